Context: an optimization exercise on an open-source flow, tuned for small area, a short achievable clock period and few clock cycles per item. The choices shown serve that exercise and are no tape-out recipe.
The RTL was checked by simulation tests, not by an equivalence proof against the original design.
Runs are listed by start time; runs that overlapped did not see each other's results, and the first one shown may already differ from the original design.
Not every run is shown, and edits may drop behaviour that the tests do not exercise.
Power and IR drop assume default switching activity.

==> design/flow/design.v <==
package rss_pkg;
    localparam int SAMPLE_BITS = 16;
    localparam int COUNT_BITS  = 16;
    localparam logic [COUNT_BITS-1:0] COUNT_MAX = {COUNT_BITS{1'b1}};
    localparam int TOTAL_W = 16;
    localparam int MEAN_W  = 24;
    localparam int EXT_W   = 16;
    localparam int DEV_W   = 23;
    localparam int SUM_W   = SAMPLE_BITS + COUNT_BITS;
    localparam int SQ_W    = 2 * SAMPLE_BITS + COUNT_BITS;
    localparam int SQ_HALF = SQ_W / 2;
    localparam int MUL_W  = 32;
    localparam int PROD_W = 2 * MUL_W;
    localparam int ACC_W  = PROD_W + 2;
    localparam int MEAN_FRAC = 8;
    localparam int ROOT_FRAC = 8;
    localparam int D_W    = 62;
    localparam int NUM_W  = 64;
    localparam int ITER_W = (NUM_W + 2 * ROOT_FRAC) / 2;
    localparam int RAD_W  = 2 * ITER_W;
    localparam int REM_W  = ITER_W + 2;
    localparam int CNT_W  = $clog2(ITER_W + 1);
    localparam logic OP_DIV  = 1'b0;
    localparam logic OP_SQRT = 1'b1;
endpackage
import rss_pkg::*;
module rss_cs_unit
(
    input  logic                   clk,
    input  logic                   rst_n,
    input  logic                   cmd_start,
    input  logic                   cmd_op,
    input  logic [NUM_W-1:0]       opnd,
    input  logic [COUNT_BITS-1:0]  den,
    output logic                   stat_busy,
    output logic                   stat_done,
    output logic [ITER_W-1:0]      result
);
    logic [RAD_W-1:0]  src_reg;
    logic [REM_W-1:0]  rem_reg;
    logic [ITER_W-1:0] q_reg;
    logic [CNT_W-1:0]  cnt_reg;
    logic              op_reg;
    logic              busy_reg;
    logic              done_reg;
    logic [REM_W-1:0]  rem_shift;
    logic [REM_W-1:0]  trial;
    logic [REM_W:0]    diff;
    logic              fits;
    logic [REM_W-1:0]  rem_next;
    logic [ITER_W-1:0] q_next;
    logic [RAD_W-1:0]  src_next;
    always_comb
    begin
        if (op_reg == OP_SQRT)
        begin
            rem_shift = {rem_reg[REM_W-3:0], src_reg[RAD_W-1 -: 2]};
            trial     = {q_reg, 2'b01};
            src_next  = {src_reg[RAD_W-3:0], 2'b00};
        end
        else
        begin
            rem_shift = {rem_reg[REM_W-2:0], src_reg[RAD_W-1]};
            trial     = {{(REM_W-COUNT_BITS){1'b0}}, den};
            src_next  = {src_reg[RAD_W-2:0], 1'b0};
        end
        diff     = {1'b0, rem_shift} - {1'b0, trial};
        fits     = ~diff[REM_W];
        rem_next = fits ? diff[REM_W-1:0] : rem_shift;
        q_next   = {q_reg[ITER_W-2:0], fits};
    end
    always_ff @(posedge clk or negedge rst_n)
    begin
        if (!rst_n)
        begin
            src_reg  <= '0;
            rem_reg  <= '0;
            q_reg    <= '0;
            cnt_reg  <= '0;
            op_reg   <= OP_DIV;
            busy_reg <= 1'b0;
            done_reg <= 1'b0;
        end
        else
        begin
            done_reg <= 1'b0;
            if (cmd_start)
            begin
                op_reg   <= cmd_op;
                rem_reg  <= '0;
                q_reg    <= '0;
                cnt_reg  <= CNT_W'(ITER_W);
                busy_reg <= 1'b1;
                if (cmd_op == OP_SQRT)
                begin
                    src_reg <= {opnd, {(2*ROOT_FRAC){1'b0}}};
                end
                else
                begin
                    src_reg <= {opnd[ITER_W-1:0], {ITER_W{1'b0}}};
                end
            end
            else if (busy_reg)
            begin
                src_reg <= src_next;
                rem_reg <= rem_next;
                q_reg   <= q_next;
                cnt_reg <= cnt_reg - 1'b1;
                if (cnt_reg == CNT_W'(1))
                begin
                    busy_reg <= 1'b0;
                    done_reg <= 1'b1;
                end
            end
        end
    end
    assign stat_busy = busy_reg;
    assign stat_done = done_reg;
    assign result    = q_reg;
endmodule
import rss_pkg::*;
module running_sample_statistics
(
    input  logic                clk,
    input  logic                rst_n,
    input  logic                in_valid,
    output logic                in_stall,
    input  logic [15:0]         sample,
    output logic                out_valid,
    input  logic                out_stall,
    output logic [TOTAL_W-1:0]  sample_total,
    output logic [MEAN_W-1:0]   mean_value,
    output logic [EXT_W-1:0]    lowest_seen,
    output logic [EXT_W-1:0]    highest_seen,
    output logic [DEV_W-1:0]    std_deviation,
    output logic                dropped
);
    typedef enum logic [3:0] {
        ST_IDLE,
        ST_SQS,
        ST_UPDATE,
        ST_MAG,
        ST_MUL_S1,
        ST_MUL_LO,
        ST_MUL_HI,
        ST_ACC,
        ST_SQRT_GO,
        ST_SQRT_WAIT,
        ST_DEV_GO,
        ST_DEV_WAIT,
        ST_MEAN_GO,
        ST_MEAN_WAIT,
        ST_OUT
    } state_t;
    state_t                  state_reg;
    logic [SAMPLE_BITS-1:0]  sample_reg;
    logic [COUNT_BITS-1:0]   count_reg;
    logic [SUM_W-1:0]        sum_reg;
    logic [SQ_W-1:0]         square_sum_reg;
    logic [SAMPLE_BITS-1:0]  min_reg;
    logic [SAMPLE_BITS-1:0]  max_reg;
    logic [SUM_W-1:0]        mag_reg;
    logic [PROD_W-1:0]       prod_reg;
    logic [ACC_W-1:0]        acc_reg;
    logic                    drop_reg;
    logic [DEV_W-1:0]        dev_reg;
    logic [MEAN_W-1:0]       mean_reg;
    logic                    out_valid_reg;
    logic [TOTAL_W-1:0]      total_out_reg;
    logic [MEAN_W-1:0]       mean_out_reg;
    logic [EXT_W-1:0]        low_out_reg;
    logic [EXT_W-1:0]        high_out_reg;
    logic [DEV_W-1:0]        dev_out_reg;
    logic                    drop_out_reg;
    logic [SAMPLE_BITS-1:0]  smag;
    logic                    sum_neg;
    logic [MUL_W-1:0]        mul_a;
    logic [MUL_W-1:0]        mul_b;
    logic [NUM_W-1:0]        radicand;
    logic [MEAN_W-1:0]       quot_low;
    logic                    cmd_start;
    logic                    cmd_op;
    logic                    stat_busy;
    logic                    stat_done;
    logic [NUM_W-1:0]        opnd;
    logic [ITER_W-1:0]       result;
    assign smag    = sample_reg[SAMPLE_BITS-1] ? (~sample_reg + 1'b1) : sample_reg;
    assign sum_neg = sum_reg[SUM_W-1];
    assign radicand = acc_reg[ACC_W-1] ? '0 : {{(NUM_W-D_W){1'b0}}, acc_reg[D_W-1:0]};
    assign quot_low = result[MEAN_W-1:0];
    always_comb
    begin
        case (state_reg)
            ST_SQS:
            begin
                mul_a = MUL_W'(smag);
                mul_b = MUL_W'(smag);
            end
            ST_MUL_S1:
            begin
                mul_a = MUL_W'(mag_reg);
                mul_b = MUL_W'(mag_reg);
            end
            ST_MUL_LO:
            begin
                mul_a = MUL_W'(count_reg);
                mul_b = MUL_W'(square_sum_reg[SQ_HALF-1:0]);
            end
            ST_MUL_HI:
            begin
                mul_a = MUL_W'(count_reg);
                mul_b = MUL_W'(square_sum_reg[SQ_W-1:SQ_HALF]);
            end
            default:
            begin
                mul_a = '0;
                mul_b = '0;
            end
        endcase
    end
    always_comb
    begin
        cmd_start = 1'b0;
        cmd_op    = OP_DIV;
        opnd      = '0;
        case (state_reg)
            ST_SQRT_GO:
            begin
                cmd_start = 1'b1;
                cmd_op    = OP_SQRT;
                opnd      = radicand;
            end
            ST_DEV_GO:
            begin
                cmd_start = 1'b1;
                opnd      = NUM_W'(result);
            end
            ST_MEAN_GO:
            begin
                cmd_start = 1'b1;
                opnd      = NUM_W'({mag_reg, {MEAN_FRAC{1'b0}}});
            end
            default:
            begin
                cmd_start = 1'b0;
            end
        endcase
    end
    rss_cs_unit u_cs_unit (
        .clk    (clk),
        .rst_n  (rst_n),
        .cmd_start (cmd_start),
        .cmd_op    (cmd_op),
        .opnd   (opnd),
        .den    (count_reg),
        .stat_busy (stat_busy),
        .stat_done (stat_done),
        .result (result)
    );
    always_ff @(posedge clk or negedge rst_n)
    begin
        if (!rst_n)
        begin
            state_reg      <= ST_IDLE;
            sample_reg     <= '0;
            count_reg      <= '0;
            sum_reg        <= '0;
            square_sum_reg <= '0;
            min_reg        <= '0;
            max_reg        <= '0;
            mag_reg        <= '0;
            prod_reg       <= '0;
            acc_reg        <= '0;
            drop_reg       <= 1'b0;
            dev_reg        <= '0;
            mean_reg       <= '0;
            out_valid_reg  <= 1'b0;
            total_out_reg  <= '0;
            mean_out_reg   <= '0;
            low_out_reg    <= '0;
            high_out_reg   <= '0;
            dev_out_reg    <= '0;
            drop_out_reg   <= 1'b0;
        end
        else
        begin
            prod_reg <= mul_a * mul_b;
            if (out_valid_reg && !out_stall && state_reg != ST_OUT)
            begin
                out_valid_reg <= 1'b0;
            end
            case (state_reg)
                ST_IDLE:
                begin
                    if (in_valid)
                    begin
                        sample_reg <= sample[SAMPLE_BITS-1:0];
                        state_reg  <= ST_SQS;
                    end
                end
                ST_SQS:
                begin
                    state_reg <= ST_UPDATE;
                end
                ST_UPDATE:
                begin
                    drop_reg <= (count_reg == COUNT_MAX);
                    if (count_reg != COUNT_MAX)
                    begin
                        if (count_reg == '0)
                        begin
                            min_reg <= sample_reg;
                            max_reg <= sample_reg;
                        end
                        else
                        begin
                            if ($signed(sample_reg) < $signed(min_reg))
                            begin
                                min_reg <= sample_reg;
                            end
                            if ($signed(sample_reg) > $signed(max_reg))
                            begin
                                max_reg <= sample_reg;
                            end
                        end
                        count_reg      <= count_reg + 1'b1;
                        sum_reg        <= sum_reg + {{(SUM_W-SAMPLE_BITS){sample_reg[SAMPLE_BITS-1]}},
                                                     sample_reg};
                        square_sum_reg <= square_sum_reg + SQ_W'(prod_reg[2*SAMPLE_BITS-1:0]);
                    end
                    state_reg <= ST_MAG;
                end
                ST_MAG:
                begin
                    mag_reg   <= sum_neg ? (~sum_reg + 1'b1) : sum_reg;
                    state_reg <= ST_MUL_S1;
                end
                ST_MUL_S1:
                begin
                    state_reg <= ST_MUL_LO;
                end
                ST_MUL_LO:
                begin
                    acc_reg   <= '0 - ACC_W'(prod_reg);
                    state_reg <= ST_MUL_HI;
                end
                ST_MUL_HI:
                begin
                    acc_reg   <= acc_reg + ACC_W'(prod_reg);
                    state_reg <= ST_ACC;
                end
                ST_ACC:
                begin
                    acc_reg   <= acc_reg + (ACC_W'(prod_reg) << SQ_HALF);
                    state_reg <= ST_SQRT_GO;
                end
                ST_SQRT_GO:
                begin
                    state_reg <= ST_SQRT_WAIT;
                end
                ST_SQRT_WAIT:
                begin
                    if (stat_done)
                    begin
                        state_reg <= ST_DEV_GO;
                    end
                end
                ST_DEV_GO:
                begin
                    state_reg <= ST_DEV_WAIT;
                end
                ST_DEV_WAIT:
                begin
                    if (stat_done)
                    begin
                        dev_reg   <= result[DEV_W-1:0];
                        state_reg <= ST_MEAN_GO;
                    end
                end
                ST_MEAN_GO:
                begin
                    state_reg <= ST_MEAN_WAIT;
                end
                ST_MEAN_WAIT:
                begin
                    if (stat_done)
                    begin
                        mean_reg  <= sum_neg ? ('0 - quot_low) : quot_low;
                        state_reg <= ST_OUT;
                    end
                end
                ST_OUT:
                begin
                    if (!out_valid_reg || !out_stall)
                    begin
                        out_valid_reg <= 1'b1;
                        total_out_reg <= TOTAL_W'(count_reg);
                        mean_out_reg  <= mean_reg;
                        low_out_reg   <= EXT_W'(min_reg);
                        high_out_reg  <= EXT_W'(max_reg);
                        dev_out_reg   <= dev_reg;
                        drop_out_reg  <= drop_reg;
                        state_reg     <= ST_IDLE;
                    end
                end
                default:
                begin
                    state_reg <= ST_IDLE;
                end
            endcase
        end
    end
    assign in_stall      = (state_reg != ST_IDLE);
    assign out_valid     = out_valid_reg;
    assign sample_total  = total_out_reg;
    assign mean_value    = mean_out_reg;
    assign lowest_seen   = low_out_reg;
    assign highest_seen  = high_out_reg;
    assign std_deviation = dev_out_reg;
    assign dropped       = drop_out_reg;
endmodule
==> design/flow/run.sh <==
#!/bin/bash
# synth_recipe.tcl (not shown) runs the flow's synth.tcl, then flattens the netlist and writes it again
# the make line also repeats each setting of config.mk as NAME=value (left out here)
make -C /OpenROAD-flow-scripts/flow DESIGN_CONFIG=/design/flow/config.mk WORK_HOME=/design/flow/orfs CLKGATE_MAP_FILE= SYNTH_SCRIPT=/design/flow/synth_recipe.tcl finish
==> design/flow/config.mk <==
export PLATFORM = sky130hd
export DESIGN_NAME = running_sample_statistics
export DESIGN_NICKNAME = running_sample_statistics
export VERILOG_FILES = /design/flow/design.v
export SDC_FILE = /design/flow/constraint.sdc
export NUM_CORES = 4
export LEC_CHECK = 0
export CAP_MARGIN = 20
export CORE_MARGIN = 2
export CORE_UTILIZATION = 40
export SLEW_MARGIN = 20
==> design/flow/constraint.sdc <==
create_clock -name core_clock -period 11.0 [get_ports {clk}]
set_input_delay 2.2000 -clock core_clock [delete_from_list [all_inputs] [get_ports {clk}]]
set_output_delay 2.2000 -clock core_clock [all_outputs]
set_load 0.01 [all_outputs]
==> flow_summary.json, run 1 <==
{
  "finalNonFillerCells": 10615,
  "finalHoldViolCount": 0,
  "slew_viol_final": 0,
  "cpMostUsedCell": "fa_1",
  "p_seq_share_pct": 22.2,
  "path_depth": 34,
  "r2r-end": "prod_reg[61]",
  "routed_wirelength_mm": 253.8,
  "netlist.area_leader.share_pct": 24.94,
  "min_path_type": "reg -> reg",
  "chipHeight_um": 429.2,
  "area_growth_pct": 10.02,
  "synthFlopType": "dfrtp_1",
  "ant_nets": 0,
  "rsz0062_at_grt": "no",
  "drive_gt1_share_pct": 7.849,
  "grt_pass1_vias": 60584,
  "power_frac_comb_pct": 63.8,
  "clock_skew_ns": 0.03366,
  "irDropWorstVdd_mv": 0.2275,
  "slew_headroom_pct": 24.12,
  "max_freq_mhz": 92.94,
  "finalSetupViolations": 0,
  "dpl.cell_count": 10483,
  "largest_reg_flops": 66,
  "cts_tree": "done",
  "cts.sinks": 609,
  "fp-row-count": 156,
  "crit_required_ns": 11.56,
  "fin_util_pct": 44.16,
  "initial_core_util_pct": 40.14,
  "worst_slew_pin_slew_ns": 1.138,
  "synth_warnings": 2,
  "finish.net_count": 9621,
  "gp_congestion": 1.002,
  "cp_top_family": "adder cells",
  "htreeDepth": 3,
  "antenna_found_initial": 9,
  "async_flop_share_pct": 100.0,
  "seq_area_frac_synth_pct": 21.08,
  "yosys-top-cells-area": "fa_1 25%, dfrtp_1 21%, ha_1 8.9%",
  "gr-total-overflow": 0,
  "crit_path_start": "sample_reg[2]",
  "critPathBufInv": 7,
  "worst-setup-path-type": "reg -> reg",
  "maxCapViolCount": 0,
  "crit_fanout": 9,
  "synth_cells": 8177,
  "ios": 118,
  "endpoint_kind": "flop",
  "firstDrtPassIters": 8,
  "cts_buffers": 72,
  "multi_input_area_mm2": 0.05148,
  "synth_edf_count": 0,
  "clk_latency_ns": 0.68,
  "p_clk_share_pct": 14.0,
  "period_share_pct": 97.82,
  "r2r_cells": 34,
  "rr_startpoint": "sample_reg[2]",
  "worst-r2r-setup-slack_ns": 0.24,
  "ctsHoldBuffers": 0,
  "routed_via_density": 5.673,
  "io_buffers": 117,
  "grt_max_degree": 175,
  "drt_iter0_drc": 5435,
  "cp.arrival_ns": 11.32,
  "die_w_um": 429.2,
  "route.detailed.drc": 0,
  "fin_crit_ns": 10.76,
  "max_stage_delay_ns": 0.63,
  "seqCellArea_mm2": 0.01525,
  "p_switching_uw": 9043,
  "syn_avg_cell_area_um2": 8.843,
  "clkTransAtPathRegs_ns": 0.06,
  "synth_area_mm2": 0.07231,
  "status": "finished clean",
  "synth_seq_cells": 609,
  "grt_pass1_wl_mm": 385.7,
  "core_area_mm2": 0.1802,
  "root_buffer": "clkbuf_16",
  "power_density_mw_per_mm2": 223.7,
  "clockBufferDepth": 3,
  "setup.worst_path.end": "prod_reg[61]",
  "switching_share_pct": 50.81,
  "cpMaxStageDelayCell": "fa_1",
  "yosysTopAreaCell": "fa_1",
  "drt-wirelength-per-cell_um": 23.91,
  "nFillCells": 17646,
  "grtUsageTotal_pct": 27.50,
  "yosysUniqueCellTypes": 90,
  "intPower_uw": 8753,
  "crit_path_start_kind": "flop",
  "leakage_uw": 0.04072,
  "place_hpwl_mm": 199.7,
  "dieArea_mm2": 0.1842,
  "via_count": 60216
}
worst min-delay path, delay by kind of cell, from the launching register on:
| kind | cells | cell delay (ns) |
|---|---|---|
| flip-flops | 1 | 0.34 |
| AND/OR/NAND/NOR | 1 | 0.05 |
| AO/OA/AOI/OAI | 1 | 0.06 |
stage by stage:
step	worst slack [ns]	hold WS, ns	total power (uW)	area [um2]	TNS (ns)
6_report	0.2402	0.4765	17800	79550	0
5_1_grt	0.01298	0.5034	19080	79550	0
4_1_cts	0.1645	0.4814	17670	79540	0
3_5_place_dp	-0.05264	0.4672	15080	77110	-0.05264
3_3_place_gp	-0.002994	0.4586	14920	77100	-0.002994
2_1_floorplan	1.395	0.4460	11390	72310	0
synth_stat cells, drive strengths merged, types with 97 or more instances:
library cell / count
nor2: 703
xor2: 199
clkbuf: 402
a21oi: 446
xnor2: 188
ha: 512
inv: 1110
a21o: 173
mux2: 189
mux2i: 97
dfrtp: 609
nand2: 1029
fa: 901
o21ai: 453
layer usage:
layer	wire length, um	part of all wire, %	global-route usage (%)	vias to the layer above
li1	-	-	-	26913
met1	111400	44	38.80	30423
met2	111000	44	41.98	2381
met3	19690	7.8	4.891	483
met4	11660	4.6	10.55	16
met5	103	0.041	0	-
how the worst min path moves through the flow:
| stage | start | end | slack, ns | cells past startpoint |
|---|---|---|---|---|
| 6_report | high_out_reg[14] | high_out_reg[14] | 0.48 | 2 |
| 5_1_grt | dev_reg[0] | dev_reg[0] | 0.50 | 2 |
| 4_1_cts | mean_reg[16] | mean_reg[16] | 0.48 | 2 |
| 3_5_place_dp | mean_reg[16] | mean_reg[16] | 0.47 | 2 |
| 3_3_place_gp | mean_reg[9] | mean_reg[9] | 0.46 | 2 |
| 2_1_floorplan | dev_reg[0] | dev_reg[0] | 0.45 | 2 |
cell type report:
class | instances | share of cell area (%)
Clock buffer | 100 | 2.561
Tap cell | 2370 | 3.728
Timing Repair Buffer | 376 | 4.077
Clock inverter | 29 | 0.4828
Inverter | 1117 | 5.270
Antenna cell | 2 | 0.006291
Multi-Input combinational cell | 6012 | 64.71
Sequential cell | 609 | 19.17
kinds of logic after synthesis:
group | Yosys count | share of synthesized area [%]
AND/OR/NAND/NOR | 2324 | 14.05
XOR/XNOR | 387 | 4.687
AO/OA/AOI/OAI | 1602 | 14.00
buffers and inverters | 1556 | 8.095
multiplexers | 286 | 4.286
flip-flops | 609 | 21.08
adder cells (fa/ha/maj) | 1413 | 33.80
cells in the final DEF, fill, tap and decap left out, types with 172 or more instances in the layout:
cell,instances
nand2_1,1026
xnor2_1,188
o21ai_0,446
ha_1,512
inv_1,1109
fa_1,901
nor2_1,695
xor2_1,199
a21o_1,172
dfrtp_1,606
a21oi_1,437
mux2_2,189
buf_4,248
power groups by stage:
stage | Clock (uW) | Combinational (uW) | Sequential [uW]
detailed placement | 0 | 11100 | 3960
CTS | 2550 | 11200 | 3920
global placement | 0 | 11000 | 3940
finish | 2490 | 11300 | 3950
floorplan | 0 | 7960 | 3420
global route | 2630 | 12400 | 4010
repair_timing:
action,CTS,global route
setup endpoints to repair,2,10
setup buffers,0,0
cloned,0,0
endpoints found under the hold margin,0,0
gates resized for setup,2,4
Testbench counts, summed over its fixed seeds: cycles 276,488, items 2,048.
==> run 2: changes to the inputs <==
==> design/flow/design.v (replaced) <==
package rss_pkg;
    localparam int SAMPLE_BITS = 16;
    localparam int COUNT_BITS  = 16;
    localparam logic [COUNT_BITS-1:0] COUNT_MAX = {COUNT_BITS{1'b1}};
    localparam int TOTAL_W = 16;
    localparam int MEAN_W  = 24;
    localparam int EXT_W   = 16;
    localparam int DEV_W   = 23;
    localparam int SUM_W   = SAMPLE_BITS + COUNT_BITS;
    localparam int SQ_W    = 2 * SAMPLE_BITS + COUNT_BITS;
    localparam int SQ_HALF = SQ_W / 2;
    localparam int MUL_W  = 32;
    localparam int PROD_W = 2 * MUL_W;
    localparam int ACC_W  = PROD_W + 2;
    localparam int MEAN_FRAC = 8;
    localparam int ROOT_FRAC = 8;
    localparam int D_W    = 62;
    localparam int NUM_W  = 64;
    localparam int ITER_W = (NUM_W + 2 * ROOT_FRAC) / 2;
    localparam int RAD_W  = 2 * ITER_W;
    localparam int REM_W  = ITER_W + 2;
    localparam int CNT_W  = $clog2(ITER_W + 1);
    localparam logic OP_DIV  = 1'b0;
    localparam logic OP_SQRT = 1'b1;
endpackage
module running_sample_statistics
(
    input  logic        clk,
    input  logic        rst_n,
    input  logic        in_valid,
    output logic        in_stall,
    input  logic [15:0] sample,
    output logic        out_valid,
    input  logic        out_stall,
    output logic [15:0] sample_total,
    output logic [23:0] mean_value,
    output logic [15:0] lowest_seen,
    output logic [15:0] highest_seen,
    output logic [22:0] std_deviation,
    output logic        dropped
);
    logic en;
    logic sk_v;
    assign en = ~sk_v;
    logic [15:0] m_h;
    logic [31:0] s1_h;
    logic [45:0] s2_h;
    logic [61:0] d_h;
    logic [15:0] m_t;
    logic [31:0] s1_t;
    logic [31:0] s1n_t;
    logic        dropz;
    logic [15:0] min_t;
    logic [15:0] max_t;
    logic [15:0] x0;
    logic [15:0] xA;
    logic [33:0] yA;
    logic [30:0] sqA;
    logic [15:0] xB;
    logic [47:0] dB;
    logic [15:0] xC;
    logic [6:0] p1_r;
    logic [5:0] p1_q;
    logic [49:0] p1_d;
    logic [15:0] p1_x;
    logic [9:0] p2_r;
    logic [8:0] p2_q;
    logic [43:0] p2_d;
    logic [15:0] p2_x;
    logic [11:0] p3_r;
    logic [10:0] p3_q;
    logic [39:0] p3_d;
    logic [15:0] p3_x;
    logic [13:0] p4_r;
    logic [12:0] p4_q;
    logic [35:0] p4_d;
    logic [15:0] p4_x;
    logic [15:0] p5_r;
    logic [14:0] p5_q;
    logic [31:0] p5_d;
    logic [15:0] p5_x;
    logic [17:0] p6_r;
    logic [16:0] p6_q;
    logic [27:0] p6_d;
    logic [15:0] p6_x;
    logic [19:0] p7_r;
    logic [18:0] p7_q;
    logic [23:0] p7_d;
    logic [15:0] p7_x;
    logic [21:0] p8_r;
    logic [20:0] p8_q;
    logic [19:0] p8_d;
    logic [15:0] p8_x;
    logic [23:0] p9_r;
    logic [22:0] p9_q;
    logic [15:0] p9_d;
    logic [15:0] p9_x;
    logic [25:0] p10_r;
    logic [24:0] p10_q;
    logic [11:0] p10_d;
    logic [15:0] p10_x;
    logic [27:0] p11_r;
    logic [26:0] p11_q;
    logic [7:0] p11_d;
    logic [15:0] p11_x;
    logic [29:0] p12_r;
    logic [28:0] p12_q;
    logic [3:0] p12_d;
    logic [15:0] p12_x;
    logic [31:0] p13_r;
    logic [30:0] p13_q;
    logic [15:0] p13_x;
    logic [32:0] p14_r;
    logic [31:0] p14_q;
    logic [15:0] p14_x;
    logic [33:0] p15_r;
    logic [32:0] p15_q;
    logic [15:0] p15_x;
    logic [35:0] p16_r;
    logic [34:0] p16_q;
    logic [15:0] p16_x;
    logic [37:0] p17_r;
    logic [36:0] p17_q;
    logic [15:0] p17_x;
    logic [38:0] p18_q;
    logic [15:0] p18_x;
    logic [15:0] t1_dr;
    logic [20:0] t1_drem;
    logic [1:0] t1_dq;
    logic [15:0] t1_mr;
    logic [13:0] t1_mrem;
    logic [1:0] t1_mq;
    logic t1_neg;
    logic [15:0] t1_m;
    logic t1_drop;
    logic [15:0] t1_x;
    logic [15:0] t2_dr;
    logic [18:0] t2_drem;
    logic [3:0] t2_dq;
    logic [15:0] t2_mr;
    logic [11:0] t2_mrem;
    logic [3:0] t2_mq;
    logic t2_neg;
    logic [15:0] t2_m;
    logic t2_drop;
    logic [15:0] t2_x;
    logic [15:0] t3_dr;
    logic [16:0] t3_drem;
    logic [5:0] t3_dq;
    logic [15:0] t3_mr;
    logic [9:0] t3_mrem;
    logic [5:0] t3_mq;
    logic t3_neg;
    logic [15:0] t3_m;
    logic t3_drop;
    logic [15:0] t3_x;
    logic [15:0] t4_dr;
    logic [14:0] t4_drem;
    logic [7:0] t4_dq;
    logic [15:0] t4_mr;
    logic [7:0] t4_mrem;
    logic [7:0] t4_mq;
    logic t4_neg;
    logic [15:0] t4_m;
    logic t4_drop;
    logic [15:0] t4_x;
    logic [15:0] t5_dr;
    logic [12:0] t5_drem;
    logic [9:0] t5_dq;
    logic [15:0] t5_mr;
    logic [5:0] t5_mrem;
    logic [9:0] t5_mq;
    logic t5_neg;
    logic [15:0] t5_m;
    logic t5_drop;
    logic [15:0] t5_x;
    logic [15:0] t6_dr;
    logic [10:0] t6_drem;
    logic [11:0] t6_dq;
    logic [15:0] t6_mr;
    logic [3:0] t6_mrem;
    logic [11:0] t6_mq;
    logic t6_neg;
    logic [15:0] t6_m;
    logic t6_drop;
    logic [15:0] t6_x;
    logic [15:0] t7_dr;
    logic [8:0] t7_drem;
    logic [13:0] t7_dq;
    logic [15:0] t7_mr;
    logic [1:0] t7_mrem;
    logic [13:0] t7_mq;
    logic t7_neg;
    logic [15:0] t7_m;
    logic t7_drop;
    logic [15:0] t7_x;
    logic [15:0] t8_dr;
    logic [6:0] t8_drem;
    logic [15:0] t8_dq;
    logic [15:0] t8_mr;
    logic [15:0] t8_mq;
    logic t8_neg;
    logic [15:0] t8_m;
    logic t8_drop;
    logic [15:0] t8_x;
    logic [15:0] t9_dr;
    logic [4:0] t9_drem;
    logic [17:0] t9_dq;
    logic [15:0] t9_mr;
    logic [17:0] t9_mq;
    logic t9_neg;
    logic [15:0] t9_m;
    logic t9_drop;
    logic [15:0] t9_x;
    logic [15:0] t10_dr;
    logic [2:0] t10_drem;
    logic [19:0] t10_dq;
    logic [15:0] t10_mr;
    logic [19:0] t10_mq;
    logic t10_neg;
    logic [15:0] t10_m;
    logic t10_drop;
    logic [15:0] t10_x;
    logic [15:0] t11_dr;
    logic t11_drem;
    logic [21:0] t11_dq;
    logic [15:0] t11_mr;
    logic [21:0] t11_mq;
    logic t11_neg;
    logic [15:0] t11_m;
    logic t11_drop;
    logic [15:0] t11_x;
    logic [22:0] t12_dq;
    logic [23:0] t12_mq;
    logic t12_neg;
    logic [15:0] t12_m;
    logic t12_drop;
    logic [15:0] t12_x;
    logic v0;
    logic vA;
    logic updA;
    logic vB;
    logic updB;
    logic vC;
    logic p1_v;
    logic p2_v;
    logic p3_v;
    logic p4_v;
    logic p5_v;
    logic p6_v;
    logic p7_v;
    logic p8_v;
    logic p9_v;
    logic p10_v;
    logic p11_v;
    logic p12_v;
    logic p13_v;
    logic p14_v;
    logic p15_v;
    logic p16_v;
    logic p17_v;
    logic p18_v;
    logic t1_v;
    logic t2_v;
    logic t3_v;
    logic t4_v;
    logic t5_v;
    logic t6_v;
    logic t7_v;
    logic t8_v;
    logic t9_v;
    logic t10_v;
    logic t11_v;
    logic t12_v;
    logic        updA_c;
    assign updA_c = v0 & ~(&m_h);
    logic signed [33:0] yA_c;
    assign yA_c = $signed({1'b0, m_h}) * $signed(x0) - $signed({{1{s1_h[31]}}, s1_h, 1'b0});
    logic [30:0] sqA_c;
    logic signed [31:0] sqA_full;
    assign sqA_full = $signed(x0) * $signed(x0);
    assign sqA_c = sqA_full[30:0];
    logic signed [49:0] xyB;
    assign xyB = $signed(xA) * $signed(yA);
    logic [49:0] dB_full;
    assign dB_full = xyB + {4'd0, s2_h};
    logic [47:0] dB_c;
    assign dB_c = dB_full[47:0];
    logic [59:0] sdr0;
    assign sdr0 = d_h[59:0];
    logic [1:0] srs0;
    assign srs0 = d_h[61:60];
    logic [2:0] sdf0;
    assign sdf0 = {1'b0, srs0} - 3'(2'b01);
    logic sft0;
    assign sft0 = ~sdf0[2];
    logic [1:0] sr0;
    assign sr0 = sft0 ? sdf0[1:0] : srs0[1:0];
    logic sq0;
    assign sq0 = sft0;
    logic [57:0] sdr1;
    assign sdr1 = sdr0[57:0];
    logic [3:0] srs1;
    assign srs1 = {sr0, sdr0[59:58]};
    logic [4:0] sdf1;
    assign sdf1 = {1'b0, srs1} - 5'({sq0, 2'b01});
    logic sft1;
    assign sft1 = ~sdf1[4];
    logic [2:0] sr1;
    assign sr1 = sft1 ? sdf1[2:0] : srs1[2:0];
    logic [1:0] sq1;
    assign sq1 = {sq0, sft1};
    logic [55:0] sdr2;
    assign sdr2 = sdr1[55:0];
    logic [4:0] srs2;
    assign srs2 = {sr1, sdr1[57:56]};
    logic [5:0] sdf2;
    assign sdf2 = {1'b0, srs2} - 6'({sq1, 2'b01});
    logic sft2;
    assign sft2 = ~sdf2[5];
    logic [3:0] sr2;
    assign sr2 = sft2 ? sdf2[3:0] : srs2[3:0];
    logic [2:0] sq2;
    assign sq2 = {sq1, sft2};
    logic [53:0] sdr3;
    assign sdr3 = sdr2[53:0];
    logic [5:0] srs3;
    assign srs3 = {sr2, sdr2[55:54]};
    logic [6:0] sdf3;
    assign sdf3 = {1'b0, srs3} - 7'({sq2, 2'b01});
    logic sft3;
    assign sft3 = ~sdf3[6];
    logic [4:0] sr3;
    assign sr3 = sft3 ? sdf3[4:0] : srs3[4:0];
    logic [3:0] sq3;
    assign sq3 = {sq2, sft3};
    logic [51:0] sdr4;
    assign sdr4 = sdr3[51:0];
    logic [6:0] srs4;
    assign srs4 = {sr3, sdr3[53:52]};
    logic [7:0] sdf4;
    assign sdf4 = {1'b0, srs4} - 8'({sq3, 2'b01});
    logic sft4;
    assign sft4 = ~sdf4[7];
    logic [5:0] sr4;
    assign sr4 = sft4 ? sdf4[5:0] : srs4[5:0];
    logic [4:0] sq4;
    assign sq4 = {sq3, sft4};
    logic [49:0] sdr5;
    assign sdr5 = sdr4[49:0];
    logic [7:0] srs5;
    assign srs5 = {sr4, sdr4[51:50]};
    logic [8:0] sdf5;
    assign sdf5 = {1'b0, srs5} - 9'({sq4, 2'b01});
    logic sft5;
    assign sft5 = ~sdf5[8];
    logic [6:0] sr5;
    assign sr5 = sft5 ? sdf5[6:0] : srs5[6:0];
    logic [5:0] sq5;
    assign sq5 = {sq4, sft5};
    logic [47:0] sdr6;
    assign sdr6 = p1_d[47:0];
    logic [8:0] srs6;
    assign srs6 = {p1_r, p1_d[49:48]};
    logic [9:0] sdf6;
    assign sdf6 = {1'b0, srs6} - 10'({p1_q, 2'b01});
    logic sft6;
    assign sft6 = ~sdf6[9];
    logic [7:0] sr6;
    assign sr6 = sft6 ? sdf6[7:0] : srs6[7:0];
    logic [6:0] sq6;
    assign sq6 = {p1_q, sft6};
    logic [45:0] sdr7;
    assign sdr7 = sdr6[45:0];
    logic [9:0] srs7;
    assign srs7 = {sr6, sdr6[47:46]};
    logic [10:0] sdf7;
    assign sdf7 = {1'b0, srs7} - 11'({sq6, 2'b01});
    logic sft7;
    assign sft7 = ~sdf7[10];
    logic [8:0] sr7;
    assign sr7 = sft7 ? sdf7[8:0] : srs7[8:0];
    logic [7:0] sq7;
    assign sq7 = {sq6, sft7};
    logic [43:0] sdr8;
    assign sdr8 = sdr7[43:0];
    logic [10:0] srs8;
    assign srs8 = {sr7, sdr7[45:44]};
    logic [11:0] sdf8;
    assign sdf8 = {1'b0, srs8} - 12'({sq7, 2'b01});
    logic sft8;
    assign sft8 = ~sdf8[11];
    logic [9:0] sr8;
    assign sr8 = sft8 ? sdf8[9:0] : srs8[9:0];
    logic [8:0] sq8;
    assign sq8 = {sq7, sft8};
    logic [41:0] sdr9;
    assign sdr9 = p2_d[41:0];
    logic [11:0] srs9;
    assign srs9 = {p2_r, p2_d[43:42]};
    logic [12:0] sdf9;
    assign sdf9 = {1'b0, srs9} - 13'({p2_q, 2'b01});
    logic sft9;
    assign sft9 = ~sdf9[12];
    logic [10:0] sr9;
    assign sr9 = sft9 ? sdf9[10:0] : srs9[10:0];
    logic [9:0] sq9;
    assign sq9 = {p2_q, sft9};
    logic [39:0] sdr10;
    assign sdr10 = sdr9[39:0];
    logic [12:0] srs10;
    assign srs10 = {sr9, sdr9[41:40]};
    logic [13:0] sdf10;
    assign sdf10 = {1'b0, srs10} - 14'({sq9, 2'b01});
    logic sft10;
    assign sft10 = ~sdf10[13];
    logic [11:0] sr10;
    assign sr10 = sft10 ? sdf10[11:0] : srs10[11:0];
    logic [10:0] sq10;
    assign sq10 = {sq9, sft10};
    logic [37:0] sdr11;
    assign sdr11 = p3_d[37:0];
    logic [13:0] srs11;
    assign srs11 = {p3_r, p3_d[39:38]};
    logic [14:0] sdf11;
    assign sdf11 = {1'b0, srs11} - 15'({p3_q, 2'b01});
    logic sft11;
    assign sft11 = ~sdf11[14];
    logic [12:0] sr11;
    assign sr11 = sft11 ? sdf11[12:0] : srs11[12:0];
    logic [11:0] sq11;
    assign sq11 = {p3_q, sft11};
    logic [35:0] sdr12;
    assign sdr12 = sdr11[35:0];
    logic [14:0] srs12;
    assign srs12 = {sr11, sdr11[37:36]};
    logic [15:0] sdf12;
    assign sdf12 = {1'b0, srs12} - 16'({sq11, 2'b01});
    logic sft12;
    assign sft12 = ~sdf12[15];
    logic [13:0] sr12;
    assign sr12 = sft12 ? sdf12[13:0] : srs12[13:0];
    logic [12:0] sq12;
    assign sq12 = {sq11, sft12};
    logic [33:0] sdr13;
    assign sdr13 = p4_d[33:0];
    logic [15:0] srs13;
    assign srs13 = {p4_r, p4_d[35:34]};
    logic [16:0] sdf13;
    assign sdf13 = {1'b0, srs13} - 17'({p4_q, 2'b01});
    logic sft13;
    assign sft13 = ~sdf13[16];
    logic [14:0] sr13;
    assign sr13 = sft13 ? sdf13[14:0] : srs13[14:0];
    logic [13:0] sq13;
    assign sq13 = {p4_q, sft13};
    logic [31:0] sdr14;
    assign sdr14 = sdr13[31:0];
    logic [16:0] srs14;
    assign srs14 = {sr13, sdr13[33:32]};
    logic [17:0] sdf14;
    assign sdf14 = {1'b0, srs14} - 18'({sq13, 2'b01});
    logic sft14;
    assign sft14 = ~sdf14[17];
    logic [15:0] sr14;
    assign sr14 = sft14 ? sdf14[15:0] : srs14[15:0];
    logic [14:0] sq14;
    assign sq14 = {sq13, sft14};
    logic [29:0] sdr15;
    assign sdr15 = p5_d[29:0];
    logic [17:0] srs15;
    assign srs15 = {p5_r, p5_d[31:30]};
    logic [18:0] sdf15;
    assign sdf15 = {1'b0, srs15} - 19'({p5_q, 2'b01});
    logic sft15;
    assign sft15 = ~sdf15[18];
    logic [16:0] sr15;
    assign sr15 = sft15 ? sdf15[16:0] : srs15[16:0];
    logic [15:0] sq15;
    assign sq15 = {p5_q, sft15};
    logic [27:0] sdr16;
    assign sdr16 = sdr15[27:0];
    logic [18:0] srs16;
    assign srs16 = {sr15, sdr15[29:28]};
    logic [19:0] sdf16;
    assign sdf16 = {1'b0, srs16} - 20'({sq15, 2'b01});
    logic sft16;
    assign sft16 = ~sdf16[19];
    logic [17:0] sr16;
    assign sr16 = sft16 ? sdf16[17:0] : srs16[17:0];
    logic [16:0] sq16;
    assign sq16 = {sq15, sft16};
    logic [25:0] sdr17;
    assign sdr17 = p6_d[25:0];
    logic [19:0] srs17;
    assign srs17 = {p6_r, p6_d[27:26]};
    logic [20:0] sdf17;
    assign sdf17 = {1'b0, srs17} - 21'({p6_q, 2'b01});
    logic sft17;
    assign sft17 = ~sdf17[20];
    logic [18:0] sr17;
    assign sr17 = sft17 ? sdf17[18:0] : srs17[18:0];
    logic [17:0] sq17;
    assign sq17 = {p6_q, sft17};
    logic [23:0] sdr18;
    assign sdr18 = sdr17[23:0];
    logic [20:0] srs18;
    assign srs18 = {sr17, sdr17[25:24]};
    logic [21:0] sdf18;
    assign sdf18 = {1'b0, srs18} - 22'({sq17, 2'b01});
    logic sft18;
    assign sft18 = ~sdf18[21];
    logic [19:0] sr18;
    assign sr18 = sft18 ? sdf18[19:0] : srs18[19:0];
    logic [18:0] sq18;
    assign sq18 = {sq17, sft18};
    logic [21:0] sdr19;
    assign sdr19 = p7_d[21:0];
    logic [21:0] srs19;
    assign srs19 = {p7_r, p7_d[23:22]};
    logic [22:0] sdf19;
    assign sdf19 = {1'b0, srs19} - 23'({p7_q, 2'b01});
    logic sft19;
    assign sft19 = ~sdf19[22];
    logic [20:0] sr19;
    assign sr19 = sft19 ? sdf19[20:0] : srs19[20:0];
    logic [19:0] sq19;
    assign sq19 = {p7_q, sft19};
    logic [19:0] sdr20;
    assign sdr20 = sdr19[19:0];
    logic [22:0] srs20;
    assign srs20 = {sr19, sdr19[21:20]};
    logic [23:0] sdf20;
    assign sdf20 = {1'b0, srs20} - 24'({sq19, 2'b01});
    logic sft20;
    assign sft20 = ~sdf20[23];
    logic [21:0] sr20;
    assign sr20 = sft20 ? sdf20[21:0] : srs20[21:0];
    logic [20:0] sq20;
    assign sq20 = {sq19, sft20};
    logic [17:0] sdr21;
    assign sdr21 = p8_d[17:0];
    logic [23:0] srs21;
    assign srs21 = {p8_r, p8_d[19:18]};
    logic [24:0] sdf21;
    assign sdf21 = {1'b0, srs21} - 25'({p8_q, 2'b01});
    logic sft21;
    assign sft21 = ~sdf21[24];
    logic [22:0] sr21;
    assign sr21 = sft21 ? sdf21[22:0] : srs21[22:0];
    logic [21:0] sq21;
    assign sq21 = {p8_q, sft21};
    logic [15:0] sdr22;
    assign sdr22 = sdr21[15:0];
    logic [24:0] srs22;
    assign srs22 = {sr21, sdr21[17:16]};
    logic [25:0] sdf22;
    assign sdf22 = {1'b0, srs22} - 26'({sq21, 2'b01});
    logic sft22;
    assign sft22 = ~sdf22[25];
    logic [23:0] sr22;
    assign sr22 = sft22 ? sdf22[23:0] : srs22[23:0];
    logic [22:0] sq22;
    assign sq22 = {sq21, sft22};
    logic [13:0] sdr23;
    assign sdr23 = p9_d[13:0];
    logic [25:0] srs23;
    assign srs23 = {p9_r, p9_d[15:14]};
    logic [26:0] sdf23;
    assign sdf23 = {1'b0, srs23} - 27'({p9_q, 2'b01});
    logic sft23;
    assign sft23 = ~sdf23[26];
    logic [24:0] sr23;
    assign sr23 = sft23 ? sdf23[24:0] : srs23[24:0];
    logic [23:0] sq23;
    assign sq23 = {p9_q, sft23};
    logic [11:0] sdr24;
    assign sdr24 = sdr23[11:0];
    logic [26:0] srs24;
    assign srs24 = {sr23, sdr23[13:12]};
    logic [27:0] sdf24;
    assign sdf24 = {1'b0, srs24} - 28'({sq23, 2'b01});
    logic sft24;
    assign sft24 = ~sdf24[27];
    logic [25:0] sr24;
    assign sr24 = sft24 ? sdf24[25:0] : srs24[25:0];
    logic [24:0] sq24;
    assign sq24 = {sq23, sft24};
    logic [9:0] sdr25;
    assign sdr25 = p10_d[9:0];
    logic [27:0] srs25;
    assign srs25 = {p10_r, p10_d[11:10]};
    logic [28:0] sdf25;
    assign sdf25 = {1'b0, srs25} - 29'({p10_q, 2'b01});
    logic sft25;
    assign sft25 = ~sdf25[28];
    logic [26:0] sr25;
    assign sr25 = sft25 ? sdf25[26:0] : srs25[26:0];
    logic [25:0] sq25;
    assign sq25 = {p10_q, sft25};
    logic [7:0] sdr26;
    assign sdr26 = sdr25[7:0];
    logic [28:0] srs26;
    assign srs26 = {sr25, sdr25[9:8]};
    logic [29:0] sdf26;
    assign sdf26 = {1'b0, srs26} - 30'({sq25, 2'b01});
    logic sft26;
    assign sft26 = ~sdf26[29];
    logic [27:0] sr26;
    assign sr26 = sft26 ? sdf26[27:0] : srs26[27:0];
    logic [26:0] sq26;
    assign sq26 = {sq25, sft26};
    logic [5:0] sdr27;
    assign sdr27 = p11_d[5:0];
    logic [29:0] srs27;
    assign srs27 = {p11_r, p11_d[7:6]};
    logic [30:0] sdf27;
    assign sdf27 = {1'b0, srs27} - 31'({p11_q, 2'b01});
    logic sft27;
    assign sft27 = ~sdf27[30];
    logic [28:0] sr27;
    assign sr27 = sft27 ? sdf27[28:0] : srs27[28:0];
    logic [27:0] sq27;
    assign sq27 = {p11_q, sft27};
    logic [3:0] sdr28;
    assign sdr28 = sdr27[3:0];
    logic [30:0] srs28;
    assign srs28 = {sr27, sdr27[5:4]};
    logic [31:0] sdf28;
    assign sdf28 = {1'b0, srs28} - 32'({sq27, 2'b01});
    logic sft28;
    assign sft28 = ~sdf28[31];
    logic [29:0] sr28;
    assign sr28 = sft28 ? sdf28[29:0] : srs28[29:0];
    logic [28:0] sq28;
    assign sq28 = {sq27, sft28};
    logic [1:0] sdr29;
    assign sdr29 = p12_d[1:0];
    logic [31:0] srs29;
    assign srs29 = {p12_r, p12_d[3:2]};
    logic [32:0] sdf29;
    assign sdf29 = {1'b0, srs29} - 33'({p12_q, 2'b01});
    logic sft29;
    assign sft29 = ~sdf29[32];
    logic [30:0] sr29;
    assign sr29 = sft29 ? sdf29[30:0] : srs29[30:0];
    logic [29:0] sq29;
    assign sq29 = {p12_q, sft29};
    logic [32:0] srs30;
    assign srs30 = {sr29, sdr29[1:0]};
    logic [33:0] sdf30;
    assign sdf30 = {1'b0, srs30} - 34'({sq29, 2'b01});
    logic sft30;
    assign sft30 = ~sdf30[33];
    logic [31:0] sr30;
    assign sr30 = sft30 ? sdf30[31:0] : srs30[31:0];
    logic [30:0] sq30;
    assign sq30 = {sq29, sft30};
    logic [33:0] srs31;
    assign srs31 = {p13_r, 2'b00};
    logic [34:0] sdf31;
    assign sdf31 = {1'b0, srs31} - 35'({p13_q, 2'b01});
    logic sft31;
    assign sft31 = ~sdf31[34];
    logic [32:0] sr31;
    assign sr31 = sft31 ? sdf31[32:0] : srs31[32:0];
    logic [31:0] sq31;
    assign sq31 = {p13_q, sft31};
    logic [34:0] srs32;
    assign srs32 = {p14_r, 2'b00};
    logic [35:0] sdf32;
    assign sdf32 = {1'b0, srs32} - 36'({p14_q, 2'b01});
    logic sft32;
    assign sft32 = ~sdf32[35];
    logic [33:0] sr32;
    assign sr32 = sft32 ? sdf32[33:0] : srs32[33:0];
    logic [32:0] sq32;
    assign sq32 = {p14_q, sft32};
    logic [35:0] srs33;
    assign srs33 = {p15_r, 2'b00};
    logic [36:0] sdf33;
    assign sdf33 = {1'b0, srs33} - 37'({p15_q, 2'b01});
    logic sft33;
    assign sft33 = ~sdf33[36];
    logic [34:0] sr33;
    assign sr33 = sft33 ? sdf33[34:0] : srs33[34:0];
    logic [33:0] sq33;
    assign sq33 = {p15_q, sft33};
    logic [36:0] srs34;
    assign srs34 = {sr33, 2'b00};
    logic [37:0] sdf34;
    assign sdf34 = {1'b0, srs34} - 38'({sq33, 2'b01});
    logic sft34;
    assign sft34 = ~sdf34[37];
    logic [35:0] sr34;
    assign sr34 = sft34 ? sdf34[35:0] : srs34[35:0];
    logic [34:0] sq34;
    assign sq34 = {sq33, sft34};
    logic [37:0] srs35;
    assign srs35 = {p16_r, 2'b00};
    logic [38:0] sdf35;
    assign sdf35 = {1'b0, srs35} - 39'({p16_q, 2'b01});
    logic sft35;
    assign sft35 = ~sdf35[38];
    logic [36:0] sr35;
    assign sr35 = sft35 ? sdf35[36:0] : srs35[36:0];
    logic [35:0] sq35;
    assign sq35 = {p16_q, sft35};
    logic [38:0] srs36;
    assign srs36 = {sr35, 2'b00};
    logic [39:0] sdf36;
    assign sdf36 = {1'b0, srs36} - 40'({sq35, 2'b01});
    logic sft36;
    assign sft36 = ~sdf36[39];
    logic [37:0] sr36;
    assign sr36 = sft36 ? sdf36[37:0] : srs36[37:0];
    logic [36:0] sq36;
    assign sq36 = {sq35, sft36};
    logic [39:0] srs37;
    assign srs37 = {p17_r, 2'b00};
    logic [40:0] sdf37;
    assign sdf37 = {1'b0, srs37} - 41'({p17_q, 2'b01});
    logic sft37;
    assign sft37 = ~sdf37[40];
    logic [38:0] sr37;
    assign sr37 = sft37 ? sdf37[38:0] : srs37[38:0];
    logic [37:0] sq37;
    assign sq37 = {p17_q, sft37};
    logic [40:0] srs38;
    assign srs38 = {sr37, 2'b00};
    logic [41:0] sdf38;
    assign sdf38 = {1'b0, srs38} - 42'({sq37, 2'b01});
    logic sft38;
    assign sft38 = ~sdf38[41];
    logic [39:0] sr38;
    assign sr38 = sft38 ? sdf38[39:0] : srs38[39:0];
    logic [38:0] sq38;
    assign sq38 = {sq37, sft38};
    logic [31:0] s1abs;
    assign s1abs = s1_t[31] ? s1n_t : s1_t;
    logic [16:0] drs0;
    assign drs0 = 17'({p18_q[38:23], p18_q[22:0][22]});
    logic [17:0] ddf0;
    assign ddf0 = {1'b0, drs0} - {2'b00, m_t};
    logic dft0;
    assign dft0 = ~ddf0[17];
    logic [15:0] dr0;
    assign dr0 = dft0 ? ddf0[15:0] : drs0[15:0];
    logic [21:0] dre0;
    assign dre0 = p18_q[22:0][21:0];
    logic dq0;
    assign dq0 = dft0;
    logic [14:0] mre0;
    assign mre0 = s1abs[15:0][14:0];
    logic [16:0] mrs0;
    assign mrs0 = 17'({s1abs[30:16], s1abs[15:0][15]});
    logic [17:0] mdf0;
    assign mdf0 = {1'b0, mrs0} - {2'b00, m_t};
    logic mft0;
    assign mft0 = ~mdf0[17];
    logic [15:0] mr0;
    assign mr0 = mft0 ? mdf0[15:0] : mrs0[15:0];
    logic mq0;
    assign mq0 = mft0;
    logic [16:0] drs1;
    assign drs1 = 17'({dr0, dre0[21]});
    logic [17:0] ddf1;
    assign ddf1 = {1'b0, drs1} - {2'b00, m_t};
    logic dft1;
    assign dft1 = ~ddf1[17];
    logic [15:0] dr1;
    assign dr1 = dft1 ? ddf1[15:0] : drs1[15:0];
    logic [20:0] dre1;
    assign dre1 = dre0[20:0];
    logic [1:0] dq1;
    assign dq1 = {dq0, dft1};
    logic [13:0] mre1;
    assign mre1 = mre0[13:0];
    logic [16:0] mrs1;
    assign mrs1 = 17'({mr0, mre0[14]});
    logic [17:0] mdf1;
    assign mdf1 = {1'b0, mrs1} - {2'b00, m_t};
    logic mft1;
    assign mft1 = ~mdf1[17];
    logic [15:0] mr1;
    assign mr1 = mft1 ? mdf1[15:0] : mrs1[15:0];
    logic [1:0] mq1;
    assign mq1 = {mq0, mft1};
    logic [16:0] drs2;
    assign drs2 = 17'({t1_dr, t1_drem[20]});
    logic [17:0] ddf2;
    assign ddf2 = {1'b0, drs2} - {2'b00, t1_m};
    logic dft2;
    assign dft2 = ~ddf2[17];
    logic [15:0] dr2;
    assign dr2 = dft2 ? ddf2[15:0] : drs2[15:0];
    logic [19:0] dre2;
    assign dre2 = t1_drem[19:0];
    logic [2:0] dq2;
    assign dq2 = {t1_dq, dft2};
    logic [12:0] mre2;
    assign mre2 = t1_mrem[12:0];
    logic [16:0] mrs2;
    assign mrs2 = 17'({t1_mr, t1_mrem[13]});
    logic [17:0] mdf2;
    assign mdf2 = {1'b0, mrs2} - {2'b00, t1_m};
    logic mft2;
    assign mft2 = ~mdf2[17];
    logic [15:0] mr2;
    assign mr2 = mft2 ? mdf2[15:0] : mrs2[15:0];
    logic [2:0] mq2;
    assign mq2 = {t1_mq, mft2};
    logic [16:0] drs3;
    assign drs3 = 17'({dr2, dre2[19]});
    logic [17:0] ddf3;
    assign ddf3 = {1'b0, drs3} - {2'b00, t1_m};
    logic dft3;
    assign dft3 = ~ddf3[17];
    logic [15:0] dr3;
    assign dr3 = dft3 ? ddf3[15:0] : drs3[15:0];
    logic [18:0] dre3;
    assign dre3 = dre2[18:0];
    logic [3:0] dq3;
    assign dq3 = {dq2, dft3};
    logic [11:0] mre3;
    assign mre3 = mre2[11:0];
    logic [16:0] mrs3;
    assign mrs3 = 17'({mr2, mre2[12]});
    logic [17:0] mdf3;
    assign mdf3 = {1'b0, mrs3} - {2'b00, t1_m};
    logic mft3;
    assign mft3 = ~mdf3[17];
    logic [15:0] mr3;
    assign mr3 = mft3 ? mdf3[15:0] : mrs3[15:0];
    logic [3:0] mq3;
    assign mq3 = {mq2, mft3};
    logic [16:0] drs4;
    assign drs4 = 17'({t2_dr, t2_drem[18]});
    logic [17:0] ddf4;
    assign ddf4 = {1'b0, drs4} - {2'b00, t2_m};
    logic dft4;
    assign dft4 = ~ddf4[17];
    logic [15:0] dr4;
    assign dr4 = dft4 ? ddf4[15:0] : drs4[15:0];
    logic [17:0] dre4;
    assign dre4 = t2_drem[17:0];
    logic [4:0] dq4;
    assign dq4 = {t2_dq, dft4};
    logic [10:0] mre4;
    assign mre4 = t2_mrem[10:0];
    logic [16:0] mrs4;
    assign mrs4 = 17'({t2_mr, t2_mrem[11]});
    logic [17:0] mdf4;
    assign mdf4 = {1'b0, mrs4} - {2'b00, t2_m};
    logic mft4;
    assign mft4 = ~mdf4[17];
    logic [15:0] mr4;
    assign mr4 = mft4 ? mdf4[15:0] : mrs4[15:0];
    logic [4:0] mq4;
    assign mq4 = {t2_mq, mft4};
    logic [16:0] drs5;
    assign drs5 = 17'({dr4, dre4[17]});
    logic [17:0] ddf5;
    assign ddf5 = {1'b0, drs5} - {2'b00, t2_m};
    logic dft5;
    assign dft5 = ~ddf5[17];
    logic [15:0] dr5;
    assign dr5 = dft5 ? ddf5[15:0] : drs5[15:0];
    logic [16:0] dre5;
    assign dre5 = dre4[16:0];
    logic [5:0] dq5;
    assign dq5 = {dq4, dft5};
    logic [9:0] mre5;
    assign mre5 = mre4[9:0];
    logic [16:0] mrs5;
    assign mrs5 = 17'({mr4, mre4[10]});
    logic [17:0] mdf5;
    assign mdf5 = {1'b0, mrs5} - {2'b00, t2_m};
    logic mft5;
    assign mft5 = ~mdf5[17];
    logic [15:0] mr5;
    assign mr5 = mft5 ? mdf5[15:0] : mrs5[15:0];
    logic [5:0] mq5;
    assign mq5 = {mq4, mft5};
    logic [16:0] drs6;
    assign drs6 = 17'({t3_dr, t3_drem[16]});
    logic [17:0] ddf6;
    assign ddf6 = {1'b0, drs6} - {2'b00, t3_m};
    logic dft6;
    assign dft6 = ~ddf6[17];
    logic [15:0] dr6;
    assign dr6 = dft6 ? ddf6[15:0] : drs6[15:0];
    logic [15:0] dre6;
    assign dre6 = t3_drem[15:0];
    logic [6:0] dq6;
    assign dq6 = {t3_dq, dft6};
    logic [8:0] mre6;
    assign mre6 = t3_mrem[8:0];
    logic [16:0] mrs6;
    assign mrs6 = 17'({t3_mr, t3_mrem[9]});
    logic [17:0] mdf6;
    assign mdf6 = {1'b0, mrs6} - {2'b00, t3_m};
    logic mft6;
    assign mft6 = ~mdf6[17];
    logic [15:0] mr6;
    assign mr6 = mft6 ? mdf6[15:0] : mrs6[15:0];
    logic [6:0] mq6;
    assign mq6 = {t3_mq, mft6};
    logic [16:0] drs7;
    assign drs7 = 17'({dr6, dre6[15]});
    logic [17:0] ddf7;
    assign ddf7 = {1'b0, drs7} - {2'b00, t3_m};
    logic dft7;
    assign dft7 = ~ddf7[17];
    logic [15:0] dr7;
    assign dr7 = dft7 ? ddf7[15:0] : drs7[15:0];
    logic [14:0] dre7;
    assign dre7 = dre6[14:0];
    logic [7:0] dq7;
    assign dq7 = {dq6, dft7};
    logic [7:0] mre7;
    assign mre7 = mre6[7:0];
    logic [16:0] mrs7;
    assign mrs7 = 17'({mr6, mre6[8]});
    logic [17:0] mdf7;
    assign mdf7 = {1'b0, mrs7} - {2'b00, t3_m};
    logic mft7;
    assign mft7 = ~mdf7[17];
    logic [15:0] mr7;
    assign mr7 = mft7 ? mdf7[15:0] : mrs7[15:0];
    logic [7:0] mq7;
    assign mq7 = {mq6, mft7};
    logic [16:0] drs8;
    assign drs8 = 17'({t4_dr, t4_drem[14]});
    logic [17:0] ddf8;
    assign ddf8 = {1'b0, drs8} - {2'b00, t4_m};
    logic dft8;
    assign dft8 = ~ddf8[17];
    logic [15:0] dr8;
    assign dr8 = dft8 ? ddf8[15:0] : drs8[15:0];
    logic [13:0] dre8;
    assign dre8 = t4_drem[13:0];
    logic [8:0] dq8;
    assign dq8 = {t4_dq, dft8};
    logic [6:0] mre8;
    assign mre8 = t4_mrem[6:0];
    logic [16:0] mrs8;
    assign mrs8 = 17'({t4_mr, t4_mrem[7]});
    logic [17:0] mdf8;
    assign mdf8 = {1'b0, mrs8} - {2'b00, t4_m};
    logic mft8;
    assign mft8 = ~mdf8[17];
    logic [15:0] mr8;
    assign mr8 = mft8 ? mdf8[15:0] : mrs8[15:0];
    logic [8:0] mq8;
    assign mq8 = {t4_mq, mft8};
    logic [16:0] drs9;
    assign drs9 = 17'({dr8, dre8[13]});
    logic [17:0] ddf9;
    assign ddf9 = {1'b0, drs9} - {2'b00, t4_m};
    logic dft9;
    assign dft9 = ~ddf9[17];
    logic [15:0] dr9;
    assign dr9 = dft9 ? ddf9[15:0] : drs9[15:0];
    logic [12:0] dre9;
    assign dre9 = dre8[12:0];
    logic [9:0] dq9;
    assign dq9 = {dq8, dft9};
    logic [5:0] mre9;
    assign mre9 = mre8[5:0];
    logic [16:0] mrs9;
    assign mrs9 = 17'({mr8, mre8[6]});
    logic [17:0] mdf9;
    assign mdf9 = {1'b0, mrs9} - {2'b00, t4_m};
    logic mft9;
    assign mft9 = ~mdf9[17];
    logic [15:0] mr9;
    assign mr9 = mft9 ? mdf9[15:0] : mrs9[15:0];
    logic [9:0] mq9;
    assign mq9 = {mq8, mft9};
    logic [16:0] drs10;
    assign drs10 = 17'({t5_dr, t5_drem[12]});
    logic [17:0] ddf10;
    assign ddf10 = {1'b0, drs10} - {2'b00, t5_m};
    logic dft10;
    assign dft10 = ~ddf10[17];
    logic [15:0] dr10;
    assign dr10 = dft10 ? ddf10[15:0] : drs10[15:0];
    logic [11:0] dre10;
    assign dre10 = t5_drem[11:0];
    logic [10:0] dq10;
    assign dq10 = {t5_dq, dft10};
    logic [4:0] mre10;
    assign mre10 = t5_mrem[4:0];
    logic [16:0] mrs10;
    assign mrs10 = 17'({t5_mr, t5_mrem[5]});
    logic [17:0] mdf10;
    assign mdf10 = {1'b0, mrs10} - {2'b00, t5_m};
    logic mft10;
    assign mft10 = ~mdf10[17];
    logic [15:0] mr10;
    assign mr10 = mft10 ? mdf10[15:0] : mrs10[15:0];
    logic [10:0] mq10;
    assign mq10 = {t5_mq, mft10};
    logic [16:0] drs11;
    assign drs11 = 17'({dr10, dre10[11]});
    logic [17:0] ddf11;
    assign ddf11 = {1'b0, drs11} - {2'b00, t5_m};
    logic dft11;
    assign dft11 = ~ddf11[17];
    logic [15:0] dr11;
    assign dr11 = dft11 ? ddf11[15:0] : drs11[15:0];
    logic [10:0] dre11;
    assign dre11 = dre10[10:0];
    logic [11:0] dq11;
    assign dq11 = {dq10, dft11};
    logic [3:0] mre11;
    assign mre11 = mre10[3:0];
    logic [16:0] mrs11;
    assign mrs11 = 17'({mr10, mre10[4]});
    logic [17:0] mdf11;
    assign mdf11 = {1'b0, mrs11} - {2'b00, t5_m};
    logic mft11;
    assign mft11 = ~mdf11[17];
    logic [15:0] mr11;
    assign mr11 = mft11 ? mdf11[15:0] : mrs11[15:0];
    logic [11:0] mq11;
    assign mq11 = {mq10, mft11};
    logic [16:0] drs12;
    assign drs12 = 17'({t6_dr, t6_drem[10]});
    logic [17:0] ddf12;
    assign ddf12 = {1'b0, drs12} - {2'b00, t6_m};
    logic dft12;
    assign dft12 = ~ddf12[17];
    logic [15:0] dr12;
    assign dr12 = dft12 ? ddf12[15:0] : drs12[15:0];
    logic [9:0] dre12;
    assign dre12 = t6_drem[9:0];
    logic [12:0] dq12;
    assign dq12 = {t6_dq, dft12};
    logic [2:0] mre12;
    assign mre12 = t6_mrem[2:0];
    logic [16:0] mrs12;
    assign mrs12 = 17'({t6_mr, t6_mrem[3]});
    logic [17:0] mdf12;
    assign mdf12 = {1'b0, mrs12} - {2'b00, t6_m};
    logic mft12;
    assign mft12 = ~mdf12[17];
    logic [15:0] mr12;
    assign mr12 = mft12 ? mdf12[15:0] : mrs12[15:0];
    logic [12:0] mq12;
    assign mq12 = {t6_mq, mft12};
    logic [16:0] drs13;
    assign drs13 = 17'({dr12, dre12[9]});
    logic [17:0] ddf13;
    assign ddf13 = {1'b0, drs13} - {2'b00, t6_m};
    logic dft13;
    assign dft13 = ~ddf13[17];
    logic [15:0] dr13;
    assign dr13 = dft13 ? ddf13[15:0] : drs13[15:0];
    logic [8:0] dre13;
    assign dre13 = dre12[8:0];
    logic [13:0] dq13;
    assign dq13 = {dq12, dft13};
    logic [1:0] mre13;
    assign mre13 = mre12[1:0];
    logic [16:0] mrs13;
    assign mrs13 = 17'({mr12, mre12[2]});
    logic [17:0] mdf13;
    assign mdf13 = {1'b0, mrs13} - {2'b00, t6_m};
    logic mft13;
    assign mft13 = ~mdf13[17];
    logic [15:0] mr13;
    assign mr13 = mft13 ? mdf13[15:0] : mrs13[15:0];
    logic [13:0] mq13;
    assign mq13 = {mq12, mft13};
    logic [16:0] drs14;
    assign drs14 = 17'({t7_dr, t7_drem[8]});
    logic [17:0] ddf14;
    assign ddf14 = {1'b0, drs14} - {2'b00, t7_m};
    logic dft14;
    assign dft14 = ~ddf14[17];
    logic [15:0] dr14;
    assign dr14 = dft14 ? ddf14[15:0] : drs14[15:0];
    logic [7:0] dre14;
    assign dre14 = t7_drem[7:0];
    logic [14:0] dq14;
    assign dq14 = {t7_dq, dft14};
    logic [0:0] mre14;
    assign mre14 = t7_mrem[0:0];
    logic [16:0] mrs14;
    assign mrs14 = 17'({t7_mr, t7_mrem[1]});
    logic [17:0] mdf14;
    assign mdf14 = {1'b0, mrs14} - {2'b00, t7_m};
    logic mft14;
    assign mft14 = ~mdf14[17];
    logic [15:0] mr14;
    assign mr14 = mft14 ? mdf14[15:0] : mrs14[15:0];
    logic [14:0] mq14;
    assign mq14 = {t7_mq, mft14};
    logic [16:0] drs15;
    assign drs15 = 17'({dr14, dre14[7]});
    logic [17:0] ddf15;
    assign ddf15 = {1'b0, drs15} - {2'b00, t7_m};
    logic dft15;
    assign dft15 = ~ddf15[17];
    logic [15:0] dr15;
    assign dr15 = dft15 ? ddf15[15:0] : drs15[15:0];
    logic [6:0] dre15;
    assign dre15 = dre14[6:0];
    logic [15:0] dq15;
    assign dq15 = {dq14, dft15};
    logic [16:0] mrs15;
    assign mrs15 = 17'({mr14, mre14});
    logic [17:0] mdf15;
    assign mdf15 = {1'b0, mrs15} - {2'b00, t7_m};
    logic mft15;
    assign mft15 = ~mdf15[17];
    logic [15:0] mr15;
    assign mr15 = mft15 ? mdf15[15:0] : mrs15[15:0];
    logic [15:0] mq15;
    assign mq15 = {mq14, mft15};
    logic [16:0] drs16;
    assign drs16 = 17'({t8_dr, t8_drem[6]});
    logic [17:0] ddf16;
    assign ddf16 = {1'b0, drs16} - {2'b00, t8_m};
    logic dft16;
    assign dft16 = ~ddf16[17];
    logic [15:0] dr16;
    assign dr16 = dft16 ? ddf16[15:0] : drs16[15:0];
    logic [5:0] dre16;
    assign dre16 = t8_drem[5:0];
    logic [16:0] dq16;
    assign dq16 = {t8_dq, dft16};
    logic [16:0] mrs16;
    assign mrs16 = 17'({t8_mr, 1'b0});
    logic [17:0] mdf16;
    assign mdf16 = {1'b0, mrs16} - {2'b00, t8_m};
    logic mft16;
    assign mft16 = ~mdf16[17];
    logic [15:0] mr16;
    assign mr16 = mft16 ? mdf16[15:0] : mrs16[15:0];
    logic [16:0] mq16;
    assign mq16 = {t8_mq, mft16};
    logic [16:0] drs17;
    assign drs17 = 17'({dr16, dre16[5]});
    logic [17:0] ddf17;
    assign ddf17 = {1'b0, drs17} - {2'b00, t8_m};
    logic dft17;
    assign dft17 = ~ddf17[17];
    logic [15:0] dr17;
    assign dr17 = dft17 ? ddf17[15:0] : drs17[15:0];
    logic [4:0] dre17;
    assign dre17 = dre16[4:0];
    logic [17:0] dq17;
    assign dq17 = {dq16, dft17};
    logic [16:0] mrs17;
    assign mrs17 = 17'({mr16, 1'b0});
    logic [17:0] mdf17;
    assign mdf17 = {1'b0, mrs17} - {2'b00, t8_m};
    logic mft17;
    assign mft17 = ~mdf17[17];
    logic [15:0] mr17;
    assign mr17 = mft17 ? mdf17[15:0] : mrs17[15:0];
    logic [17:0] mq17;
    assign mq17 = {mq16, mft17};
    logic [16:0] drs18;
    assign drs18 = 17'({t9_dr, t9_drem[4]});
    logic [17:0] ddf18;
    assign ddf18 = {1'b0, drs18} - {2'b00, t9_m};
    logic dft18;
    assign dft18 = ~ddf18[17];
    logic [15:0] dr18;
    assign dr18 = dft18 ? ddf18[15:0] : drs18[15:0];
    logic [3:0] dre18;
    assign dre18 = t9_drem[3:0];
    logic [18:0] dq18;
    assign dq18 = {t9_dq, dft18};
    logic [16:0] mrs18;
    assign mrs18 = 17'({t9_mr, 1'b0});
    logic [17:0] mdf18;
    assign mdf18 = {1'b0, mrs18} - {2'b00, t9_m};
    logic mft18;
    assign mft18 = ~mdf18[17];
    logic [15:0] mr18;
    assign mr18 = mft18 ? mdf18[15:0] : mrs18[15:0];
    logic [18:0] mq18;
    assign mq18 = {t9_mq, mft18};
    logic [16:0] drs19;
    assign drs19 = 17'({dr18, dre18[3]});
    logic [17:0] ddf19;
    assign ddf19 = {1'b0, drs19} - {2'b00, t9_m};
    logic dft19;
    assign dft19 = ~ddf19[17];
    logic [15:0] dr19;
    assign dr19 = dft19 ? ddf19[15:0] : drs19[15:0];
    logic [2:0] dre19;
    assign dre19 = dre18[2:0];
    logic [19:0] dq19;
    assign dq19 = {dq18, dft19};
    logic [16:0] mrs19;
    assign mrs19 = 17'({mr18, 1'b0});
    logic [17:0] mdf19;
    assign mdf19 = {1'b0, mrs19} - {2'b00, t9_m};
    logic mft19;
    assign mft19 = ~mdf19[17];
    logic [15:0] mr19;
    assign mr19 = mft19 ? mdf19[15:0] : mrs19[15:0];
    logic [19:0] mq19;
    assign mq19 = {mq18, mft19};
    logic [16:0] drs20;
    assign drs20 = 17'({t10_dr, t10_drem[2]});
    logic [17:0] ddf20;
    assign ddf20 = {1'b0, drs20} - {2'b00, t10_m};
    logic dft20;
    assign dft20 = ~ddf20[17];
    logic [15:0] dr20;
    assign dr20 = dft20 ? ddf20[15:0] : drs20[15:0];
    logic [1:0] dre20;
    assign dre20 = t10_drem[1:0];
    logic [20:0] dq20;
    assign dq20 = {t10_dq, dft20};
    logic [16:0] mrs20;
    assign mrs20 = 17'({t10_mr, 1'b0});
    logic [17:0] mdf20;
    assign mdf20 = {1'b0, mrs20} - {2'b00, t10_m};
    logic mft20;
    assign mft20 = ~mdf20[17];
    logic [15:0] mr20;
    assign mr20 = mft20 ? mdf20[15:0] : mrs20[15:0];
    logic [20:0] mq20;
    assign mq20 = {t10_mq, mft20};
    logic [16:0] drs21;
    assign drs21 = 17'({dr20, dre20[1]});
    logic [17:0] ddf21;
    assign ddf21 = {1'b0, drs21} - {2'b00, t10_m};
    logic dft21;
    assign dft21 = ~ddf21[17];
    logic [15:0] dr21;
    assign dr21 = dft21 ? ddf21[15:0] : drs21[15:0];
    logic [0:0] dre21;
    assign dre21 = dre20[0:0];
    logic [21:0] dq21;
    assign dq21 = {dq20, dft21};
    logic [16:0] mrs21;
    assign mrs21 = 17'({mr20, 1'b0});
    logic [17:0] mdf21;
    assign mdf21 = {1'b0, mrs21} - {2'b00, t10_m};
    logic mft21;
    assign mft21 = ~mdf21[17];
    logic [15:0] mr21;
    assign mr21 = mft21 ? mdf21[15:0] : mrs21[15:0];
    logic [21:0] mq21;
    assign mq21 = {mq20, mft21};
    logic [16:0] drs22;
    assign drs22 = 17'({t11_dr, t11_drem});
    logic [17:0] ddf22;
    assign ddf22 = {1'b0, drs22} - {2'b00, t11_m};
    logic dft22;
    assign dft22 = ~ddf22[17];
    logic [15:0] dr22;
    assign dr22 = dft22 ? ddf22[15:0] : drs22[15:0];
    logic [22:0] dq22;
    assign dq22 = {t11_dq, dft22};
    logic [16:0] mrs22;
    assign mrs22 = 17'({t11_mr, 1'b0});
    logic [17:0] mdf22;
    assign mdf22 = {1'b0, mrs22} - {2'b00, t11_m};
    logic mft22;
    assign mft22 = ~mdf22[17];
    logic [15:0] mr22;
    assign mr22 = mft22 ? mdf22[15:0] : mrs22[15:0];
    logic [22:0] mq22;
    assign mq22 = {t11_mq, mft22};
    logic [16:0] mrs23;
    assign mrs23 = 17'({mr22, 1'b0});
    logic [17:0] mdf23;
    assign mdf23 = {1'b0, mrs23} - {2'b00, t11_m};
    logic mft23;
    assign mft23 = ~mdf23[17];
    logic [15:0] mr23;
    assign mr23 = mft23 ? mdf23[15:0] : mrs23[15:0];
    logic [23:0] mq23;
    assign mq23 = {mq22, mft23};
    logic updz;
    assign updz = p17_v & ~(&m_t);
    always_ff @(posedge clk)
    begin
        if (en)
        begin
            x0 <= sample;
            xA <= x0;
            yA <= yA_c;
            sqA <= sqA_c;
            xB <= xA;
            dB <= dB_c;
            xC <= xB;
            p1_r <= sr5;
            p1_q <= sq5;
            p1_d <= sdr5;
            p1_x <= xC;
            p2_r <= sr8;
            p2_q <= sq8;
            p2_d <= sdr8;
            p2_x <= p1_x;
            p3_r <= sr10;
            p3_q <= sq10;
            p3_d <= sdr10;
            p3_x <= p2_x;
            p4_r <= sr12;
            p4_q <= sq12;
            p4_d <= sdr12;
            p4_x <= p3_x;
            p5_r <= sr14;
            p5_q <= sq14;
            p5_d <= sdr14;
            p5_x <= p4_x;
            p6_r <= sr16;
            p6_q <= sq16;
            p6_d <= sdr16;
            p6_x <= p5_x;
            p7_r <= sr18;
            p7_q <= sq18;
            p7_d <= sdr18;
            p7_x <= p6_x;
            p8_r <= sr20;
            p8_q <= sq20;
            p8_d <= sdr20;
            p8_x <= p7_x;
            p9_r <= sr22;
            p9_q <= sq22;
            p9_d <= sdr22;
            p9_x <= p8_x;
            p10_r <= sr24;
            p10_q <= sq24;
            p10_d <= sdr24;
            p10_x <= p9_x;
            p11_r <= sr26;
            p11_q <= sq26;
            p11_d <= sdr26;
            p11_x <= p10_x;
            p12_r <= sr28;
            p12_q <= sq28;
            p12_d <= sdr28;
            p12_x <= p11_x;
            p13_r <= sr30;
            p13_q <= sq30;
            p13_x <= p12_x;
            p14_r <= sr31;
            p14_q <= sq31;
            p14_x <= p13_x;
            p15_r <= sr32;
            p15_q <= sq32;
            p15_x <= p14_x;
            p16_r <= sr34;
            p16_q <= sq34;
            p16_x <= p15_x;
            p17_r <= sr36;
            p17_q <= sq36;
            p17_x <= p16_x;
            p18_q <= sq38;
            p18_x <= p17_x;
            t1_dr <= dr1;
            t1_drem <= dre1;
            t1_dq <= dq1;
            t1_mr <= mr1;
            t1_mrem <= mre1;
            t1_mq <= mq1;
            t1_neg <= s1_t[31];
            t1_m <= m_t;
            t1_drop <= dropz;
            t1_x <= p18_x;
            t2_dr <= dr3;
            t2_drem <= dre3;
            t2_dq <= dq3;
            t2_mr <= mr3;
            t2_mrem <= mre3;
            t2_mq <= mq3;
            t2_neg <= t1_neg;
            t2_m <= t1_m;
            t2_drop <= t1_drop;
            t2_x <= t1_x;
            t3_dr <= dr5;
            t3_drem <= dre5;
            t3_dq <= dq5;
            t3_mr <= mr5;
            t3_mrem <= mre5;
            t3_mq <= mq5;
            t3_neg <= t2_neg;
            t3_m <= t2_m;
            t3_drop <= t2_drop;
            t3_x <= t2_x;
            t4_dr <= dr7;
            t4_drem <= dre7;
            t4_dq <= dq7;
            t4_mr <= mr7;
            t4_mrem <= mre7;
            t4_mq <= mq7;
            t4_neg <= t3_neg;
            t4_m <= t3_m;
            t4_drop <= t3_drop;
            t4_x <= t3_x;
            t5_dr <= dr9;
            t5_drem <= dre9;
            t5_dq <= dq9;
            t5_mr <= mr9;
            t5_mrem <= mre9;
            t5_mq <= mq9;
            t5_neg <= t4_neg;
            t5_m <= t4_m;
            t5_drop <= t4_drop;
            t5_x <= t4_x;
            t6_dr <= dr11;
            t6_drem <= dre11;
            t6_dq <= dq11;
            t6_mr <= mr11;
            t6_mrem <= mre11;
            t6_mq <= mq11;
            t6_neg <= t5_neg;
            t6_m <= t5_m;
            t6_drop <= t5_drop;
            t6_x <= t5_x;
            t7_dr <= dr13;
            t7_drem <= dre13;
            t7_dq <= dq13;
            t7_mr <= mr13;
            t7_mrem <= mre13;
            t7_mq <= mq13;
            t7_neg <= t6_neg;
            t7_m <= t6_m;
            t7_drop <= t6_drop;
            t7_x <= t6_x;
            t8_dr <= dr15;
            t8_drem <= dre15;
            t8_dq <= dq15;
            t8_mr <= mr15;
            t8_mq <= mq15;
            t8_neg <= t7_neg;
            t8_m <= t7_m;
            t8_drop <= t7_drop;
            t8_x <= t7_x;
            t9_dr <= dr17;
            t9_drem <= dre17;
            t9_dq <= dq17;
            t9_mr <= mr17;
            t9_mq <= mq17;
            t9_neg <= t8_neg;
            t9_m <= t8_m;
            t9_drop <= t8_drop;
            t9_x <= t8_x;
            t10_dr <= dr19;
            t10_drem <= dre19;
            t10_dq <= dq19;
            t10_mr <= mr19;
            t10_mq <= mq19;
            t10_neg <= t9_neg;
            t10_m <= t9_m;
            t10_drop <= t9_drop;
            t10_x <= t9_x;
            t11_dr <= dr21;
            t11_drem <= dre21;
            t11_dq <= dq21;
            t11_mr <= mr21;
            t11_mq <= mq21;
            t11_neg <= t10_neg;
            t11_m <= t10_m;
            t11_drop <= t10_drop;
            t11_x <= t10_x;
            t12_dq <= dq22;
            t12_mq <= mq23;
            t12_neg <= t11_neg;
            t12_m <= t11_m;
            t12_drop <= t11_drop;
            t12_x <= t11_x;
        end
    end
    always_ff @(posedge clk or negedge rst_n)
    begin
        if (!rst_n)
        begin
            v0 <= 1'b0;
            vA <= 1'b0;
            updA <= 1'b0;
            vB <= 1'b0;
            updB <= 1'b0;
            vC <= 1'b0;
            p1_v <= 1'b0;
            p2_v <= 1'b0;
            p3_v <= 1'b0;
            p4_v <= 1'b0;
            p5_v <= 1'b0;
            p6_v <= 1'b0;
            p7_v <= 1'b0;
            p8_v <= 1'b0;
            p9_v <= 1'b0;
            p10_v <= 1'b0;
            p11_v <= 1'b0;
            p12_v <= 1'b0;
            p13_v <= 1'b0;
            p14_v <= 1'b0;
            p15_v <= 1'b0;
            p16_v <= 1'b0;
            p17_v <= 1'b0;
            p18_v <= 1'b0;
            t1_v <= 1'b0;
            t2_v <= 1'b0;
            t3_v <= 1'b0;
            t4_v <= 1'b0;
            t5_v <= 1'b0;
            t6_v <= 1'b0;
            t7_v <= 1'b0;
            t8_v <= 1'b0;
            t9_v <= 1'b0;
            t10_v <= 1'b0;
            t11_v <= 1'b0;
            t12_v <= 1'b0;
            m_h   <= '0;
            s1_h  <= '0;
            s2_h  <= '0;
            d_h   <= '0;
            m_t   <= '0;
            s1_t  <= '0;
            s1n_t <= '0;
            dropz <= 1'b0;
            min_t <= '0;
            max_t <= '0;
        end
        else if (en)
        begin
            v0 <= in_valid;
            vA <= v0;
            updA <= updA_c;
            vB <= vA;
            updB <= updA;
            vC <= vB;
            p1_v <= vC;
            p2_v <= p1_v;
            p3_v <= p2_v;
            p4_v <= p3_v;
            p5_v <= p4_v;
            p6_v <= p5_v;
            p7_v <= p6_v;
            p8_v <= p7_v;
            p9_v <= p8_v;
            p10_v <= p9_v;
            p11_v <= p10_v;
            p12_v <= p11_v;
            p13_v <= p12_v;
            p14_v <= p13_v;
            p15_v <= p14_v;
            p16_v <= p15_v;
            p17_v <= p16_v;
            p18_v <= p17_v;
            t1_v <= p18_v;
            t2_v <= t1_v;
            t3_v <= t2_v;
            t4_v <= t3_v;
            t5_v <= t4_v;
            t6_v <= t5_v;
            t7_v <= t6_v;
            t8_v <= t7_v;
            t9_v <= t8_v;
            t10_v <= t9_v;
            t11_v <= t10_v;
            t12_v <= t11_v;
            if (updA_c)
            begin
                m_h  <= m_h + 16'd1;
                s1_h <= s1_h + {{16{x0[15]}}, x0};
            end
            if (updA)
                s2_h <= s2_h + {15'd0, sqA};
            if (updB)
                d_h <= d_h + {14'd0, dB};
            if (p17_v)
                dropz <= &m_t;
            if (updz)
            begin
                m_t  <= m_t + 16'd1;
                s1_t <= s1_t + {{16{p17_x[15]}}, p17_x};
                s1n_t <= s1n_t - {{16{p17_x[15]}}, p17_x};
            end
            if (t11_v && !t11_drop)
            begin
                if (t11_m == 16'd1)
                begin
                    min_t <= t11_x;
                    max_t <= t11_x;
                end
                else
                begin
                    if ($signed(t11_x) < $signed(min_t)) min_t <= t11_x;
                    if ($signed(t11_x) > $signed(max_t)) max_t <= t11_x;
                end
            end
        end
    end
    logic [95:0] res_c;
    logic [23:0] mean_o;
    assign mean_o = t12_neg ? (24'd0 - t12_mq) : t12_mq;
    assign res_c = {t12_m, mean_o, min_t, max_t, t12_dq, t12_drop};
    logic [95:0] out_r;
    logic [95:0] sk_r;
    logic        ov;
    logic        pop;
    logic        push;
    assign pop  = ov & ~out_stall;
    assign push = en & t12_v;
    always_ff @(posedge clk or negedge rst_n)
    begin
        if (!rst_n)
        begin
            ov   <= 1'b0;
            sk_v <= 1'b0;
        end
        else
        begin
            if (sk_v)
            begin
                if (pop) sk_v <= 1'b0;
            end
            else if (push)
            begin
                if (ov && !pop) sk_v <= 1'b1;
                ov <= 1'b1;
            end
            else if (pop)
                ov <= 1'b0;
        end
    end
    always_ff @(posedge clk)
    begin
        if (sk_v)
        begin
            if (pop) out_r <= sk_r;
        end
        else if (push)
        begin
            if (ov && !pop) sk_r <= res_c;
            else out_r <= res_c;
        end
    end
    assign in_stall      = sk_v;
    assign out_valid     = ov;
    assign sample_total  = out_r[95:80];
    assign mean_value    = out_r[79:56];
    assign lowest_seen   = out_r[55:40];
    assign highest_seen  = out_r[39:24];
    assign std_deviation = out_r[23:1];
    assign dropped       = out_r[0];
endmodule
==> flow_summary.json, run 2 <==
{
  "status": "finished clean",
  "grt_pass1_wl_mm": 833.6,
  "route.detailed.drc": 0,
  "slew_headroom_pct": 26.34,
  "cts_setup_buffers": 0,
  "gr-total-overflow": 0,
  "drt_iter0_drc": 8277,
  "dieArea_mm2": 0.5821,
  "finish.net_count": 24736,
  "synth_area_mm2": 0.2304,
  "antenna_found_initial": 6,
  "gp_congestion": 0.8624,
  "cts_buffers": 382,
  "synth_warnings": 1,
  "finalHoldViolCount": 0,
  "io_buffers": 117,
  "finalNonFillerCells": 29490,
  "cp.arrival_ns": 8.99,
  "period_share_pct": 74.94,
  "cts_resized": 0,
  "drive_gt1_share_pct": 7.972,
  "layout_commonest_cell": "edfxtp_1",
  "cpMostUsedCell": "o21a_1",
  "rsz0062_at_grt": "no",
  "synth_seq_cells": 3325,
  "die_w_um": 762.9,
  "chipHeight_um": 762.9,
  "endpoint_kind": "flop",
  "rr_startpoint": "p16_q[0]",
  "netlist.area_leader.share_pct": 39.35,
  "r2r_cells": 30,
  "post-synth-top-count-cell": "edfxtp_1",
  "clockBufferDepth": 4,
  "seq_area_frac_synth_pct": 42.67,
  "routed_wirelength_mm": 524.5,
  "r2r-end": "p17_r[6]",
  "ys_top_cells_by_count": "3019 x edfxtp_1, 2599 x inv_1, 2058 x ha_1, 1874 x nand2_1, 1330 x a21oi_1",
  "ios": 118,
  "setup_ws_ns": 2.757,
  "syn_avg_cell_area_um2": 10.76,
  "routed_via_density": 5.173,
  "grt_pass1_vias": 152435,
  "dpl.cell_count": 28778,
  "fin_crit_ns": 8.243,
  "yosysTopAreaCell": "edfxtp_1",
  "max_stage_delay_ns": 0.54,
  "dpl_cell_area_mm2": 0.2408,
  "cts.sinks": 3325,
  "crit_fanout": 19,
  "grt_max_degree": 201,
  "slew_viol_final": 0,
  "final_cell_mix": "3019 x edfxtp_1, 2598 x inv_1, 2058 x ha_1",
  "drt-wirelength-per-cell_um": 17.79,
  "worst_slew_pin_slew_ns": 1.105,
  "min_path_type": "reg -> reg",
  "yosys-top-cells-area": "edfxtp_1 39%, ha_1 11%, fa_1 9.2%",
  "synth_edf_count": 3019,
  "clk_latency_ns": 1.02,
  "dpl_worst_slack_ns": 2.666,
  "crit_required_ns": 11.74,
  "maxCapViolCount": 0,
  "yosysUniqueCellTypes": 112,
  "initial_core_util_pct": 40.17,
  "synth_cells": 21405,
  "setup.worst_path.end": "p17_r[6]",
  "worst-setup-path-type": "reg -> reg",
  "worst-r2r-setup-slack_ns": 2.76,
  "via_count": 152549,
  "ant_nets": 0,
  "crit_path_start_kind": "flop",
  "synthFlopType": "edfxtp_1",
  "ctsHoldBuffers": 0,
  "htreeDepth": 5,
  "tns_ns": 0,
  "clkTransAtPathRegs_ns": 0.06,
  "core_area_mm2": 0.5736,
  "clock_skew_ns": 0.09025,
  "cts_tree": "done",
  "root_buffer": "clkbuf_16",
  "fp-row-count": 278,
  "place_hpwl_mm": 400.4,
  "grtUsageTotal_pct": 17.65,
  "finalSetupViolations": 0,
  "crit_path_start": "p16_q[0]",
  "async_flop_share_pct": 9.203,
  "cpMaxStageDelayCell": "nand2_1",
  "final_area_mm2": 0.2539,
  "max_freq_mhz": 121.3,
  "firstDrtPassIters": 8,
  "area_growth_pct": 10.22
}
[run 2: cell count changes after synthesis, moves of 365 or more]
cell	delta
a21o_1	+365
mux2_2	+564
inv_1	+1490
nand2_1	+846
o21ai_0	+706
ha_1	+1546
edfxtp_1	+3019
nor2_1	+614
a21oi_1	+884
xnor2_1	+724
[run 2: worst max-delay path: cells and delay by family (launching register included)]
family                     cells  cell delay (ns)
and+or+nand+nor                3             0.82
buffers and inverters          4             0.79
DFF                            1             0.39
muxes                          2             0.82
adders and majority gates      3             0.87
AOI/OAI and AO/OA             18             4.28
[run 2: worst min-delay path by stage]
| stage | cells after the start | start | endpoint |
|---|---|---|---|
| 6_report | 0 | p11_x[11] | p12_x[11] |
| 5_1_grt | 0 | p11_x[11] | p12_x[11] |
| 4_1_cts | 0 | p11_x[11] | p12_x[11] |
| 3_5_place_dp | 0 | p9_d[0] | p10_d[0] |
| 3_3_place_gp | 0 | p7_d[0] | p8_d[0] |
| 2_1_floorplan | 0 | p9_d[0] | p10_d[0] |
[run 2: logic make-up after synthesis]
| group | share of synthesized area [%] |
|---|---|
| AND/OR/NAND/NOR | 10.51 |
| AO/OA/AOI/OAI | 12.46 |
| flip-flops | 42.67 |
| adder cells (fa/ha/maj) | 20.35 |
| buffers and inverters | 5.050 |
| XOR/XNOR | 4.950 |
| multiplexers | 4.007 |
[run 2: area by class of cell]
class	instances	area, um2
repair buffers	280	2532
inverters	2609	9809
flip-flops and latches	3325	98320
diodes	4	10.01
multi-input cells	15004	120700
clock inverters	254	3157
fillers	53347	319600
well taps	7560	9459
clock buffers	454	9976
[run 2: per-stage QoR]
stage / utilization [%] / hold WS, ns
after floorplan: - / 0.4003
after global placement: 41.98 / 0.4005
after detailed placement: 41.98 / 0.4045
after CTS: 44.27 / 0.3629
after global routing: 44.27 / 0.3835
final: 44.27 / 0.3729
[run 2: per-layer routing]
metal  wire length [um]  track usage, %  share of wire [%]
met5                  0               0                  0
met4              17500           5.373                3.3
met3              16190           1.645                3.1
met2             263200           31.79                 50
met1             227600           22.38                 43
Testbench counts for the RTL of run 2, summed over its fixed seeds: cycles 2,328, items 2,048.
Power of run 2 is left out: the tool's default activity adds up to more than one toggle a clock period on the data nets, which glitch-free logic cannot reach.
==> run 3: changes to the inputs <==
--- a/design/flow/config.mk
+++ b/design/flow/config.mk
@@ -7,5 +7,6 @@
 export LEC_CHECK = 0
 export CAP_MARGIN = 20
 export CORE_MARGIN = 2
-export CORE_UTILIZATION = 40
+export CORE_UTILIZATION = 55
+export GPL_TIMING_DRIVEN = 0
 export SLEW_MARGIN = 20
==> flow_summary.json, run 3 <==
{
  "hp-start": "p15_x[2]",
  "nFillCells": 34888,
  "grt_max_degree": 160,
  "yosys-top-cells-area": "edfxtp_1 39%, ha_1 11%, fa_1 9.2%",
  "route.met3.wl_mm": 18.58,
  "crit_required_ns": 11.70,
  "cpMaxStageDelayCell": "clkbuf_1",
  "max_stage_delay_ns": 0.63,
  "met1Wirelength_mm": 236.1,
  "synthMuxAreaShare_pct": 4.007,
  "firstDrtPassIters": 6,
  "holdWs_ns": 0.3711,
  "synth_edf_count": 3019,
  "place_hpwl_mm": 444.5,
  "clockBufferDepth": 4,
  "seq_area_frac_synth_pct": 42.67,
  "slew_viol_final": 0,
  "seqCellArea_mm2": 0.09831,
  "synthFlopType": "edfxtp_1",
  "drive_gt1_share_pct": 7.450,
  "htreeDepth": 5,
  "maxUsedRoutingLayer": "met4",
  "area_growth_pct": 9.401,
  "synth_area_mm2": 0.2304,
  "synth_seq_cells": 3325,
  "ys_top_cells_by_count": "3019 x edfxtp_1, 2599 x inv_1, 2058 x ha_1, 1874 x nand2_1, 1330 x a21oi_1",
  "gr-total-overflow": 0,
  "core_area_mm2": 0.4169,
  "cp.arrival_ns": 10.22,
  "slew_headroom_pct": 17.33,
  "post-synth-top-count-cell": "edfxtp_1",
  "fin_util_pct": 60.45,
  "via_count": 154946,
  "cts_tree": "done",
  "max_freq_mhz": 105.0,
  "antenna_found_initial": 13,
  "synth_cells": 21405,
  "dieArea_mm2": 0.4241,
  "yosys.area_share.simple_pct": 10.51,
  "route.detailed.drc": 0,
  "clock_skew_ns": 0.06312,
  "tns_ns": 0,
  "fin_crit_ns": 9.520,
  "clkTransAtPathRegs_ns": 0.06,
  "worst-setup-path-type": "reg -> reg",
  "synth_compound_area_share_pct": 12.46,
  "yosys.area_share.adder_pct": 20.35,
  "drt_iter0_drc": 9989,
  "routed_via_density": 5.578,
  "finalSetupViolations": 0,
  "layout_commonest_cell": "edfxtp_1",
  "ant_nets": 0,
  "root_buffer": "clkbuf_16",
  "min_path_type": "reg -> reg",
  "finalHoldViolCount": 0,
  "routed_wirelength_mm": 563.5,
  "io_buffers": 117,
  "crit_path_start_kind": "flop",
  "synth_xor_area_share_pct": 4.950,
  "gp_congestion": 0.9163,
  "synth_warnings": 1,
  "cts.sinks": 3325,
  "cts_setup_buffers": 0,
  "syn_avg_cell_area_um2": 10.76,
  "ctsHoldBuffers": 0,
  "clk_latency_ns": 0.97,
  "fp-row-count": 237,
  "final_cell_mix": "3019 x edfxtp_1, 2598 x inv_1, 2058 x ha_1",
  "period_share_pct": 86.54,
  "grt_pass1_vias": 154414,
  "cpMostUsedCell": "o21ai_0",
  "ios": 118,
  "async_flop_share_pct": 9.203,
  "yosysTopAreaCell": "edfxtp_1",
  "cts_resized": 0,
  "dr_wl_met2_mm": 279.5,
  "rr_startpoint": "s1_t[31]",
  "crit_path_start": "s1_t[31]",
  "die_w_um": 651.2,
  "netlist.area_leader.share_pct": 39.35,
  "initial_core_util_pct": 55.26,
  "drt-wirelength-per-cell_um": 20.29,
  "worst_slew_pin_slew_ns": 1.227,
  "yosysUniqueCellTypes": 112,
  "grtUsageTotal_pct": 26.41,
  "synth_comb_area_leader": "adder cells",
  "endpoint_kind": "flop",
  "rsz0062_at_grt": "no",
  "multi_input_area_mm2": 0.1205,
  "finish.net_count": 25066,
  "crit_fanout": 10,
  "cts_buffers": 366,
  "grt_pass1_wl_mm": 877.4,
  "status": "finished clean",
  "chipHeight_um": 651.2,
  "maxCapViolCount": 0
}
run 3: area by class of cell:
class	count	share of cell area (%)
multi-input cells	15004	47.80
flip-flops and latches	3325	39.01
inverters	2609	3.886
clock buffers	461	3.877
well taps	5497	2.729
clock inverters	216	1.006
repair buffers	159	0.8995
plain buffers	467	0.7555
diodes	41	0.04071
run 3: logic make-up after synthesis:
family                   Yosys count
AND/OR/NAND/NOR                 5213
AO/OA/AOI/OAI                   4547
flip-flops                      3325
adder cells (fa/ha/maj)         3114
buffers and inverters           3076
XOR/XNOR                        1302
multiplexers                     828
run 3: final timing paths:
kind | to | slack [ns] | cells past startpoint
worst max-delay path | t1_mr[8] | 1.48 | 36
worst min-delay path | p16_x[2] | 0.37 | 0
worst max register to register | t1_mr[8] | 1.48 | 36
worst min register to register | p16_x[2] | 0.37 | 0
max in group asynchronous | min_t[2] | 8.38 | 4
min in group asynchronous | d_h[60] | 1.28 | 2
run 3: routing by layer:
| metal | GRT usage (%) | vias to the layer above |
|---|---|---|
| met2 | 46.53 | 2941 |
| met1 | 33.07 | 74709 |
| met4 | 11.87 | 0 |
| li1 | - | 76308 |
| met5 | 0 | - |
| met3 | 2.295 | 988 |
run 3: metrics by stage:
step / instance area (um2) / setup WS [ns] / std cells
finish: 252000 / 1.480 / 27779
CTS: 251900 / 1.344 / 27738
detailed placement: 239600 / 1.389 / 27061
global placement: 238500 / -8.015 / 27019
floorplan: 230500 / -0.3007 / 21405
global route: 252000 / 0.5573 / 27774
run 3: critical path: cells and delay by family, from the launching register on:
| kind | cells | cell delay, ns |
|---|---|---|
| muxes | 3 | 1.34 |
| AOI/OAI and AO/OA | 18 | 3.85 |
| adders and majority gates | 3 | 0.89 |
| DFF | 1 | 0.38 |
| buffers and inverters | 8 | 2.29 |
| and+or+nand+nor | 4 | 0.48 |
Power of run 3 is left out for the same reason.
==> run 4: changes to the inputs <==
==> design/flow/design.v (replaced) <==
package rss_pkg;
    localparam int SAMPLE_BITS = 16;
    localparam int COUNT_BITS  = 16;
    localparam logic [COUNT_BITS-1:0] COUNT_MAX = {COUNT_BITS{1'b1}};
    localparam int TOTAL_W = 16;
    localparam int MEAN_W  = 24;
    localparam int EXT_W   = 16;
    localparam int DEV_W   = 23;
    localparam int SUM_W   = SAMPLE_BITS + COUNT_BITS;
    localparam int SQ_W    = 2 * SAMPLE_BITS + COUNT_BITS;
    localparam int SQ_HALF = SQ_W / 2;
    localparam int MUL_W  = 32;
    localparam int PROD_W = 2 * MUL_W;
    localparam int ACC_W  = PROD_W + 2;
    localparam int MEAN_FRAC = 8;
    localparam int ROOT_FRAC = 8;
    localparam int D_W    = 62;
    localparam int NUM_W  = 64;
    localparam int ITER_W = (NUM_W + 2 * ROOT_FRAC) / 2;
    localparam int RAD_W  = 2 * ITER_W;
    localparam int REM_W  = ITER_W + 2;
    localparam int CNT_W  = $clog2(ITER_W + 1);
    localparam logic OP_DIV  = 1'b0;
    localparam logic OP_SQRT = 1'b1;
endpackage
module running_sample_statistics
(
    input  logic        clk,
    input  logic        rst_n,
    input  logic        in_valid,
    output logic        in_stall,
    input  logic [15:0] sample,
    output logic        out_valid,
    input  logic        out_stall,
    output logic [15:0] sample_total,
    output logic [23:0] mean_value,
    output logic [15:0] lowest_seen,
    output logic [15:0] highest_seen,
    output logic [22:0] std_deviation,
    output logic        dropped
);
    logic [15:0] m_h;
    logic [31:0] s1_h;
    logic [45:0] s2_h;
    logic [61:0] d_h;
    logic [15:0] m_t;
    logic [31:0] s1_t;
    logic [31:0] s1n_t;
    logic [31:0] s1a_t;
    logic [15:0] min_t;
    logic [15:0] max_t;
    logic        fb_f;
    logic        fb_r;
    logic        fb_any;
    logic [15:0] fb_x;
    logic        fb_u;
    logic        disc;
    logic [6:0]  rcnt;
    logic        stall_r;
    logic [15:0] s0_x;
    logic s0_u;
    logic [15:0] a1_x;
    logic a1_u;
    logic [24:0] a1_pmh;
    logic [23:0] a1_pml;
    logic [31:0] a1_s1b;
    logic [14:0] a1_sqh;
    logic [16:0] a1_sqm;
    logic [15:0] a1_sql;
    logic [15:0] a2_x;
    logic a2_u;
    logic [33:0] a2_y;
    logic [30:0] a2_sq;
    logic [15:0] b1_x;
    logic b1_u;
    logic [41:0] b1_ph;
    logic [41:0] b1_pl;
    logic [30:0] b1_sq;
    logic [15:0] b2_x;
    logic b2_u;
    logic [47:0] b2_dl;
    logic [15:0] c_x;
    logic c_u;
    logic [5:0] p1_rm;
    logic [4:0] p1_q;
    logic [51:0] p1_d;
    logic [15:0] p1_x;
    logic p1_u;
    logic [8:0] p2_rm;
    logic [7:0] p2_q;
    logic [45:0] p2_d;
    logic [15:0] p2_x;
    logic p2_u;
    logic [10:0] p3_rm;
    logic [9:0] p3_q;
    logic [41:0] p3_d;
    logic [15:0] p3_x;
    logic p3_u;
    logic [12:0] p4_rm;
    logic [11:0] p4_q;
    logic [37:0] p4_d;
    logic [15:0] p4_x;
    logic p4_u;
    logic [14:0] p5_rm;
    logic [13:0] p5_q;
    logic [33:0] p5_d;
    logic [15:0] p5_x;
    logic p5_u;
    logic [16:0] p6_rm;
    logic [15:0] p6_q;
    logic [29:0] p6_d;
    logic [15:0] p6_x;
    logic p6_u;
    logic [18:0] p7_rm;
    logic [17:0] p7_q;
    logic [25:0] p7_d;
    logic [15:0] p7_x;
    logic p7_u;
    logic [20:0] p8_rm;
    logic [19:0] p8_q;
    logic [21:0] p8_d;
    logic [15:0] p8_mr;
    logic [13:0] p8_mrem;
    logic [1:0] p8_mq;
    logic [15:0] p8_dr;
    logic [1:0] p8_dq;
    logic [15:0] p8_m;
    logic p8_neg;
    logic [15:0] p8_x;
    logic p8_u;
    logic [22:0] p9_rm;
    logic [21:0] p9_q;
    logic [17:0] p9_d;
    logic [15:0] p9_mr;
    logic [11:0] p9_mrem;
    logic [3:0] p9_mq;
    logic [15:0] p9_dr;
    logic [3:0] p9_dq;
    logic [15:0] p9_m;
    logic p9_neg;
    logic [15:0] p9_x;
    logic p9_u;
    logic [24:0] p10_rm;
    logic [23:0] p10_q;
    logic [13:0] p10_d;
    logic [15:0] p10_mr;
    logic [9:0] p10_mrem;
    logic [5:0] p10_mq;
    logic [15:0] p10_dr;
    logic [5:0] p10_dq;
    logic [15:0] p10_m;
    logic p10_neg;
    logic [15:0] p10_x;
    logic p10_u;
    logic [26:0] p11_rm;
    logic [25:0] p11_q;
    logic [9:0] p11_d;
    logic [15:0] p11_mr;
    logic [7:0] p11_mrem;
    logic [7:0] p11_mq;
    logic [15:0] p11_dr;
    logic [7:0] p11_dq;
    logic [15:0] p11_m;
    logic p11_neg;
    logic [15:0] p11_x;
    logic p11_u;
    logic [28:0] p12_rm;
    logic [27:0] p12_q;
    logic [5:0] p12_d;
    logic [15:0] p12_mr;
    logic [5:0] p12_mrem;
    logic [9:0] p12_mq;
    logic [15:0] p12_dr;
    logic [9:0] p12_dq;
    logic [15:0] p12_m;
    logic p12_neg;
    logic [15:0] p12_x;
    logic p12_u;
    logic [30:0] p13_rm;
    logic [29:0] p13_q;
    logic [1:0] p13_d;
    logic [15:0] p13_mr;
    logic [3:0] p13_mrem;
    logic [11:0] p13_mq;
    logic [15:0] p13_dr;
    logic [11:0] p13_dq;
    logic [15:0] p13_m;
    logic p13_neg;
    logic [15:0] p13_x;
    logic p13_u;
    logic [32:0] p14_rm;
    logic [31:0] p14_q;
    logic [15:0] p14_mr;
    logic [1:0] p14_mrem;
    logic [13:0] p14_mq;
    logic [15:0] p14_dr;
    logic [13:0] p14_dq;
    logic [15:0] p14_m;
    logic p14_neg;
    logic [15:0] p14_x;
    logic p14_u;
    logic [34:0] p15_rm;
    logic [33:0] p15_q;
    logic [15:0] p15_mr;
    logic [15:0] p15_mq;
    logic [15:0] p15_dr;
    logic [15:0] p15_dq;
    logic [15:0] p15_m;
    logic p15_neg;
    logic [15:0] p15_x;
    logic p15_u;
    logic [36:0] p16_rm;
    logic [35:0] p16_q;
    logic [15:0] p16_mr;
    logic [17:0] p16_mq;
    logic [15:0] p16_dr;
    logic [17:0] p16_dq;
    logic [15:0] p16_m;
    logic p16_neg;
    logic [15:0] p16_x;
    logic p16_u;
    logic [38:0] p17_rm;
    logic [37:0] p17_q;
    logic [15:0] p17_mr;
    logic [19:0] p17_mq;
    logic [15:0] p17_dr;
    logic [19:0] p17_dq;
    logic [15:0] p17_m;
    logic p17_neg;
    logic [15:0] p17_x;
    logic p17_u;
    logic [38:0] p18_q;
    logic [15:0] p18_mr;
    logic [21:0] p18_mq;
    logic [15:0] p18_dr;
    logic [21:0] p18_dq;
    logic [15:0] p18_m;
    logic p18_neg;
    logic [15:0] p18_x;
    logic p18_u;
    logic [23:0] p19_mq;
    logic [22:0] p19_dq;
    logic [15:0] p19_m;
    logic p19_neg;
    logic [15:0] p19_x;
    logic p19_u;
    logic s0_v;
    logic s0_r;
    logic a1_v;
    logic a1_r;
    logic a2_v;
    logic a2_r;
    logic b1_v;
    logic b1_r;
    logic b2_v;
    logic b2_r;
    logic c_v;
    logic c_r;
    logic p1_v;
    logic p1_r;
    logic p2_v;
    logic p2_r;
    logic p3_v;
    logic p3_r;
    logic p4_v;
    logic p4_r;
    logic p5_v;
    logic p5_r;
    logic p6_v;
    logic p6_r;
    logic p7_v;
    logic p7_r;
    logic p8_v;
    logic p8_r;
    logic p9_v;
    logic p9_r;
    logic p10_v;
    logic p10_r;
    logic p11_v;
    logic p11_r;
    logic p12_v;
    logic p12_r;
    logic p13_v;
    logic p13_r;
    logic p14_v;
    logic p14_r;
    logic p15_v;
    logic p15_r;
    logic p16_v;
    logic p16_r;
    logic p17_v;
    logic p17_r;
    logic p18_v;
    logic p18_r;
    logic p19_v;
    logic p19_r;
    assign fb_any = fb_f | fb_r;
    logic        ua_c;
    assign ua_c = s0_v ? ~(&m_h) : s0_u;
    logic signed [24:0] pmh_c;
    assign pmh_c = $signed({1'b0, m_h}) * $signed(s0_x[15:8]);
    logic [23:0] pml_c;
    assign pml_c = m_h * s0_x[7:0];
    logic signed [15:0] sqh_c;
    assign sqh_c = $signed(s0_x[15:8]) * $signed(s0_x[15:8]);
    logic signed [16:0] sqm_c;
    assign sqm_c = $signed(s0_x[15:8]) * $signed({1'b0, s0_x[7:0]});
    logic [15:0] sql_c;
    assign sql_c = s0_x[7:0] * s0_x[7:0];
    logic signed [33:0] y_c;
    assign y_c = ($signed(a1_pmh) <<< 8) + $signed({1'b0, a1_pml}) - $signed({a1_s1b[31], a1_s1b, 1'b0});
    logic signed [32:0] sq_full;
    assign sq_full = $signed({1'b0, a1_sqh, 16'd0}) + ($signed(a1_sqm) <<< 9) + $signed({1'b0, a1_sql});
    logic signed [41:0] ph_c;
    assign ph_c = $signed(a2_x[15:8]) * $signed(a2_y);
    logic signed [42:0] pl_c;
    assign pl_c = $signed({1'b0, a2_x[7:0]}) * $signed(a2_y);
    logic [49:0] dl_full;
    assign dl_full = {b1_ph, 8'd0} + {{8{b1_pl[41]}}, b1_pl} + {4'd0, s2_h};
    logic [59:0] sdr0;
    assign sdr0 = d_h[59:0];
    logic [1:0] srs0;
    assign srs0 = d_h[61:60];
    logic [2:0] sdf0;
    assign sdf0 = {1'b0, srs0} - 3'(2'b01);
    logic sft0;
    assign sft0 = ~sdf0[2];
    logic [1:0] sr0;
    assign sr0 = sft0 ? sdf0[1:0] : srs0[1:0];
    logic sq0;
    assign sq0 = ~sft0;
    logic [57:0] sdr1;
    assign sdr1 = sdr0[57:0];
    logic [3:0] srs1;
    assign srs1 = {sr0, sdr0[59:58]};
    logic [4:0] sdf1;
    assign sdf1 = {1'b0, srs1} + {{2{1'b1}}, sq0, 2'b10} + 5'(1);
    logic sft1;
    assign sft1 = ~sdf1[4];
    logic [2:0] sr1;
    assign sr1 = sft1 ? sdf1[2:0] : srs1[2:0];
    logic [1:0] sq1;
    assign sq1 = {sq0, ~sft1};
    logic [55:0] sdr2;
    assign sdr2 = sdr1[55:0];
    logic [4:0] srs2;
    assign srs2 = {sr1, sdr1[57:56]};
    logic [5:0] sdf2;
    assign sdf2 = {1'b0, srs2} + {{2{1'b1}}, sq1, 2'b10} + 6'(1);
    logic sft2;
    assign sft2 = ~sdf2[5];
    logic [3:0] sr2;
    assign sr2 = sft2 ? sdf2[3:0] : srs2[3:0];
    logic [2:0] sq2;
    assign sq2 = {sq1, ~sft2};
    logic [53:0] sdr3;
    assign sdr3 = sdr2[53:0];
    logic [5:0] srs3;
    assign srs3 = {sr2, sdr2[55:54]};
    logic [6:0] sdf3;
    assign sdf3 = {1'b0, srs3} + {{2{1'b1}}, sq2, 2'b10} + 7'(1);
    logic sft3;
    assign sft3 = ~sdf3[6];
    logic [4:0] sr3;
    assign sr3 = sft3 ? sdf3[4:0] : srs3[4:0];
    logic [3:0] sq3;
    assign sq3 = {sq2, ~sft3};
    logic [51:0] sdr4;
    assign sdr4 = sdr3[51:0];
    logic [6:0] srs4;
    assign srs4 = {sr3, sdr3[53:52]};
    logic [7:0] sdf4;
    assign sdf4 = {1'b0, srs4} + {{2{1'b1}}, sq3, 2'b10} + 8'(1);
    logic sft4;
    assign sft4 = ~sdf4[7];
    logic [5:0] sr4;
    assign sr4 = sft4 ? sdf4[5:0] : srs4[5:0];
    logic [4:0] sq4;
    assign sq4 = {sq3, ~sft4};
    logic [49:0] sdr5;
    assign sdr5 = p1_d[49:0];
    logic [7:0] srs5;
    assign srs5 = {p1_rm, p1_d[51:50]};
    logic [8:0] sdf5;
    assign sdf5 = {1'b0, srs5} + {{2{1'b1}}, p1_q, 2'b10} + 9'(1);
    logic sft5;
    assign sft5 = ~sdf5[8];
    logic [6:0] sr5;
    assign sr5 = sft5 ? sdf5[6:0] : srs5[6:0];
    logic [5:0] sq5;
    assign sq5 = {p1_q, ~sft5};
    logic [47:0] sdr6;
    assign sdr6 = sdr5[47:0];
    logic [8:0] srs6;
    assign srs6 = {sr5, sdr5[49:48]};
    logic [9:0] sdf6;
    assign sdf6 = {1'b0, srs6} + {{2{1'b1}}, sq5, 2'b10} + 10'(1);
    logic sft6;
    assign sft6 = ~sdf6[9];
    logic [7:0] sr6;
    assign sr6 = sft6 ? sdf6[7:0] : srs6[7:0];
    logic [6:0] sq6;
    assign sq6 = {sq5, ~sft6};
    logic [45:0] sdr7;
    assign sdr7 = sdr6[45:0];
    logic [9:0] srs7;
    assign srs7 = {sr6, sdr6[47:46]};
    logic [10:0] sdf7;
    assign sdf7 = {1'b0, srs7} + {{2{1'b1}}, sq6, 2'b10} + 11'(1);
    logic sft7;
    assign sft7 = ~sdf7[10];
    logic [8:0] sr7;
    assign sr7 = sft7 ? sdf7[8:0] : srs7[8:0];
    logic [7:0] sq7;
    assign sq7 = {sq6, ~sft7};
    logic [43:0] sdr8;
    assign sdr8 = p2_d[43:0];
    logic [10:0] srs8;
    assign srs8 = {p2_rm, p2_d[45:44]};
    logic [11:0] sdf8;
    assign sdf8 = {1'b0, srs8} + {{2{1'b1}}, p2_q, 2'b10} + 12'(1);
    logic sft8;
    assign sft8 = ~sdf8[11];
    logic [9:0] sr8;
    assign sr8 = sft8 ? sdf8[9:0] : srs8[9:0];
    logic [8:0] sq8;
    assign sq8 = {p2_q, ~sft8};
    logic [41:0] sdr9;
    assign sdr9 = sdr8[41:0];
    logic [11:0] srs9;
    assign srs9 = {sr8, sdr8[43:42]};
    logic [12:0] sdf9;
    assign sdf9 = {1'b0, srs9} + {{2{1'b1}}, sq8, 2'b10} + 13'(1);
    logic sft9;
    assign sft9 = ~sdf9[12];
    logic [10:0] sr9;
    assign sr9 = sft9 ? sdf9[10:0] : srs9[10:0];
    logic [9:0] sq9;
    assign sq9 = {sq8, ~sft9};
    logic [39:0] sdr10;
    assign sdr10 = p3_d[39:0];
    logic [12:0] srs10;
    assign srs10 = {p3_rm, p3_d[41:40]};
    logic [13:0] sdf10;
    assign sdf10 = {1'b0, srs10} + {{2{1'b1}}, p3_q, 2'b10} + 14'(1);
    logic sft10;
    assign sft10 = ~sdf10[13];
    logic [11:0] sr10;
    assign sr10 = sft10 ? sdf10[11:0] : srs10[11:0];
    logic [10:0] sq10;
    assign sq10 = {p3_q, ~sft10};
    logic [37:0] sdr11;
    assign sdr11 = sdr10[37:0];
    logic [13:0] srs11;
    assign srs11 = {sr10, sdr10[39:38]};
    logic [14:0] sdf11;
    assign sdf11 = {1'b0, srs11} + {{2{1'b1}}, sq10, 2'b10} + 15'(1);
    logic sft11;
    assign sft11 = ~sdf11[14];
    logic [12:0] sr11;
    assign sr11 = sft11 ? sdf11[12:0] : srs11[12:0];
    logic [11:0] sq11;
    assign sq11 = {sq10, ~sft11};
    logic [35:0] sdr12;
    assign sdr12 = p4_d[35:0];
    logic [14:0] srs12;
    assign srs12 = {p4_rm, p4_d[37:36]};
    logic [15:0] sdf12;
    assign sdf12 = {1'b0, srs12} + {{2{1'b1}}, p4_q, 2'b10} + 16'(1);
    logic sft12;
    assign sft12 = ~sdf12[15];
    logic [13:0] sr12;
    assign sr12 = sft12 ? sdf12[13:0] : srs12[13:0];
    logic [12:0] sq12;
    assign sq12 = {p4_q, ~sft12};
    logic [33:0] sdr13;
    assign sdr13 = sdr12[33:0];
    logic [15:0] srs13;
    assign srs13 = {sr12, sdr12[35:34]};
    logic [16:0] sdf13;
    assign sdf13 = {1'b0, srs13} + {{2{1'b1}}, sq12, 2'b10} + 17'(1);
    logic sft13;
    assign sft13 = ~sdf13[16];
    logic [14:0] sr13;
    assign sr13 = sft13 ? sdf13[14:0] : srs13[14:0];
    logic [13:0] sq13;
    assign sq13 = {sq12, ~sft13};
    logic [31:0] sdr14;
    assign sdr14 = p5_d[31:0];
    logic [16:0] srs14;
    assign srs14 = {p5_rm, p5_d[33:32]};
    logic [17:0] sdf14;
    assign sdf14 = {1'b0, srs14} + {{2{1'b1}}, p5_q, 2'b10} + 18'(1);
    logic sft14;
    assign sft14 = ~sdf14[17];
    logic [15:0] sr14;
    assign sr14 = sft14 ? sdf14[15:0] : srs14[15:0];
    logic [14:0] sq14;
    assign sq14 = {p5_q, ~sft14};
    logic [29:0] sdr15;
    assign sdr15 = sdr14[29:0];
    logic [17:0] srs15;
    assign srs15 = {sr14, sdr14[31:30]};
    logic [18:0] sdf15;
    assign sdf15 = {1'b0, srs15} + {{2{1'b1}}, sq14, 2'b10} + 19'(1);
    logic sft15;
    assign sft15 = ~sdf15[18];
    logic [16:0] sr15;
    assign sr15 = sft15 ? sdf15[16:0] : srs15[16:0];
    logic [15:0] sq15;
    assign sq15 = {sq14, ~sft15};
    logic [27:0] sdr16;
    assign sdr16 = p6_d[27:0];
    logic [18:0] srs16;
    assign srs16 = {p6_rm, p6_d[29:28]};
    logic [19:0] sdf16;
    assign sdf16 = {1'b0, srs16} + {{2{1'b1}}, p6_q, 2'b10} + 20'(1);
    logic sft16;
    assign sft16 = ~sdf16[19];
    logic [17:0] sr16;
    assign sr16 = sft16 ? sdf16[17:0] : srs16[17:0];
    logic [16:0] sq16;
    assign sq16 = {p6_q, ~sft16};
    logic [25:0] sdr17;
    assign sdr17 = sdr16[25:0];
    logic [19:0] srs17;
    assign srs17 = {sr16, sdr16[27:26]};
    logic [20:0] sdf17;
    assign sdf17 = {1'b0, srs17} + {{2{1'b1}}, sq16, 2'b10} + 21'(1);
    logic sft17;
    assign sft17 = ~sdf17[20];
    logic [18:0] sr17;
    assign sr17 = sft17 ? sdf17[18:0] : srs17[18:0];
    logic [17:0] sq17;
    assign sq17 = {sq16, ~sft17};
    logic [15:0] nm_t;
    assign nm_t = ~m_t;
    logic [23:0] sdr18;
    assign sdr18 = p7_d[23:0];
    logic [20:0] srs18;
    assign srs18 = {p7_rm, p7_d[25:24]};
    logic [21:0] sdf18;
    assign sdf18 = {1'b0, srs18} + {{2{1'b1}}, p7_q, 2'b10} + 22'(1);
    logic sft18;
    assign sft18 = ~sdf18[21];
    logic [19:0] sr18;
    assign sr18 = sft18 ? sdf18[19:0] : srs18[19:0];
    logic [18:0] sq18;
    assign sq18 = {p7_q, ~sft18};
    logic [21:0] sdr19;
    assign sdr19 = sdr18[21:0];
    logic [21:0] srs19;
    assign srs19 = {sr18, sdr18[23:22]};
    logic [22:0] sdf19;
    assign sdf19 = {1'b0, srs19} + {{2{1'b1}}, sq18, 2'b10} + 23'(1);
    logic sft19;
    assign sft19 = ~sdf19[22];
    logic [20:0] sr19;
    assign sr19 = sft19 ? sdf19[20:0] : srs19[20:0];
    logic [19:0] sq19;
    assign sq19 = {sq18, ~sft19};
    logic [14:0] mre0;
    assign mre0 = s1a_t[15:0][14:0];
    logic [16:0] mrs0;
    assign mrs0 = 17'({s1a_t[30:16], s1a_t[15:0][15]});
    logic [17:0] mdf0;
    assign mdf0 = {1'b0, mrs0} + {2'b11, nm_t} + 18'd1;
    logic mft0;
    assign mft0 = ~mdf0[17];
    logic [15:0] mr0;
    assign mr0 = mft0 ? mdf0[15:0] : mrs0[15:0];
    logic mq0;
    assign mq0 = mft0;
    logic [13:0] mre1;
    assign mre1 = mre0[13:0];
    logic [16:0] mrs1;
    assign mrs1 = 17'({mr0, mre0[14]});
    logic [17:0] mdf1;
    assign mdf1 = {1'b0, mrs1} + {2'b11, nm_t} + 18'd1;
    logic mft1;
    assign mft1 = ~mdf1[17];
    logic [15:0] mr1;
    assign mr1 = mft1 ? mdf1[15:0] : mrs1[15:0];
    logic [1:0] mq1;
    assign mq1 = {mq0, mft1};
    logic [16:0] drs0;
    assign drs0 = 17'({(~p7_q[17:2]), ~p7_q[1]});
    logic [17:0] ddf0;
    assign ddf0 = {1'b0, drs0} + {2'b11, nm_t} + 18'd1;
    logic dft0;
    assign dft0 = ~ddf0[17];
    logic [15:0] dr0;
    assign dr0 = dft0 ? ddf0[15:0] : drs0[15:0];
    logic dq0;
    assign dq0 = dft0;
    logic [16:0] drs1;
    assign drs1 = 17'({dr0, ~p7_q[0]});
    logic [17:0] ddf1;
    assign ddf1 = {1'b0, drs1} + {2'b11, nm_t} + 18'd1;
    logic dft1;
    assign dft1 = ~ddf1[17];
    logic [15:0] dr1;
    assign dr1 = dft1 ? ddf1[15:0] : drs1[15:0];
    logic [1:0] dq1;
    assign dq1 = {dq0, dft1};
    logic [19:0] sdr20;
    assign sdr20 = p8_d[19:0];
    logic [22:0] srs20;
    assign srs20 = {p8_rm, p8_d[21:20]};
    logic [23:0] sdf20;
    assign sdf20 = {1'b0, srs20} + {{2{1'b1}}, p8_q, 2'b10} + 24'(1);
    logic sft20;
    assign sft20 = ~sdf20[23];
    logic [21:0] sr20;
    assign sr20 = sft20 ? sdf20[21:0] : srs20[21:0];
    logic [20:0] sq20;
    assign sq20 = {p8_q, ~sft20};
    logic [17:0] sdr21;
    assign sdr21 = sdr20[17:0];
    logic [23:0] srs21;
    assign srs21 = {sr20, sdr20[19:18]};
    logic [24:0] sdf21;
    assign sdf21 = {1'b0, srs21} + {{2{1'b1}}, sq20, 2'b10} + 25'(1);
    logic sft21;
    assign sft21 = ~sdf21[24];
    logic [22:0] sr21;
    assign sr21 = sft21 ? sdf21[22:0] : srs21[22:0];
    logic [21:0] sq21;
    assign sq21 = {sq20, ~sft21};
    logic [12:0] mre2;
    assign mre2 = p8_mrem[12:0];
    logic [16:0] mrs2;
    assign mrs2 = 17'({p8_mr, p8_mrem[13]});
    logic [17:0] mdf2;
    assign mdf2 = {1'b0, mrs2} + {2'b11, p8_m} + 18'd1;
    logic mft2;
    assign mft2 = ~mdf2[17];
    logic [15:0] mr2;
    assign mr2 = mft2 ? mdf2[15:0] : mrs2[15:0];
    logic [2:0] mq2;
    assign mq2 = {p8_mq, mft2};
    logic [11:0] mre3;
    assign mre3 = mre2[11:0];
    logic [16:0] mrs3;
    assign mrs3 = 17'({mr2, mre2[12]});
    logic [17:0] mdf3;
    assign mdf3 = {1'b0, mrs3} + {2'b11, p8_m} + 18'd1;
    logic mft3;
    assign mft3 = ~mdf3[17];
    logic [15:0] mr3;
    assign mr3 = mft3 ? mdf3[15:0] : mrs3[15:0];
    logic [3:0] mq3;
    assign mq3 = {mq2, mft3};
    logic [16:0] drs2;
    assign drs2 = 17'({p8_dr, ~p8_q[1]});
    logic [17:0] ddf2;
    assign ddf2 = {1'b0, drs2} + {2'b11, p8_m} + 18'd1;
    logic dft2;
    assign dft2 = ~ddf2[17];
    logic [15:0] dr2;
    assign dr2 = dft2 ? ddf2[15:0] : drs2[15:0];
    logic [2:0] dq2;
    assign dq2 = {p8_dq, dft2};
    logic [16:0] drs3;
    assign drs3 = 17'({dr2, ~p8_q[0]});
    logic [17:0] ddf3;
    assign ddf3 = {1'b0, drs3} + {2'b11, p8_m} + 18'd1;
    logic dft3;
    assign dft3 = ~ddf3[17];
    logic [15:0] dr3;
    assign dr3 = dft3 ? ddf3[15:0] : drs3[15:0];
    logic [3:0] dq3;
    assign dq3 = {dq2, dft3};
    logic [15:0] sdr22;
    assign sdr22 = p9_d[15:0];
    logic [24:0] srs22;
    assign srs22 = {p9_rm, p9_d[17:16]};
    logic [25:0] sdf22;
    assign sdf22 = {1'b0, srs22} + {{2{1'b1}}, p9_q, 2'b10} + 26'(1);
    logic sft22;
    assign sft22 = ~sdf22[25];
    logic [23:0] sr22;
    assign sr22 = sft22 ? sdf22[23:0] : srs22[23:0];
    logic [22:0] sq22;
    assign sq22 = {p9_q, ~sft22};
    logic [13:0] sdr23;
    assign sdr23 = sdr22[13:0];
    logic [25:0] srs23;
    assign srs23 = {sr22, sdr22[15:14]};
    logic [26:0] sdf23;
    assign sdf23 = {1'b0, srs23} + {{2{1'b1}}, sq22, 2'b10} + 27'(1);
    logic sft23;
    assign sft23 = ~sdf23[26];
    logic [24:0] sr23;
    assign sr23 = sft23 ? sdf23[24:0] : srs23[24:0];
    logic [23:0] sq23;
    assign sq23 = {sq22, ~sft23};
    logic [10:0] mre4;
    assign mre4 = p9_mrem[10:0];
    logic [16:0] mrs4;
    assign mrs4 = 17'({p9_mr, p9_mrem[11]});
    logic [17:0] mdf4;
    assign mdf4 = {1'b0, mrs4} + {2'b11, p9_m} + 18'd1;
    logic mft4;
    assign mft4 = ~mdf4[17];
    logic [15:0] mr4;
    assign mr4 = mft4 ? mdf4[15:0] : mrs4[15:0];
    logic [4:0] mq4;
    assign mq4 = {p9_mq, mft4};
    logic [9:0] mre5;
    assign mre5 = mre4[9:0];
    logic [16:0] mrs5;
    assign mrs5 = 17'({mr4, mre4[10]});
    logic [17:0] mdf5;
    assign mdf5 = {1'b0, mrs5} + {2'b11, p9_m} + 18'd1;
    logic mft5;
    assign mft5 = ~mdf5[17];
    logic [15:0] mr5;
    assign mr5 = mft5 ? mdf5[15:0] : mrs5[15:0];
    logic [5:0] mq5;
    assign mq5 = {mq4, mft5};
    logic [16:0] drs4;
    assign drs4 = 17'({p9_dr, ~p9_q[1]});
    logic [17:0] ddf4;
    assign ddf4 = {1'b0, drs4} + {2'b11, p9_m} + 18'd1;
    logic dft4;
    assign dft4 = ~ddf4[17];
    logic [15:0] dr4;
    assign dr4 = dft4 ? ddf4[15:0] : drs4[15:0];
    logic [4:0] dq4;
    assign dq4 = {p9_dq, dft4};
    logic [16:0] drs5;
    assign drs5 = 17'({dr4, ~p9_q[0]});
    logic [17:0] ddf5;
    assign ddf5 = {1'b0, drs5} + {2'b11, p9_m} + 18'd1;
    logic dft5;
    assign dft5 = ~ddf5[17];
    logic [15:0] dr5;
    assign dr5 = dft5 ? ddf5[15:0] : drs5[15:0];
    logic [5:0] dq5;
    assign dq5 = {dq4, dft5};
    logic [11:0] sdr24;
    assign sdr24 = p10_d[11:0];
    logic [26:0] srs24;
    assign srs24 = {p10_rm, p10_d[13:12]};
    logic [27:0] sdf24;
    assign sdf24 = {1'b0, srs24} + {{2{1'b1}}, p10_q, 2'b10} + 28'(1);
    logic sft24;
    assign sft24 = ~sdf24[27];
    logic [25:0] sr24;
    assign sr24 = sft24 ? sdf24[25:0] : srs24[25:0];
    logic [24:0] sq24;
    assign sq24 = {p10_q, ~sft24};
    logic [9:0] sdr25;
    assign sdr25 = sdr24[9:0];
    logic [27:0] srs25;
    assign srs25 = {sr24, sdr24[11:10]};
    logic [28:0] sdf25;
    assign sdf25 = {1'b0, srs25} + {{2{1'b1}}, sq24, 2'b10} + 29'(1);
    logic sft25;
    assign sft25 = ~sdf25[28];
    logic [26:0] sr25;
    assign sr25 = sft25 ? sdf25[26:0] : srs25[26:0];
    logic [25:0] sq25;
    assign sq25 = {sq24, ~sft25};
    logic [8:0] mre6;
    assign mre6 = p10_mrem[8:0];
    logic [16:0] mrs6;
    assign mrs6 = 17'({p10_mr, p10_mrem[9]});
    logic [17:0] mdf6;
    assign mdf6 = {1'b0, mrs6} + {2'b11, p10_m} + 18'd1;
    logic mft6;
    assign mft6 = ~mdf6[17];
    logic [15:0] mr6;
    assign mr6 = mft6 ? mdf6[15:0] : mrs6[15:0];
    logic [6:0] mq6;
    assign mq6 = {p10_mq, mft6};
    logic [7:0] mre7;
    assign mre7 = mre6[7:0];
    logic [16:0] mrs7;
    assign mrs7 = 17'({mr6, mre6[8]});
    logic [17:0] mdf7;
    assign mdf7 = {1'b0, mrs7} + {2'b11, p10_m} + 18'd1;
    logic mft7;
    assign mft7 = ~mdf7[17];
    logic [15:0] mr7;
    assign mr7 = mft7 ? mdf7[15:0] : mrs7[15:0];
    logic [7:0] mq7;
    assign mq7 = {mq6, mft7};
    logic [16:0] drs6;
    assign drs6 = 17'({p10_dr, ~p10_q[1]});
    logic [17:0] ddf6;
    assign ddf6 = {1'b0, drs6} + {2'b11, p10_m} + 18'd1;
    logic dft6;
    assign dft6 = ~ddf6[17];
    logic [15:0] dr6;
    assign dr6 = dft6 ? ddf6[15:0] : drs6[15:0];
    logic [6:0] dq6;
    assign dq6 = {p10_dq, dft6};
    logic [16:0] drs7;
    assign drs7 = 17'({dr6, ~p10_q[0]});
    logic [17:0] ddf7;
    assign ddf7 = {1'b0, drs7} + {2'b11, p10_m} + 18'd1;
    logic dft7;
    assign dft7 = ~ddf7[17];
    logic [15:0] dr7;
    assign dr7 = dft7 ? ddf7[15:0] : drs7[15:0];
    logic [7:0] dq7;
    assign dq7 = {dq6, dft7};
    logic [7:0] sdr26;
    assign sdr26 = p11_d[7:0];
    logic [28:0] srs26;
    assign srs26 = {p11_rm, p11_d[9:8]};
    logic [29:0] sdf26;
    assign sdf26 = {1'b0, srs26} + {{2{1'b1}}, p11_q, 2'b10} + 30'(1);
    logic sft26;
    assign sft26 = ~sdf26[29];
    logic [27:0] sr26;
    assign sr26 = sft26 ? sdf26[27:0] : srs26[27:0];
    logic [26:0] sq26;
    assign sq26 = {p11_q, ~sft26};
    logic [5:0] sdr27;
    assign sdr27 = sdr26[5:0];
    logic [29:0] srs27;
    assign srs27 = {sr26, sdr26[7:6]};
    logic [30:0] sdf27;
    assign sdf27 = {1'b0, srs27} + {{2{1'b1}}, sq26, 2'b10} + 31'(1);
    logic sft27;
    assign sft27 = ~sdf27[30];
    logic [28:0] sr27;
    assign sr27 = sft27 ? sdf27[28:0] : srs27[28:0];
    logic [27:0] sq27;
    assign sq27 = {sq26, ~sft27};
    logic [6:0] mre8;
    assign mre8 = p11_mrem[6:0];
    logic [16:0] mrs8;
    assign mrs8 = 17'({p11_mr, p11_mrem[7]});
    logic [17:0] mdf8;
    assign mdf8 = {1'b0, mrs8} + {2'b11, p11_m} + 18'd1;
    logic mft8;
    assign mft8 = ~mdf8[17];
    logic [15:0] mr8;
    assign mr8 = mft8 ? mdf8[15:0] : mrs8[15:0];
    logic [8:0] mq8;
    assign mq8 = {p11_mq, mft8};
    logic [5:0] mre9;
    assign mre9 = mre8[5:0];
    logic [16:0] mrs9;
    assign mrs9 = 17'({mr8, mre8[6]});
    logic [17:0] mdf9;
    assign mdf9 = {1'b0, mrs9} + {2'b11, p11_m} + 18'd1;
    logic mft9;
    assign mft9 = ~mdf9[17];
    logic [15:0] mr9;
    assign mr9 = mft9 ? mdf9[15:0] : mrs9[15:0];
    logic [9:0] mq9;
    assign mq9 = {mq8, mft9};
    logic [16:0] drs8;
    assign drs8 = 17'({p11_dr, ~p11_q[1]});
    logic [17:0] ddf8;
    assign ddf8 = {1'b0, drs8} + {2'b11, p11_m} + 18'd1;
    logic dft8;
    assign dft8 = ~ddf8[17];
    logic [15:0] dr8;
    assign dr8 = dft8 ? ddf8[15:0] : drs8[15:0];
    logic [8:0] dq8;
    assign dq8 = {p11_dq, dft8};
    logic [16:0] drs9;
    assign drs9 = 17'({dr8, ~p11_q[0]});
    logic [17:0] ddf9;
    assign ddf9 = {1'b0, drs9} + {2'b11, p11_m} + 18'd1;
    logic dft9;
    assign dft9 = ~ddf9[17];
    logic [15:0] dr9;
    assign dr9 = dft9 ? ddf9[15:0] : drs9[15:0];
    logic [9:0] dq9;
    assign dq9 = {dq8, dft9};
    logic [3:0] sdr28;
    assign sdr28 = p12_d[3:0];
    logic [30:0] srs28;
    assign srs28 = {p12_rm, p12_d[5:4]};
    logic [31:0] sdf28;
    assign sdf28 = {1'b0, srs28} + {{2{1'b1}}, p12_q, 2'b10} + 32'(1);
    logic sft28;
    assign sft28 = ~sdf28[31];
    logic [29:0] sr28;
    assign sr28 = sft28 ? sdf28[29:0] : srs28[29:0];
    logic [28:0] sq28;
    assign sq28 = {p12_q, ~sft28};
    logic [1:0] sdr29;
    assign sdr29 = sdr28[1:0];
    logic [31:0] srs29;
    assign srs29 = {sr28, sdr28[3:2]};
    logic [32:0] sdf29;
    assign sdf29 = {1'b0, srs29} + {{2{1'b1}}, sq28, 2'b10} + 33'(1);
    logic sft29;
    assign sft29 = ~sdf29[32];
    logic [30:0] sr29;
    assign sr29 = sft29 ? sdf29[30:0] : srs29[30:0];
    logic [29:0] sq29;
    assign sq29 = {sq28, ~sft29};
    logic [4:0] mre10;
    assign mre10 = p12_mrem[4:0];
    logic [16:0] mrs10;
    assign mrs10 = 17'({p12_mr, p12_mrem[5]});
    logic [17:0] mdf10;
    assign mdf10 = {1'b0, mrs10} + {2'b11, p12_m} + 18'd1;
    logic mft10;
    assign mft10 = ~mdf10[17];
    logic [15:0] mr10;
    assign mr10 = mft10 ? mdf10[15:0] : mrs10[15:0];
    logic [10:0] mq10;
    assign mq10 = {p12_mq, mft10};
    logic [3:0] mre11;
    assign mre11 = mre10[3:0];
    logic [16:0] mrs11;
    assign mrs11 = 17'({mr10, mre10[4]});
    logic [17:0] mdf11;
    assign mdf11 = {1'b0, mrs11} + {2'b11, p12_m} + 18'd1;
    logic mft11;
    assign mft11 = ~mdf11[17];
    logic [15:0] mr11;
    assign mr11 = mft11 ? mdf11[15:0] : mrs11[15:0];
    logic [11:0] mq11;
    assign mq11 = {mq10, mft11};
    logic [16:0] drs10;
    assign drs10 = 17'({p12_dr, ~p12_q[1]});
    logic [17:0] ddf10;
    assign ddf10 = {1'b0, drs10} + {2'b11, p12_m} + 18'd1;
    logic dft10;
    assign dft10 = ~ddf10[17];
    logic [15:0] dr10;
    assign dr10 = dft10 ? ddf10[15:0] : drs10[15:0];
    logic [10:0] dq10;
    assign dq10 = {p12_dq, dft10};
    logic [16:0] drs11;
    assign drs11 = 17'({dr10, ~p12_q[0]});
    logic [17:0] ddf11;
    assign ddf11 = {1'b0, drs11} + {2'b11, p12_m} + 18'd1;
    logic dft11;
    assign dft11 = ~ddf11[17];
    logic [15:0] dr11;
    assign dr11 = dft11 ? ddf11[15:0] : drs11[15:0];
    logic [11:0] dq11;
    assign dq11 = {dq10, dft11};
    logic [32:0] srs30;
    assign srs30 = {p13_rm, p13_d[1:0]};
    logic [33:0] sdf30;
    assign sdf30 = {1'b0, srs30} + {{2{1'b1}}, p13_q, 2'b10} + 34'(1);
    logic sft30;
    assign sft30 = ~sdf30[33];
    logic [31:0] sr30;
    assign sr30 = sft30 ? sdf30[31:0] : srs30[31:0];
    logic [30:0] sq30;
    assign sq30 = {p13_q, ~sft30};
    logic [33:0] srs31;
    assign srs31 = {sr30, 2'b00};
    logic [34:0] sdf31;
    assign sdf31 = {1'b0, srs31} + {{2{1'b1}}, sq30, 2'b10} + 35'(1);
    logic sft31;
    assign sft31 = ~sdf31[34];
    logic [32:0] sr31;
    assign sr31 = sft31 ? sdf31[32:0] : srs31[32:0];
    logic [31:0] sq31;
    assign sq31 = {sq30, ~sft31};
    logic [2:0] mre12;
    assign mre12 = p13_mrem[2:0];
    logic [16:0] mrs12;
    assign mrs12 = 17'({p13_mr, p13_mrem[3]});
    logic [17:0] mdf12;
    assign mdf12 = {1'b0, mrs12} + {2'b11, p13_m} + 18'd1;
    logic mft12;
    assign mft12 = ~mdf12[17];
    logic [15:0] mr12;
    assign mr12 = mft12 ? mdf12[15:0] : mrs12[15:0];
    logic [12:0] mq12;
    assign mq12 = {p13_mq, mft12};
    logic [1:0] mre13;
    assign mre13 = mre12[1:0];
    logic [16:0] mrs13;
    assign mrs13 = 17'({mr12, mre12[2]});
    logic [17:0] mdf13;
    assign mdf13 = {1'b0, mrs13} + {2'b11, p13_m} + 18'd1;
    logic mft13;
    assign mft13 = ~mdf13[17];
    logic [15:0] mr13;
    assign mr13 = mft13 ? mdf13[15:0] : mrs13[15:0];
    logic [13:0] mq13;
    assign mq13 = {mq12, mft13};
    logic [16:0] drs12;
    assign drs12 = 17'({p13_dr, ~p13_q[1]});
    logic [17:0] ddf12;
    assign ddf12 = {1'b0, drs12} + {2'b11, p13_m} + 18'd1;
    logic dft12;
    assign dft12 = ~ddf12[17];
    logic [15:0] dr12;
    assign dr12 = dft12 ? ddf12[15:0] : drs12[15:0];
    logic [12:0] dq12;
    assign dq12 = {p13_dq, dft12};
    logic [16:0] drs13;
    assign drs13 = 17'({dr12, ~p13_q[0]});
    logic [17:0] ddf13;
    assign ddf13 = {1'b0, drs13} + {2'b11, p13_m} + 18'd1;
    logic dft13;
    assign dft13 = ~ddf13[17];
    logic [15:0] dr13;
    assign dr13 = dft13 ? ddf13[15:0] : drs13[15:0];
    logic [13:0] dq13;
    assign dq13 = {dq12, dft13};
    logic [34:0] srs32;
    assign srs32 = {p14_rm, 2'b00};
    logic [35:0] sdf32;
    assign sdf32 = {1'b0, srs32} + {{2{1'b1}}, p14_q, 2'b10} + 36'(1);
    logic sft32;
    assign sft32 = ~sdf32[35];
    logic [33:0] sr32;
    assign sr32 = sft32 ? sdf32[33:0] : srs32[33:0];
    logic [32:0] sq32;
    assign sq32 = {p14_q, ~sft32};
    logic [35:0] srs33;
    assign srs33 = {sr32, 2'b00};
    logic [36:0] sdf33;
    assign sdf33 = {1'b0, srs33} + {{2{1'b1}}, sq32, 2'b10} + 37'(1);
    logic sft33;
    assign sft33 = ~sdf33[36];
    logic [34:0] sr33;
    assign sr33 = sft33 ? sdf33[34:0] : srs33[34:0];
    logic [33:0] sq33;
    assign sq33 = {sq32, ~sft33};
    logic [0:0] mre14;
    assign mre14 = p14_mrem[0:0];
    logic [16:0] mrs14;
    assign mrs14 = 17'({p14_mr, p14_mrem[1]});
    logic [17:0] mdf14;
    assign mdf14 = {1'b0, mrs14} + {2'b11, p14_m} + 18'd1;
    logic mft14;
    assign mft14 = ~mdf14[17];
    logic [15:0] mr14;
    assign mr14 = mft14 ? mdf14[15:0] : mrs14[15:0];
    logic [14:0] mq14;
    assign mq14 = {p14_mq, mft14};
    logic [16:0] mrs15;
    assign mrs15 = 17'({mr14, mre14});
    logic [17:0] mdf15;
    assign mdf15 = {1'b0, mrs15} + {2'b11, p14_m} + 18'd1;
    logic mft15;
    assign mft15 = ~mdf15[17];
    logic [15:0] mr15;
    assign mr15 = mft15 ? mdf15[15:0] : mrs15[15:0];
    logic [15:0] mq15;
    assign mq15 = {mq14, mft15};
    logic [16:0] drs14;
    assign drs14 = 17'({p14_dr, ~p14_q[1]});
    logic [17:0] ddf14;
    assign ddf14 = {1'b0, drs14} + {2'b11, p14_m} + 18'd1;
    logic dft14;
    assign dft14 = ~ddf14[17];
    logic [15:0] dr14;
    assign dr14 = dft14 ? ddf14[15:0] : drs14[15:0];
    logic [14:0] dq14;
    assign dq14 = {p14_dq, dft14};
    logic [16:0] drs15;
    assign drs15 = 17'({dr14, ~p14_q[0]});
    logic [17:0] ddf15;
    assign ddf15 = {1'b0, drs15} + {2'b11, p14_m} + 18'd1;
    logic dft15;
    assign dft15 = ~ddf15[17];
    logic [15:0] dr15;
    assign dr15 = dft15 ? ddf15[15:0] : drs15[15:0];
    logic [15:0] dq15;
    assign dq15 = {dq14, dft15};
    logic [36:0] srs34;
    assign srs34 = {p15_rm, 2'b00};
    logic [37:0] sdf34;
    assign sdf34 = {1'b0, srs34} + {{2{1'b1}}, p15_q, 2'b10} + 38'(1);
    logic sft34;
    assign sft34 = ~sdf34[37];
    logic [35:0] sr34;
    assign sr34 = sft34 ? sdf34[35:0] : srs34[35:0];
    logic [34:0] sq34;
    assign sq34 = {p15_q, ~sft34};
    logic [37:0] srs35;
    assign srs35 = {sr34, 2'b00};
    logic [38:0] sdf35;
    assign sdf35 = {1'b0, srs35} + {{2{1'b1}}, sq34, 2'b10} + 39'(1);
    logic sft35;
    assign sft35 = ~sdf35[38];
    logic [36:0] sr35;
    assign sr35 = sft35 ? sdf35[36:0] : srs35[36:0];
    logic [35:0] sq35;
    assign sq35 = {sq34, ~sft35};
    logic [16:0] mrs16;
    assign mrs16 = 17'({p15_mr, 1'b0});
    logic [17:0] mdf16;
    assign mdf16 = {1'b0, mrs16} + {2'b11, p15_m} + 18'd1;
    logic mft16;
    assign mft16 = ~mdf16[17];
    logic [15:0] mr16;
    assign mr16 = mft16 ? mdf16[15:0] : mrs16[15:0];
    logic [16:0] mq16;
    assign mq16 = {p15_mq, mft16};
    logic [16:0] mrs17;
    assign mrs17 = 17'({mr16, 1'b0});
    logic [17:0] mdf17;
    assign mdf17 = {1'b0, mrs17} + {2'b11, p15_m} + 18'd1;
    logic mft17;
    assign mft17 = ~mdf17[17];
    logic [15:0] mr17;
    assign mr17 = mft17 ? mdf17[15:0] : mrs17[15:0];
    logic [17:0] mq17;
    assign mq17 = {mq16, mft17};
    logic [16:0] drs16;
    assign drs16 = 17'({p15_dr, ~p15_q[1]});
    logic [17:0] ddf16;
    assign ddf16 = {1'b0, drs16} + {2'b11, p15_m} + 18'd1;
    logic dft16;
    assign dft16 = ~ddf16[17];
    logic [15:0] dr16;
    assign dr16 = dft16 ? ddf16[15:0] : drs16[15:0];
    logic [16:0] dq16;
    assign dq16 = {p15_dq, dft16};
    logic [16:0] drs17;
    assign drs17 = 17'({dr16, ~p15_q[0]});
    logic [17:0] ddf17;
    assign ddf17 = {1'b0, drs17} + {2'b11, p15_m} + 18'd1;
    logic dft17;
    assign dft17 = ~ddf17[17];
    logic [15:0] dr17;
    assign dr17 = dft17 ? ddf17[15:0] : drs17[15:0];
    logic [17:0] dq17;
    assign dq17 = {dq16, dft17};
    logic [38:0] srs36;
    assign srs36 = {p16_rm, 2'b00};
    logic [39:0] sdf36;
    assign sdf36 = {1'b0, srs36} + {{2{1'b1}}, p16_q, 2'b10} + 40'(1);
    logic sft36;
    assign sft36 = ~sdf36[39];
    logic [37:0] sr36;
    assign sr36 = sft36 ? sdf36[37:0] : srs36[37:0];
    logic [36:0] sq36;
    assign sq36 = {p16_q, ~sft36};
    logic [39:0] srs37;
    assign srs37 = {sr36, 2'b00};
    logic [40:0] sdf37;
    assign sdf37 = {1'b0, srs37} + {{2{1'b1}}, sq36, 2'b10} + 41'(1);
    logic sft37;
    assign sft37 = ~sdf37[40];
    logic [38:0] sr37;
    assign sr37 = sft37 ? sdf37[38:0] : srs37[38:0];
    logic [37:0] sq37;
    assign sq37 = {sq36, ~sft37};
    logic [16:0] mrs18;
    assign mrs18 = 17'({p16_mr, 1'b0});
    logic [17:0] mdf18;
    assign mdf18 = {1'b0, mrs18} + {2'b11, p16_m} + 18'd1;
    logic mft18;
    assign mft18 = ~mdf18[17];
    logic [15:0] mr18;
    assign mr18 = mft18 ? mdf18[15:0] : mrs18[15:0];
    logic [18:0] mq18;
    assign mq18 = {p16_mq, mft18};
    logic [16:0] mrs19;
    assign mrs19 = 17'({mr18, 1'b0});
    logic [17:0] mdf19;
    assign mdf19 = {1'b0, mrs19} + {2'b11, p16_m} + 18'd1;
    logic mft19;
    assign mft19 = ~mdf19[17];
    logic [15:0] mr19;
    assign mr19 = mft19 ? mdf19[15:0] : mrs19[15:0];
    logic [19:0] mq19;
    assign mq19 = {mq18, mft19};
    logic [16:0] drs18;
    assign drs18 = 17'({p16_dr, ~p16_q[1]});
    logic [17:0] ddf18;
    assign ddf18 = {1'b0, drs18} + {2'b11, p16_m} + 18'd1;
    logic dft18;
    assign dft18 = ~ddf18[17];
    logic [15:0] dr18;
    assign dr18 = dft18 ? ddf18[15:0] : drs18[15:0];
    logic [18:0] dq18;
    assign dq18 = {p16_dq, dft18};
    logic [16:0] drs19;
    assign drs19 = 17'({dr18, ~p16_q[0]});
    logic [17:0] ddf19;
    assign ddf19 = {1'b0, drs19} + {2'b11, p16_m} + 18'd1;
    logic dft19;
    assign dft19 = ~ddf19[17];
    logic [15:0] dr19;
    assign dr19 = dft19 ? ddf19[15:0] : drs19[15:0];
    logic [19:0] dq19;
    assign dq19 = {dq18, dft19};
    logic [40:0] srs38;
    assign srs38 = {p17_rm, 2'b00};
    logic [41:0] sdf38;
    assign sdf38 = {1'b0, srs38} + {{2{1'b1}}, p17_q, 2'b10} + 42'(1);
    logic sft38;
    assign sft38 = ~sdf38[41];
    logic [39:0] sr38;
    assign sr38 = sft38 ? sdf38[39:0] : srs38[39:0];
    logic [38:0] sq38;
    assign sq38 = {p17_q, ~sft38};
    logic [16:0] mrs20;
    assign mrs20 = 17'({p17_mr, 1'b0});
    logic [17:0] mdf20;
    assign mdf20 = {1'b0, mrs20} + {2'b11, p17_m} + 18'd1;
    logic mft20;
    assign mft20 = ~mdf20[17];
    logic [15:0] mr20;
    assign mr20 = mft20 ? mdf20[15:0] : mrs20[15:0];
    logic [20:0] mq20;
    assign mq20 = {p17_mq, mft20};
    logic [16:0] mrs21;
    assign mrs21 = 17'({mr20, 1'b0});
    logic [17:0] mdf21;
    assign mdf21 = {1'b0, mrs21} + {2'b11, p17_m} + 18'd1;
    logic mft21;
    assign mft21 = ~mdf21[17];
    logic [15:0] mr21;
    assign mr21 = mft21 ? mdf21[15:0] : mrs21[15:0];
    logic [21:0] mq21;
    assign mq21 = {mq20, mft21};
    logic [16:0] drs20;
    assign drs20 = 17'({p17_dr, ~p17_q[1]});
    logic [17:0] ddf20;
    assign ddf20 = {1'b0, drs20} + {2'b11, p17_m} + 18'd1;
    logic dft20;
    assign dft20 = ~ddf20[17];
    logic [15:0] dr20;
    assign dr20 = dft20 ? ddf20[15:0] : drs20[15:0];
    logic [20:0] dq20;
    assign dq20 = {p17_dq, dft20};
    logic [16:0] drs21;
    assign drs21 = 17'({dr20, ~p17_q[0]});
    logic [17:0] ddf21;
    assign ddf21 = {1'b0, drs21} + {2'b11, p17_m} + 18'd1;
    logic dft21;
    assign dft21 = ~ddf21[17];
    logic [15:0] dr21;
    assign dr21 = dft21 ? ddf21[15:0] : drs21[15:0];
    logic [21:0] dq21;
    assign dq21 = {dq20, dft21};
    logic [16:0] mrs22;
    assign mrs22 = 17'({p18_mr, 1'b0});
    logic [17:0] mdf22;
    assign mdf22 = {1'b0, mrs22} + {2'b11, p18_m} + 18'd1;
    logic mft22;
    assign mft22 = ~mdf22[17];
    logic [15:0] mr22;
    assign mr22 = mft22 ? mdf22[15:0] : mrs22[15:0];
    logic [22:0] mq22;
    assign mq22 = {p18_mq, mft22};
    logic [16:0] mrs23;
    assign mrs23 = 17'({mr22, 1'b0});
    logic [17:0] mdf23;
    assign mdf23 = {1'b0, mrs23} + {2'b11, p18_m} + 18'd1;
    logic mft23;
    assign mft23 = ~mdf23[17];
    logic [15:0] mr23;
    assign mr23 = mft23 ? mdf23[15:0] : mrs23[15:0];
    logic [23:0] mq23;
    assign mq23 = {mq22, mft23};
    logic [16:0] drs22;
    assign drs22 = 17'({p18_dr, ~p18_q[0]});
    logic [17:0] ddf22;
    assign ddf22 = {1'b0, drs22} + {2'b11, p18_m} + 18'd1;
    logic dft22;
    assign dft22 = ~ddf22[17];
    logic [15:0] dr22;
    assign dr22 = dft22 ? ddf22[15:0] : drs22[15:0];
    logic [22:0] dq22;
    assign dq22 = {p18_dq, dft22};
    logic [31:0] s1_nx;
    logic [31:0] s1n_nx;
    assign s1_nx  = p6_v ? (s1_t + {{16{p6_x[15]}}, p6_x}) : (s1_t - {{16{p6_x[15]}}, p6_x});
    assign s1n_nx = p6_v ? (s1n_t - {{16{p6_x[15]}}, p6_x}) : (s1n_t + {{16{p6_x[15]}}, p6_x});
    logic        sk_v;
    logic        ov;
    logic        deliver;
    logic        discard;
    logic        convert;
    logic        room;
    assign room    = ~sk_v | ~out_stall;
    assign deliver = p19_v & ~disc & room;
    assign discard = p19_v & (disc | ~room);
    assign convert = p19_r;
    logic [6:0]  rcnt_nx;
    assign rcnt_nx = rcnt + {6'd0, discard} - {6'd0, convert};
    always_ff @(posedge clk)
    begin
        s0_x <= fb_any ? fb_x : sample;
        s0_u <= fb_u;
        a1_x <= s0_x;
        a1_u <= ua_c;
        a1_pmh <= pmh_c;
        a1_pml <= pml_c;
        a1_s1b <= s1_h;
        a1_sqh <= sqh_c[14:0];
        a1_sqm <= sqm_c;
        a1_sql <= sql_c;
        a2_x <= a1_x;
        a2_u <= a1_u;
        a2_y <= y_c;
        a2_sq <= sq_full[30:0];
        b1_x <= a2_x;
        b1_u <= a2_u;
        b1_ph <= ph_c;
        b1_pl <= pl_c[41:0];
        b1_sq <= a2_sq;
        b2_x <= b1_x;
        b2_u <= b1_u;
        b2_dl <= dl_full[47:0];
        c_x <= b2_x;
        c_u <= b2_u;
        p1_rm <= sr4;
        p1_q <= sq4;
        p1_d <= sdr4;
        p1_x <= c_x;
        p1_u <= c_u;
        p2_rm <= sr7;
        p2_q <= sq7;
        p2_d <= sdr7;
        p2_x <= p1_x;
        p2_u <= p1_u;
        p3_rm <= sr9;
        p3_q <= sq9;
        p3_d <= sdr9;
        p3_x <= p2_x;
        p3_u <= p2_u;
        p4_rm <= sr11;
        p4_q <= sq11;
        p4_d <= sdr11;
        p4_x <= p3_x;
        p4_u <= p3_u;
        p5_rm <= sr13;
        p5_q <= sq13;
        p5_d <= sdr13;
        p5_x <= p4_x;
        p5_u <= p4_u;
        p6_rm <= sr15;
        p6_q <= sq15;
        p6_d <= sdr15;
        p6_x <= p5_x;
        p6_u <= p5_u;
        p7_rm <= sr17;
        p7_q <= sq17;
        p7_d <= sdr17;
        p7_x <= p6_x;
        p7_u <= p6_u;
        p8_rm <= sr19;
        p8_q <= sq19;
        p8_d <= sdr19;
        p8_mr <= mr1;
        p8_mrem <= mre1;
        p8_mq <= mq1;
        p8_dr <= dr1;
        p8_dq <= dq1;
        p8_m <= nm_t;
        p8_neg <= s1_t[31];
        p8_x <= p7_x;
        p8_u <= p7_u;
        p9_rm <= sr21;
        p9_q <= sq21;
        p9_d <= sdr21;
        p9_mr <= mr3;
        p9_mrem <= mre3;
        p9_mq <= mq3;
        p9_dr <= dr3;
        p9_dq <= dq3;
        p9_m <= p8_m;
        p9_neg <= p8_neg;
        p9_x <= p8_x;
        p9_u <= p8_u;
        p10_rm <= sr23;
        p10_q <= sq23;
        p10_d <= sdr23;
        p10_mr <= mr5;
        p10_mrem <= mre5;
        p10_mq <= mq5;
        p10_dr <= dr5;
        p10_dq <= dq5;
        p10_m <= p9_m;
        p10_neg <= p9_neg;
        p10_x <= p9_x;
        p10_u <= p9_u;
        p11_rm <= sr25;
        p11_q <= sq25;
        p11_d <= sdr25;
        p11_mr <= mr7;
        p11_mrem <= mre7;
        p11_mq <= mq7;
        p11_dr <= dr7;
        p11_dq <= dq7;
        p11_m <= p10_m;
        p11_neg <= p10_neg;
        p11_x <= p10_x;
        p11_u <= p10_u;
        p12_rm <= sr27;
        p12_q <= sq27;
        p12_d <= sdr27;
        p12_mr <= mr9;
        p12_mrem <= mre9;
        p12_mq <= mq9;
        p12_dr <= dr9;
        p12_dq <= dq9;
        p12_m <= p11_m;
        p12_neg <= p11_neg;
        p12_x <= p11_x;
        p12_u <= p11_u;
        p13_rm <= sr29;
        p13_q <= sq29;
        p13_d <= sdr29;
        p13_mr <= mr11;
        p13_mrem <= mre11;
        p13_mq <= mq11;
        p13_dr <= dr11;
        p13_dq <= dq11;
        p13_m <= p12_m;
        p13_neg <= p12_neg;
        p13_x <= p12_x;
        p13_u <= p12_u;
        p14_rm <= sr31;
        p14_q <= sq31;
        p14_mr <= mr13;
        p14_mrem <= mre13;
        p14_mq <= mq13;
        p14_dr <= dr13;
        p14_dq <= dq13;
        p14_m <= p13_m;
        p14_neg <= p13_neg;
        p14_x <= p13_x;
        p14_u <= p13_u;
        p15_rm <= sr33;
        p15_q <= sq33;
        p15_mr <= mr15;
        p15_mq <= mq15;
        p15_dr <= dr15;
        p15_dq <= dq15;
        p15_m <= p14_m;
        p15_neg <= p14_neg;
        p15_x <= p14_x;
        p15_u <= p14_u;
        p16_rm <= sr35;
        p16_q <= sq35;
        p16_mr <= mr17;
        p16_mq <= mq17;
        p16_dr <= dr17;
        p16_dq <= dq17;
        p16_m <= p15_m;
        p16_neg <= p15_neg;
        p16_x <= p15_x;
        p16_u <= p15_u;
        p17_rm <= sr37;
        p17_q <= sq37;
        p17_mr <= mr19;
        p17_mq <= mq19;
        p17_dr <= dr19;
        p17_dq <= dq19;
        p17_m <= p16_m;
        p17_neg <= p16_neg;
        p17_x <= p16_x;
        p17_u <= p16_u;
        p18_q <= sq38;
        p18_mr <= mr21;
        p18_mq <= mq21;
        p18_dr <= dr21;
        p18_dq <= dq21;
        p18_m <= p17_m;
        p18_neg <= p17_neg;
        p18_x <= p17_x;
        p18_u <= p17_u;
        p19_mq <= mq23;
        p19_dq <= dq22;
        p19_m <= p18_m;
        p19_neg <= p18_neg;
        p19_x <= p18_x;
        p19_u <= p18_u;
    end
    always_ff @(posedge clk)
    begin
        fb_x <= p19_x;
        fb_u <= p19_u;
    end
    always_ff @(posedge clk or negedge rst_n)
    begin
        if (!rst_n)
        begin
            s0_v <= 1'b0;
            s0_r <= 1'b0;
            a1_v <= 1'b0;
            a1_r <= 1'b0;
            a2_v <= 1'b0;
            a2_r <= 1'b0;
            b1_v <= 1'b0;
            b1_r <= 1'b0;
            b2_v <= 1'b0;
            b2_r <= 1'b0;
            c_v <= 1'b0;
            c_r <= 1'b0;
            p1_v <= 1'b0;
            p1_r <= 1'b0;
            p2_v <= 1'b0;
            p2_r <= 1'b0;
            p3_v <= 1'b0;
            p3_r <= 1'b0;
            p4_v <= 1'b0;
            p4_r <= 1'b0;
            p5_v <= 1'b0;
            p5_r <= 1'b0;
            p6_v <= 1'b0;
            p6_r <= 1'b0;
            p7_v <= 1'b0;
            p7_r <= 1'b0;
            p8_v <= 1'b0;
            p8_r <= 1'b0;
            p9_v <= 1'b0;
            p9_r <= 1'b0;
            p10_v <= 1'b0;
            p10_r <= 1'b0;
            p11_v <= 1'b0;
            p11_r <= 1'b0;
            p12_v <= 1'b0;
            p12_r <= 1'b0;
            p13_v <= 1'b0;
            p13_r <= 1'b0;
            p14_v <= 1'b0;
            p14_r <= 1'b0;
            p15_v <= 1'b0;
            p15_r <= 1'b0;
            p16_v <= 1'b0;
            p16_r <= 1'b0;
            p17_v <= 1'b0;
            p17_r <= 1'b0;
            p18_v <= 1'b0;
            p18_r <= 1'b0;
            p19_v <= 1'b0;
            p19_r <= 1'b0;
            m_h <= '0;
            s1_h <= '0;
            s2_h <= '0;
            d_h <= '0;
            m_t <= '0;
            s1_t <= '0;
            s1n_t <= '0;
            s1a_t <= '0;
            min_t <= '0;
            max_t <= '0;
            rcnt <= '0;
            fb_f <= 1'b0;
            fb_r <= 1'b0;
            disc <= 1'b0;
            stall_r <= 1'b0;
        end
        else
        begin
            s0_v <= fb_f | (in_valid & ~in_stall);
            s0_r <= fb_r;
            a1_v <= s0_v;
            a1_r <= s0_r;
            a2_v <= a1_v;
            a2_r <= a1_r;
            b1_v <= a2_v;
            b1_r <= a2_r;
            b2_v <= b1_v;
            b2_r <= b1_r;
            c_v <= b2_v;
            c_r <= b2_r;
            p1_v <= c_v;
            p1_r <= c_r;
            p2_v <= p1_v;
            p2_r <= p1_r;
            p3_v <= p2_v;
            p3_r <= p2_r;
            p4_v <= p3_v;
            p4_r <= p3_r;
            p5_v <= p4_v;
            p5_r <= p4_r;
            p6_v <= p5_v;
            p6_r <= p5_r;
            p7_v <= p6_v;
            p7_r <= p6_r;
            p8_v <= p7_v;
            p8_r <= p7_r;
            p9_v <= p8_v;
            p9_r <= p8_r;
            p10_v <= p9_v;
            p10_r <= p9_r;
            p11_v <= p10_v;
            p11_r <= p10_r;
            p12_v <= p11_v;
            p12_r <= p11_r;
            p13_v <= p12_v;
            p13_r <= p12_r;
            p14_v <= p13_v;
            p14_r <= p13_r;
            p15_v <= p14_v;
            p15_r <= p14_r;
            p16_v <= p15_v;
            p16_r <= p15_r;
            p17_v <= p16_v;
            p17_r <= p16_r;
            p18_v <= p17_v;
            p18_r <= p17_r;
            p19_v <= p18_v;
            p19_r <= p18_r;
            if (s0_v & ua_c)
            begin
                m_h  <= m_h + 16'd1;
                s1_h <= s1_h + {{16{s0_x[15]}}, s0_x};
            end
            else if (s0_r & ua_c)
            begin
                m_h  <= m_h - 16'd1;
                s1_h <= s1_h - {{16{s0_x[15]}}, s0_x};
            end
            if (b1_v & b1_u)
                s2_h <= s2_h + {15'd0, b1_sq};
            else if (b1_r & b1_u)
                s2_h <= s2_h - {15'd0, b1_sq};
            if (b2_v & b2_u)
                d_h <= d_h + {14'd0, b2_dl};
            else if (b2_r & b2_u)
                d_h <= d_h - {14'd0, b2_dl};
            if (p6_v & p6_u)
            begin
                m_t <= m_t + 16'd1;
            end
            else if (p6_r & p6_u)
            begin
                m_t <= m_t - 16'd1;
            end
            if ((p6_v | p6_r) & p6_u)
            begin
                s1_t  <= s1_nx;
                s1n_t <= s1n_nx;
                s1a_t <= s1_nx[31] ? s1n_nx : s1_nx;
            end
            if (deliver)
            begin
                min_t <= min_nx;
                max_t <= max_nx;
            end
            fb_f <= convert;
            fb_r <= discard;
            if (convert)
                disc <= 1'b0;
            else if (discard)
                disc <= 1'b1;
            rcnt    <= rcnt_nx;
            stall_r <= (rcnt_nx != 7'd0) | convert;
        end
    end
    logic [15:0] min_nx;
    logic [15:0] max_nx;
    always_comb
    begin
        min_nx = min_t;
        max_nx = max_t;
        if (p19_u)
        begin
            if (p19_m == 16'hFFFE)
            begin
                min_nx = p19_x;
                max_nx = p19_x;
            end
            else
            begin
                if ($signed(p19_x) < $signed(min_t)) min_nx = p19_x;
                if ($signed(p19_x) > $signed(max_t)) max_nx = p19_x;
            end
        end
    end
    logic [23:0] mean_o;
    assign mean_o = p19_neg ? (24'd0 - p19_mq) : p19_mq;
    logic [95:0] res_c;
    assign res_c = {~p19_m, mean_o, min_nx, max_nx, p19_dq, ~p19_u};
    logic [95:0] out_r;
    logic [95:0] sk_r;
    logic        pop;
    assign pop = ov & ~out_stall;
    always_ff @(posedge clk or negedge rst_n)
    begin
        if (!rst_n)
        begin
            ov   <= 1'b0;
            sk_v <= 1'b0;
        end
        else
        begin
            if (sk_v)
            begin
                if (pop && !deliver) sk_v <= 1'b0;
            end
            else if (deliver)
            begin
                if (ov && !pop) sk_v <= 1'b1;
                ov <= 1'b1;
            end
            else if (pop)
                ov <= 1'b0;
        end
    end
    always_ff @(posedge clk)
    begin
        if (sk_v)
        begin
            if (pop) out_r <= sk_r;
            if (deliver) sk_r <= res_c;
        end
        else if (deliver)
        begin
            if (ov && !pop) sk_r <= res_c;
            else out_r <= res_c;
        end
    end
    assign in_stall      = stall_r;
    assign out_valid     = ov;
    assign sample_total  = out_r[95:80];
    assign mean_value    = out_r[79:56];
    assign lowest_seen   = out_r[55:40];
    assign highest_seen  = out_r[39:24];
    assign std_deviation = out_r[23:1];
    assign dropped       = out_r[0];
endmodule
==> design/flow/flow/run.sh (new file) <==
#!/bin/bash
# The standard layout (standard.sh, unchanged synthesis and steps), with the timing repair
# aiming for 6.5 ns of setup slack (a 4.5 ns period) instead of 0. The clock period and the
# constraints are the standard flow's own. ORFS's per-step logs stay under orfs/logs.
set -euo pipefail
bash standard.sh SETUP_SLACK_MARGIN=6.5 finish > standard_flow.log 2>&1
==> design/flow/standard.sh (new file) <==
#!/bin/bash
# synth_recipe.tcl (not shown) runs the flow's synth.tcl, then flattens the netlist and writes it again
# the make line also repeats each setting of config.mk as NAME=value (left out here)
make -C /OpenROAD-flow-scripts/flow DESIGN_CONFIG=/design/flow/config.mk WORK_HOME=/design/flow/orfs CLKGATE_MAP_FILE= SYNTH_SCRIPT=/design/flow/synth_recipe.tcl "${@:-finish}"
--- a/design/flow/config.mk
+++ b/design/flow/config.mk
@@ -5,8 +5,9 @@
 export SDC_FILE = /design/flow/constraint.sdc
 export NUM_CORES = 4
 export LEC_CHECK = 0
+export ABC_AREA = 1
 export CAP_MARGIN = 20
 export CORE_MARGIN = 2
-export CORE_UTILIZATION = 55
-export GPL_TIMING_DRIVEN = 0
+export CORE_UTILIZATION = 40
+export CTS_BUF_LIST = sky130_fd_sc_hd__clkbuf_8
 export SLEW_MARGIN = 20
removed: design/flow/run.sh
==> flow_summary.json, run 4 <==
{
  "routed_wirelength_mm": 740.6,
  "whs_path_depth": 0,
  "synthFlopType": "dfxtp_1",
  "gp_congestion": 0.9716,
  "grtUsageTotal_pct": 24.81,
  "rr_startpoint": "a2_x[12]",
  "crit_fanout": 7,
  "worst-setup-path-type": "reg -> reg",
  "worst_slew_pin_slew_ns": 0.9997,
  "use_met3_pct": 3.061,
  "crit_path_start": "a2_x[12]",
  "area_growth_pct": 18.70,
  "route.detailed.drc": 0,
  "io_buffers": 117,
  "grtUsageMet1_pct": 31.27,
  "hold_path_end": "p8_x[3]",
  "netlist.area_leader.share_pct": 25.37,
  "htreeDepth": 6,
  "core_area_mm2": 0.5527,
  "yosys-top-cells-area": "dfxtp_1 25%, ha_1 13%, nand2_1 12%",
  "layout_commonest_cell": "nand2_1",
  "routed_via_density": 5.208,
  "dieArea_mm2": 0.5607,
  "cts_buffers": 586,
  "root_buffer": "clkbuf_8",
  "place_hpwl_mm": 550.6,
  "fp-row-count": 273,
  "status": "finished clean",
  "via_count": 196615,
  "finish.net_count": 33033,
  "synth_cells": 28852,
  "r2r-end": "b1_ph[35]",
  "yosysTopAreaCell": "dfxtp_1",
  "grtUsageMet2_pct": 42.02,
  "clock_skew_ns": 0.1120,
  "rsz0062_at_grt": "yes",
  "synth_warnings": 1,
  "clk_latency_ns": 1.29,
  "gr-total-overflow": 0,
  "initial_core_util_pct": 40.15,
  "crit_required_ns": 12.11,
  "grt_pass1_vias": 190877,
  "drt_iter0_drc": 13752,
  "final_area_mm2": 0.2634,
  "dpl_cell_area_mm2": 0.2306,
  "antenna_found_initial": 43,
  "post-synth-top-count-cell": "nand2_1",
  "fin_crit_ns": 4.797,
  "max_freq_mhz": 208.5,
  "ys_top_cells_by_count": "6868 x nand2_1, 3921 x inv_1, 2812 x dfxtp_1, 2316 x a21oi_1, 2265 x ha_1",
  "synth_seq_cells": 3365,
  "cts_tree": "done",
  "finalSetupViolations": 0,
  "synth_area_mm2": 0.2219,
  "clkTransAtPathRegs_ns": 0.07,
  "drt-wirelength-per-cell_um": 19.62,
  "chipHeight_um": 748.8,
  "slew_viol_final": 0,
  "async_flop_share_pct": 10.73,
  "crit_path_start_kind": "flop",
  "drive_gt1_share_pct": 13.83,
  "tns_ns": 0,
  "setup_ws_ns": 6.203,
  "seq_area_frac_synth_pct": 32.04,
  "grt_pass1_wl_mm": 1097,
  "slew_headroom_pct": 33.35,
  "firstDrtPassIters": 8,
  "synth_edf_count": 192,
  "endpoint_kind": "flop",
  "r2r_cells": 23,
  "grt_max_degree": 119,
  "die_w_um": 748.8,
  "dpl_worst_slack_ns": 4.535,
  "clockBufferDepth": 4,
  "cts.sinks": 3365,
  "ant_nets": 0,
  "min_path_type": "reg -> reg",
  "worst-r2r-setup-slack_ns": 6.20,
  "final_cell_mix": "6630 x nand2_1, 3894 x inv_1, 2504 x dfxtp_1",
  "cp.arrival_ns": 5.91,
  "hp-start": "p7_x[3]",
  "top_usage_layer": "met2",
  "yosysUniqueCellTypes": 84,
  "syn_avg_cell_area_um2": 7.691,
  "finalHoldViolCount": 0,
  "maxCapViolCount": 0,
  "period_share_pct": 43.61,
  "ios": 118
}
==> run 4: cell count changes after synthesis, sizes merged, moves of 790 or more <==
| cell | before | now |
|---|---|---|
| nand2 | 1874 | 6916 |
| a21oi | 1336 | 2325 |
| o21ai | 1188 | 1978 |
| nand3 | 281 | 1126 |
| edfxtp | 3019 | 192 |
| dfxtp | 0 | 2812 |
| inv | 2603 | 3957 |
==> run 4: final cells by class <==
class                   instances  area, um2
clock inverters               365       3334
fillers                     53637     289300
inverters                    3961      15270
well taps                    7287       9117
diodes                         35      87.58
flip-flops and latches       3365      71780
clock buffers                 703       9676
multi-input cells           20992     143300
repair buffers               1004      10460
repair inverters               39      320.3
==> run 4: cell families after synthesis <==
family,Yosys count,share of synthesized area [%]
AND/OR/NAND/NOR,10777,19.91
buffers and inverters,4537,7.837
XOR/XNOR,1649,6.520
AO/OA/AOI/OAI,5436,13.60
adder cells (fa/ha/maj),3064,19.98
other,1,0.001690
flip-flops,3365,32.04
multiplexers,23,0.1128
==> run 4: how the worst max path moves through the flow <==
stage	end	slack, ns	depth (start not counted)
3_3_place_gp	p14_rm[31]	4.43	25
4_1_cts	b1_pl[40]	6.35	18
3_5_place_dp	p16_rm[32]	4.53	22
6_report	b1_ph[35]	6.20	23
2_1_floorplan	out_r[0]	6.48	5
5_1_grt	b1_ph[36]	6.08	25
==> run 4: what timing repair did <==
item | in CTS | in global routing
cloned | 76 | 53
endpoints found under the hold margin | 0 | 0
gates resized for setup | 1558 | 1690
setup buffers | 412 | 338
setup endpoints to repair | 963 | 917
pin swaps | 374 | 590
hold buffers | 0 | 0
==> run 4: metal layers <==
| metal | up-vias | wire [um] |
|---|---|---|
| met4 | 16 | 43710 |
| li1 | 96599 | - |
| met3 | 1753 | 41080 |
| met2 | 5932 | 344900 |
| met1 | 92315 | 310800 |
| met5 | - | 117 |
==> run 4: through the flow <==
stage | hold slack (ns) | instances | utilization, %
after floorplan | 0.3096 | 28853 | -
after global placement | 0.3098 | 35769 | 41.73
after detailed placement | 0.3121 | 35769 | 41.73
after CTS | 0.2884 | 37325 | 45.87
after global routing | 0.2792 | 37733 | 47.65
final | 0.2636 | 37751 | 47.66
==> run 4: critical path, cell delays in order (launching register included) <==
cell	delay, ns
dfxtp_4	0.40
buf_12	0.15
buf_12	0.14
nand2_1	0.06
inv_1	0.06
fa_1	0.54
inv_1	0.05
fa_1	0.50
fa_1	0.45
fa_1	0.58
inv_2	0.06
ha_4	0.25
a21oi_4	0.18
o21a_1	0.22
o21ai_2	0.11
a21oi_4	0.15
o21ai_2	0.09
a21o_1	0.20
nand2_1	0.10
nand2_2	0.08
nand2_1	0.10
nand2_1	0.06
nand2_1	0.07
nand2_1	0.07
Testbench counts for the RTL of run 4, summed over its fixed seeds: cycles 2,256, items 2,048.
Power of run 4 is left out for the same reason.
==> run 5: changes to the inputs <==
--- a/design/flow/design.v
+++ b/design/flow/design.v
@@ -61,20 +61,26 @@
     logic s0_u;
     logic [15:0] a1_x;
     logic a1_u;
-    logic [24:0] a1_pmh;
-    logic [23:0] a1_pml;
+    logic [19:0] a1_pm0;
+    logic [19:0] a1_sq0;
+    logic [19:0] a1_pm1;
+    logic [19:0] a1_sq1;
+    logic [19:0] a1_pm2;
+    logic [19:0] a1_sq2;
+    logic [19:0] a1_pm3;
+    logic [19:0] a1_sq3;
+    logic [15:0] a1_mb;
     logic [31:0] a1_s1b;
-    logic [14:0] a1_sqh;
-    logic [16:0] a1_sqm;
-    logic [15:0] a1_sql;
     logic [15:0] a2_x;
     logic a2_u;
     logic [33:0] a2_y;
     logic [30:0] a2_sq;
     logic [15:0] b1_x;
     logic b1_u;
-    logic [41:0] b1_ph;
-    logic [41:0] b1_pl;
+    logic [37:0] b1_ph0;
+    logic [37:0] b1_ph1;
+    logic [37:0] b1_ph2;
+    logic [37:0] b1_ph3;
     logic [30:0] b1_sq;
     logic [15:0] b2_x;
     logic b2_u;
@@ -297,26 +303,38 @@
     assign fb_any = fb_f | fb_r;
     logic        ua_c;
     assign ua_c = s0_v ? ~(&m_h) : s0_u;
-    logic signed [24:0] pmh_c;
-    assign pmh_c = $signed({1'b0, m_h}) * $signed(s0_x[15:8]);
-    logic [23:0] pml_c;
-    assign pml_c = m_h * s0_x[7:0];
-    logic signed [15:0] sqh_c;
-    assign sqh_c = $signed(s0_x[15:8]) * $signed(s0_x[15:8]);
-    logic signed [16:0] sqm_c;
-    assign sqm_c = $signed(s0_x[15:8]) * $signed({1'b0, s0_x[7:0]});
-    logic [15:0] sql_c;
-    assign sql_c = s0_x[7:0] * s0_x[7:0];
+    logic [15:0] xu0;
+    assign xu0 = {~s0_x[15], s0_x[14:0]};
+    logic [19:0] pm0_c;
+    assign pm0_c = m_h * xu0[3:0];
+    logic [19:0] sqp0_c;
+    assign sqp0_c = xu0 * xu0[3:0];
+    logic [19:0] pm1_c;
+    assign pm1_c = m_h * xu0[7:4];
+    logic [19:0] sqp1_c;
+    assign sqp1_c = xu0 * xu0[7:4];
+    logic [19:0] pm2_c;
+    assign pm2_c = m_h * xu0[11:8];
+    logic [19:0] sqp2_c;
+    assign sqp2_c = xu0 * xu0[11:8];
+    logic [19:0] pm3_c;
+    assign pm3_c = m_h * xu0[15:12];
+    logic [19:0] sqp3_c;
+    assign sqp3_c = xu0 * xu0[15:12];
     logic signed [33:0] y_c;
-    assign y_c = ($signed(a1_pmh) <<< 8) + $signed({1'b0, a1_pml}) - $signed({a1_s1b[31], a1_s1b, 1'b0});
-    logic signed [32:0] sq_full;
-    assign sq_full = $signed({1'b0, a1_sqh, 16'd0}) + ($signed(a1_sqm) <<< 9) + $signed({1'b0, a1_sql});
-    logic signed [41:0] ph_c;
-    assign ph_c = $signed(a2_x[15:8]) * $signed(a2_y);
-    logic signed [42:0] pl_c;
-    assign pl_c = $signed({1'b0, a2_x[7:0]}) * $signed(a2_y);
-    logic [49:0] dl_full;
-    assign dl_full = {b1_ph, 8'd0} + {{8{b1_pl[41]}}, b1_pl} + {4'd0, s2_h};
+    assign y_c = $signed({14'd0, a1_pm0}) + $signed({10'd0, a1_pm1, 4'd0}) + $signed({6'd0, a1_pm2, 8'd0}) + $signed({2'd0, a1_pm3, 12'd0}) - $signed({3'b000, a1_mb, 15'd0}) - $signed({a1_s1b[31], a1_s1b, 1'b0});
+    logic [33:0] sq_full;
+    assign sq_full = {14'd0, a1_sq0} + {10'd0, a1_sq1, 4'd0} + {6'd0, a1_sq2, 8'd0} + {2'd0, a1_sq3, 12'd0} - {2'b00, ~a1_x[15], a1_x[14:0], 16'd0} + {4'b0001, 30'd0};
+    logic signed [37:0] ph0_c;
+    assign ph0_c = $signed(a2_y) * $signed({1'b0, a2_x[3:0]});
+    logic signed [37:0] ph1_c;
+    assign ph1_c = $signed(a2_y) * $signed({1'b0, a2_x[7:4]});
+    logic signed [37:0] ph2_c;
+    assign ph2_c = $signed(a2_y) * $signed({1'b0, a2_x[11:8]});
+    logic signed [37:0] ph3_c;
+    assign ph3_c = $signed(a2_y) * $signed(a2_x[15:12]);
+    logic signed [49:0] dl_full;
+    assign dl_full = $signed(b1_ph0) + ($signed(b1_ph1) <<< 4) + ($signed(b1_ph2) <<< 8) + ($signed(b1_ph3) <<< 12) + $signed({4'd0, s2_h});
     logic [59:0] sdr0;
     assign sdr0 = d_h[59:0];
     logic [1:0] srs0;
@@ -1291,20 +1309,26 @@
         s0_u <= fb_u;
         a1_x <= s0_x;
         a1_u <= ua_c;
-        a1_pmh <= pmh_c;
-        a1_pml <= pml_c;
+        a1_pm0 <= pm0_c;
+        a1_sq0 <= sqp0_c;
+        a1_pm1 <= pm1_c;
+        a1_sq1 <= sqp1_c;
+        a1_pm2 <= pm2_c;
+        a1_sq2 <= sqp2_c;
+        a1_pm3 <= pm3_c;
+        a1_sq3 <= sqp3_c;
+        a1_mb <= m_h;
         a1_s1b <= s1_h;
-        a1_sqh <= sqh_c[14:0];
-        a1_sqm <= sqm_c;
-        a1_sql <= sql_c;
         a2_x <= a1_x;
         a2_u <= a1_u;
         a2_y <= y_c;
         a2_sq <= sq_full[30:0];
         b1_x <= a2_x;
         b1_u <= a2_u;
-        b1_ph <= ph_c;
-        b1_pl <= pl_c[41:0];
+        b1_ph0 <= ph0_c;
+        b1_ph1 <= ph1_c;
+        b1_ph2 <= ph2_c;
+        b1_ph3 <= ph3_c;
         b1_sq <= a2_sq;
         b2_x <= b1_x;
         b2_u <= b1_u;
==> flow_summary.json, run 5 <==
{
  "status": "finished clean",
  "routed_via_density": 5.132,
  "max_freq_mhz": 219.8,
  "io_buffers": 117,
  "dieArea_mm2": 0.5754,
  "worst-r2r-setup-slack_ns": 6.45,
  "gp_congestion": 0.9407,
  "min_path_type": "reg -> reg",
  "die_w_um": 758.5,
  "synth_area_mm2": 0.2277,
  "cp.arrival_ns": 5.74,
  "maxCapViolCount": 0,
  "grt_pass1_wl_mm": 1048,
  "crit_required_ns": 12.19,
  "hp-start": "b2_x[0]",
  "crit_path_start_kind": "flop",
  "finalHoldViolCount": 0,
  "fin_crit_ns": 4.549,
  "worst_slew_pin_slew_ns": 1.085,
  "clockBufferDepth": 4,
  "synth_cells": 29331,
  "antenna_found_initial": 30,
  "finalNonFillerCells": 38310,
  "final_cell_mix": "6569 x nand2_1, 3911 x inv_1, 2665 x dfxtp_1",
  "drive_gt1_share_pct": 11.61,
  "cts_tree": "done",
  "finish.net_count": 33490,
  "route.detailed.drc": 0,
  "slew_headroom_pct": 27.69,
  "period_share_pct": 41.36,
  "fp-row-count": 277,
  "grtUsageTotal_pct": 22.71,
  "yosysUniqueCellTypes": 79,
  "synth_seq_cells": 3513,
  "layout_commonest_cell": "nand2_1",
  "initial_core_util_pct": 40.09,
  "rsz0062_at_grt": "yes",
  "worst-setup-path-type": "reg -> reg",
  "synth_edf_count": 192,
  "area_growth_pct": 16.49,
  "clk_latency_ns": 1.24,
  "clkTransAtPathRegs_ns": 0.06,
  "syn_avg_cell_area_um2": 7.764,
  "netlist.area_leader.share_pct": 26.02,
  "tns_ns": 0,
  "routed_wirelength_mm": 691.7,
  "synth_warnings": 1,
  "hold_path_end": "c_x[0]",
  "ctsHoldBuffers": 0,
  "via_count": 196595,
  "drt_iter0_drc": 11912,
  "root_buffer": "clkbuf_8",
  "crit_fanout": 8,
  "async_flop_share_pct": 10.28,
  "cts_buffers": 613,
  "yosysTopAreaCell": "dfxtp_1",
  "ios": 118,
  "seq_area_frac_synth_pct": 32.52,
  "drt-wirelength-per-cell_um": 18.05,
  "rr_startpoint": "p16_q[33]",
  "finalSetupViolations": 0,
  "grt_pass1_vias": 190515,
  "htreeDepth": 6,
  "endpoint_kind": "flop",
  "gr-total-overflow": 0,
  "clock_skew_ns": 0.08735,
  "cts.sinks": 3513,
  "slew_viol_final": 0,
  "post-synth-top-count-cell": "nand2_1",
  "r2r_cells": 22,
  "synthFlopType": "dfxtp_1",
  "ys_top_cells_by_count": "6776 x nand2_1, 3848 x inv_1, 2960 x dfxtp_1, 2467 x ha_1, 2355 x a21oi_1",
  "dpl.cell_count": 36573,
  "grt_max_degree": 114,
  "core_area_mm2": 0.5680,
  "chipHeight_um": 758.5,
  "yosys-top-cells-area": "dfxtp_1 26%, ha_1 14%, nand2_1 11%",
  "ant_nets": 0,
  "r2r-end": "p17_rm[36]",
  "firstDrtPassIters": 7,
  "place_hpwl_mm": 531.0,
  "whs_path_depth": 0,
  "nFillCells": 55807
}
==> run 5: cell count changes after synthesis, sizes merged, moves of 30 or more <==
cell   delta
xor2     +97
fa       -57
a21o     +60
nor3     +32
a31oi    +30
dfxtp   +148
o21ai   +255
a21oi    +36
nand2   -114
nor2     -94
ha      +202
inv      -82
==> run 5: cell type report <==
type,count,area [um2],share of cell area (%)
multi-input combinational,21413,144700,54.56
sequential,3513,74600,28.12
inverter,3880,14990,5.652
clock buffer,731,10060,3.792
tap,7533,9425,3.553
timing repair buffer,794,7649,2.883
clock inverter,396,3403,1.283
timing repair inverter,46,417.9,0.1575
antenna,4,10.01,0.003773
==> run 5: worst max path at each step <==
stage                   start    endpoint  slack, ns  depth (start not counted)
global route        p16_q[33]  p17_rm[23]       6.31                         23
global placement    p16_q[24]  p17_rm[21]       4.09                         25
detailed placement  p16_q[22]  p17_rm[27]       4.17                         25
floorplan           out_stall    out_r[0]       6.50                          5
finish              p16_q[33]  p17_rm[36]       6.45                         22
CTS                  p12_m[3]   p13_mr[3]       6.43                         24
==> run 5: per-stage QoR <==
step	hold WS, ns	instance area [um2]	setup slack, ns	utilization (%)
6_report	0.2750	265300	6.451	46.70
3_5_place_dp	0.3121	237200	4.167	41.76
3_3_place_gp	0.3096	237200	4.088	41.76
2_1_floorplan	0.3096	227800	6.501	-
5_1_grt	0.2618	265300	6.308	46.70
4_1_cts	0.2545	256800	6.428	45.20
==> run 5: what timing repair did <==
action                                   CTS  global route
endpoints found under the setup margin   925           916
resized for setup                       1181          1526
setup buffers                            225           289
pin swaps                                119           312
gates cloned                              48            43
==> run 5: kinds of logic (layout without fill, tap and decap cells) <==
family	after synthesis	in the layout	share of synthesized area, %
and+or+nand+nor	10578	10594	19.01
AOI/OAI and AO/OA	5835	5836	14.16
buffers and inverters	4422	5847	7.380
DFF	3513	3513	32.52
adders and majority gates	3209	3209	20.08
xor gates and xnor gates	1747	1747	6.722
muxes	26	26	0.1242
other	1	5	0.001647
==> run 5: critical path: stages (launching register included) <==
cell,delay [ns]
dfxtp_4,0.36
ha_4,0.29
nand2_4,0.05
or3_4,0.38
nor2_4,0.09
inv_2,0.05
nor3_4,0.27
nand4_1,0.19
nand3_4,0.17
buf_12,0.18
clkinv_16,0.08
o21ai_1,0.22
inv_1,0.12
ha_4,0.27
a21oi_4,0.20
nor2_1,0.06
o21ai_0,0.24
a21oi_1,0.14
o21ai_0,0.50
nand3_1,0.26
xor2_1,0.21
nand2_2,0.06
nand2_1,0.04
==> run 5: layer usage <==
layer	global-route usage (%)	vias to the layer above	part of all wire, %
met5	0	-	0.011
met4	8.610	12	4.4
met3	2.351	1308	4.2
met2	39.98	4405	48
met1	28.57	92426	43
li1	-	98444	-
Testbench counts for the RTL of run 5, summed over its fixed seeds: cycles 2,256, items 2,048.
Power of run 5 is left out for the same reason.

==> static timing again, ports no longer ideal <==
In the flow no input, the clock included, has a driving cell. The finished layouts below were timed again as built, in two steps. Step 1 sets driving cells, clkbuf_16 on the clock port and buf_2 on the other inputs (assumed; they add their load-dependent delay and slew). Step 2 also shifts input and output timing later by t, the mid clock arrival at the registers, as if the neighbouring blocks saw the same clock. Slacks: ideal ports / drivers / drivers and shift; pairs: ideal ports / drivers.
run	shift t [ns]	slack for setup (ns)	worst slew at a driven data input, ns
run 1	0.718	0.240 / 0.240 / 0.240	0.06
run 2	1.094	2.757 / 2.757 / 2.757	0.06
run 3	1.069	1.480 / 1.480 / 1.480	0.05
run 4	1.346	6.203 / 6.203 / 5.396	0.08
run 5	1.339	6.451 / 6.451 / 5.412	0.07
After both steps every run listed still meets setup and hold. The setup slack of run 5, which loses most, moves by 0.000 ns with the drivers and by -1.039 ns with both steps.
